This design comes from an exercise in tuning for small area, a short achievable clock period and few clock cycles per item on the open sky130 flow, not from production work. At most, simulation tests tie the RTL to the original design; equivalence was not proved. Runs are listed by start time; runs that overlapped did not see each other's results, and the first one shown may already differ from the original design. Not every run is shown, and edits may drop behaviour that the tests do not exercise. The RTL of runs 1, 3 to 5 and 8 was laid out without a check of its function. Power figures rest on the tool's default switching activity, not on a simulated workload.

$ cat flow/design.v
package crfm_pkg;
  localparam int DATA_W      = 32;
  localparam int SR_W        = 16;
  localparam int REG_AW      = 4;
  localparam int REG_CNT     = 16;
  localparam int IN_TDATA_W  = 88;
  localparam int OUT_TDATA_W = 104;
  localparam logic [1:0] KIND_READ  = 2'd0;
  localparam logic [1:0] KIND_WRITE = 2'd1;
  localparam logic [1:0] KIND_MOVE  = 2'd2;
  localparam logic [1:0] MODE_IND = 2'd2;
  localparam logic [1:0] SIZE_BYTE = 2'd0;
  localparam logic [1:0] SIZE_WORD = 2'd1;
  localparam logic [1:0] SIZE_LONG = 2'd2;
  localparam logic [1:0] ERR_NONE       = 2'd0;
  localparam logic [1:0] ERR_MEM2MEM    = 2'd1;
  localparam logic [1:0] ERR_BYTE_MOVEA = 2'd2;
  localparam logic [4:0] SEL_PC    = 5'd0;
  localparam logic [4:0] SEL_SR    = 5'd1;
  localparam logic [4:0] SEL_USP   = 5'd2;
  localparam logic [4:0] SEL_SSP   = 5'd3;
  localparam logic [4:0] SEL_DATA0 = 5'd4;
  localparam logic [4:0] SEL_LAST  = 5'd19;
  localparam logic [SR_W-1:0] SR_RESET     = 16'h2000;
  localparam logic [SR_W-1:0] SR_FLAG_MASK = 16'h000f;
  localparam int              FLAG_N_BIT   = 3;
  localparam int              FLAG_Z_BIT   = 2;
  localparam logic [DATA_W-1:0] MASK_BYTE = 32'h0000_00ff;
  localparam logic [DATA_W-1:0] MASK_WORD = 32'h0000_ffff;
  localparam logic [DATA_W-1:0] MASK_LONG = 32'hffff_ffff;
  localparam logic [DATA_W-1:0] SIGN_BYTE = 32'h0000_0080;
  localparam logic [DATA_W-1:0] SIGN_WORD = 32'h0000_8000;
  localparam logic [DATA_W-1:0] SIGN_LONG = 32'h8000_0000;
  localparam logic [DATA_W-1:0] WORD_EXT  = 32'hffff_0000;
  typedef struct packed {
    logic [1:0]        kind;
    logic [4:0]        reg_select;
    logic [DATA_W-1:0] write_value;
    logic [3:0]        dest_reg;
    logic [1:0]        dest_mode;
    logic [3:0]        source_reg;
    logic [1:0]        source_mode;
    logic [1:0]        op_size;
    logic [DATA_W-1:0] mem_read_data;
  } item_t;
  typedef struct packed {
    logic [DATA_W-1:0] read_value;
    logic [DATA_W-1:0] mem_addr;
    logic              mem_read_used;
    logic              mem_write_valid;
    logic [DATA_W-1:0] mem_write_data;
    logic [1:0]        mem_write_size;
    logic [1:0]        error_code;
  } result_t;
  typedef struct packed {
    logic              ram_we;
    logic [REG_AW-1:0] ram_waddr;
    logic [DATA_W-1:0] ram_wdata;
    logic              pc_we;
    logic              usp_we;
    logic              sr_we;
    logic [SR_W-1:0]   sr_val;
  } wb_t;
  function automatic logic [REG_AW-1:0] sel_to_idx(input logic [4:0] sel);
    logic [4:0] diff;
    diff = sel - SEL_DATA0;
    sel_to_idx = diff[REG_AW-1:0];
  endfunction
endpackage
module crfm_ram #(
  parameter int WIDTH = 32,
  parameter int DEPTH = 16
) (
  input  logic                     clk,
  input  logic                     we,
  input  logic [$clog2(DEPTH)-1:0] waddr,
  input  logic [WIDTH-1:0]         wdata,
  input  logic [$clog2(DEPTH)-1:0] raddr_a,
  output logic [WIDTH-1:0]         rdata_a,
  input  logic [$clog2(DEPTH)-1:0] raddr_b,
  output logic [WIDTH-1:0]         rdata_b
);
  logic [WIDTH-1:0] mem [DEPTH];
  always_ff @(posedge clk) begin
    if (we) begin
      mem[waddr] <= wdata;
    end
    rdata_a <= mem[raddr_a];
    rdata_b <= mem[raddr_b];
  end
endmodule
module crfm_exec (
  input  crfm_pkg::item_t                 item,
  input  logic [crfm_pkg::DATA_W-1:0]     sval,
  input  logic [crfm_pkg::DATA_W-1:0]     dval,
  input  logic [crfm_pkg::DATA_W-1:0]     pc,
  input  logic [crfm_pkg::DATA_W-1:0]     usp,
  input  logic [crfm_pkg::SR_W-1:0]       sr,
  output crfm_pkg::result_t               res,
  output crfm_pkg::wb_t                   wb
);
  logic                          sind;
  logic                          dind;
  logic                          movea;
  logic [1:0]                    sz;
  logic [crfm_pkg::DATA_W-1:0]   mask;
  logic [crfm_pkg::DATA_W-1:0]   sign;
  logic [crfm_pkg::DATA_W-1:0]   src;
  logic [crfm_pkg::DATA_W-1:0]   val;
  logic                          sel_in_file;
  always_comb begin
    sind        = (item.source_mode == crfm_pkg::MODE_IND);
    dind        = (item.dest_mode == crfm_pkg::MODE_IND);
    movea       = !dind && item.dest_reg[3];
    sel_in_file = (item.reg_select >= crfm_pkg::SEL_SSP) &&
                  (item.reg_select <= crfm_pkg::SEL_LAST);
    if (item.op_size == crfm_pkg::SIZE_BYTE) begin
      sz = crfm_pkg::SIZE_BYTE;
    end else if (item.op_size == crfm_pkg::SIZE_WORD) begin
      sz = crfm_pkg::SIZE_WORD;
    end else begin
      sz = crfm_pkg::SIZE_LONG;
    end
    case (sz)
      crfm_pkg::SIZE_BYTE: begin
        mask = crfm_pkg::MASK_BYTE;
        sign = crfm_pkg::SIGN_BYTE;
      end
      crfm_pkg::SIZE_WORD: begin
        mask = crfm_pkg::MASK_WORD;
        sign = crfm_pkg::SIGN_WORD;
      end
      default: begin
        mask = crfm_pkg::MASK_LONG;
        sign = crfm_pkg::SIGN_LONG;
      end
    endcase
    src = sind ? item.mem_read_data : sval;
    val = src & mask;
    res       = '0;
    wb        = '0;
    wb.sr_val = sr;
    unique case (item.kind)
      crfm_pkg::KIND_READ: begin
        if (item.reg_select == crfm_pkg::SEL_PC) begin
          res.read_value = pc;
        end else if (item.reg_select == crfm_pkg::SEL_SR) begin
          res.read_value = {{(crfm_pkg::DATA_W-crfm_pkg::SR_W){1'b0}}, sr};
        end else if (item.reg_select == crfm_pkg::SEL_USP) begin
          res.read_value = usp;
        end else if (sel_in_file) begin
          res.read_value = sval;
        end
      end
      crfm_pkg::KIND_WRITE: begin
        wb.ram_waddr = crfm_pkg::sel_to_idx(item.reg_select);
        wb.ram_wdata = item.write_value;
        wb.sr_val    = item.write_value[crfm_pkg::SR_W-1:0];
        wb.pc_we     = (item.reg_select == crfm_pkg::SEL_PC);
        wb.sr_we     = (item.reg_select == crfm_pkg::SEL_SR);
        wb.usp_we    = (item.reg_select == crfm_pkg::SEL_USP);
        wb.ram_we    = sel_in_file;
      end
      crfm_pkg::KIND_MOVE: begin
        wb.ram_waddr = item.dest_reg;
        if (sind && dind) begin
          res.error_code = crfm_pkg::ERR_MEM2MEM;
        end else if (movea && sz == crfm_pkg::SIZE_BYTE) begin
          res.error_code = crfm_pkg::ERR_BYTE_MOVEA;
        end else begin
          if (sind) begin
            res.mem_addr      = sval;
            res.mem_read_used = 1'b1;
          end
          if (movea) begin
            wb.ram_we = 1'b1;
            if (sz == crfm_pkg::SIZE_WORD) begin
              wb.ram_wdata = val | (val[15] ? crfm_pkg::WORD_EXT : '0);
            end else begin
              wb.ram_wdata = src;
            end
          end else begin
            wb.sr_we                        = 1'b1;
            wb.sr_val                       = sr & ~crfm_pkg::SR_FLAG_MASK;
            wb.sr_val[crfm_pkg::FLAG_N_BIT] = |(val & sign);
            wb.sr_val[crfm_pkg::FLAG_Z_BIT] = (val == '0);
            if (dind) begin
              res.mem_addr        = dval;
              res.mem_write_valid = 1'b1;
              res.mem_write_data  = val;
              res.mem_write_size  = sz;
            end else begin
              wb.ram_we    = 1'b1;
              wb.ram_wdata = (dval & ~mask) | val;
            end
          end
        end
      end
      default: begin
      end
    endcase
  end
endmodule
module cpu_register_file_move (
  input  logic                                clk,
  input  logic                                rst_n,
  input  logic                                in_tvalid,
  output logic                                in_tready,
  input  logic [1:0]                          in_tuser,
  input  logic [crfm_pkg::IN_TDATA_W-1:0]     in_tdata,
  output logic                                out_tvalid,
  input  logic                                out_tready,
  output logic [crfm_pkg::OUT_TDATA_W-1:0]    out_tdata
);
  localparam logic ST_IDLE = 1'b0;
  localparam logic ST_EXEC = 1'b1;
  logic                              state_r;
  logic                              state_nxt;
  crfm_pkg::item_t                   in_item;
  crfm_pkg::item_t                   item_r;
  crfm_pkg::item_t                   cur_item;
  logic [crfm_pkg::REG_CNT-1:0]      vld_r;
  logic [crfm_pkg::DATA_W-1:0]       pc_r;
  logic [crfm_pkg::DATA_W-1:0]       usp_r;
  logic [crfm_pkg::SR_W-1:0]         sr_r;
  logic                              out_valid_r;
  crfm_pkg::result_t                 out_res_r;
  logic [crfm_pkg::REG_AW-1:0]       raddr_a;
  logic [crfm_pkg::REG_AW-1:0]       raddr_b;
  logic [crfm_pkg::REG_AW-1:0]       ex_addr_a;
  logic [crfm_pkg::DATA_W-1:0]       rdata_a;
  logic [crfm_pkg::DATA_W-1:0]       rdata_b;
  logic [crfm_pkg::DATA_W-1:0]       sval;
  logic [crfm_pkg::DATA_W-1:0]       dval;
  crfm_pkg::result_t                 res;
  crfm_pkg::wb_t                     wb;
  logic                              accept;
  logic                              done;
  assign in_item.kind          = in_tuser;
  assign in_item.reg_select    = in_tdata[4:0];
  assign in_item.write_value   = in_tdata[36:5];
  assign in_item.dest_reg      = in_tdata[40:37];
  assign in_item.dest_mode     = in_tdata[42:41];
  assign in_item.source_reg    = in_tdata[46:43];
  assign in_item.source_mode   = in_tdata[48:47];
  assign in_item.op_size       = in_tdata[50:49];
  assign in_item.mem_read_data = in_tdata[82:51];
  assign in_tready = (state_r == ST_IDLE);
  assign accept    = in_tvalid && in_tready;
  assign done      = (state_r == ST_EXEC) && (!out_valid_r || out_tready);
  assign cur_item  = (state_r == ST_IDLE) ? in_item : item_r;
  assign raddr_a   = (cur_item.kind == crfm_pkg::KIND_MOVE) ? cur_item.source_reg
                                                            : crfm_pkg::sel_to_idx(cur_item.reg_select);
  assign raddr_b   = cur_item.dest_reg;
  assign ex_addr_a = (item_r.kind == crfm_pkg::KIND_MOVE) ? item_r.source_reg
                                                          : crfm_pkg::sel_to_idx(item_r.reg_select);
  assign sval = vld_r[ex_addr_a] ? rdata_a : '0;
  assign dval = vld_r[item_r.dest_reg] ? rdata_b : '0;
  crfm_ram #(
    .WIDTH (crfm_pkg::DATA_W),
    .DEPTH (crfm_pkg::REG_CNT)
  ) u_regs (
    .clk     (clk),
    .we      (done && wb.ram_we),
    .waddr   (wb.ram_waddr),
    .wdata   (wb.ram_wdata),
    .raddr_a (raddr_a),
    .rdata_a (rdata_a),
    .raddr_b (raddr_b),
    .rdata_b (rdata_b)
  );
  crfm_exec u_exec (
    .item (item_r),
    .sval (sval),
    .dval (dval),
    .pc   (pc_r),
    .usp  (usp_r),
    .sr   (sr_r),
    .res  (res),
    .wb   (wb)
  );
  always_comb begin
    state_nxt = state_r;
    unique case (state_r)
      ST_IDLE: begin
        if (accept) begin
          state_nxt = ST_EXEC;
        end
      end
      ST_EXEC: begin
        if (done) begin
          state_nxt = ST_IDLE;
        end
      end
      default: begin
        state_nxt = ST_IDLE;
      end
    endcase
  end
  always_ff @(posedge clk) begin
    if (!rst_n) begin
      state_r     <= ST_IDLE;
      vld_r       <= '0;
      pc_r        <= '0;
      usp_r       <= '0;
      sr_r        <= crfm_pkg::SR_RESET;
      out_valid_r <= 1'b0;
    end else begin
      state_r <= state_nxt;
      if (done) begin
        out_valid_r <= 1'b1;
        if (wb.ram_we) begin
          vld_r[wb.ram_waddr] <= 1'b1;
        end
        if (wb.pc_we) begin
          pc_r <= wb.ram_wdata;
        end
        if (wb.usp_we) begin
          usp_r <= wb.ram_wdata;
        end
        if (wb.sr_we) begin
          sr_r <= wb.sr_val;
        end
      end else if (out_tready) begin
        out_valid_r <= 1'b0;
      end
    end
  end
  always_ff @(posedge clk) begin
    if (accept) begin
      item_r <= in_item;
    end
    if (done) begin
      out_res_r <= res;
    end
  end
  assign out_tvalid = out_valid_r;
  assign out_tdata  = {2'b00,
                       out_res_r.error_code,
                       out_res_r.mem_write_size,
                       out_res_r.mem_write_data,
                       out_res_r.mem_write_valid,
                       out_res_r.mem_read_used,
                       out_res_r.mem_addr,
                       out_res_r.read_value};
endmodule
$ cat flow/run.sh
#!/bin/bash
# synth_recipe.tcl (not shown) runs the flow's synth.tcl, then flattens the netlist and writes it again
# the make line also repeats each setting of config.mk as NAME=value (left out here)
make -C /OpenROAD-flow-scripts/flow DESIGN_CONFIG=/design/flow/config.mk WORK_HOME=/design/flow/orfs CLKGATE_MAP_FILE= SYNTH_SCRIPT=/design/flow/synth_recipe.tcl finish
$ cat flow/config.mk
export PLATFORM = sky130hd
export DESIGN_NAME = cpu_register_file_move
export DESIGN_NICKNAME = cpu_register_file_move
export VERILOG_FILES = /design/flow/design.v
export SDC_FILE = /design/flow/constraint.sdc
export NUM_CORES = 4
export LEC_CHECK = 0
export CAP_MARGIN = 20
export CORE_MARGIN = 2
export CORE_UTILIZATION = 40
export SLEW_MARGIN = 20
$ cat flow/constraint.sdc
create_clock -name core_clock -period 5.0 [get_ports {clk}]
set_input_delay 1.0000 -clock core_clock [delete_from_list [all_inputs] [get_ports {clk}]]
set_output_delay 1.0000 -clock core_clock [all_outputs]
set_load 0.01 [all_outputs]
==> impl_metrics.csv, run 1 <==
group,metric,value,unit
run_status,status,"complete, no violations",
sta,hold_violations,0,
logic_synthesis,synth_flop_cell,"edfxtp_1",
logic_synthesis,async_reset_ff_share,0,%
drt,drt-wirelength-per-cell,28.01,um
logic_synthesis,synth_top_area_share,55.29,%
clock_network,path_clk_slew,0.07,ns
global_routing,grt_max_degree,77,
sta,slew_headroom,21.96,%
sta,fin_crit,4.750,ns
drt,routed-wl-met2,51880,um
clock_network,postCtsSetupBuffers,0,
clock_network,root_buffer,"clkbuf_16",
drt,top_layer,"met5",
clock_network,clk_latency,0.66,ns
worst_hold_path,min_path_type,"flop to flop",
worst_setup_path,critical_path_required,5.27,ns
logic_synthesis,synth_edf_count,699,
drt,avgViaCountPerCell,6.151,
pwr,seqPwrFrac,49.7,%
drt,routed_wl,111500,um
global_routing,grt_first_pass_wirelength,164000,um
logic_synthesis,syn_inst,2467,
place,dp_slack,0.3691,ns
clock_network,clockBufferDepth,3,
sta,max_freq,210.5,MHz
finish,syn_to_final_growth,17.87,%
clock_network,numClockSinks,861,
die,rows,112,
place,hpwl,70820,um
global_routing,overflow,0,
die,die_h,312.1,um
finish,fin_nets,2756,
drt,antenna_left,0,
sta,rsz0062_at_grt,"false",
logic_synthesis,synth_warnings,3,
clock_network,numCtsBuffers,88,
pwr,leakagePower,0.01518,uW
drt,drtIter0Drc,2587,
logic_synthesis,synthDistinctLibCells,61,
die,start_util,40.49,%
worst_setup_path,critPathCaptureType,"flop",
worst_setup_path,path_class,"flop to flop",
pwr,power_frac_clock,39.2,%
sta,tightest_slew,1.165,ns
clock_network,cts_resized,0,
finish,n_antenna_cell,0,
drt,drt-met1-wl,45310,um
pwr,internal_power,12530,uW
worst_setup_path,cp-start-kind,"flop",
logic_synthesis,ys_ff_latch,861,
job,cap_viol_max_count,0,
die,die_w,312.1,um
pwr,p_sw,4086,uW
sta,tns,0,ns
pwr,peakVddDrop,0.2540,mV
die,dieArea,0.09738,mm2
drt,drc,0,
drt,firstDrtPassIters,8,
clock_network,cts_tree,"built",
pwr,p_per_area,371.3,mW/mm2
place,gp_congestion,0.9193,
sta,setup_viol,0,
finish,utilization,47.73,%
pwr,pwr-share-comb,11.1,%
clock_network,htreeDepth,3,
sta,fin_crit_sh,95.00,%
worst_setup_path,cp_max_fo,26,
sta,finClkSkew,0.02905,ns
pwr,p_sw_share,24.59,%
die,fp.coreArea,0.09375,mm2
global_routing,grt_usage,22.60,%
clock_network,ctsHoldBuffers,0,
logic_synthesis,seq_area_frac_synth,63.84,%
drt,met3_length,11250,um
place,port_buffers,192,
sta,drv_slew,0,
logic_synthesis,yosysTopAreaCell,"edfxtp_1",
drt,vias,24480,
die,ios,200,
logic_synthesis,synthTopCellsByArea,"edfxtp_1 (55%), mux4_2 (16%), dfxtp_1 (8.5%)",
sta,setup_ws,0.2500,ns
worst_setup_path,rrSetupSlack,0.25,ns
worst_setup_path,worstPathArrival,5.02,ns
finish,drive_above_1_share,19.22,%
global_routing,antenna_found_initial,2,
global_routing,grt_pass1_vias,24350,
logic_synthesis,synth_area,0.03796,mm2
logic_synthesis,syn_avg_cell_area,15.39,um2
## placed cells by master (no fill, tap or decap), types with 71 or more instances in the layout
cell type / n
clkbuf_16: 90
o21ai_0: 96
edfxtp_1: 699
a22oi_1: 71
a21oi_1: 105
buf_4: 72
mux4_2: 264
nand2_1: 155
nor2_1: 94
a211oi_1: 82
clkdlybuf4s50_1: 191
nor2b_1: 93
dfxtp_1: 162
## metrics by stage
step	total power, uW	cells	hold slack, ns	cell area [um2]
after floorplan	9407	2468	0.4432	37990
after global placement	10200	3815	0.4534	41840
after detailed placement	10230	3816	0.4668	41870
after CTS	16700	3979	0.4801	44740
after global routing	17130	3980	0.5042	44750
final	16610	3980	0.4852	44750
## critical path, stage by stage (launching register included)
cell and delay (ns):
edfxtp_1 0.42, inv_1 0.13, ha_1 0.52, mux2_4 0.31, mux4_1 0.55, nand2_1 0.11, and4_1 0.22, buf_4 0.29
o21a_1 0.54, o21ai_0 0.19, a221oi_1 0.58, inv_1 0.47
## flip-flops by register name, summed over array words and instances, names as in the netlist
| name | flops |
|---|---|
| item_r | 85 |
| out_res_r | 102 |
| out_valid_r | 1 |
| pc_r | 32 |
| sr_r | 16 |
| state_r | 1 |
| u_regs.mem | 512 |
| u_regs.rdata_a | 32 |
| u_regs.rdata_b | 32 |
| usp_r | 32 |
| vld_r | 16 |
## path summary, 6_finish.rpt
path              start  cells past startpoint                 end
max          item_r[83]                     11  u_regs.mem[10][30]
min             pc_r[6]                      2             pc_r[6]
max reg2reg  item_r[83]                     11  u_regs.mem[10][30]
min reg2reg     pc_r[6]                      2             pc_r[6]
## cell type report
cell class / instances / area [um2]
clock buffer: 126 / 2457
clock inverter: 37 / 407.9
fill: 7927 / 49000
inverter: 40 / 150.1
multi-input combinational: 1376 / 13020
sequential: 861 / 24230
tap: 1254 / 1569
timing repair buffer: 286 / 2905
## cell usage after synthesis, types with 3 or more instances
cell type	n
a21oi_1	105
nor2_1	103
edfxtp_1	699
o21ai_0	96
buf_4	12
nand2_1	155
nand3_1	33
nor3b_1	12
mux4_2	266
a2bb2oi_1	15
a22o_1	11
or4_1	5
a21o_1	8
o21a_1	3
a211oi_1	82
buf_1	18
buf_2	26
a22oi_1	71
mux2i_1	58
mux2_2	4
and2_1	56
nor2b_1	96
nand3b_1	17
nor3_1	14
dfxtp_1	162
o22ai_1	3
o21ai_1	4
nor4_1	17
inv_1	39
ha_1	9
o211ai_1	4
clkbuf_1	133
a31oi_1	43
a221oi_1	45
nand2b_1	6
and3_1	9
## power groups by stage
stage               Sequential [uW]  Combinational, uW  Clock, uW
finish                         8250               1850       6510
detailed placement             8380               1850          0
CTS                            8230               1850       6610
global placement               8380               1820          0
floorplan                      8230               1180          0
global route                   8250               1970       6910
## routing by layer
| layer | track usage (%) | vias to the layer above |
|---|---|---|
| met1 | 31.30 | 12570 |
| met5 | 0 | - |
| met2 | 35.49 | 1440 |
| met4 | 6.545 | 4 |
| li1 | - | 10250 |
| met3 | 5.614 | 214 |
## cells by family after synthesis
family | synth area share, %
AOI/OAI and AO/OA | 8.652
xor gates and xnor gates | 0.09230
adders and majority gates | 0.2966
buffers and inverters | 2.511
DFF | 63.84
muxes | 17.54
other | 0.009878
and+or+nand+nor | 7.063
==> run 2: changes to the inputs <==
==> flow/design.v (replaced) <==
package crfm_pkg;
  localparam int DATA_W      = 32;
  localparam int SR_W        = 16;
  localparam int REG_AW      = 4;
  localparam int REG_CNT     = 16;
  localparam int IN_TDATA_W  = 88;
  localparam int OUT_TDATA_W = 104;
  localparam logic [1:0] KIND_READ  = 2'd0;
  localparam logic [1:0] KIND_WRITE = 2'd1;
  localparam logic [1:0] KIND_MOVE  = 2'd2;
  localparam logic [1:0] MODE_IND = 2'd2;
  localparam logic [1:0] SIZE_BYTE = 2'd0;
  localparam logic [1:0] SIZE_WORD = 2'd1;
  localparam logic [1:0] SIZE_LONG = 2'd2;
  localparam logic [1:0] ERR_NONE       = 2'd0;
  localparam logic [1:0] ERR_MEM2MEM    = 2'd1;
  localparam logic [1:0] ERR_BYTE_MOVEA = 2'd2;
  localparam logic [4:0] SEL_PC    = 5'd0;
  localparam logic [4:0] SEL_SR    = 5'd1;
  localparam logic [4:0] SEL_USP   = 5'd2;
  localparam logic [4:0] SEL_SSP   = 5'd3;
  localparam logic [4:0] SEL_DATA0 = 5'd4;
  localparam logic [4:0] SEL_LAST  = 5'd19;
  localparam logic [SR_W-1:0] SR_RESET     = 16'h2000;
  localparam logic [SR_W-1:0] SR_FLAG_MASK = 16'h000f;
  localparam int              FLAG_N_BIT   = 3;
  localparam int              FLAG_Z_BIT   = 2;
  localparam logic [DATA_W-1:0] MASK_BYTE = 32'h0000_00ff;
  localparam logic [DATA_W-1:0] MASK_WORD = 32'h0000_ffff;
  localparam logic [DATA_W-1:0] MASK_LONG = 32'hffff_ffff;
  localparam logic [DATA_W-1:0] SIGN_BYTE = 32'h0000_0080;
  localparam logic [DATA_W-1:0] SIGN_WORD = 32'h0000_8000;
  localparam logic [DATA_W-1:0] SIGN_LONG = 32'h8000_0000;
  localparam logic [DATA_W-1:0] WORD_EXT  = 32'hffff_0000;
  typedef struct packed {
    logic [1:0]        kind;
    logic [4:0]        reg_select;
    logic [DATA_W-1:0] write_value;
    logic [3:0]        dest_reg;
    logic [1:0]        dest_mode;
    logic [3:0]        source_reg;
    logic [1:0]        source_mode;
    logic [1:0]        op_size;
    logic [DATA_W-1:0] mem_read_data;
  } item_t;
  typedef struct packed {
    logic [DATA_W-1:0] read_value;
    logic [DATA_W-1:0] mem_addr;
    logic              mem_read_used;
    logic              mem_write_valid;
    logic [DATA_W-1:0] mem_write_data;
    logic [1:0]        mem_write_size;
    logic [1:0]        error_code;
  } result_t;
  typedef struct packed {
    logic              ram_we;
    logic [REG_AW-1:0] ram_waddr;
    logic [DATA_W-1:0] ram_wdata;
    logic              pc_we;
    logic              usp_we;
    logic              sr_we;
    logic [SR_W-1:0]   sr_val;
  } wb_t;
  function automatic logic [REG_AW-1:0] sel_to_idx(input logic [4:0] sel);
    logic [4:0] diff;
    diff = sel - SEL_DATA0;
    sel_to_idx = diff[REG_AW-1:0];
  endfunction
endpackage
module cpu_register_file_move (
  input  logic                                clk,
  input  logic                                rst_n,
  input  logic                                in_tvalid,
  output logic                                in_tready,
  input  logic [1:0]                          in_tuser,
  input  logic [crfm_pkg::IN_TDATA_W-1:0]     in_tdata,
  output logic                                out_tvalid,
  input  logic                                out_tready,
  output logic [crfm_pkg::OUT_TDATA_W-1:0]    out_tdata
);
  logic [1:0]  kind;
  logic [4:0]  sel;
  logic [31:0] wval;
  logic [3:0]  dreg;
  logic [3:0]  sreg;
  logic        sind, dind;
  logic [1:0]  osz;
  logic [31:0] mdata;
  assign kind  = in_tuser;
  assign sel   = in_tdata[4:0];
  assign wval  = in_tdata[36:5];
  assign dreg  = in_tdata[40:37];
  assign dind  = (in_tdata[42:41] == crfm_pkg::MODE_IND);
  assign sreg  = in_tdata[46:43];
  assign sind  = (in_tdata[48:47] == crfm_pkg::MODE_IND);
  assign osz   = in_tdata[50:49];
  assign mdata = in_tdata[82:51];
  logic        d_read, d_write, d_move;
  logic        sel_file, sel_pc, sel_sr, sel_usp;
  logic [3:0]  sel_idx;
  logic        m_err1, m_err2, m_ok, m_movea;
  logic        szb, szw;
  logic [3:0]  n_aaddr;      
  logic [3:0]  n_baddr;      
  logic [3:0]  n_waddr;      
  logic        n_fwe;        
  logic        n_fl1;        
  logic        n_fl2;        
  logic        n_sext;       
  logic        n_usemem;     
  logic [31:0] n_data;       
  logic        n_pcw, n_uspw, n_srw, n_flagw;
  logic        n_rpc, n_rsr, n_rusp, n_rfile;
  logic        n_szb, n_szw;
  logic        n_maen;       
  logic        n_mwen;       
  logic        n_rused;
  logic [1:0]  n_err;
  logic [1:0]  n_wsize;
  always_comb begin
    d_read   = (kind == crfm_pkg::KIND_READ);
    d_write  = (kind == crfm_pkg::KIND_WRITE);
    d_move   = (kind == crfm_pkg::KIND_MOVE);
    sel_pc   = (sel == crfm_pkg::SEL_PC);
    sel_sr   = (sel == crfm_pkg::SEL_SR);
    sel_usp  = (sel == crfm_pkg::SEL_USP);
    sel_file = (sel >= crfm_pkg::SEL_SSP) && (sel <= crfm_pkg::SEL_LAST);
    sel_idx  = crfm_pkg::sel_to_idx(sel);
    szb      = (osz == crfm_pkg::SIZE_BYTE);
    szw      = (osz == crfm_pkg::SIZE_WORD);
    m_movea  = !dind && dreg[3];
    m_err1   = sind && dind;
    m_err2   = !m_err1 && m_movea && szb;
    m_ok     = d_move && !m_err1 && !m_err2;
    n_aaddr  = d_move ? sreg : sel_idx;
    n_baddr  = sind ? sreg : dreg;
    n_waddr  = d_move ? dreg : sel_idx;
    n_fwe    = (d_write && sel_file) || (m_ok && !dind);
    n_fl1    = d_write || m_movea || !szb;
    n_fl2    = d_write || m_movea || !(szb || szw);
    n_sext   = d_move && m_movea && szw;
    n_usemem = d_write || sind;
    n_data   = d_write ? wval : mdata;
    n_pcw    = d_write && sel_pc;
    n_uspw   = d_write && sel_usp;
    n_srw    = d_write && sel_sr;
    n_flagw  = m_ok && !m_movea;
    n_rpc    = d_read && sel_pc;
    n_rsr    = d_read && sel_sr;
    n_rusp   = d_read && sel_usp;
    n_rfile  = d_read && sel_file;
    n_szb    = szb;
    n_szw    = szw;
    n_maen   = m_ok && (sind || dind);
    n_mwen   = m_ok && dind;
    n_rused  = m_ok && sind;
    n_err    = !d_move ? crfm_pkg::ERR_NONE :
               m_err1  ? crfm_pkg::ERR_MEM2MEM :
               m_err2  ? crfm_pkg::ERR_BYTE_MOVEA : crfm_pkg::ERR_NONE;
    n_wsize  = n_mwen ? (szb ? crfm_pkg::SIZE_BYTE : szw ? crfm_pkg::SIZE_WORD
                                                         : crfm_pkg::SIZE_LONG) : 2'd0;
  end
  logic item_v, out_v, fire, accept;
  assign fire      = item_v && (!out_v || out_tready);
  assign in_tready = !item_v || fire;
  assign accept    = in_tvalid && in_tready;
  always_ff @(posedge clk) begin
    if (!rst_n) begin
      item_v <= 1'b0;
      out_v  <= 1'b0;
    end else begin
      item_v <= accept || (item_v && !fire);
      if (fire) begin
        out_v <= 1'b1;
      end else if (out_tready) begin
        out_v <= 1'b0;
      end
    end
  end
  logic [3:0]  aaddr, baddr, waddr;
  logic        fwe, fl1, fl2, sext, usemem;
  logic [31:0] data;
  logic        pcw, uspw, srw, flagw;
  logic        rpc, rsr, rusp, rfile;
  logic        isb, isw, maen, mwen, rused;
  logic [1:0]  err, wsize;
  always_ff @(posedge clk) begin
    if (accept) begin
      aaddr  <= n_aaddr;
      baddr  <= n_baddr;
      waddr  <= n_waddr;
      fwe    <= n_fwe;
      fl1    <= n_fl1;
      fl2    <= n_fl2;
      sext   <= n_sext;
      usemem <= n_usemem;
      data   <= n_data;
      pcw    <= n_pcw;
      uspw   <= n_uspw;
      srw    <= n_srw;
      flagw  <= n_flagw;
      rpc    <= n_rpc;
      rsr    <= n_rsr;
      rusp   <= n_rusp;
      rfile  <= n_rfile;
      isb    <= n_szb;
      isw    <= n_szw;
      maen   <= n_maen;
      mwen   <= n_mwen;
      rused  <= n_rused;
      err    <= n_err;
      wsize  <= n_wsize;
    end
  end
  logic [31:0] regs [16];
  logic [31:0] pc_r, usp_r;
  logic [15:0] sr_r;
  logic [31:0] porta, portb, src, wbus, val;
  logic        flag_n, flag_z;
  assign porta = regs[aaddr];
  assign portb = regs[baddr];
  assign src   = usemem ? data : porta;
  always_comb begin
    wbus[15:0]  = src[15:0];
    wbus[31:16] = sext ? {16{src[15]}} : src[31:16];
    val         = src & (isb ? crfm_pkg::MASK_BYTE : isw ? crfm_pkg::MASK_WORD
                                                     : crfm_pkg::MASK_LONG);
    flag_n      = isb ? src[7] : isw ? src[15] : src[31];
    flag_z      = (src[7:0] == 8'd0) && (isb || (src[15:8] == 8'd0)) &&
                  (isb || isw || (src[31:16] == 16'd0));
  end
  logic        rst;
  logic [31:0] wd;
  logic [31:0] xd;       
  logic        we0, we1, we2;
  assign rst = !rst_n;
  assign wd  = rst ? '0 : wbus;
  assign xd  = rst ? '0 : data;
  assign we0 = fire && fwe;
  assign we1 = we0 && fl1;
  assign we2 = we0 && fl2;
  always_ff @(posedge clk) begin
    for (int i = 0; i < 16; i++) begin
      if (rst || (we0 && waddr == 4'(i))) regs[i][7:0]   <= wd[7:0];
      if (rst || (we1 && waddr == 4'(i))) regs[i][15:8]  <= wd[15:8];
      if (rst || (we2 && waddr == 4'(i))) regs[i][31:16] <= wd[31:16];
    end
    if (rst || (fire && pcw))  pc_r  <= xd;
    if (rst || (fire && uspw)) usp_r <= xd;
    if (rst || (fire && srw)) begin
      sr_r[15:4] <= rst ? crfm_pkg::SR_RESET[15:4] : xd[15:4];
    end
    if (rst || (fire && (srw || flagw))) begin
      sr_r[3:0]  <= rst ? crfm_pkg::SR_RESET[3:0] :
                    srw ? xd[3:0] : {flag_n, flag_z, 2'b00};
    end
  end
  crfm_pkg::result_t res, res_r;
  always_comb begin
    res.read_value      = ({32{rpc}}   & pc_r) |
                          ({32{rsr}}   & {16'd0, sr_r}) |
                          ({32{rusp}}  & usp_r) |
                          ({32{rfile}} & porta);
    res.mem_addr        = {32{maen}} & portb;
    res.mem_read_used   = rused;
    res.mem_write_valid = mwen;
    res.mem_write_data  = {32{mwen}} & val;
    res.mem_write_size  = wsize;
    res.error_code      = err;
  end
  always_ff @(posedge clk) begin
    if (fire) begin
      res_r <= res;
    end
  end
  assign out_tvalid = out_v;
  assign out_tdata  = {2'b00,
                       res_r.error_code,
                       res_r.mem_write_size,
                       res_r.mem_write_data,
                       res_r.mem_write_valid,
                       res_r.mem_read_used,
                       res_r.mem_addr,
                       res_r.read_value};
endmodule
==> run 2 against run 1 <==
  * Sequential share of layout area is 2.5 points higher
  * Register-to-register slack better by 0.26 ns
  * Synthesized cell count is 0.85% higher
  * Synthesized area is 11% lower
==> impl_metrics.csv, run 2 <==
group,metric,value,unit
worst_setup_path,worstPathArrival,4.96,ns
finish,layout_commonest_cell,"edfxtp_1",
worst_setup_path,rrSetupSlack,0.51,ns
finish,drive_above_1_share,14.30,%
global_routing,overflow,0,
logic_synthesis,seq_area_frac_synth,67.69,%
pwr,internal_power,11930,uW
worst_setup_path,rr_endpoint,"sr_r[2]",
worst_setup_path,cp-start-kind,"flop",
sta,setup_viol,0,
logic_synthesis,synthDistinctLibCells,80,
logic_synthesis,synth_warnings,2,
worst_setup_path,rr_startpoint,"aaddr[2]",
die,dieArea,0.08677,mm2
finish,fin_nets,2843,
global_routing,grt_usage,29.95,%
global_routing,grt_max_degree,107,
die,die_w,294.6,um
worst_setup_path,critPathLaunch,"aaddr[2]",
finish,largest_reg_flops,512,
logic_synthesis,synth_flop_cell,"edfxtp_1",
sta,finClkSkew,0.02317,ns
sta,rsz0062_at_grt,"false",
clock_network,path_clk_slew,0.06,ns
drt,avgViaCountPerCell,6.634,
logic_synthesis,yosysTopAreaCell,"edfxtp_1",
place,hpwl,83450,um
pwr,seqPwrFrac,49.5,%
die,die_h,294.6,um
finish,most-common-layout-cells,"edfxtp_1 (760), a22oi_1 (259), nand2_1 (195)",
die,fp.coreArea,0.08369,mm2
logic_synthesis,synth_edf_count,760,
sta,tns,0,ns
drt,drc,0,
pwr,peakVddDrop,0.3306,mV
finish,largest_register,"regs",
worst_setup_path,critPathCaptureType,"flop",
finish,instances_no_fill,3948,
sta,fin_crit_sh,89.70,%
logic_synthesis,ys_ff_latch,762,
worst_setup_path,endpoint,"sr_r[2]",
sta,drv_slew,0,
drt,drtIter0Drc,4777,
place,gp_congestion,0.9692,
sta,slew_headroom,20.18,%
run_status,status,"complete, no violations",
finish,n_fill_cell,7224,
logic_synthesis,synth_area,0.03377,mm2
finish,utilization,48.19,%
clock_network,clockBufferDepth,3,
clock_network,clk_latency,0.64,ns
clock_network,numCtsBuffers,78,
clock_network,cts_tree,"built",
logic_synthesis,syn_inst,2488,
finish,top_regs,"regs (512), res_r (102)",
clock_network,postCtsSetupBuffers,0,
logic_synthesis,synthTopCellsByArea,"edfxtp_1 (68%), a22oi_1 (5.8%), nand2_1 (2.2%)",
worst_setup_path,cp_max_fo,18,
sta,hold_violations,0,
drt,vias,26190,
drt,firstDrtPassIters,8,
sta,max_freq,223.0,MHz
pwr,pwr-share-comb,13.0,%
global_routing,grt_pass1_vias,25170,
clock_network,numClockSinks,762,
drt,antenna_left,0,
drt,drt-wirelength-per-cell,33.77,um
logic_synthesis,synth_top_area_share,67.58,%
pwr,p_per_area,401.3,mW/mm2
die,ios,200,
clock_network,root_buffer,"clkbuf_16",
worst_setup_path,critical_path_required,5.48,ns
pwr,power_frac_clock,37.5,%
global_routing,antenna_found_initial,2,
logic_synthesis,synthTopCellsByCount,"edfxtp_1 (760), a22oi_1 (259), nand2_1 (195)",
drt,routed_wl,133300,um
pwr,p_sw,4248,uW
pwr,p_sw_share,26.25,%
sta,fin_crit,4.485,ns
clock_network,cts_resized,0,
sta,tightest_slew,1.167,ns
job,cap_viol_max_count,0,
die,rows,106,
logic_synthesis,async_reset_ff_share,0,%
pwr,total_power,16180,uW
place,dpl.cell_count,3802,
pwr,leakagePower,0.01408,uW
worst_setup_path,path_class,"flop to flop",
place,port_buffers,192,
global_routing,grt_first_pass_wirelength,183600,um
worst_hold_path,min_path_type,"flop to flop",
logic_synthesis,syn_avg_cell_area,13.57,um2
clock_network,ctsHoldBuffers,0,
worst_setup_path,rr_worst_depth,10,
clock_network,htreeDepth,3,
finish,syn_to_final_growth,19.41,%
logic_synthesis,synthMostInstantiatedCell,"edfxtp_1",
die,start_util,40.36,%
-- run 2: changes by cell type after synthesis, moves of 25 or more --
cell      change
nand4_1      +54
dfxtp_1     -160
nor2b_1      -49
o221a_2      +32
a31oi_1      -31
o21ai_0      -48
a22oi_1     +188
a211oi_1     -75
o22ai_1      +25
nor2_1       +41
mux4_2      -263
nand2_1      +40
edfxtp_1     +61
nand2b_1     +25
-- run 2: logic make-up after synthesis --
group / count (synthesis) / share of synthesized area (%)
flip-flops: 762 / 67.69
AND/OR/NAND/NOR: 720 / 10.91
AO/OA/AOI/OAI: 686 / 15.27
buffers and inverters: 227 / 3.149
multiplexers: 90 / 2.893
adder cells (fa/ha/maj): 1 / 0.03704
other: 1 / 0.01110
XOR/XNOR: 1 / 0.02594
-- run 2: how the worst min path moves through the flow --
stage | depth (start not counted) | startpoint | end
2_1_floorplan | 0 | err[0] | res_r[0]
3_3_place_gp | 0 | wsize[0] | res_r[2]
3_5_place_dp | 0 | err[1] | res_r[1]
4_1_cts | 0 | err[1] | res_r[1]
5_1_grt | 0 | err[0] | res_r[0]
6_report | 0 | err[1] | res_r[1]
-- run 2: layer usage --
layer / GRT usage [%] / share of wire, %
met1: 38.76 / 36
met2: 45.81 / 45
met3: 7.888 / 13
met4: 16.71 / 6.6
met5: 0 / 0.044
-- run 2: layout make-up --
cell class | count | area, um2 | share of cell area (%)
clock buffers | 87 | 2007 | 4.977
flip-flops and latches | 762 | 22860 | 56.69
multi-input cells | 1500 | 9982 | 24.75
inverters | 36 | 135.1 | 0.3351
well taps | 1134 | 1419 | 3.518
clock inverters | 56 | 635.6 | 1.576
repair buffers | 370 | 3278 | 8.129
diodes | 3 | 7.507 | 0.01862
-- run 2: stage by stage --
step	cell area [um2]	setup WS, ns	hold WS [ns]
6_report	40330	0.5149	0.4181
3_5_place_dp	37680	0.7183	0.4062
5_1_grt	40320	0.5324	0.4286
2_1_floorplan	33780	0.1524	0.4003
3_3_place_gp	37660	0.7488	0.4072
4_1_cts	40320	0.7207	0.4206
-- run 2: power groups by stage --
stage | clock [uW] | sequential, uW | combinational [uW]
4_1_cts | 6120 | 8000 | 2030
3_3_place_gp | 0 | 8110 | 2000
3_5_place_dp | 0 | 8130 | 2020
2_1_floorplan | 0 | 8020 | 1020
6_report | 6070 | 8020 | 2100
5_1_grt | 6360 | 8050 | 2150
-- run 2: critical path: stages, from the launching register on --
cell and delay, ns:
edfxtp_1 0.98, buf_4 0.39, or4_1 0.65, o21ai_0 0.35, a211o_1 0.31, a2111oi_1 0.45, buf_4 0.25, o31a_1 0.24
nand4_1 0.15, o311a_1 0.33, a211oi_2 0.20
Testbench counts for the RTL of run 2, summed over its fixed seeds: cycles 16,016, items 16,000.
==> run 3: changes to the inputs <==
--- a/flow/design.v
+++ b/flow/design.v
@@ -102,8 +102,8 @@
   logic        szb, szw;
   logic [3:0]  n_aaddr;      
   logic [3:0]  n_baddr;      
-  logic [3:0]  n_waddr;      
-  logic        n_fwe;        
+  logic [3:0]  n_waddr;
+  logic [15:0] n_wsel;       
   logic        n_fl1;        
   logic        n_fl2;        
   logic        n_sext;       
@@ -113,7 +113,8 @@
   logic        n_rpc, n_rsr, n_rusp, n_rfile;
   logic        n_szb, n_szw;
   logic        n_maen;       
-  logic        n_mwen;       
+  logic [2:0]  n_mwl;        
+  logic        n_mwen;
   logic        n_rused;
   logic [1:0]  n_err;
   logic [1:0]  n_wsize;
@@ -135,7 +136,8 @@
     n_aaddr  = d_move ? sreg : sel_idx;
     n_baddr  = sind ? sreg : dreg;
     n_waddr  = d_move ? dreg : sel_idx;
-    n_fwe    = (d_write && sel_file) || (m_ok && !dind);
+    n_wsel   = '0;
+    n_wsel[n_waddr] = (d_write && sel_file) || (m_ok && !dind);
     n_fl1    = d_write || m_movea || !szb;
     n_fl2    = d_write || m_movea || !(szb || szw);
     n_sext   = d_move && m_movea && szw;
@@ -153,6 +155,7 @@
     n_szw    = szw;
     n_maen   = m_ok && (sind || dind);
     n_mwen   = m_ok && dind;
+    n_mwl    = {n_mwen && !(szb || szw), n_mwen && !szb, n_mwen};
     n_rused  = m_ok && sind;
     n_err    = !d_move ? crfm_pkg::ERR_NONE :
                m_err1  ? crfm_pkg::ERR_MEM2MEM :
@@ -160,36 +163,47 @@
     n_wsize  = n_mwen ? (szb ? crfm_pkg::SIZE_BYTE : szw ? crfm_pkg::SIZE_WORD
                                                          : crfm_pkg::SIZE_LONG) : 2'd0;
   end
-  logic item_v, out_v, fire, accept;
-  assign fire      = item_v && (!out_v || out_tready);
-  assign in_tready = !item_v || fire;
+  logic item_v, fire, accept;
+  assign fire      = item_v && out_tready;
+  assign in_tready = !item_v || out_tready;
   assign accept    = in_tvalid && in_tready;
   always_ff @(posedge clk) begin
     if (!rst_n) begin
       item_v <= 1'b0;
-      out_v  <= 1'b0;
     end else begin
-      item_v <= accept || (item_v && !fire);
-      if (fire) begin
-        out_v <= 1'b1;
-      end else if (out_tready) begin
-        out_v <= 1'b0;
-      end
-    end
-  end
-  logic [3:0]  aaddr, baddr, waddr;
-  logic        fwe, fl1, fl2, sext, usemem;
+      item_v <= accept || (item_v && !out_tready);
+    end
+  end
+  logic [31:0] regs [16];
+  logic [31:0] pc_r, usp_r;
+  logic [15:0] sr_r;
+  logic [15:0] wsel;
+  logic        fl1, fl2, sext, usemem;
   logic [31:0] data;
   logic        pcw, uspw, srw, flagw;
   logic        rpc, rsr, rusp, rfile;
   logic        isb, isw, maen, mwen, rused;
+  logic [2:0]  mwl;
   logic [1:0]  err, wsize;
+  logic [31:0] opa, opb;     
+  logic [31:0] src, wbus;
+  logic [31:0] rda, rdb, n_opa, n_opb;
+  logic        fa0, fb0;
+  always_comb begin
+    rda   = regs[n_aaddr];
+    rdb   = regs[n_baddr];
+    fa0   = item_v && wsel[n_aaddr];
+    fb0   = item_v && wsel[n_baddr];
+    n_opa[7:0]   = fa0 ? wbus[7:0] : rda[7:0];
+    n_opa[15:8]  = (fa0 && fl1) ? wbus[15:8] : rda[15:8];
+    n_opa[31:16] = (fa0 && fl2) ? wbus[31:16] : rda[31:16];
+    n_opb[7:0]   = fb0 ? wbus[7:0] : rdb[7:0];
+    n_opb[15:8]  = (fb0 && fl1) ? wbus[15:8] : rdb[15:8];
+    n_opb[31:16] = (fb0 && fl2) ? wbus[31:16] : rdb[31:16];
+  end
   always_ff @(posedge clk) begin
     if (accept) begin
-      aaddr  <= n_aaddr;
-      baddr  <= n_baddr;
-      waddr  <= n_waddr;
-      fwe    <= n_fwe;
+      wsel   <= n_wsel;
       fl1    <= n_fl1;
       fl2    <= n_fl2;
       sext   <= n_sext;
@@ -207,24 +221,19 @@
       isw    <= n_szw;
       maen   <= n_maen;
       mwen   <= n_mwen;
+      mwl    <= n_mwl;
       rused  <= n_rused;
       err    <= n_err;
       wsize  <= n_wsize;
-    end
-  end
-  logic [31:0] regs [16];
-  logic [31:0] pc_r, usp_r;
-  logic [15:0] sr_r;
-  logic [31:0] porta, portb, src, wbus, val;
-  logic        flag_n, flag_z;
-  assign porta = regs[aaddr];
-  assign portb = regs[baddr];
-  assign src   = usemem ? data : porta;
-  always_comb begin
+      opa    <= n_opa;
+      opb    <= n_opb;
+    end
+  end
+  logic flag_n, flag_z;
+  always_comb begin
+    src         = usemem ? data : opa;
     wbus[15:0]  = src[15:0];
     wbus[31:16] = sext ? {16{src[15]}} : src[31:16];
-    val         = src & (isb ? crfm_pkg::MASK_BYTE : isw ? crfm_pkg::MASK_WORD
-                                                     : crfm_pkg::MASK_LONG);
     flag_n      = isb ? src[7] : isw ? src[15] : src[31];
     flag_z      = (src[7:0] == 8'd0) && (isb || (src[15:8] == 8'd0)) &&
                   (isb || isw || (src[31:16] == 16'd0));
@@ -232,18 +241,14 @@
   logic        rst;
   logic [31:0] wd;
   logic [31:0] xd;       
-  logic        we0, we1, we2;
   assign rst = !rst_n;
   assign wd  = rst ? '0 : wbus;
   assign xd  = rst ? '0 : data;
-  assign we0 = fire && fwe;
-  assign we1 = we0 && fl1;
-  assign we2 = we0 && fl2;
   always_ff @(posedge clk) begin
     for (int i = 0; i < 16; i++) begin
-      if (rst || (we0 && waddr == 4'(i))) regs[i][7:0]   <= wd[7:0];
-      if (rst || (we1 && waddr == 4'(i))) regs[i][15:8]  <= wd[15:8];
-      if (rst || (we2 && waddr == 4'(i))) regs[i][31:16] <= wd[31:16];
+      if (rst || (fire && wsel[i]))        regs[i][7:0]   <= wd[7:0];
+      if (rst || (fire && wsel[i] && fl1)) regs[i][15:8]  <= wd[15:8];
+      if (rst || (fire && wsel[i] && fl2)) regs[i][31:16] <= wd[31:16];
     end
     if (rst || (fire && pcw))  pc_r  <= xd;
     if (rst || (fire && uspw)) usp_r <= xd;
@@ -255,31 +260,26 @@
                     srw ? xd[3:0] : {flag_n, flag_z, 2'b00};
     end
   end
-  crfm_pkg::result_t res, res_r;
+  crfm_pkg::result_t res;
   always_comb begin
     res.read_value      = ({32{rpc}}   & pc_r) |
                           ({32{rsr}}   & {16'd0, sr_r}) |
                           ({32{rusp}}  & usp_r) |
-                          ({32{rfile}} & porta);
-    res.mem_addr        = {32{maen}} & portb;
+                          ({32{rfile}} & opa);
+    res.mem_addr        = {32{maen}} & opb;
     res.mem_read_used   = rused;
     res.mem_write_valid = mwen;
-    res.mem_write_data  = {32{mwen}} & val;
+    res.mem_write_data  = {{16{mwl[2]}}, {8{mwl[1]}}, {8{mwl[0]}}} & opa;
     res.mem_write_size  = wsize;
     res.error_code      = err;
   end
-  always_ff @(posedge clk) begin
-    if (fire) begin
-      res_r <= res;
-    end
-  end
-  assign out_tvalid = out_v;
+  assign out_tvalid = item_v;
   assign out_tdata  = {2'b00,
-                       res_r.error_code,
-                       res_r.mem_write_size,
-                       res_r.mem_write_data,
-                       res_r.mem_write_valid,
-                       res_r.mem_read_used,
-                       res_r.mem_addr,
-                       res_r.read_value};
+                       res.error_code,
+                       res.mem_write_size,
+                       res.mem_write_data,
+                       res.mem_write_valid,
+                       res.mem_read_used,
+                       res.mem_addr,
+                       res.read_value};
 endmodule
--- a/flow/config.mk
+++ b/flow/config.mk
@@ -8,4 +8,5 @@
 export CAP_MARGIN = 20
 export CORE_MARGIN = 2
 export CORE_UTILIZATION = 40
+export SETUP_SLACK_MARGIN = 2.3
 export SLEW_MARGIN = 20
==> run 3 against run 2 <==
  * Die area is 1.8% lower
  * Cell area increased by 7.7%
  * Total power increased by 0.17%
  * Synthesized cell count is 0.40% higher
  * Clock skew increased by 0.0061 ns
  * Synthesized area fell by 1.8%
  * Fmax up 47%
  * Global-route usage up 1.4 points
  * Wire length rose by 4.5%
  * Clock power down 5.9%
  * Sequential power is 2.6% lower
==> impl_metrics.csv, run 3 <==
group,metric,value,unit
drt,drt-wirelength-per-cell,34.45,um
worst_setup_path,rr_startpoint,"wsel[12]",
logic_synthesis,synthTopCellsByCount,"edfxtp_1 (727), a22oi_1 (322), nand2_1 (160)",
logic_synthesis,ys_ff_latch,728,
finish,layout_commonest_cell,"edfxtp_1",
clock_network,htreeDepth,3,
die,die_w,291.9,um
die,fp.coreArea,0.08211,mm2
die,ios,200,
sta,slew_headroom,32.34,%
drt,antenna_left,0,
sta,hold_violations,0,
worst_setup_path,rr_worst_depth,12,
clock_network,cts_tree,"built",
pwr,peakVddDrop,0.2016,mV
drt,routed_wl,139400,um
global_routing,overflow,0,
sta,rsz0062_at_grt,"true",
clock_network,ctsHoldBuffers,0,
worst_hold_path,min_path_type,"flop to flop",
sta,drv_slew,0,
logic_synthesis,synthTopCellsByArea,"edfxtp_1 (66%), a22oi_1 (7.3%), and2_1 (2.5%)",
place,hpwl,82600,um
place,port_buffers,192,
drt,firstDrtPassIters,10,
clock_network,clk_latency,0.65,ns
sta,finClkSkew,0.02931,ns
worst_setup_path,cp-start-kind,"flop",
sta,setup_viol,0,
global_routing,antenna_found_initial,5,
global_routing,grt_usage,31.40,%
pwr,p_per_area,373.3,mW/mm2
finish,fin_nets,3015,
pwr,seqPwrFrac,48.2,%
worst_setup_path,path_class,"flop to output port",
clock_network,root_buffer,"clkbuf_16",
logic_synthesis,synth_area,0.03316,mm2
worst_hold_path,hold_end,"item_v",
worst_setup_path,cp_max_fo,7,
worst_setup_path,rr_endpoint,"opa[7]",
clock_network,numCtsBuffers,73,
logic_synthesis,synth_flop_cell,"edfxtp_1",
logic_synthesis,synthDistinctLibCells,74,
sta,tightest_slew,0.9893,ns
logic_synthesis,synth_top_area_share,65.84,%
die,dieArea,0.08522,mm2
pwr,p_sw_share,27.19,%
finish,utilization,52.88,%
finish,n_fill_cell,6682,
pwr,internal_power,11800,uW
logic_synthesis,syn_inst,2498,
drt,drc,0,
sta,max_freq,327.2,MHz
drt,vias,27350,
pwr,p_sw,4407,uW
drt,drtIter0Drc,4592,
pwr,power_frac_clock,35.2,%
finish,syn_to_final_growth,30.94,%
run_status,status,"complete, no violations",
global_routing,grt_first_pass_wirelength,191100,um
finish,largest_reg_flops,512,
pwr,pwr-share-comb,16.5,%
clock_network,numClockSinks,728,
sta,fin_crit_sh,61.13,%
die,start_util,40.38,%
finish,drive_above_1_share,29.76,%
worst_hold_path,whs_path_depth,2,
logic_synthesis,seq_area_frac_synth,65.90,%
logic_synthesis,synth_edf_count,727,
logic_synthesis,yosysTopAreaCell,"edfxtp_1",
logic_synthesis,async_reset_ff_share,0,%
logic_synthesis,synth_warnings,2,
clock_network,clockBufferDepth,3,
die,die_h,291.9,um
worst_setup_path,critical_path_required,4.00,ns
global_routing,grt_max_degree,85,
drt,avgViaCountPerCell,6.760,
worst_setup_path,worstPathArrival,2.06,ns
worst_hold_path,min-delay-start,"item_v",
logic_synthesis,syn_avg_cell_area,13.27,um2
logic_synthesis,synthMostInstantiatedCell,"edfxtp_1",
sta,fin_crit,3.057,ns
pwr,leakagePower,0.01542,uW
finish,largest_register,"regs",
sta,tns,0,ns
place,gp_congestion,0.9866,
finish,most-common-layout-cells,"edfxtp_1 (727), a22oi_1 (291), buf_4 (209)",
worst_setup_path,critPathCaptureType,"output port",
die,rows,105,
clock_network,path_clk_slew,0.06,ns
job,cap_viol_max_count,0,
global_routing,grt_pass1_vias,26360,
worst_setup_path,rrSetupSlack,2.34,ns
[run 3: cell count changes after synthesis, moves of 34 or more]
cell	delta
nand2_1	-35
a22o_1	+38
and2_1	+61
a22oi_1	+63
a221oi_1	+34
mux2i_1	-52
[run 3: stage by stage]
stage / worst slack, ns / instances / instance area (um2) / hold slack [ns] / power (uW)
final: 1.943 / 4045 / 43420 / 0.5461 / 16210
after global routing: 1.875 / 4044 / 43420 / 0.5757 / 16550
after CTS: 2.051 / 4014 / 42580 / 0.5895 / 15970
after detailed placement: 0.4134 / 3738 / 37660 / 0.5632 / 10080
after global placement: 0.4907 / 3738 / 37660 / 0.5670 / 10050
after floorplan: 1.582 / 2499 / 33490 / 0.5209 / 8882
[run 3: routing by layer]
metal / share of wire (%) / vias to the layer above / routed length, um / GRT usage, %
li1: - / 10930 / - / -
met4: 6.3 / 8 / 8730 / 16.77
met5: 0.039 / - / 55 / 0
met2: 45 / 2484 / 62600 / 49.07
met1: 35 / 13340 / 48830 / 39.26
met3: 14 / 586 / 19140 / 9.446
[run 3: power groups by stage]
stage               clock (uW)  sequential (uW)  combinational, uW
floorplan                    0             7750               1130
global placement             0             7910               2130
detailed placement           0             7920               2160
CTS                       5720             7780               2470
global route              5960             7840               2750
finish                    5710             7810               2680
[run 3: kinds of logic after synthesis]
group	synth area share [%]
buffers and inverters	3.007
adders and majority gates	0.07545
other	0.01131
AOI/OAI and AO/OA	17.06
xor gates and xnor gates	0.07925
and+or+nand+nor	10.96
DFF	65.90
muxes	2.905
[run 3: cell type report]
type | instances | area (um2) | area share (%)
flip-flops and latches | 728 | 21850 | 50.33
multi-input cells | 1540 | 12020 | 27.69
repair buffers | 529 | 5568 | 12.82
clock buffers | 88 | 1926 | 4.435
well taps | 1070 | 1339 | 3.083
clock inverters | 42 | 519.2 | 1.196
inverters | 47 | 191.4 | 0.4409
diodes | 1 | 2.502 | 0.005763
[run 3: critical path, stage by stage (launching register included)]
cell	delay [ns]
edfxtp_1	0.45
buf_12	0.19
buf_4	0.15
buf_16	0.15
a222oi_1	0.25
inv_1	0.08
buf_2	0.15
[run 3: what timing repair did]
item	in CTS	in global routing
endpoints found under the setup margin	636	469
pin swaps	79	58
gates cloned	16	3
gates resized for setup	633	201
setup buffers	130	26
[run 3: how the worst max path moves through the flow]
stage	from	endpoint	slack, ns	cells after the start
CTS	rfile	out_tdata[23]	2.05	5
global route	rpc	out_tdata[23]	1.88	6
global placement	in_tdata[2]	opa[20]	0.49	11
floorplan	in_tuser[1]	opa[22]	1.58	11
finish	rfile	out_tdata[30]	1.94	6
detailed placement	in_tdata[2]	opa[0]	0.41	11
==> run 4: changes to the inputs <==
==> flow/design.v (replaced) <==
package crfm_pkg;
  localparam int DATA_W      = 32;
  localparam int SR_W        = 16;
  localparam int REG_AW      = 4;
  localparam int REG_CNT     = 16;
  localparam int IN_TDATA_W  = 88;
  localparam int OUT_TDATA_W = 104;
  localparam logic [1:0] KIND_READ  = 2'd0;
  localparam logic [1:0] KIND_WRITE = 2'd1;
  localparam logic [1:0] KIND_MOVE  = 2'd2;
  localparam logic [1:0] MODE_IND = 2'd2;
  localparam logic [1:0] SIZE_BYTE = 2'd0;
  localparam logic [1:0] SIZE_WORD = 2'd1;
  localparam logic [1:0] SIZE_LONG = 2'd2;
  localparam logic [1:0] ERR_NONE       = 2'd0;
  localparam logic [1:0] ERR_MEM2MEM    = 2'd1;
  localparam logic [1:0] ERR_BYTE_MOVEA = 2'd2;
  localparam logic [4:0] SEL_PC    = 5'd0;
  localparam logic [4:0] SEL_SR    = 5'd1;
  localparam logic [4:0] SEL_USP   = 5'd2;
  localparam logic [4:0] SEL_SSP   = 5'd3;
  localparam logic [4:0] SEL_DATA0 = 5'd4;
  localparam logic [4:0] SEL_LAST  = 5'd19;
  localparam logic [SR_W-1:0] SR_RESET     = 16'h2000;
  localparam logic [SR_W-1:0] SR_FLAG_MASK = 16'h000f;
  localparam int              FLAG_N_BIT   = 3;
  localparam int              FLAG_Z_BIT   = 2;
  localparam logic [DATA_W-1:0] MASK_BYTE = 32'h0000_00ff;
  localparam logic [DATA_W-1:0] MASK_WORD = 32'h0000_ffff;
  localparam logic [DATA_W-1:0] MASK_LONG = 32'hffff_ffff;
  localparam logic [DATA_W-1:0] SIGN_BYTE = 32'h0000_0080;
  localparam logic [DATA_W-1:0] SIGN_WORD = 32'h0000_8000;
  localparam logic [DATA_W-1:0] SIGN_LONG = 32'h8000_0000;
  localparam logic [DATA_W-1:0] WORD_EXT  = 32'hffff_0000;
  typedef struct packed {
    logic [1:0]        kind;
    logic [4:0]        reg_select;
    logic [DATA_W-1:0] write_value;
    logic [3:0]        dest_reg;
    logic [1:0]        dest_mode;
    logic [3:0]        source_reg;
    logic [1:0]        source_mode;
    logic [1:0]        op_size;
    logic [DATA_W-1:0] mem_read_data;
  } item_t;
  typedef struct packed {
    logic [DATA_W-1:0] read_value;
    logic [DATA_W-1:0] mem_addr;
    logic              mem_read_used;
    logic              mem_write_valid;
    logic [DATA_W-1:0] mem_write_data;
    logic [1:0]        mem_write_size;
    logic [1:0]        error_code;
  } result_t;
  typedef struct packed {
    logic              ram_we;
    logic [REG_AW-1:0] ram_waddr;
    logic [DATA_W-1:0] ram_wdata;
    logic              pc_we;
    logic              usp_we;
    logic              sr_we;
    logic [SR_W-1:0]   sr_val;
  } wb_t;
  function automatic logic [REG_AW-1:0] sel_to_idx(input logic [4:0] sel);
    logic [4:0] diff;
    diff = sel - SEL_DATA0;
    sel_to_idx = diff[REG_AW-1:0];
  endfunction
endpackage
module cpu_register_file_move (
  input  logic                                clk,
  input  logic                                rst_n,
  input  logic                                in_tvalid,
  output logic                                in_tready,
  input  logic [1:0]                          in_tuser,
  input  logic [crfm_pkg::IN_TDATA_W-1:0]     in_tdata,
  output logic                                out_tvalid,
  input  logic                                out_tready,
  output logic [crfm_pkg::OUT_TDATA_W-1:0]    out_tdata
);
  logic [1:0]  kind;
  logic [4:0]  sel;
  logic [31:0] wval;
  logic [3:0]  dreg;
  logic [3:0]  sreg;
  logic        sind, dind;
  logic [1:0]  osz;
  logic [31:0] mdata;
  assign kind  = in_tuser;
  assign sel   = in_tdata[4:0];
  assign wval  = in_tdata[36:5];
  assign dreg  = in_tdata[40:37];
  assign dind  = (in_tdata[42:41] == crfm_pkg::MODE_IND);
  assign sreg  = in_tdata[46:43];
  assign sind  = (in_tdata[48:47] == crfm_pkg::MODE_IND);
  assign osz   = in_tdata[50:49];
  assign mdata = in_tdata[82:51];
  logic        k_read, k_write, k_move;
  logic        sel_file, sel_pc, sel_sr, sel_usp;
  logic [3:0]  sel_idx;
  logic        m_err1, m_err2, m_ok, m_movea;
  logic        szb, szw;
  logic [3:0]  n_aaddr;      
  logic [3:0]  n_baddr;      
  logic [3:0]  n_waddr;      
  logic        n_fwe;        
  logic        n_fl1;        
  logic        n_fl2;        
  logic        n_sext;       
  logic        n_usemem;     
  logic [31:0] n_data;       
  logic        n_pcw, n_uspw, n_srw, n_flagw;
  logic        n_rpc, n_rsr, n_rusp, n_rfile;
  logic        n_szb, n_szw;
  logic        n_maen;       
  logic [2:0]  n_mwl;        
  logic        n_mwen;
  logic        n_rused;
  logic [1:0]  n_err;
  logic [1:0]  n_wsize;
  always_comb begin
    k_read   = (kind == crfm_pkg::KIND_READ);
    k_write  = (kind == crfm_pkg::KIND_WRITE);
    k_move   = (kind == crfm_pkg::KIND_MOVE);
    sel_pc   = (sel == crfm_pkg::SEL_PC);
    sel_sr   = (sel == crfm_pkg::SEL_SR);
    sel_usp  = (sel == crfm_pkg::SEL_USP);
    sel_file = (sel >= crfm_pkg::SEL_SSP) && (sel <= crfm_pkg::SEL_LAST);
    sel_idx  = crfm_pkg::sel_to_idx(sel);
    szb      = (osz == crfm_pkg::SIZE_BYTE);
    szw      = (osz == crfm_pkg::SIZE_WORD);
    m_movea  = !dind && dreg[3];
    m_err1   = sind && dind;
    m_err2   = !m_err1 && m_movea && szb;
    m_ok     = k_move && !m_err1 && !m_err2;
    n_aaddr  = k_move ? sreg : sel_idx;
    n_baddr  = sind ? sreg : dreg;
    n_waddr  = k_move ? dreg : sel_idx;
    n_fwe    = (k_write && sel_file) || (m_ok && !dind);
    n_fl1    = k_write || m_movea || !szb;
    n_fl2    = k_write || m_movea || !(szb || szw);
    n_sext   = k_move && m_movea && szw;
    n_usemem = k_write || sind;
    n_data   = k_write ? wval : mdata;
    n_pcw    = k_write && sel_pc;
    n_uspw   = k_write && sel_usp;
    n_srw    = k_write && sel_sr;
    n_flagw  = m_ok && !m_movea;
    n_rpc    = k_read && sel_pc;
    n_rsr    = k_read && sel_sr;
    n_rusp   = k_read && sel_usp;
    n_rfile  = k_read && sel_file;
    n_szb    = szb;
    n_szw    = szw;
    n_maen   = m_ok && (sind || dind);
    n_mwen   = m_ok && dind;
    n_mwl    = {n_mwen && !(szb || szw), n_mwen && !szb, n_mwen};
    n_rused  = m_ok && sind;
    n_err    = !k_move ? crfm_pkg::ERR_NONE :
               m_err1  ? crfm_pkg::ERR_MEM2MEM :
               m_err2  ? crfm_pkg::ERR_BYTE_MOVEA : crfm_pkg::ERR_NONE;
    n_wsize  = n_mwen ? (szb ? crfm_pkg::SIZE_BYTE : szw ? crfm_pkg::SIZE_WORD
                                                         : crfm_pkg::SIZE_LONG) : 2'd0;
  end
  logic d_v, e_v, d_move, accept, rst_r;
  assign d_move    = d_v && (!e_v || out_tready);
  assign in_tready = !d_v || !e_v || out_tready;
  assign accept    = in_tvalid && in_tready;
  always_ff @(posedge clk) begin
    rst_r <= !rst_n;
    if (!rst_n) begin
      d_v <= 1'b0;
      e_v <= 1'b0;
    end else begin
      d_v <= accept || (d_v && !d_move);
      e_v <= d_move || (e_v && !out_tready);
    end
  end
  logic [15:0] d_asel, d_bsel;    
  logic        d_hita, d_hitb;    
  logic [3:0]  d_waddr;
  logic        d_fwe, d_fl1, d_fl2, d_sext, d_usemem;
  logic [31:0] d_data;
  logic        d_pcw, d_uspw, d_srw, d_flagw;
  logic        d_rpc, d_rsr, d_rusp, d_rfile;
  logic        d_szb, d_szw, d_maen, d_mwen, d_rused;
  logic [2:0]  d_mwl;
  logic [1:0]  d_err, d_wsize;
  always_ff @(posedge clk) begin
    if (accept) begin
      d_asel   <= 16'd1 << n_aaddr;
      d_hita   <= d_fwe && (d_waddr == n_aaddr);
      d_hitb   <= d_fwe && (d_waddr == n_baddr);
      d_bsel   <= 16'd1 << n_baddr;
      d_waddr  <= n_waddr;
      d_fwe    <= n_fwe;
      d_fl1    <= n_fl1;
      d_fl2    <= n_fl2;
      d_sext   <= n_sext;
      d_usemem <= n_usemem;
      d_data   <= n_data;
      d_pcw    <= n_pcw;
      d_uspw   <= n_uspw;
      d_srw    <= n_srw;
      d_flagw  <= n_flagw;
      d_rpc    <= n_rpc;
      d_rsr    <= n_rsr;
      d_rusp   <= n_rusp;
      d_rfile  <= n_rfile;
      d_szb    <= n_szb;
      d_szw    <= n_szw;
      d_maen   <= n_maen;
      d_mwen   <= n_mwen;
      d_mwl    <= n_mwl;
      d_rused  <= n_rused;
      d_err    <= n_err;
      d_wsize  <= n_wsize;
    end
  end
  logic [31:0] regs [16];
  logic [31:0] pc_r, usp_r;
  logic [15:0] sr_r;
  logic [3:0]  e_waddr;
  logic        e_fwe, e_fl1, e_fl2, e_sext;
  logic        e_pcw, e_uspw, e_srw, e_flagw;
  logic        e_szb, e_szw, e_mwen, e_rused;
  logic [1:0]  e_err, e_wsize;
  logic [31:0] e_src;        
  logic [31:0] e_rv;         
  logic [31:0] e_ma;         
  logic [31:0] e_mwd;        
  logic [31:0] wbus, wd;
  logic [15:0] sr_flags;
  logic        flag_n, flag_z;
  always_comb begin
    wbus[15:0]  = e_src[15:0];
    wbus[31:16] = e_sext ? {16{e_src[15]}} : e_src[31:16];
    wd          = rst_r ? '0 : wbus;
    flag_n      = e_szb ? e_src[7] : e_szw ? e_src[15] : e_src[31];
    flag_z      = (e_src[7:0] == 8'd0) && (e_szb || (e_src[15:8] == 8'd0)) &&
                  (e_szb || e_szw || (e_src[31:16] == 16'd0));
    sr_flags    = {sr_r[15:4], flag_n, flag_z, 2'b00};
  end
  logic [31:0] rda, rdb, opa, opb;
  logic        hita, hitb;
  logic        fa0, fa1, fa2, fb0, fb1, fb2;
  logic [31:0] pc_f, usp_f;
  logic [15:0] sr_f;
  always_comb begin
    rda  = '0;
    rdb  = '0;
    for (int i = 0; i < 16; i++) begin
      rda = rda | ({32{d_asel[i]}} & regs[i]);
      rdb = rdb | ({32{d_bsel[i]}} & regs[i]);
    end
    hita = e_v && d_hita;
    hitb = e_v && d_hitb;
    fa0  = rst_r || hita;
    fa1  = rst_r || (hita && e_fl1);
    fa2  = rst_r || (hita && e_fl2);
    fb0  = rst_r || hitb;
    fb1  = rst_r || (hitb && e_fl1);
    fb2  = rst_r || (hitb && e_fl2);
    opa  = {fa2 ? wd[31:16] : rda[31:16], fa1 ? wd[15:8] : rda[15:8], fa0 ? wd[7:0] : rda[7:0]};
    opb  = {fb2 ? wd[31:16] : rdb[31:16], fb1 ? wd[15:8] : rdb[15:8], fb0 ? wd[7:0] : rdb[7:0]};
    pc_f  = rst_r ? '0 : (e_v && e_pcw)  ? e_src : pc_r;
    usp_f = rst_r ? '0 : (e_v && e_uspw) ? e_src : usp_r;
    sr_f  = rst_r ? crfm_pkg::SR_RESET :
            (e_v && e_srw)   ? e_src[15:0] :
            (e_v && e_flagw) ? sr_flags : sr_r;
  end
  always_ff @(posedge clk) begin
    if (d_move) begin
      e_waddr <= d_waddr;
      e_fwe   <= d_fwe;
      e_fl1   <= d_fl1;
      e_fl2   <= d_fl2;
      e_sext  <= d_sext;
      e_pcw   <= d_pcw;
      e_uspw  <= d_uspw;
      e_srw   <= d_srw;
      e_flagw <= d_flagw;
      e_szb   <= d_szb;
      e_szw   <= d_szw;
      e_mwen  <= d_mwen;
      e_rused <= d_rused;
      e_err   <= d_err;
      e_wsize <= d_wsize;
      e_src   <= d_usemem ? d_data : opa;
      e_rv    <= ({32{d_rpc}}   & pc_f) |
                 ({32{d_rsr}}   & {16'd0, sr_f}) |
                 ({32{d_rusp}}  & usp_f) |
                 ({32{d_rfile}} & opa);
      e_ma    <= {32{d_maen}} & opb;
      e_mwd   <= {{16{d_mwl[2]}}, {8{d_mwl[1]}}, {8{d_mwl[0]}}} & opa;
    end
  end
  logic we0, we1, we2;
  assign we0 = e_v && e_fwe;
  assign we1 = we0 && e_fl1;
  assign we2 = we0 && e_fl2;
  always_ff @(posedge clk) begin
    for (int i = 0; i < 16; i++) begin
      if (rst_r || (we0 && e_waddr == 4'(i))) regs[i][7:0]   <= wd[7:0];
      if (rst_r || (we1 && e_waddr == 4'(i))) regs[i][15:8]  <= wd[15:8];
      if (rst_r || (we2 && e_waddr == 4'(i))) regs[i][31:16] <= wd[31:16];
    end
    if (rst_r || (e_v && e_pcw))              pc_r  <= pc_f;
    if (rst_r || (e_v && e_uspw))             usp_r <= usp_f;
    if (rst_r || (e_v && (e_srw || e_flagw))) sr_r  <= sr_f;
  end
  assign out_tvalid = e_v;
  assign out_tdata  = {2'b00, e_err, e_wsize, e_mwd, e_mwen, e_rused, e_ma, e_rv};
endmodule
==> flow/flow/run.sh (new file) <==
#!/bin/bash
# Standard ORFS layout, with the port buffers made of plain buf_2 cells and
# cell resizing allowed to change footprints, so port buffers and other
# cells can be sized for speed. make's full output goes to its own log in
# this folder.
set -euo pipefail
bash standard.sh MATCH_CELL_FOOTPRINT=0 "BUFFER_PORTS_ARGS=-buffer_cell sky130_fd_sc_hd__buf_2" finish > make_finish.log 2>&1
==> flow/standard.sh (new file) <==
#!/bin/bash
# synth_recipe.tcl (not shown) runs the flow's synth.tcl, then flattens the netlist and writes it again
# the make line also repeats each setting of config.mk as NAME=value (left out here)
make -C /OpenROAD-flow-scripts/flow DESIGN_CONFIG=/design/flow/config.mk WORK_HOME=/design/flow/orfs CLKGATE_MAP_FILE= SYNTH_SCRIPT=/design/flow/synth_recipe.tcl "${@:-finish}"
removed: flow/run.sh
==> run 4 against run 3 <==
  * Critical path type is now flop to flop
  * Via count down 3.0%
  * Still clean
  * Synthesized cell count up 0.76%
  * Sequential share of layout area is 11 points higher
  * Register-to-register slack lost 0.12 ns
  * Fmax rose by 9.9%
  * Global-route usage is 4.3 points lower
  * Clock power is 11% higher
  * Largest power group unchanged
  * Die area grew 7.2%
  * Utilization down 6.2 points
  * Critical path depth is the same
==> impl_metrics.csv, run 4 <==
group,metric,value,unit
logic_synthesis,synthMostInstantiatedCell,"edfxtp_1",
logic_synthesis,synth_adder_area_share,0.03518,%
logic_synthesis,syn_inst,2517,
place,hpwl,73310,um
clock_network,numCtsBuffers,89,
die,die_h,302.2,um
finish,drive_above_1_share,17.39,%
logic_synthesis,ys_ff_latch,837,
logic_synthesis,synthMuxAreaShare,0.1970,%
clock_network,root_buffer,"clkbuf_16",
sta,fin_crit_sh,55.64,%
drt,drc,0,
logic_synthesis,async_reset_ff_share,0,%
sta,tightest_slew,1.298,ns
finish,n_fill_cell,7702,
pwr,seqPwrFrac,51.2,%
pwr,power_frac_clock,38.1,%
die,dieArea,0.09132,mm2
pwr,peakVddDrop,0.2714,mV
worst_setup_path,critical_path_required,5.39,ns
finish,instances_no_fill,3995,
pwr,p_sw_share,25.35,%
global_routing,busiest_layer,"met2",
pwr,pwr-share-comb,10.7,%
worst_hold_path,min_path_type,"flop to flop",
finish,fin_nets,2854,
sta,fin_crit,2.782,ns
worst_setup_path,cp-start-kind,"flop",
sta,finClkSkew,0.02847,ns
clock_network,cts_tree,"built",
global_routing,grtUsageMet1,36.03,%
finish,largest_reg_flops,512,
clock_network,clockBufferDepth,3,
sta,setup_viol,0,
logic_synthesis,synth_simple_gate_area_share,9.147,%
global_routing,grt_first_pass_wirelength,177200,um
pwr,p_per_area,405.3,mW/mm2
worst_setup_path,worstPathArrival,3.17,ns
finish,syn_to_final_growth,15.89,%
finish,postLayoutCellArea,0.04122,mm2
die,start_util,40.31,%
pwr,leakagePower,0.01484,uW
global_routing,grt_usage,27.08,%
sta,drv_slew,0,
finish,largest_register,"regs",
drt,routed_wl,127900,um
finish,n_antenna_cell,0,
logic_synthesis,synthDistinctLibCells,56,
sta,hold_violations,0,
logic_synthesis,yosysTopAreaCell,"edfxtp_1",
logic_synthesis,syn_avg_cell_area,14.13,um2
global_routing,antenna_found_initial,2,
global_routing,grt_max_degree,65,
finish,utilization,46.71,%
drt,vias,26510,
logic_synthesis,synth_top_area_share,70.42,%
place,dpl.cell_count,3811,
clock_network,htreeDepth,3,
global_routing,gr-usage-met3,7.556,%
logic_synthesis,synthTopCellsByCount,"edfxtp_1 (834), a22oi_1 (248), nand2_1 (220)",
logic_synthesis,seq_area_frac_synth,70.59,%
logic_synthesis,synth_edf_count,834,
logic_synthesis,synth-compound-area-share,17.29,%
clock_network,numClockSinks,837,
die,rows,109,
place,gp_congestion,0.9311,
worst_setup_path,path_class,"flop to flop",
die,die_w,302.2,um
global_routing,grt_pass1_vias,25400,
place,dp_slack,1.913,ns
drt,firstDrtPassIters,7,
sta,rsz0062_at_grt,"true",
logic_synthesis,synthTopCellsByArea,"edfxtp_1 (70%), a22oi_1 (5.2%), a22o_1 (4.3%)",
sta,tns,0,ns
die,fp.coreArea,0.08824,mm2
pwr,p_sw,4235,uW
logic_synthesis,synth_flop_cell,"edfxtp_1",
sta,setup_ws,2.218,ns
global_routing,grt_util_met2,40.91,%
run_status,status,"complete, no violations",
clock_network,path_clk_slew,0.06,ns
logic_synthesis,synth_comb_area_leader,"compound AO/OA/AOI/OAI gates",
finish,most-common-layout-cells,"edfxtp_1 (834), a22oi_1 (248), nand2_1 (219)",
logic_synthesis,synth_xor_area_share,0.2216,%
global_routing,overflow,0,
pwr,internal_power,12470,uW
drt,drt-wirelength-per-cell,32.01,um
place,placed_area,0.03815,mm2
worst_setup_path,critPathCaptureType,"flop",
logic_synthesis,synth_warnings,2,
clock_network,ctsHoldBuffers,0,
drt,avgViaCountPerCell,6.636,
logic_synthesis,synth_area,0.03557,mm2
sta,max_freq,359.4,MHz
worst_setup_path,cp_max_fo,26,
job,cap_viol_max_count,0,
finish,layout_commonest_cell,"edfxtp_1",
sta,slew_headroom,13.46,%
drt,antenna_left,0,
clock_network,clk_latency,0.65,ns
drt,drtIter0Drc,4833,
place,port_buffers,192,
die,ios,200,
## run 4: routing by layer
layer,up-vias,share of wire [%]
li1,10690,-
met1,12970,36
met2,2392,44
met3,455,14
met4,2,5.7
met5,-,0.0094
## run 4: cell type report
class	count	area (um2)	share of cell area (%)
repair buffers	324	2054	4.985
inverters	25	93.84	0.2277
well taps	1165	1458	3.537
clock buffers	112	2335	5.665
flip-flops and latches	837	25110	60.92
clock inverters	50	434.2	1.053
multi-input cells	1482	9734	23.62
## run 4: cells by family (layout without fill, tap and decap cells)
| group | Yosys count | after routing |
|---|---|---|
| AOI/OAI and AO/OA | 794 | 794 |
| xor gates and xnor gates | 9 | 9 |
| adders and majority gates | 1 | 1 |
| buffers and inverters | 199 | 511 |
| DFF | 837 | 837 |
| muxes | 7 | 7 |
| other | 1 | 2 |
| and+or+nand+nor | 669 | 669 |
## run 4: worst paths after layout
| path | slack [ns] | endpoint | from | cells past startpoint |
|---|---|---|---|---|
| worst max-delay path | 2.22 | e_rv[28] | d_asel[8] | 6 |
| worst min-delay path | 0.42 | e_pcw | d_pcw | 0 |
| worst max register to register | 2.22 | e_rv[28] | d_asel[8] | 6 |
| worst min register to register | 0.42 | e_pcw | d_pcw | 0 |
## run 4: power groups by stage
stage	logic [uW]	clock network [uW]	registers, uW
global placement	1640	0	8700
detailed placement	1660	0	8710
global route	1850	6680	8590
CTS	1700	6400	8550
floorplan	953	0	8610
finish	1790	6360	8560
## run 4: metrics by stage
step / total power (uW) / hold slack, ns
after floorplan: 9559 / 0.4003
after global placement: 10340 / 0.4021
after detailed placement: 10370 / 0.4056
after CTS: 16660 / 0.4197
after global routing: 17130 / 0.4309
final: 16710 / 0.4175
## run 4: what timing repair did
action,CTS,global route
setup buffers,13,6
pin swaps,0,2
gates resized for setup,8,9
setup endpoints to repair,57,68
endpoints found under the hold margin,0,0
## run 4: worst max-delay path, cell delays in order (launching register included)
cell	delay, ns
edfxtp_1	0.61
buf_4	0.43
a22o_1	0.28
a221oi_1	0.19
and3_1	0.23
nand4_1	0.38
a31o_1	0.37
==> run 5: changes to the inputs <==
--- a/flow/design.v
+++ b/flow/design.v
@@ -255,18 +255,17 @@
     end
     hita = e_v && d_hita;
     hitb = e_v && d_hitb;
-    fa0  = rst_r || hita;
-    fa1  = rst_r || (hita && e_fl1);
-    fa2  = rst_r || (hita && e_fl2);
-    fb0  = rst_r || hitb;
-    fb1  = rst_r || (hitb && e_fl1);
-    fb2  = rst_r || (hitb && e_fl2);
-    opa  = {fa2 ? wd[31:16] : rda[31:16], fa1 ? wd[15:8] : rda[15:8], fa0 ? wd[7:0] : rda[7:0]};
-    opb  = {fb2 ? wd[31:16] : rdb[31:16], fb1 ? wd[15:8] : rdb[15:8], fb0 ? wd[7:0] : rdb[7:0]};
-    pc_f  = rst_r ? '0 : (e_v && e_pcw)  ? e_src : pc_r;
-    usp_f = rst_r ? '0 : (e_v && e_uspw) ? e_src : usp_r;
-    sr_f  = rst_r ? crfm_pkg::SR_RESET :
-            (e_v && e_srw)   ? e_src[15:0] :
+    fa0  = hita;
+    fa1  = hita && e_fl1;
+    fa2  = hita && e_fl2;
+    fb0  = hitb;
+    fb1  = hitb && e_fl1;
+    fb2  = hitb && e_fl2;
+    opa  = {fa2 ? wbus[31:16] : rda[31:16], fa1 ? wbus[15:8] : rda[15:8], fa0 ? wbus[7:0] : rda[7:0]};
+    opb  = {fb2 ? wbus[31:16] : rdb[31:16], fb1 ? wbus[15:8] : rdb[15:8], fb0 ? wbus[7:0] : rdb[7:0]};
+    pc_f  = (e_v && e_pcw)  ? e_src : pc_r;
+    usp_f = (e_v && e_uspw) ? e_src : usp_r;
+    sr_f  = (e_v && e_srw)   ? e_src[15:0] :
             (e_v && e_flagw) ? sr_flags : sr_r;
   end
   always_ff @(posedge clk) begin
@@ -305,9 +304,9 @@
       if (rst_r || (we1 && e_waddr == 4'(i))) regs[i][15:8]  <= wd[15:8];
       if (rst_r || (we2 && e_waddr == 4'(i))) regs[i][31:16] <= wd[31:16];
     end
-    if (rst_r || (e_v && e_pcw))              pc_r  <= pc_f;
-    if (rst_r || (e_v && e_uspw))             usp_r <= usp_f;
-    if (rst_r || (e_v && (e_srw || e_flagw))) sr_r  <= sr_f;
+    if (rst_r || (e_v && e_pcw))              pc_r  <= rst_r ? '0 : pc_f;
+    if (rst_r || (e_v && e_uspw))             usp_r <= rst_r ? '0 : usp_f;
+    if (rst_r || (e_v && (e_srw || e_flagw))) sr_r  <= rst_r ? crfm_pkg::SR_RESET : sr_f;
   end
   assign out_tvalid = e_v;
   assign out_tdata  = {2'b00, e_err, e_wsize, e_mwd, e_mwen, e_rused, e_ma, e_rv};
--- a/flow/config.mk
+++ b/flow/config.mk
@@ -8,5 +8,5 @@
 export CAP_MARGIN = 20
 export CORE_MARGIN = 2
 export CORE_UTILIZATION = 40
-export SETUP_SLACK_MARGIN = 2.3
+export SETUP_SLACK_MARGIN = 2.4
 export SLEW_MARGIN = 20
==> run 5 against run 4 <==
  * Still clean
  * Fmax increased by 4.5%
  * Synthesized cell count up 2.9%
  * Highest routed layer unchanged
  * Utilization is 0.33 points lower
  * Sequential power barely moved
  * Synthesized area rose by 2.4%
  * Critical path depth down 1
  * Clock-buffer cell count down 13
  * Final cell count grew 0.78%
  * Largest cell class unchanged
  * Clock skew increased by 0.0014 ns
  * Sequential share of layout area is 0.86 points lower
==> impl_metrics.csv, run 5 <==
group,metric,value,unit
run_status,status,"complete, no violations",
worst_setup_path,max_stage_delay,0.78,ns
sta,tightest_slew,1.146,ns
place,port_buffers,192,
drt,drc,0,
pwr,p_per_area,402.9,mW/mm2
logic_synthesis,synthMostInstantiatedCell,"edfxtp_1",
global_routing,grt_pass1_vias,26010,
clock_network,numClockSinks,837,
worst_setup_path,rr_endpoint,"e_ma[21]",
die,fp.coreArea,0.09015,mm2
die,start_util,40.39,%
logic_synthesis,synth_warnings,2,
logic_synthesis,synthTopCellsByArea,"edfxtp_1 (69%), a22oi_1 (4.6%), a22o_1 (3.5%)",
place,dp_slack,2.082,ns
drt,routed_wl,130600,um
worst_setup_path,cp_num_buf_inv,1,
global_routing,busiest_layer,"met2",
worst_setup_path,path_class,"flop to flop",
finish,largest_reg_flops,512,
worst_setup_path,worstPathArrival,3.03,ns
logic_synthesis,syn_avg_cell_area,14.07,um2
place,gp_congestion,0.8977,
clock_network,clk_latency,0.65,ns
sta,hold_violations,0,
clock_network,clockBufferDepth,3,
logic_synthesis,synth_top_area_share,68.77,%
finish,most-common-layout-cells,"edfxtp_1 (834), nand2_1 (258), a22oi_1 (225)",
worst_setup_path,rrSetupSlack,2.34,ns
drt,drtIter0Drc,4362,
worst_setup_path,cp_max_fo,21,
worst_setup_path,slowest_stage,"edfxtp_1",
clock_network,root_buffer,"clkbuf_16",
sta,rsz0062_at_grt,"true",
die,dieArea,0.09347,mm2
worst_setup_path,critPathCaptureType,"flop",
finish,largest_register,"regs",
finish,layout_commonest_cell,"edfxtp_1",
worst_hold_path,min_path_type,"flop to flop",
pwr,peakVddDrop,0.2259,mV
sta,setup_viol,0,
worst_hold_path,min-delay-start,"d_wsize[0]",
clock_network,htreeDepth,3,
die,die_h,305.7,um
sta,finClkSkew,0.02990,ns
logic_synthesis,seq_area_frac_synth,68.94,%
worst_setup_path,crit_path_cell_trace,"buf_4, a22o_1, a221oi_1, nand3_1, o311a_1",
die,ios,200,
worst_hold_path,hold_end,"e_wsize[0]",
logic_synthesis,async_reset_ff_share,0,%
worst_setup_path,cp-start-kind,"flop",
global_routing,grt_max_degree,88,
sta,max_freq,375.5,MHz
global_routing,grt_usage,26.84,%
drt,avgViaCountPerCell,6.623,
logic_synthesis,synth_area,0.03641,mm2
logic_synthesis,ys_ff_latch,837,
clock_network,cts_tree,"built",
drt,vias,26670,
sta,fin_crit_sh,53.26,%
global_routing,grtUsageMet1,33.92,%
drt,drt-wirelength-per-cell,32.44,um
finish,fin_nets,2876,
die,rows,110,
logic_synthesis,yosysTopAreaCell,"edfxtp_1",
sta,tns,0,ns
global_routing,grt_util_met2,41.65,%
pwr,leakagePower,0.01503,uW
finish,drive_above_1_share,19.52,%
sta,drv_slew,0,
logic_synthesis,synthTopCellsByCount,"edfxtp_1 (834), nand2_1 (258), a22oi_1 (225)",
job,cap_viol_max_count,0,
worst_hold_path,whs_path_depth,0,
global_routing,overflow,0,
drt,antenna_left,0,
worst_setup_path,rr_startpoint,"d_bsel[13]",
logic_synthesis,synth_flop_cell,"edfxtp_1",
sta,slew_headroom,23.58,%
clock_network,numCtsBuffers,84,
worst_setup_path,cp_top_family,"compound AO/OA/AOI/OAI gates",
drt,firstDrtPassIters,9,
logic_synthesis,syn_inst,2589,
logic_synthesis,synth_edf_count,834,
place,hpwl,73440,um
sta,fin_crit,2.663,ns
global_routing,grt_first_pass_wirelength,181800,um
logic_synthesis,synthDistinctLibCells,61,
die,die_w,305.7,um
global_routing,gr-usage-met3,7.314,%
worst_setup_path,rr_worst_depth,5,
finish,syn_to_final_growth,14.83,%
clock_network,path_clk_slew,0.06,ns
global_routing,antenna_found_initial,3,
sta,setup_ws,2.337,ns
worst_setup_path,critPathLaunch,"d_bsel[13]",
worst_setup_path,critical_path_required,5.36,ns
## run 5: cell type report
class	instances	area, um2
clock buffers	99	2265
diodes	1	2.502
well taps	1176	1471
clock inverters	55	549.3
inverters	11	45.04
flip-flops and latches	837	25110
repair buffers	292	1823
multi-input cells	1555	10550
fillers	7699	48340
## run 5: cell families after synthesis
kind of cell	count (synthesis)	share of synthesized area, %
other cells	1	0.01030
flops	837	68.94
mux	69	2.220
simple gates	694	9.373
compound gates	780	16.72
fa+ha+maj	1	0.03435
buf+inv	198	2.484
xor+xnor	9	0.2164
## run 5: power by group
part / switching (uW) / internal, uW / leakage (uW)
logic: 1200 / 566 / 0.00526
clock network: 2710 / 3800 / 0.00138
registers: 293 / 8280 / 0.00839
## run 5: what timing repair did
item,4_1_cts,5_1_grt
gates cloned,0,1
pin swaps,0,0
resized for setup,13,18
hold buffers,0,0
setup buffers,11,8
setup endpoints to repair,156,236
## run 5: how the worst max path moves through the flow
stage	endpoint	slack (ns)	cells after the start
2_1_floorplan	e_err[0]	1.41	3
3_3_place_gp	d_data[27]	2.13	5
3_5_place_dp	d_data[26]	2.08	5
4_1_cts	in_tready	2.31	4
5_1_grt	regs[12][17]	2.37	3
6_report	e_ma[21]	2.34	5
## run 5: per-layer routing
metal  wire length (um)  up-vias  share of wire [%]
met2              58630     2349                 45
li1                   -    10790                  -
met3              16950      588                 13
met4               7906        2                6.1
met5                 13        -              0.010
met1              47110    12940                 36
## run 5: per-stage QoR
stage	area, um2	hold WS, ns	total power, uW	util, %	cells
2_1_floorplan	36440	0.4003	9583	-	2590
3_3_place_gp	38660	0.4055	10330	42.89	3848
3_5_place_dp	38680	0.4070	10360	42.90	3849
4_1_cts	41610	0.4217	16790	46.16	4014
5_1_grt	41810	0.4270	17270	46.38	4025
6_report	41810	0.4177	16850	46.38	4026
==> run 6: changes to the inputs <==
--- a/flow/design.v
+++ b/flow/design.v
@@ -113,7 +113,8 @@
   logic        n_rpc, n_rsr, n_rusp, n_rfile;
   logic        n_szb, n_szw;
   logic        n_maen;       
-  logic [2:0]  n_mwl;        
+  logic [2:0]  n_xl;         
+  logic        n_read;
   logic        n_mwen;
   logic        n_rused;
   logic [1:0]  n_err;
@@ -154,7 +155,8 @@
     n_szw    = szw;
     n_maen   = m_ok && (sind || dind);
     n_mwen   = m_ok && dind;
-    n_mwl    = {n_mwen && !(szb || szw), n_mwen && !szb, n_mwen};
+    n_xl     = {k_write || !(szb || szw), k_write || !szb, 1'b1};
+    n_read   = k_read;
     n_rused  = m_ok && sind;
     n_err    = !k_move ? crfm_pkg::ERR_NONE :
                m_err1  ? crfm_pkg::ERR_MEM2MEM :
@@ -184,7 +186,8 @@
   logic        d_pcw, d_uspw, d_srw, d_flagw;
   logic        d_rpc, d_rsr, d_rusp, d_rfile;
   logic        d_szb, d_szw, d_maen, d_mwen, d_rused;
-  logic [2:0]  d_mwl;
+  logic [2:0]  d_xl;
+  logic        d_read;
   logic [1:0]  d_err, d_wsize;
   always_ff @(posedge clk) begin
     if (accept) begin
@@ -211,7 +214,8 @@
       d_szw    <= n_szw;
       d_maen   <= n_maen;
       d_mwen   <= n_mwen;
-      d_mwl    <= n_mwl;
+      d_xl     <= n_xl;
+      d_read   <= n_read;
       d_rused  <= n_rused;
       d_err    <= n_err;
       d_wsize  <= n_wsize;
@@ -225,10 +229,9 @@
   logic        e_pcw, e_uspw, e_srw, e_flagw;
   logic        e_szb, e_szw, e_mwen, e_rused;
   logic [1:0]  e_err, e_wsize;
+  logic        e_read;
   logic [31:0] e_src;        
-  logic [31:0] e_rv;         
   logic [31:0] e_ma;         
-  logic [31:0] e_mwd;        
   logic [31:0] wbus, wd;
   logic [15:0] sr_flags;
   logic        flag_n, flag_z;
@@ -237,8 +240,7 @@
     wbus[31:16] = e_sext ? {16{e_src[15]}} : e_src[31:16];
     wd          = rst_r ? '0 : wbus;
     flag_n      = e_szb ? e_src[7] : e_szw ? e_src[15] : e_src[31];
-    flag_z      = (e_src[7:0] == 8'd0) && (e_szb || (e_src[15:8] == 8'd0)) &&
-                  (e_szb || e_szw || (e_src[31:16] == 16'd0));
+    flag_z      = (e_src == 32'd0);
     sr_flags    = {sr_r[15:4], flag_n, flag_z, 2'b00};
   end
   logic [31:0] rda, rdb, opa, opb;
@@ -285,13 +287,14 @@
       e_rused <= d_rused;
       e_err   <= d_err;
       e_wsize <= d_wsize;
-      e_src   <= d_usemem ? d_data : opa;
-      e_rv    <= ({32{d_rpc}}   & pc_f) |
-                 ({32{d_rsr}}   & {16'd0, sr_f}) |
-                 ({32{d_rusp}}  & usp_f) |
-                 ({32{d_rfile}} & opa);
+      e_read  <= d_read;
+      e_src   <= d_read ? (({32{d_rpc}}   & pc_f) |
+                           ({32{d_rsr}}   & {16'd0, sr_f}) |
+                           ({32{d_rusp}}  & usp_f) |
+                           ({32{d_rfile}} & opa))
+                        : ({{16{d_xl[2]}}, {8{d_xl[1]}}, {8{d_xl[0]}}} &
+                           (d_usemem ? d_data : opa));
       e_ma    <= {32{d_maen}} & opb;
-      e_mwd   <= {{16{d_mwl[2]}}, {8{d_mwl[1]}}, {8{d_mwl[0]}}} & opa;
     end
   end
   logic we0, we1, we2;
@@ -309,5 +312,6 @@
     if (rst_r || (e_v && (e_srw || e_flagw))) sr_r  <= rst_r ? crfm_pkg::SR_RESET : sr_f;
   end
   assign out_tvalid = e_v;
-  assign out_tdata  = {2'b00, e_err, e_wsize, e_mwd, e_mwen, e_rused, e_ma, e_rv};
+  assign out_tdata  = {2'b00, e_err, e_wsize, {32{e_mwen}} & e_src, e_mwen, e_rused, e_ma,
+                       {32{e_read}} & e_src};
 endmodule
--- a/flow/config.mk
+++ b/flow/config.mk
@@ -8,5 +8,7 @@
 export CAP_MARGIN = 20
 export CORE_MARGIN = 2
 export CORE_UTILIZATION = 40
+export CTS_CLUSTER_DIAMETER = 80
+export CTS_CLUSTER_SIZE = 30
 export SETUP_SLACK_MARGIN = 2.4
 export SLEW_MARGIN = 20
==> run 6 against run 5 <==
  * Utilization is 1.5 points lower
  * Synthesized cell count fell by 3.1%
  * Sequential share of layout area is 0.62 points higher
==> impl_metrics.csv, run 6 <==
group,metric,value,unit
logic_synthesis,synth_area,0.03462,mm2
logic_synthesis,synthDistinctLibCells,62,
logic_synthesis,synthTopCellsByArea,"edfxtp_1 (67%), a22oi_1 (4.4%), a22o_1 (3.7%)",
worst_setup_path,worstPathArrival,3.13,ns
sta,drv_slew,0,
sta,setup_ws,2.332,ns
global_routing,grt_first_pass_wirelength,178200,um
worst_setup_path,slowest_stage,"a41oi_1",
drt,drc,0,
finish,largest_register,"regs",
finish,most-common-layout-cells,"edfxtp_1 (772), a22oi_1 (205), buf_2 (192)",
worst_setup_path,cp-start-kind,"flop",
pwr,p_per_area,351.9,mW/mm2
sta,rsz0062_at_grt,"true",
drt,firstDrtPassIters,9,
logic_synthesis,yosysTopAreaCell,"edfxtp_1",
sta,setup_viol,0,
worst_setup_path,crit_path_cell_trace,"buf_4, a22o_1, a221oi_1, and3_1, a41oi_1, mux2i_1, a21oi_1",
sta,hold_violations,0,
logic_synthesis,syn_avg_cell_area,13.79,um2
clock_network,htreeDepth,2,
place,port_buffers,192,
pwr,total_power,13480,uW
logic_synthesis,syn_inst,2510,
global_routing,grt_pass1_vias,24590,
clock_network,numCtsBuffers,37,
worst_setup_path,cp_max_fo,32,
die,fp.coreArea,0.08541,mm2
worst_setup_path,critPathCaptureType,"flop",
logic_synthesis,async_reset_ff_share,0,%
die,dieArea,0.08891,mm2
clock_network,root_buffer,"clkbuf_16",
run_status,status,"complete, no violations",
clock_network,cts_tree,"built",
clock_network,clockBufferDepth,3,
worst_setup_path,max_stage_delay,0.67,ns
global_routing,antenna_found_initial,2,
die,rows,107,
logic_synthesis,synth_flop_cell,"edfxtp_1",
worst_setup_path,critical_path_required,5.46,ns
drt,drtIter0Drc,4917,
clock_network,ctsHoldBuffers,0,
drt,antenna_left,0,
finish,syn_to_final_growth,10.69,%
logic_synthesis,synth_warnings,2,
sta,slew_headroom,18.14,%
die,die_w,298.2,um
logic_synthesis,synthMostInstantiatedCell,"edfxtp_1",
finish,largest_reg_flops,512,
die,ios,200,
logic_synthesis,seq_area_frac_synth,67.14,%
finish,layout_commonest_cell,"edfxtp_1",
sta,tightest_slew,1.228,ns
drt,routed_wl,127700,um
sta,finClkSkew,0.02181,ns
place,gp_congestion,0.9410,
clock_network,path_clk_slew,0.12,ns
pwr,peakVddDrop,0.3390,mV
sta,fin_crit_sh,53.35,%
logic_synthesis,ys_ff_latch,775,
clock_network,numClockSinks,775,
sta,fin_crit,2.668,ns
drt,drt-wirelength-per-cell,33.40,um
logic_synthesis,synthTopCellsByCount,"edfxtp_1 (772), a22oi_1 (205), nand2_1 (181)",
drt,vias,25910,
place,dp_slack,1.994,ns
global_routing,grt_max_degree,63,
worst_hold_path,min_path_type,"flop to flop",
pwr,leakagePower,0.01407,uW
global_routing,grt_usage,27.74,%
die,start_util,40.53,%
logic_synthesis,synth_edf_count,772,
drt,avgViaCountPerCell,6.778,
worst_setup_path,path_class,"flop to flop",
job,cap_viol_max_count,0,
place,hpwl,74610,um
die,die_h,298.2,um
global_routing,overflow,0,
finish,fin_nets,2754,
sta,tns,0,ns
sta,worst_hold_slack,0.4275,ns
clock_network,clk_latency,0.62,ns
logic_synthesis,synth_top_area_share,66.97,%
sta,max_freq,374.9,MHz
finish,drive_above_1_share,16.17,%
[run 6: area by class of cell]
cell class	instances	area (um2)
clock buffers	37	925.9
fillers	7713	47100
clock inverters	21	289.0
repair buffers	316	1954
diodes	1	2.502
well taps	1144	1431
multi-input cells	1519	10430
inverters	10	41.29
flip-flops and latches	775	23250
[run 6: path summary, 6_finish.rpt]
check / from / end / slack, ns / cells after the start
max: d_asel[10] / e_src[7] / 2.33 / 7
min: d_szb / e_szb / 0.43 / 0
max reg2reg: d_asel[10] / e_src[7] / 2.33 / 7
min reg2reg: d_szb / e_szb / 0.43 / 0
[run 6: metal layers]
layer / global-route usage [%] / vias up / part of all wire (%)
met1: 37.94 / 12750 / 37
met2: 41.85 / 2298 / 44
li1: - / 10400 / -
met3: 5.965 / 470 / 13
met5: 0.2706 / - / 0.027
met4: 13.78 / 2 / 5.7
[run 6: kinds of logic after synthesis]
kind of cell	count (synthesis)	share of synthesized area, %
DFF	775	67.14
AOI/OAI and AO/OA	756	17.55
and+or+nand+nor	651	9.112
buffers and inverters	217	3.011
muxes	100	2.917
xor gates and xnor gates	9	0.2277
adders and majority gates	1	0.03614
other	1	0.01083
[run 6: repair_timing]
action | 4_1_cts | 5_1_grt
setup buffers | 35 | 8
gates resized for setup | 6 | 7
endpoints found under the setup margin | 354 | 51
cloned | 0 | 0
[run 6: worst max-delay path: cells and delay by family, from the launching register on]
| family | cells | cell delay [ns] |
|---|---|---|
| buf+inv | 1 | 0.63 |
| simple gates | 1 | 0.20 |
| flops | 1 | 0.34 |
| compound gates | 4 | 1.13 |
| mux | 1 | 0.15 |
[run 6: report_power, final]
part / switching [uW] / internal, uW
Clock: 2180 / 1550
Combinational: 1210 / 575
Sequential: 296 / 7670
[run 6: through the flow]
stage | utilization (%) | instance area [um2] | instances
floorplan | - | 34640 | 2511
global placement | 42.93 | 36670 | 3720
detailed placement | 42.93 | 36670 | 3720
CTS | 44.73 | 38210 | 3813
global route | 44.86 | 38320 | 3822
finish | 44.86 | 38320 | 3823
Testbench counts for the RTL of run 6, summed over its fixed seeds: cycles 16,016, items 16,000.
==> run 7: changes to the inputs <==
--- a/flow/config.mk
+++ b/flow/config.mk
@@ -7,8 +7,9 @@
 export LEC_CHECK = 0
 export CAP_MARGIN = 20
 export CORE_MARGIN = 2
-export CORE_UTILIZATION = 40
+export CORE_UTILIZATION = 70
 export CTS_CLUSTER_DIAMETER = 80
 export CTS_CLUSTER_SIZE = 30
+export PLACE_DENSITY = 0.8
 export SETUP_SLACK_MARGIN = 2.4
 export SLEW_MARGIN = 20
==> run 7 against run 6 <==
  * Still clean
  * Fmax up 0.64%
  * Sequential share of layout area is 1.2 points higher
  * Non-clock buffer count shrank 4
  * Synthesized cell count unchanged
  * Critical path type unchanged
==> impl_metrics.csv, run 7 <==
group,metric,value,unit
place,port_buffers,192,
pwr,seqPwrFrac,60.6,%
clock_network,clk_latency,0.62,ns
worst_setup_path,cp_max_fo,32,
sta,finClkSkew,0.02688,ns
logic_synthesis,synthTopCellsByCount,"edfxtp_1 (772), a22oi_1 (205), nand2_1 (181)",
sta,tightest_slew,1.326,ns
clock_network,root_buffer,"clkbuf_16",
logic_synthesis,synth-compound-area-share,17.55,%
finish,drive_above_1_share,15.87,%
clock_network,clockBufferDepth,3,
logic_synthesis,synth_edf_count,772,
die,fp.coreArea,0.04885,mm2
drt,vias,26580,
logic_synthesis,synthMuxAreaShare,2.917,%
drt,drt-wirelength-per-cell,35.11,um
worst_setup_path,rr_endpoint,"e_src[6]",
logic_synthesis,ys_ff_latch,775,
die,dieArea,0.05125,mm2
die,die_h,226.4,um
place,dp_slack,1.849,ns
global_routing,grt_first_pass_wirelength,163700,um
run_status,status,"complete, no violations",
worst_setup_path,crit_path_cell_trace,"buf_4, a22o_1, a221oi_1, and3_1, a41oi_1, mux2i_1, a21oi_1",
die,start_util,70.87,%
pwr,p_sw,3509,uW
worst_setup_path,critical_path_required,5.46,ns
global_routing,overflow,0,
worst_setup_path,rr_worst_depth,7,
logic_synthesis,syn_inst,2510,
logic_synthesis,synth_area,0.03462,mm2
worst_setup_path,cp-start-kind,"flop",
pwr,pwr-share-comb,13.4,%
worst_setup_path,critPathLaunch,"d_asel[5]",
clock_network,path_clk_slew,0.11,ns
finish,fin_nets,2747,
logic_synthesis,synthDistinctLibCells,62,
drt,drtIter0Drc,6179,
pwr,peakVddDrop,0.3949,mV
logic_synthesis,yosysTopAreaCell,"edfxtp_1",
logic_synthesis,syn_avg_cell_area,13.79,um2
global_routing,grt_usage,45.33,%
sta,setup_ws,2.349,ns
logic_synthesis,async_reset_ff_share,0,%
place,hpwl,66890,um
global_routing,grt_max_degree,72,
logic_synthesis,synth_simple_gate_area_share,9.112,%
logic_synthesis,synthTopCellsByArea,"edfxtp_1 (67%), a22oi_1 (4.4%), a22o_1 (3.7%)",
die,ios,200,
drt,avgViaCountPerCell,7.963,
logic_synthesis,synth_xor_area_share,0.2277,%
worst_setup_path,critPathCaptureType,"flop",
logic_synthesis,synth_flop_cell,"edfxtp_1",
pwr,internal_power,9646,uW
sta,setup_viol,0,
clock_network,cts_tree,"built",
clock_network,ctsHoldBuffers,0,
finish,largest_reg_flops,512,
die,die_w,226.4,um
drt,firstDrtPassIters,9,
drt,drc,0,
place,gp_congestion,0.9476,
sta,rsz0062_at_grt,"true",
clock_network,numCtsBuffers,34,
pwr,power_frac_clock,26.0,%
sta,tns,0,ns
pwr,p_per_area,350.2,mW/mm2
sta,drv_slew,0,
logic_synthesis,synth_top_area_share,66.97,%
logic_synthesis,seq_area_frac_synth,67.14,%
sta,slew_headroom,11.61,%
finish,most-common-layout-cells,"edfxtp_1 (772), a22oi_1 (204), buf_2 (192)",
clock_network,numClockSinks,775,
sta,fin_crit,2.651,ns
pwr,leakagePower,0.01399,uW
worst_setup_path,rrSetupSlack,2.35,ns
global_routing,antenna_found_initial,3,
global_routing,grt_pass1_vias,24850,
clock_network,htreeDepth,2,
logic_synthesis,synth_warnings,2,
finish,largest_register,"regs",
sta,fin_crit_sh,53.01,%
worst_setup_path,slowest_stage,"a41oi_1",
drt,routed_wl,117200,um
worst_hold_path,min_path_type,"flop to flop",
sta,max_freq,377.3,MHz
logic_synthesis,synth_adder_area_share,0.03614,%
sta,hold_violations,0,
worst_setup_path,endpoint,"e_src[6]",
worst_setup_path,rr_startpoint,"d_asel[5]",
worst_setup_path,max_stage_delay,0.66,ns
finish,layout_commonest_cell,"edfxtp_1",
worst_setup_path,worstPathArrival,3.11,ns
logic_synthesis,synthMostInstantiatedCell,"edfxtp_1",
finish,utilization,76.90,%
die,rows,81,
logic_synthesis,synth_comb_area_leader,"compound AO/OA/AOI/OAI gates",
drt,antenna_left,0,
job,cap_viol_max_count,0,
finish,syn_to_final_growth,8.515,%
sta,worst_hold_slack,0.4308,ns
pwr,p_sw_share,26.67,%
worst_setup_path,path_class,"flop to flop",
[run 7: logic make-up (layout without fill, tap and decap cells)]
family | Yosys count | in the layout
DFF | 775 | 775
AOI/OAI and AO/OA | 756 | 756
and+or+nand+nor | 651 | 651
buffers and inverters | 217 | 378
muxes | 100 | 100
xor gates and xnor gates | 9 | 9
adders and majority gates | 1 | 1
other | 1 | 4
[run 7: area by class of cell]
class                           instances  area (um2)
Inverter                               10       37.54
Clock buffer                           42       902.1
Antenna cell                            2       5.005
Multi-Input combinational cell       1519       10420
Timing Repair Buffer                  312        1962
Fill cell                            3050       11280
Clock inverter                         14       157.7
Sequential cell                       775       23250
Tap cell                              664       830.8
[run 7: power groups by stage]
stage / clock, uW / combinational [uW] / sequential, uW
floorplan: 0 / 1020 / 7970
global placement: 0 / 1490 / 8140
detailed placement: 0 / 1540 / 8160
CTS: 3380 / 1630 / 7970
global route: 3590 / 1810 / 7990
finish: 3420 / 1760 / 7970
[run 7: what timing repair did]
action	in CTS	in global routing
setup buffers	39	14
setup endpoints to repair	608	225
pin swaps	0	0
cloned	0	0
resized for setup	4	9
[run 7: routing by layer]
| layer | global-route usage [%] | routed length, um |
|---|---|---|
| met1 | 61.01 | 37760 |
| met2 | 63.87 | 49590 |
| met3 | 14.72 | 20510 |
| met4 | 29.52 | 9340 |
| met5 | 0 | 0 |
[run 7: how the worst min path moves through the flow]
stage,start,end,cells after the start
after floorplan,d_err[0],e_err[0],0
after global placement,d_mwen,e_mwen,0
after detailed placement,d_mwen,e_mwen,0
after CTS,d_mwen,e_mwen,0
after global routing,d_srw,e_srw,0
final,d_pcw,e_pcw,0
[run 7: worst max-delay path, delay by kind of cell (launching register included)]
family,cells,cell delay (ns)
AOI/OAI and AO/OA,4,1.16
buffers and inverters,1,0.63
DFF,1,0.34
muxes,1,0.16
and+or+nand+nor,1,0.17
[run 7: stage by stage]
step / instances / total power (uW) / area, um2
6_report: 3338 / 13150 / 37570
5_1_grt: 3338 / 13400 / 37570
4_1_cts: 3321 / 12970 / 37370
3_3_place_gp: 3224 / 9630 / 35960
3_5_place_dp: 3226 / 9693 / 35990
2_1_floorplan: 2511 / 8991 / 34640
==> run 8: changes to the inputs <==
--- a/flow/design.v
+++ b/flow/design.v
@@ -166,16 +166,19 @@
   end
   logic d_v, e_v, d_move, accept, rst_r;
   assign d_move    = d_v && (!e_v || out_tready);
-  assign in_tready = !d_v || !e_v || out_tready;
+  logic room;
+  assign in_tready = room || out_tready;
   assign accept    = in_tvalid && in_tready;
   always_ff @(posedge clk) begin
     rst_r <= !rst_n;
     if (!rst_n) begin
-      d_v <= 1'b0;
-      e_v <= 1'b0;
+      d_v  <= 1'b0;
+      e_v  <= 1'b0;
+      room <= 1'b1;
     end else begin
-      d_v <= accept || (d_v && !d_move);
-      e_v <= d_move || (e_v && !out_tready);
+      d_v  <= accept || (d_v && !d_move);
+      e_v  <= d_move || (e_v && !out_tready);
+      room <= !((accept || (d_v && !d_move)) && (d_move || (e_v && !out_tready)));
     end
   end
   logic [15:0] d_asel, d_bsel;    
@@ -307,9 +310,10 @@
       if (rst_r || (we1 && e_waddr == 4'(i))) regs[i][15:8]  <= wd[15:8];
       if (rst_r || (we2 && e_waddr == 4'(i))) regs[i][31:16] <= wd[31:16];
     end
-    if (rst_r || (e_v && e_pcw))              pc_r  <= rst_r ? '0 : pc_f;
-    if (rst_r || (e_v && e_uspw))             usp_r <= rst_r ? '0 : usp_f;
-    if (rst_r || (e_v && (e_srw || e_flagw))) sr_r  <= rst_r ? crfm_pkg::SR_RESET : sr_f;
+    if (rst_r || (e_v && e_pcw))              pc_r  <= wd;
+    if (rst_r || (e_v && e_uspw))             usp_r <= wd;
+    if (rst_r || (e_v && (e_srw || e_flagw))) sr_r  <= rst_r ? crfm_pkg::SR_RESET :
+                                                       e_srw ? e_src[15:0] : sr_flags;
   end
   assign out_tvalid = e_v;
   assign out_tdata  = {2'b00, e_err, e_wsize, {32{e_mwen}} & e_src, e_mwen, e_rused, e_ma,
==> run 8 against run 7 <==
  * Fmax about the same
  * Total power up 1.5%
  * Combinational power down 3%
  * Sequential cell count up 1
  * Setup slack worse by 0.0010 ns
  * Hold slack worse by 0.00083 ns
  * Wire length down 0.48%
  * Synthesized cell count down 2.7%
  * Sequential power about the same
  * Synthesized area down 1.4%
  * Largest cell class unchanged
  * Largest power group unchanged
==> impl_metrics.csv, run 8 <==
group,metric,value,unit
global_routing,grt_first_pass_wirelength,163600,um
global_routing,overflow,0,
clock_network,numCtsBuffers,36,
finish,most-common-layout-cells,"edfxtp_1 (772), a22oi_1 (309), nand2_1 (201)",
worst_setup_path,cp_max_fo,32,
run_status,status,"complete, no violations",
finish,largest_reg_flops,512,
sta,setup_viol,0,
clock_network,ctsHoldBuffers,0,
global_routing,antenna_found_initial,1,
clock_network,cts_tree,"built",
logic_synthesis,synthMostInstantiatedCell,"edfxtp_1",
sta,drv_slew,0,
sta,tns,0,ns
die,start_util,71.19,%
die,rows,80,
worst_setup_path,cp-start-kind,"flop",
clock_network,clockBufferDepth,3,
worst_setup_path,path_class,"flop to flop",
drt,firstDrtPassIters,11,
worst_hold_path,min_path_type,"flop to flop",
pwr,leakagePower,0.01358,uW
clock_network,numClockSinks,776,
logic_synthesis,seq_area_frac_synth,68.15,%
drt,vias,25750,
worst_setup_path,slowest_stage,"nor3_1",
drt,antenna_left,0,
job,cap_viol_max_count,0,
finish,syn_to_final_growth,9.308,%
place,gp_congestion,1.037,
pwr,p_per_area,357.8,mW/mm2
logic_synthesis,synth_top_area_share,67.92,%
finish,postLayoutCellArea,0.03731,mm2
place,port_buffers,192,
clock_network,root_buffer,"clkbuf_16",
logic_synthesis,syn_inst,2442,
sta,tightest_slew,1.219,ns
worst_setup_path,crit_path_cell_trace,"buf_4, a22oi_1, nand4_1, nor3_1, mux2i_1, a221o_1",
drt,drtIter0Drc,5616,
logic_synthesis,synth_flop_cell,"edfxtp_1",
drt,drt-wirelength-per-cell,36.24,um
logic_synthesis,synth_warnings,2,
worst_setup_path,max_stage_delay,0.68,ns
worst_setup_path,critical_path_required,5.36,ns
worst_setup_path,cp_top_family,"simple AND/OR/NAND/NOR gates",
clock_network,htreeDepth,2,
drt,routed_wl,116600,um
sta,finClkSkew,0.02784,ns
logic_synthesis,ys_ff_latch,776,
sta,fin_crit,2.652,ns
global_routing,grt_usage,45.68,%
worst_setup_path,critPathCaptureType,"flop",
sta,rsz0062_at_grt,"true",
die,die_h,224.8,um
finish,n_antenna_cell,0,
worst_setup_path,cp_num_buf_inv,1,
finish,drive_above_1_share,17.98,%
clock_network,clk_latency,0.62,ns
place,placed_area,0.03566,mm2
drt,drc,0,
place,hpwl,67510,um
logic_synthesis,synthDistinctLibCells,56,
die,fp.coreArea,0.04795,mm2
finish,utilization,77.81,%
global_routing,grt_max_degree,86,
sta,slew_headroom,18.56,%
die,ios,200,
finish,largest_register,"regs",
logic_synthesis,synthTopCellsByCount,"edfxtp_1 (772), a22oi_1 (309), nand2_1 (202)",
die,die_w,224.8,um
logic_synthesis,yosysTopAreaCell,"edfxtp_1",
sta,max_freq,377.1,MHz
logic_synthesis,synth_area,0.03413,mm2
global_routing,grt_pass1_vias,25020,
clock_network,path_clk_slew,0.11,ns
pwr,peakVddDrop,0.4490,mV
logic_synthesis,syn_avg_cell_area,13.98,um2
logic_synthesis,synth_edf_count,772,
sta,fin_crit_sh,53.03,%
sta,hold_violations,0,
drt,avgViaCountPerCell,8.000,
finish,layout_commonest_cell,"edfxtp_1",
finish,fin_nets,2678,
die,dieArea,0.05054,mm2
logic_synthesis,synthTopCellsByArea,"edfxtp_1 (68%), a22oi_1 (6.8%), a22o_1 (2.8%)",
worst_setup_path,worstPathArrival,3.01,ns
logic_synthesis,async_reset_ff_share,0,%
run 8: logic make-up after synthesis:
family                     share of synthesized area (%)
DFF                                                68.15
adders and majority gates                        0.03665
and+or+nand+nor                                    9.220
buffers and inverters                              2.434
xor gates and xnor gates                          0.2310
muxes                                              3.171
AOI/OAI and AO/OA                                  16.74
other                                            0.01099
run 8: worst paths after layout:
path	cells past startpoint	slack [ns]	endpoint	start
worst min-delay path	0	0.43	e_sext	d_sext
worst min register to register	0	0.43	e_sext	d_sext
worst max-delay path	6	2.35	e_src[20]	d_asel[3]
worst max register to register	6	2.35	e_src[20]	d_asel[3]
run 8: cell type report:
class | instances | area (um2)
repair buffers | 294 | 1853
clock inverters | 18 | 262.8
clock buffers | 40 | 937.1
multi-input cells | 1468 | 10190
flip-flops and latches | 776 | 23270
well taps | 615 | 769.5
fillers | 2769 | 10640
inverters | 7 | 26.28
run 8: through the flow:
stage	cells	setup slack (ns)	hold slack (ns)	total power, uW
floorplan	2443	2.281	0.4003	8922
global placement	3124	1.940	0.4016	9571
detailed placement	3125	2.048	0.4045	9639
CTS	3207	2.400	0.4287	13170
global route	3218	2.379	0.4318	13570
finish	3218	2.348	0.4300	13350
run 8: metal layers:
layer | track usage, % | part of all wire, %
met4 | 31.21 | 8.8
met1 | 59.57 | 32
met5 | 0 | 0
met2 | 66.56 | 43
met3 | 13.91 | 17
run 8: power breakdown:
part           internal (uW)  total (uW)  switching (uW)
Combinational            555        1700            1150
Sequential              7670        7960             292
Clock                   1620        3680            2060
Total                   9850       13300            3500
run 8: worst reg2reg max path, cell delays in order, from the launching register on:
cell      delay, ns
edfxtp_1       0.39
buf_4          0.38
a22oi_1        0.31
nand4_1        0.12
nor3_1         0.68
mux2i_1        0.20
a221o_1        0.34
run 8: what timing repair did:
item,CTS,global route
setup buffers,24,9
hold endpoints to repair,0,0
gates cloned,0,0
pin swaps,1,0
setup endpoints to repair,613,221
resized for setup,15,5
==> run 9: changes to the inputs <==
--- a/flow/design.v
+++ b/flow/design.v
@@ -166,19 +166,16 @@
   end
   logic d_v, e_v, d_move, accept, rst_r;
   assign d_move    = d_v && (!e_v || out_tready);
-  logic room;
-  assign in_tready = room || out_tready;
+  assign in_tready = out_tready;
   assign accept    = in_tvalid && in_tready;
   always_ff @(posedge clk) begin
     rst_r <= !rst_n;
     if (!rst_n) begin
       d_v  <= 1'b0;
       e_v  <= 1'b0;
-      room <= 1'b1;
     end else begin
       d_v  <= accept || (d_v && !d_move);
       e_v  <= d_move || (e_v && !out_tready);
-      room <= !((accept || (d_v && !d_move)) && (d_move || (e_v && !out_tready)));
     end
   end
   logic [15:0] d_asel, d_bsel;    
@@ -228,25 +225,25 @@
   logic [31:0] pc_r, usp_r;
   logic [15:0] sr_r;
   logic [3:0]  e_waddr;
-  logic        e_fwe, e_fl1, e_fl2, e_sext;
+  logic        e_fwe, e_fl1, e_fl2;
   logic        e_pcw, e_uspw, e_srw, e_flagw;
   logic        e_szb, e_szw, e_mwen, e_rused;
   logic [1:0]  e_err, e_wsize;
-  logic        e_read;
   logic [31:0] e_src;        
+  logic [31:0] e_rv;         
+  logic [31:0] e_mwd;        
   logic [31:0] e_ma;         
   logic [31:0] wbus, wd;
   logic [15:0] sr_flags;
   logic        flag_n, flag_z;
   always_comb begin
-    wbus[15:0]  = e_src[15:0];
-    wbus[31:16] = e_sext ? {16{e_src[15]}} : e_src[31:16];
+    wbus        = e_src;
     wd          = rst_r ? '0 : wbus;
     flag_n      = e_szb ? e_src[7] : e_szw ? e_src[15] : e_src[31];
     flag_z      = (e_src == 32'd0);
     sr_flags    = {sr_r[15:4], flag_n, flag_z, 2'b00};
   end
-  logic [31:0] rda, rdb, opa, opb;
+  logic [31:0] rda, rdb, opa, opb, msrc;
   logic        hita, hitb;
   logic        fa0, fa1, fa2, fb0, fb1, fb2;
   logic [31:0] pc_f, usp_f;
@@ -267,6 +264,7 @@
     fb1  = hitb && e_fl1;
     fb2  = hitb && e_fl2;
     opa  = {fa2 ? wbus[31:16] : rda[31:16], fa1 ? wbus[15:8] : rda[15:8], fa0 ? wbus[7:0] : rda[7:0]};
+    msrc = d_usemem ? d_data : opa;
     opb  = {fb2 ? wbus[31:16] : rdb[31:16], fb1 ? wbus[15:8] : rdb[15:8], fb0 ? wbus[7:0] : rdb[7:0]};
     pc_f  = (e_v && e_pcw)  ? e_src : pc_r;
     usp_f = (e_v && e_uspw) ? e_src : usp_r;
@@ -279,7 +277,6 @@
       e_fwe   <= d_fwe;
       e_fl1   <= d_fl1;
       e_fl2   <= d_fl2;
-      e_sext  <= d_sext;
       e_pcw   <= d_pcw;
       e_uspw  <= d_uspw;
       e_srw   <= d_srw;
@@ -290,13 +287,13 @@
       e_rused <= d_rused;
       e_err   <= d_err;
       e_wsize <= d_wsize;
-      e_read  <= d_read;
-      e_src   <= d_read ? (({32{d_rpc}}   & pc_f) |
-                           ({32{d_rsr}}   & {16'd0, sr_f}) |
-                           ({32{d_rusp}}  & usp_f) |
-                           ({32{d_rfile}} & opa))
-                        : ({{16{d_xl[2]}}, {8{d_xl[1]}}, {8{d_xl[0]}}} &
-                           (d_usemem ? d_data : opa));
+      e_rv    <= ({32{d_rpc}}   & pc_f) |
+                 ({32{d_rsr}}   & {16'd0, sr_f}) |
+                 ({32{d_rusp}}  & usp_f) |
+                 ({32{d_rfile}} & opa);
+      e_src   <= ({{16{d_xl[2]}}, {8{d_xl[1]}}, {8{d_xl[0]}}} & msrc) |
+                 {{16{d_sext && msrc[15]}}, 16'd0};
+      e_mwd   <= {{16{d_mwen && d_xl[2]}}, {8{d_mwen && d_xl[1]}}, {8{d_mwen}}} & opa;
       e_ma    <= {32{d_maen}} & opb;
     end
   end
@@ -316,6 +313,5 @@
                                                        e_srw ? e_src[15:0] : sr_flags;
   end
   assign out_tvalid = e_v;
-  assign out_tdata  = {2'b00, e_err, e_wsize, {32{e_mwen}} & e_src, e_mwen, e_rused, e_ma,
-                       {32{e_read}} & e_src};
+  assign out_tdata  = {2'b00, e_err, e_wsize, e_mwd, e_mwen, e_rused, e_ma, e_rv};
 endmodule
--- a/flow/config.mk
+++ b/flow/config.mk
@@ -11,5 +11,5 @@
 export CTS_CLUSTER_DIAMETER = 80
 export CTS_CLUSTER_SIZE = 30
 export PLACE_DENSITY = 0.8
-export SETUP_SLACK_MARGIN = 2.4
+export SETUP_SLACK_MARGIN = 2.7
 export SLEW_MARGIN = 20
==> run 9 against run 8 <==
  * Largest power group unchanged
  * Utilization up 0.92 points
  * First-iteration DRC count up 15%
  * Critical endpoint is now e_ma[25]
  * Synthesized area up 5.2%
  * Highest routed layer is now met5
  * Clock power about the same
  * Wire length up 4.1%
  * Hold slack worse by 0.0084 ns
  * Sequential power up 5.5%
  * Fmax up 11%
==> impl_metrics.csv, run 9 <==
group,metric,value,unit
logic_synthesis,async_reset_ff_share,0,%
drt,drtIter0Drc,6471,
logic_synthesis,synthTopCellsByCount,"edfxtp_1 (833), a22oi_1 (187), a22o_1 (175)",
logic_synthesis,syn_inst,2431,
job,cap_viol_max_count,0,
sta,slew_headroom,18.97,%
logic_synthesis,ys_ff_latch,836,
clock_network,cts_tree,"built",
global_routing,overflow,0,
worst_setup_path,cp_max_fo,26,
pwr,seqPwrFrac,61.6,%
worst_setup_path,worstPathArrival,2.74,ns
die,fp.coreArea,0.05038,mm2
global_routing,grt_pass1_vias,25480,
die,ios,200,
pwr,internal_power,10140,uW
finish,largest_register,"regs",
finish,syn_to_final_growth,10.49,%
logic_synthesis,synth_flop_cell,"edfxtp_1",
logic_synthesis,syn_avg_cell_area,14.77,um2
pwr,p_sw_share,25.57,%
clock_network,numClockSinks,836,
sta,tightest_slew,1.213,ns
run_status,status,"complete, no violations",
worst_setup_path,rr_worst_depth,5,
sta,fin_crit,2.392,ns
sta,rsz0062_at_grt,"true",
finish,layout_commonest_cell,"edfxtp_1",
logic_synthesis,synthMostInstantiatedCell,"edfxtp_1",
pwr,p_per_area,343.4,mW/mm2
drt,vias,26670,
die,rows,82,
pwr,leakagePower,0.01416,uW
finish,fin_nets,2719,
logic_synthesis,synth_top_area_share,69.69,%
place,gp_congestion,0.9913,
drt,drt-wirelength-per-cell,36.66,um
worst_hold_path,min_path_type,"flop to flop",
sta,max_freq,418.1,MHz
sta,tns,0,ns
clock_network,clockBufferDepth,3,
worst_setup_path,critical_path_required,5.35,ns
worst_hold_path,whs_path_depth,0,
pwr,power_frac_clock,26.9,%
worst_setup_path,cp-start-kind,"flop",
global_routing,antenna_found_initial,3,
global_routing,grt_usage,44.53,%
finish,largest_reg_flops,512,
pwr,p_sw,3483,uW
logic_synthesis,synth_edf_count,833,
clock_network,clk_latency,0.62,ns
clock_network,path_clk_slew,0.11,ns
pwr,pwr-share-comb,11.5,%
sta,setup_viol,0,
die,start_util,71.25,%
drt,avgViaCountPerCell,8.051,
sta,fin_crit_sh,47.83,%
sta,hold_violations,0,
drt,routed_wl,121500,um
clock_network,htreeDepth,2,
sta,drv_slew,0,
global_routing,grt_max_degree,75,
clock_network,numCtsBuffers,37,
logic_synthesis,synth_area,0.03589,mm2
drt,drc,0,
logic_synthesis,synth_warnings,2,
die,die_w,230.4,um
logic_synthesis,seq_area_frac_synth,69.85,%
finish,drive_above_1_share,20.88,%
place,port_buffers,192,
logic_synthesis,yosysTopAreaCell,"edfxtp_1",
worst_setup_path,path_class,"flop to flop",
pwr,peakVddDrop,0.4045,mV
global_routing,grt_first_pass_wirelength,168300,um
worst_setup_path,critPathCaptureType,"flop",
sta,finClkSkew,0.02674,ns
clock_network,ctsHoldBuffers,0,
pwr,total_power,13620,uW
logic_synthesis,synthTopCellsByArea,"edfxtp_1 (70%), a22o_1 (4.3%), a221oi_1 (4.1%)",
drt,firstDrtPassIters,10,
logic_synthesis,synthDistinctLibCells,66,
die,die_h,230.4,um
finish,n_fill_cell,2819,
clock_network,root_buffer,"clkbuf_16",
place,hpwl,69690,um
die,dieArea,0.05310,mm2
drt,antenna_left,0,
finish,most-common-layout-cells,"edfxtp_1 (833), buf_2 (192), a22oi_1 (183)",
run 9: area by class of cell:
class / count / area (um2) / area share (%)
clock buffers: 38 / 929.6 / 2.344
multi-input cells: 1413 / 10370 / 26.15
diodes: 2 / 5.005 / 0.01262
inverters: 9 / 33.78 / 0.08518
repair buffers: 327 / 2223 / 5.606
flip-flops and latches: 836 / 25080 / 63.24
clock inverters: 16 / 175.2 / 0.4417
well taps: 672 / 840.8 / 2.120
run 9: path summary, 6_finish.rpt:
kind	start	end	slack [ns]
setup reg to reg	d_hitb	e_ma[25]	2.61
setup / recovery	d_hitb	e_ma[25]	2.61
hold / removal	d_uspw	e_uspw	0.42
hold reg to reg	d_uspw	e_uspw	0.42
run 9: what timing repair did:
item | in CTS | in global routing
pin swaps | 7 | 13
gates cloned | 1 | 5
setup endpoints to repair | 666 | 129
setup buffers | 42 | 12
resized for setup | 56 | 51
run 9: cell families (layout without fill, tap and decap cells):
family,Yosys count,after routing,synth area share [%]
DFF,836,836,69.85
other,1,4,0.01045
and+or+nand+nor,536,539,7.665
xor gates and xnor gates,9,9,0.2196
adders and majority gates,1,1,0.03485
buffers and inverters,186,390,2.238
muxes,83,83,2.576
AOI/OAI and AO/OA,779,779,17.40
run 9: worst max-delay path: stages, from the launching register on:
cell and delay, ns:
edfxtp_1 0.57, and2_2 0.49, nand2_1 0.14, buf_4 0.27, o21ai_1 0.49, nor2_1 0.15
run 9: routing by layer:
metal / wire [um] / share of wire, % / GRT usage, % / vias to the layer above
li1: - / - / - / 10370
met1: 37380 / 31 / 57.35 / 12530
met2: 51920 / 43 / 64.50 / 3027
met3: 21350 / 18 / 14.93 / 734
met4: 10630 / 8.8 / 30.22 / 4
met5: 176 / 0.14 / 2.574 / -
run 9: power groups by stage:
| stage | Clock (uW) | Sequential [uW] | Combinational (uW) |
|---|---|---|---|
| detailed placement | 0 | 8570 | 1320 |
| finish | 3660 | 8400 | 1570 |
| global placement | 0 | 8560 | 1270 |
| floorplan | 0 | 8450 | 821 |
| CTS | 3610 | 8370 | 1420 |
| global route | 3820 | 8420 | 1590 |
run 9: per-stage QoR:
step,util (%),instances,area [um2],worst slack [ns],hold slack (ns)
floorplan,-,2432,35930,1.369,0.4003
global placement,74.53,3194,37550,1.962,0.4014
detailed placement,74.61,3196,37580,1.880,0.4106
CTS,77.90,3293,39240,2.699,0.4351
global route,78.73,3313,39660,2.594,0.4384
finish,78.73,3313,39660,2.608,0.4217
Testbench counts for the RTL of run 9, summed over its fixed seeds: cycles 16,016, items 16,000.
==> run 10: changes to the inputs <==
--- a/flow/config.mk
+++ b/flow/config.mk
@@ -11,5 +11,5 @@
 export CTS_CLUSTER_DIAMETER = 80
 export CTS_CLUSTER_SIZE = 30
 export PLACE_DENSITY = 0.8
-export SETUP_SLACK_MARGIN = 2.7
+export SETUP_SLACK_MARGIN = 2.85
 export SLEW_MARGIN = 20
==> run 10 against run 9 <==
  * Sequential cell count is the same
  * Critical path depth decreased by 1
  * Total power grew 1.6%
  * Clock power up 1%
  * Final cell count rose by 1.4%
  * Still clean on timing, DRC and antenna
  * Non-clock buffer count increased by 46
  * Utilization is 2.6 points higher
  * Synthesized cell count did not move
  * Global-route usage grew 0.97 points
  * Fmax fell by 14%
  * Clock-buffer cell count increased by 2
  * First-iteration DRC count is 3.1% higher
  * Highest routed layer unchanged
==> impl_metrics.csv, run 10 <==
group,metric,value,unit
worst_hold_path,min_path_type,"flop to flop",
drt,routed_wl,127400,um
job,cap_viol_max_count,0,
worst_setup_path,cp-start-kind,"flop",
logic_synthesis,syn_inst,2431,
place,hpwl,69940,um
global_routing,antenna_found_initial,5,
logic_synthesis,synth_warnings,2,
global_routing,grt_usage,45.50,%
finish,syn_to_final_growth,14.17,%
worst_setup_path,cp_max_fo,14,
clock_network,numClockSinks,836,
logic_synthesis,seq_area_frac_synth,69.85,%
drt,antenna_left,0,
finish,most-common-layout-cells,"edfxtp_1 (833), buf_2 (189), a22oi_1 (184)",
clock_network,cts_tree,"built",
place,dp_slack,1.897,ns
die,fp.coreArea,0.05038,mm2
clock_network,clk_latency,0.64,ns
sta,rsz0062_at_grt,"true",
pwr,p_sw_share,26.15,%
global_routing,overflow,0,
finish,seq_area,0.02508,mm2
sta,fin_crit,2.786,ns
sta,tightest_slew,1.171,ns
pwr,total_power,13830,uW
sta,slew_headroom,21.11,%
place,port_buffers,192,
logic_synthesis,async_reset_ff_share,0,%
die,ios,200,
clock_network,numCtsBuffers,37,
pwr,power_frac_clock,26.8,%
global_routing,grt_max_degree,128,
logic_synthesis,synthMostInstantiatedCell,"edfxtp_1",
finish,multi_input_area,0.01099,mm2
sta,drv_slew,0,
logic_synthesis,synth_flop_cell,"edfxtp_1",
worst_setup_path,path_class,"flop to flop",
pwr,seqPwrFrac,60.8,%
place,gp_congestion,0.9852,
worst_setup_path,critPathCaptureType,"flop",
drt,drtIter0Drc,6670,
die,die_w,230.4,um
pwr,pwr-share-comb,12.4,%
clock_network,root_buffer,"clkbuf_16",
finish,n_fill_cell,2634,
worst_setup_path,max_stage_delay,1.04,ns
logic_synthesis,syn_avg_cell_area,14.77,um2
clock_network,path_clk_slew,0.11,ns
die,dieArea,0.05310,mm2
sta,max_freq,359.0,MHz
drt,drt-wirelength-per-cell,37.93,um
die,start_util,71.25,%
finish,drive_above_1_share,25.65,%
worst_setup_path,crit_path_cell_trace,"and2_4, nand2_2, o21ai_0, a41oi_1",
die,die_h,230.4,um
clock_network,htreeDepth,2,
pwr,internal_power,10220,uW
pwr,p_sw,3617,uW
logic_synthesis,synthDistinctLibCells,66,
finish,largest_reg_flops,512,
drt,firstDrtPassIters,14,
worst_setup_path,critical_path_required,5.31,ns
logic_synthesis,synth_area,0.03589,mm2
sta,setup_viol,0,
global_routing,grt_pass1_vias,25870,
run_status,status,"complete, no violations",
sta,finClkSkew,0.03849,ns
sta,hold_violations,0,
die,rows,82,
logic_synthesis,synthTopCellsByCount,"edfxtp_1 (833), a22oi_1 (187), a22o_1 (175)",
clock_network,ctsHoldBuffers,0,
clock_network,clockBufferDepth,3,
logic_synthesis,synth_edf_count,833,
logic_synthesis,yosysTopAreaCell,"edfxtp_1",
logic_synthesis,ys_ff_latch,836,
drt,vias,27420,
pwr,peakVddDrop,0.3425,mV
sta,setup_ws,2.214,ns
finish,largest_register,"regs",
drt,avgViaCountPerCell,8.164,
pwr,leakagePower,0.01468,uW
logic_synthesis,synthTopCellsByArea,"edfxtp_1 (70%), a22o_1 (4.3%), a221oi_1 (4.1%)",
worst_setup_path,slowest_stage,"o21ai_0",
sta,fin_crit_sh,55.72,%
sta,tns,0,ns
drt,drc,0,
global_routing,grt_first_pass_wirelength,171100,um
finish,fin_nets,2765,
worst_setup_path,worstPathArrival,3.09,ns
pwr,p_per_area,337.5,mW/mm2
logic_synthesis,synth_top_area_share,69.69,%
finish,layout_commonest_cell,"edfxtp_1",
## run 10: cell counts after synthesis
Identical to the previous run, type by type.
## run 10: what timing repair did
action	4_1_cts	5_1_grt
gates resized for setup	149	147
setup buffers	62	35
pin swaps	17	67
cloned	6	9
setup endpoints to repair	887	461
## run 10: cells by family after synthesis
family | count (synthesis) | synth area share (%)
mux | 83 | 2.576
compound gates | 779 | 17.40
xor+xnor | 9 | 0.2196
simple gates | 536 | 7.665
fa+ha+maj | 1 | 0.03485
flops | 836 | 69.85
buf+inv | 186 | 2.238
other cells | 1 | 0.01045
## run 10: cell type report
type	instances	share of cell area, %
Clock buffer	40	2.287
Antenna cell	1	0.006106
Clock inverter	15	0.4274
Timing Repair Buffer	373	7.135
Tap cell	672	2.052
Inverter	9	0.08243
Multi-Input combinational cell	1413	26.81
Sequential cell	836	61.20
## run 10: worst paths after layout
check              start        to  slack, ns  cells after the start
setup / recovery  d_hitb  e_ma[14]       2.21                      4
hold / removal     d_srw     e_srw       0.42                      0
setup reg to reg  d_hitb  e_ma[14]       2.21                      4
hold reg to reg    d_srw     e_srw       0.42                      0
## run 10: worst max-delay path: cells and delay by family, from the launching register on
kind / cells / cell delay, ns
compound gates: 2 / 1.17
simple gates: 2 / 0.74
flops: 1 / 0.55
## run 10: power by group through the flow
stage | combinational [uW] | clock (uW) | sequential (uW)
floorplan | 822 | 0 | 8450
global placement | 1270 | 0 | 8550
detailed placement | 1320 | 0 | 8570
CTS | 1480 | 3620 | 8370
global route | 1730 | 3870 | 8430
finish | 1710 | 3710 | 8410
## run 10: per-layer routing
layer	track usage (%)	vias up	share of wire (%)
met2	65.41	3150	43
met4	31.98	6	9.1
met1	56.99	12990	30
met3	17.66	811	18
li1	-	10470	-
met5	1.195	-	0.17
## run 10: stage by stage
step           utilization (%)  hold slack [ns]  cell area (um2)  std cells
5_1_grt                  81.35           0.4440            40980       3359
3_5_place_dp             74.57           0.4061            37560       3191
3_3_place_gp             74.49           0.4028            37520       3189
4_1_cts                  78.97           0.4303            39780       3314
6_report                 81.35           0.4218            40980       3359
2_1_floorplan                -           0.4003            35950       2432
==> run 11: changes to the inputs <==
--- a/flow/design.v
+++ b/flow/design.v
@@ -179,7 +179,7 @@
     end
   end
   logic [15:0] d_asel, d_bsel;    
-  logic        d_hita, d_hitb;    
+  logic        d_fa0, d_fa1, d_fa2, d_fb0, d_fb1, d_fb2;
   logic [3:0]  d_waddr;
   logic        d_fwe, d_fl1, d_fl2, d_sext, d_usemem;
   logic [31:0] d_data;
@@ -190,13 +190,23 @@
   logic        d_read;
   logic [1:0]  d_err, d_wsize;
   always_ff @(posedge clk) begin
+    if (!rst_n) begin
+      d_fwe <= 1'b0;
+    end else if (accept) begin
+      d_fwe <= n_fwe;
+    end
+  end
+  always_ff @(posedge clk) begin
     if (accept) begin
       d_asel   <= 16'd1 << n_aaddr;
-      d_hita   <= d_fwe && (d_waddr == n_aaddr);
-      d_hitb   <= d_fwe && (d_waddr == n_baddr);
+      d_fa0    <= d_fwe && (d_waddr == n_aaddr);
+      d_fa1    <= d_fwe && (d_waddr == n_aaddr) && d_fl1;
+      d_fa2    <= d_fwe && (d_waddr == n_aaddr) && d_fl2;
+      d_fb0    <= d_fwe && (d_waddr == n_baddr);
+      d_fb1    <= d_fwe && (d_waddr == n_baddr) && d_fl1;
+      d_fb2    <= d_fwe && (d_waddr == n_baddr) && d_fl2;
       d_bsel   <= 16'd1 << n_baddr;
       d_waddr  <= n_waddr;
-      d_fwe    <= n_fwe;
       d_fl1    <= n_fl1;
       d_fl2    <= n_fl2;
       d_sext   <= n_sext;
@@ -244,7 +254,6 @@
     sr_flags    = {sr_r[15:4], flag_n, flag_z, 2'b00};
   end
   logic [31:0] rda, rdb, opa, opb, msrc;
-  logic        hita, hitb;
   logic        fa0, fa1, fa2, fb0, fb1, fb2;
   logic [31:0] pc_f, usp_f;
   logic [15:0] sr_f;
@@ -255,14 +264,12 @@
       rda = rda | ({32{d_asel[i]}} & regs[i]);
       rdb = rdb | ({32{d_bsel[i]}} & regs[i]);
     end
-    hita = e_v && d_hita;
-    hitb = e_v && d_hitb;
-    fa0  = hita;
-    fa1  = hita && e_fl1;
-    fa2  = hita && e_fl2;
-    fb0  = hitb;
-    fb1  = hitb && e_fl1;
-    fb2  = hitb && e_fl2;
+    fa0  = d_fa0;
+    fa1  = d_fa1;
+    fa2  = d_fa2;
+    fb0  = d_fb0;
+    fb1  = d_fb1;
+    fb2  = d_fb2;
     opa  = {fa2 ? wbus[31:16] : rda[31:16], fa1 ? wbus[15:8] : rda[15:8], fa0 ? wbus[7:0] : rda[7:0]};
     msrc = d_usemem ? d_data : opa;
     opb  = {fb2 ? wbus[31:16] : rdb[31:16], fb1 ? wbus[15:8] : rdb[15:8], fb0 ? wbus[7:0] : rdb[7:0]};
--- a/flow/config.mk
+++ b/flow/config.mk
@@ -7,9 +7,8 @@
 export LEC_CHECK = 0
 export CAP_MARGIN = 20
 export CORE_MARGIN = 2
-export CORE_UTILIZATION = 70
+export CORE_UTILIZATION = 50
 export CTS_CLUSTER_DIAMETER = 80
 export CTS_CLUSTER_SIZE = 30
-export PLACE_DENSITY = 0.8
-export SETUP_SLACK_MARGIN = 2.85
+export SETUP_SLACK_MARGIN = 2.7
 export SLEW_MARGIN = 20
==> run 11 against run 10 <==
  * Clock skew is 0.0088 ns lower
  * Sequential power hardly changed
  * Combinational power is 7% lower
  * Synthesized cell count is 1.1% higher
  * Final cell count is 8.0% higher
  * First-iteration DRC count is 19% lower
  * Still clean
  * Synthesized area is 0.95% lower
  * Via count is 5.6% lower
  * Register-to-register slack better by 0.44 ns
  * Largest power group unchanged
==> impl_metrics.csv, run 11 <==
group,metric,value,unit
run_status,status,"complete, no violations",
sta,worst_hold_slack,0.4292,ns
sta,fin_crit_sh,46.88,%
place,gp_congestion,0.9239,
pwr,seqPwrFrac,61.2,%
clock_network,numClockSinks,840,
worst_setup_path,critPathCaptureType,"flop",
drt,avgViaCountPerCell,7.137,
finish,utilization,57.01,%
finish,fin_nets,2758,
logic_synthesis,seq_area_frac_synth,70.84,%
global_routing,grt_pass1_vias,24710,
finish,syn_to_final_growth,12.69,%
logic_synthesis,synth_warnings,2,
place,placed_area,0.03775,mm2
clock_network,cts_tree,"built",
finish,drive_above_1_share,18.13,%
finish,postLayoutCellArea,0.04006,mm2
logic_synthesis,async_reset_ff_share,0,%
job,cap_viol_max_count,0,
drt,firstDrtPassIters,8,
global_routing,grt_first_pass_wirelength,175900,um
global_routing,antenna_found_initial,2,
logic_synthesis,synthMostInstantiatedCell,"edfxtp_1",
sta,setup_viol,0,
global_routing,grt_usage,33.74,%
global_routing,overflow,0,
worst_hold_path,min_path_type,"flop to flop",
finish,instances_no_fill,3627,
pwr,p_sw_share,25.96,%
logic_synthesis,synthDistinctLibCells,58,
pwr,p_per_area,342.5,mW/mm2
die,die_h,270.7,um
drt,drt-wirelength-per-cell,35.35,um
sta,tightest_slew,1.129,ns
logic_synthesis,synth_area,0.03555,mm2
pwr,leakagePower,0.01409,uW
logic_synthesis,syn_inst,2457,
die,start_util,50.59,%
worst_setup_path,cp-start-kind,"flop",
clock_network,numCtsBuffers,37,
finish,n_fill_cell,5564,
clock_network,clockBufferDepth,3,
die,rows,97,
drt,antenna_left,0,
finish,largest_reg_flops,512,
clock_network,path_clk_slew,0.11,ns
sta,max_freq,426.7,MHz
finish,multi_input_area,0.01002,mm2
sta,fin_crit,2.344,ns
worst_setup_path,path_class,"flop to flop",
logic_synthesis,ys_ff_latch,840,
logic_synthesis,synth_flop_cell,"edfxtp_1",
finish,most-common-layout-cells,"edfxtp_1 (836), a22oi_1 (322), buf_2 (192)",
pwr,internal_power,10160,uW
drt,drtIter0Drc,5428,
worst_setup_path,cp_max_fo,32,
worst_setup_path,critical_path_required,5.35,ns
global_routing,grt_max_degree,127,
drt,drc,0,
die,dieArea,0.07325,mm2
sta,rsz0062_at_grt,"true",
worst_setup_path,worstPathArrival,2.69,ns
pwr,power_frac_clock,27.2,%
sta,finClkSkew,0.02974,ns
place,port_buffers,192,
drt,routed_wl,128200,um
die,die_w,270.7,um
logic_synthesis,synthTopCellsByArea,"edfxtp_1 (71%), a22oi_1 (6.8%), mux2_1 (2.3%)",
logic_synthesis,synthTopCellsByCount,"edfxtp_1 (836), a22oi_1 (323), nand2_1 (174)",
sta,drv_slew,0,
place,dpl.cell_count,3512,
pwr,pwr-share-comb,11.6,%
finish,largest_register,"regs",
clock_network,clk_latency,0.62,ns
logic_synthesis,synth_top_area_share,70.61,%
pwr,peakVddDrop,0.2661,mV
logic_synthesis,synth_edf_count,836,
pwr,p_sw,3561,uW
sta,hold_violations,0,
logic_synthesis,syn_avg_cell_area,14.47,um2
logic_synthesis,yosysTopAreaCell,"edfxtp_1",
sta,tns,0,ns
clock_network,htreeDepth,2,
die,fp.coreArea,0.07027,mm2
die,ios,200,
clock_network,root_buffer,"clkbuf_16",
place,hpwl,72670,um
finish,layout_commonest_cell,"edfxtp_1",
sta,slew_headroom,24.59,%
finish,seq_area,0.02519,mm2
drt,vias,25890,
## run 11: cell count changes in the layout (fill, tap and decap cells not counted), sizes merged, moves of 24 or more
| cell | change |
|---|---|
| a22oi | +135 |
| a221oi | -122 |
| a22o | -119 |
| nand3 | +70 |
| a222oi | +44 |
| buf | -38 |
| a21oi | +26 |
| nand2 | +26 |
| a2111oi | +25 |
| and4 | -24 |
## run 11: worst paths after layout
kind	from	end	slack (ns)	cells past startpoint
worst min register to register	d_uspw	e_uspw	0.43	0
worst max-delay path	d_asel[8]	e_src[26]	2.66	9
worst max register to register	d_asel[8]	e_src[26]	2.66	9
worst min-delay path	d_uspw	e_uspw	0.43	0
## run 11: final cells by class
class | instances | share of cell area, %
timing repair buffer | 334 | 6.084
clock inverter | 17 | 0.4372
antenna | 1 | 0.006246
multi-input combinational | 1422 | 25.01
inverter | 28 | 0.2623
tap | 940 | 2.936
sequential | 840 | 62.88
clock buffer | 45 | 2.386
## run 11: logic make-up after synthesis
family | after synthesis | share of synthesized area [%]
AND/OR/NAND/NOR | 574 | 7.700
adder cells (fa/ha/maj) | 1 | 0.03519
AO/OA/AOI/OAI | 751 | 16.26
buffers and inverters | 196 | 2.277
XOR/XNOR | 9 | 0.2217
flip-flops | 840 | 70.84
multiplexers | 85 | 2.664
other | 1 | 0.01055
## run 11: layer usage
metal	GRT usage (%)	wire length (um)	vias to the layer above	share of wire, %
met5	0.2632	13	-	0.010
met4	17.64	7711	2	6.0
met3	7.420	17820	472	14
met2	51.67	57300	2281	45
met1	45.40	45360	12750	35
li1	-	-	10380	-
## run 11: worst max-delay path, cell delays in order (launching register included)
cell       delay [ns]
edfxtp_1         0.41
buf_8            0.26
a22o_1           0.25
a221oi_2         0.20
nand4_2          0.14
buf_6            0.17
o311ai_4         0.26
buf_12           0.16
clkbuf_16        0.15
o211ai_2         0.07
## run 11: power by group through the flow
stage          Clock (uW)  Sequential (uW)  Combinational [uW]
3_3_place_gp            0             8550                1370
2_1_floorplan           0             8470                 799
3_5_place_dp            0             8560                1390
5_1_grt              3980             8430                1640
4_1_cts              3730             8390                1470
6_report             3730             8400                1590
## run 11: what timing repair did
action,in CTS,in global routing
gates cloned,2,5
hold buffers,0,0
endpoints found under the setup margin,424,366
gates resized for setup,87,44
setup buffers,29,16
pin swaps,5,13
## run 11: per-stage QoR
stage,setup WS [ns],total power (uW)
CTS,2.494,13600
finish,2.656,13720
floorplan,1.369,9273
detailed placement,1.608,9951
global placement,1.703,9918
global route,2.602,14040
Testbench counts for the RTL of run 11, summed over its fixed seeds: cycles 16,016, items 16,000.
==> run 12: changes to the inputs <==
--- a/flow/config.mk
+++ b/flow/config.mk
@@ -8,7 +8,7 @@
 export CAP_MARGIN = 20
 export CORE_MARGIN = 2
 export CORE_UTILIZATION = 50
-export CTS_CLUSTER_DIAMETER = 80
-export CTS_CLUSTER_SIZE = 30
-export SETUP_SLACK_MARGIN = 2.7
+export CTS_CLUSTER_DIAMETER = 60
+export CTS_CLUSTER_SIZE = 40
+export SETUP_SLACK_MARGIN = 2.75
 export SLEW_MARGIN = 20
==> run 12 against run 11 <==
  * Still clean on timing, DRC and antenna
  * Synthesized cell count did not move
  * Critical path depth is 1 lower
  * Die area unchanged
  * Clock power increased by 35%
  * Wire length is 3.4% higher
  * First-iteration DRC count about the same
  * Via count increased by 1.7%
  * Cell area rose by 3.9%
  * Final cell count rose by 1.8%
  * Register-to-register slack got worse by 0.02 ns
  * Largest cell class unchanged
  * Largest power group unchanged
  * Highest routed layer unchanged
==> impl_metrics.csv, run 12 <==
group,metric,value,unit
run_status,status,"complete, no violations",
finish,fin_nets,2800,
job,cap_viol_max_count,0,
clock_network,htreeDepth,2,
logic_synthesis,ys_ff_latch,840,
pwr,peakVddDrop,0.4043,mV
global_routing,grt_max_degree,70,
worst_setup_path,slowest_stage,"edfxtp_1",
die,fp.coreArea,0.07027,mm2
finish,largest_reg_flops,512,
die,start_util,50.59,%
global_routing,grt_first_pass_wirelength,177800,um
place,placed_area,0.03773,mm2
clock_network,clockBufferDepth,3,
place,dpl.cell_count,3510,
clock_network,numClockSinks,840,
drt,firstDrtPassIters,10,
worst_setup_path,cp_max_fo,16,
place,hpwl,71600,um
drt,routed_wl,132500,um
pwr,pwr-share-comb,11.2,%
drt,drt-wirelength-per-cell,35.91,um
worst_setup_path,worstPathArrival,2.73,ns
place,port_buffers,192,
logic_synthesis,yosysTopAreaCell,"edfxtp_1",
logic_synthesis,synth_warnings,2,
global_routing,grt_pass1_vias,25110,
worst_setup_path,crit_path_cell_trace,"buf_12, a22o_1, a221oi_4, nand4_2, o311ai_4, buf_12, buf_12, o211ai_1",
finish,drive_above_1_share,20.75,%
global_routing,antenna_found_initial,3,
sta,slew_headroom,24.31,%
pwr,p_per_area,364.0,mW/mm2
sta,worst_hold_slack,0.4243,ns
finish,postLayoutCellArea,0.04162,mm2
die,rows,97,
place,gp_congestion,0.9079,
pwr,leakagePower,0.01477,uW
pwr,p_sw_share,27.85,%
sta,drv_slew,0,
sta,tightest_slew,1.133,ns
sta,finClkSkew,0.04285,ns
clock_network,numCtsBuffers,50,
logic_synthesis,synth_area,0.03555,mm2
pwr,internal_power,10930,uW
worst_hold_path,min_path_type,"flop to flop",
logic_synthesis,syn_avg_cell_area,14.47,um2
worst_setup_path,max_stage_delay,0.45,ns
global_routing,overflow,0,
finish,largest_register,"regs",
logic_synthesis,synthTopCellsByArea,"edfxtp_1 (71%), a22oi_1 (6.8%), mux2_1 (2.3%)",
global_routing,grt_usage,34.13,%
sta,rsz0062_at_grt,"true",
worst_setup_path,critPathCaptureType,"flop",
finish,layout_commonest_cell,"edfxtp_1",
clock_network,root_buffer,"clkbuf_16",
pwr,seqPwrFrac,55.5,%
sta,setup_viol,0,
worst_setup_path,critical_path_required,5.37,ns
logic_synthesis,synthMostInstantiatedCell,"edfxtp_1",
logic_synthesis,async_reset_ff_share,0,%
drt,drc,0,
sta,tns,0,ns
clock_network,ctsHoldBuffers,0,
worst_setup_path,cp_top_family,"compound AO/OA/AOI/OAI gates",
drt,avgViaCountPerCell,7.135,
sta,fin_crit_sh,47.21,%
pwr,power_frac_clock,33.3,%
logic_synthesis,synth_top_area_share,70.61,%
die,dieArea,0.07325,mm2
worst_setup_path,cp_num_buf_inv,3,
clock_network,clk_latency,0.67,ns
logic_synthesis,syn_inst,2457,
pwr,p_sw,4219,uW
worst_setup_path,path_class,"flop to flop",
drt,vias,26330,
drt,antenna_left,0,
die,ios,200,
logic_synthesis,synth_edf_count,836,
finish,most-common-layout-cells,"edfxtp_1 (836), a22oi_1 (320), buf_2 (188)",
logic_synthesis,synthDistinctLibCells,58,
worst_setup_path,cp-start-kind,"flop",
clock_network,path_clk_slew,0.12,ns
sta,fin_crit,2.360,ns
clock_network,cts_tree,"built",
finish,utilization,59.22,%
sta,hold_violations,0,
drt,drtIter0Drc,5429,
logic_synthesis,seq_area_frac_synth,70.84,%
sta,max_freq,423.7,MHz
finish,instances_no_fill,3691,
worst_setup_path,cpMostUsedCell,"buf_12",
die,die_w,270.7,um
die,die_h,270.7,um
logic_synthesis,synthTopCellsByCount,"edfxtp_1 (836), a22oi_1 (323), nand2_1 (174)",
logic_synthesis,synth_flop_cell,"edfxtp_1",
finish,syn_to_final_growth,17.06,%
## run 12: final cells by class
class	instances	area, um2
antenna	4	10.01
tap	940	1176
clock inverter	40	644.4
multi-input combinational	1423	10180
timing repair buffer	362	2974
sequential	840	25190
clock buffer	54	1330
inverter	28	108.9
fill	5390	28650
## run 12: repair_timing
item,in CTS,in global routing
resized for setup,121,87
cloned,7,10
setup buffers,38,28
setup endpoints to repair,805,371
pin swaps,9,17
## run 12: worst paths after layout
path              startpoint         to  slack, ns  cells after the start
hold reg to reg      d_rused    e_rused       0.42                      0
setup / recovery   d_asel[8]  e_src[18]       2.64                      8
setup reg to reg   d_asel[8]  e_src[18]       2.64                      8
hold / removal       d_rused    e_rused       0.42                      0
## run 12: metal layers
metal / GRT usage [%] / routed length (um) / vias up
li1: - / - / 10510
met1: 45.30 / 45810 / 13000
met2: 50.90 / 58890 / 2321
met3: 8.822 / 19240 / 496
met4: 20.22 / 8588 / 2
met5: 0 / 16 / -
## run 12: cell families after synthesis
kind of cell,count (synthesis),share of synthesized area [%]
simple gates,574,7.700
xor+xnor,9,0.2217
mux,85,2.664
compound gates,751,16.26
fa+ha+maj,1,0.03519
other cells,1,0.01055
flops,840,70.84
buf+inv,196,2.277
## run 12: power groups by stage
stage,Clock [uW],Combinational [uW],Sequential [uW]
6_report,5050,1700,8410
5_1_grt,5330,1730,8430
4_1_cts,5080,1520,8390
3_5_place_dp,0,1390,8550
3_3_place_gp,0,1370,8540
2_1_floorplan,0,800,8470
## run 12: worst register-to-register path: cells and delay by family, from the launching register on
kind                   cells  cell delay [ns]
AO/OA/AOI/OAI              4             0.92
buffers and inverters      3             0.50
flip-flops                 1             0.45
AND/OR/NAND/NOR            1             0.22
## run 12: metrics by stage
stage                     setup slack, ns  power [uW]
after floorplan                     1.369        9274
after global placement              1.974        9911
after detailed placement            1.940        9945
after CTS                           2.640       14980
after global routing                2.610       15500
final                               2.640       15150
==> run 13: changes to the inputs <==
--- a/flow/config.mk
+++ b/flow/config.mk
@@ -8,7 +8,7 @@
 export CAP_MARGIN = 20
 export CORE_MARGIN = 2
 export CORE_UTILIZATION = 50
-export CTS_CLUSTER_DIAMETER = 60
-export CTS_CLUSTER_SIZE = 40
-export SETUP_SLACK_MARGIN = 2.75
+export CTS_CLUSTER_DIAMETER = 50
+export CTS_CLUSTER_SIZE = 30
+export SETUP_SLACK_MARGIN = 2.65
 export SLEW_MARGIN = 20
==> run 13 against run 12 <==
  * Still clean on timing, DRC and antenna
  * Global-route usage about the same
  * Sequential share of layout area shrank 0.054 points
  * Hold slack worse by 0.0058 ns
  * Largest cell class unchanged
  * Highest routed layer unchanged
==> impl_metrics.csv, run 13 <==
group,metric,value,unit
drt,avgViaCountPerCell,7.034,
sta,setup_ws,2.472,ns
sta,setup_viol,0,
clock_network,htreeDepth,3,
sta,fin_crit,2.528,ns
sta,tightest_slew,1.103,ns
place,hpwl,72670,um
pwr,p_per_area,401.0,mW/mm2
die,die_h,270.7,um
drt,vias,26070,
sta,worst_hold_slack,0.4185,ns
logic_synthesis,ys_ff_latch,840,
pwr,seqPwrFrac,50.4,%
die,ios,200,
die,dieArea,0.07325,mm2
place,dp_slack,1.608,ns
drt,routed_wl,128000,um
logic_synthesis,synthTopCellsByArea,"edfxtp_1 (71%), a22oi_1 (6.8%), mux2_1 (2.3%)",
drt,drtIter0Drc,5444,
pwr,p_sw,4271,uW
logic_synthesis,synth_top_area_share,70.61,%
clock_network,clk_latency,0.65,ns
sta,drv_slew,0,
logic_synthesis,syn_avg_cell_area,14.47,um2
sta,finClkSkew,0.02771,ns
sta,hold_violations,0,
finish,utilization,59.28,%
die,start_util,50.59,%
worst_setup_path,cp-start-kind,"flop",
drt,firstDrtPassIters,11,
logic_synthesis,yosysTopAreaCell,"edfxtp_1",
die,fp.coreArea,0.07027,mm2
sta,tns,0,ns
clock_network,cts_tree,"built",
clock_network,numClockSinks,840,
global_routing,antenna_found_initial,2,
clock_network,numCtsBuffers,84,
logic_synthesis,synth_area,0.03555,mm2
finish,layout_commonest_cell,"edfxtp_1",
sta,slew_headroom,26.46,%
clock_network,ctsHoldBuffers,0,
place,gp_congestion,0.9239,
logic_synthesis,syn_inst,2457,
global_routing,grt_usage,34.18,%
die,rows,97,
clock_network,path_clk_slew,0.07,ns
pwr,internal_power,12440,uW
logic_synthesis,synthTopCellsByCount,"edfxtp_1 (836), a22oi_1 (323), nand2_1 (174)",
pwr,leakagePower,0.01486,uW
logic_synthesis,synth_edf_count,836,
drt,antenna_left,0,
worst_setup_path,critPathCaptureType,"flop",
pwr,power_frac_clock,40.3,%
global_routing,grt_pass1_vias,25370,
job,cap_viol_max_count,0,
place,port_buffers,192,
pwr,pwr-share-comb,9.3,%
finish,n_antenna_cell,0,
finish,largest_reg_flops,512,
pwr,p_sw_share,25.56,%
worst_hold_path,min_path_type,"flop to flop",
finish,largest_register,"regs",
clock_network,clockBufferDepth,3,
worst_setup_path,critical_path_required,5.36,ns
drt,drt-wirelength-per-cell,34.52,um
sta,max_freq,395.5,MHz
sta,rsz0062_at_grt,"true",
global_routing,grt_first_pass_wirelength,178200,um
logic_synthesis,synth_warnings,2,
die,die_w,270.7,um
worst_setup_path,cp_max_fo,9,
finish,drive_above_1_share,20.56,%
global_routing,grt_max_degree,127,
clock_network,root_buffer,"clkbuf_16",
sta,fin_crit_sh,50.57,%
worst_setup_path,worstPathArrival,2.89,ns
finish,most-common-layout-cells,"edfxtp_1 (836), a22oi_1 (322), buf_2 (192)",
global_routing,overflow,0,
drt,drc,0,
pwr,peakVddDrop,0.3153,mV
logic_synthesis,async_reset_ff_share,0,%
logic_synthesis,synthMostInstantiatedCell,"edfxtp_1",
logic_synthesis,synthDistinctLibCells,58,
worst_setup_path,path_class,"flop to flop",
finish,fin_nets,2795,
logic_synthesis,seq_area_frac_synth,70.84,%
logic_synthesis,synth_flop_cell,"edfxtp_1",
run_status,status,"complete, no violations",
finish,syn_to_final_growth,17.17,%
## run 13: cell counts after synthesis
Identical to the previous run, type by type.
## run 13: per-layer routing
layer	up-vias	GRT usage, %	part of all wire [%]
met4	4	18.54	6.0
met3	489	8.716	14
li1	10530	-	-
met2	2188	52.16	45
met1	12870	45.06	35
met5	-	0.2632	0.017
## run 13: cells by family after synthesis
family	count (synthesis)	synth area share, %
AO/OA/AOI/OAI	751	16.26
XOR/XNOR	9	0.2217
adder cells (fa/ha/maj)	1	0.03519
buffers and inverters	196	2.277
flip-flops	840	70.84
multiplexers	85	2.664
other	1	0.01055
AND/OR/NAND/NOR	574	7.700
## run 13: area by class of cell
class	count	area [um2]
clock buffer	90	2188
clock inverter	63	775.7
fill	5426	28610
inverter	28	105.1
multi-input combinational	1422	9981
sequential	840	25190
tap	940	1176
timing repair buffer	324	2241
## run 13: final timing paths
check / startpoint / end / slack, ns / cells past startpoint
max reg2reg: d_fb0 / e_ma[3] / 2.47 / 3
min reg2reg: d_pcw / e_pcw / 0.42 / 0
min: d_pcw / e_pcw / 0.42 / 0
max: d_fb0 / e_ma[3] / 2.47 / 3
## run 13: metrics by stage
step                instances  cell area (um2)  total power [uW]
finish                   3707            41660             16710
CTS                      3690            41270             16640
floorplan                2458            35570              9273
detailed placement       3512            37750              9951
global placement         3511            37720              9918
global route             3707            41660             17110
## run 13: power groups by stage
stage	Combinational [uW]	Clock, uW	Sequential [uW]
floorplan	799	0	8470
global placement	1370	0	8550
detailed placement	1390	0	8560
CTS	1460	6780	8400
global route	1600	7070	8430
finish	1550	6740	8410
## run 13: critical path: stages, from the launching register on
cell      delay, ns
edfxtp_1       1.08
inv_1          0.45
o21ai_1        0.59
nor2_1         0.11
## run 13: what timing repair did
action	4_1_cts	5_1_grt
endpoints found under the hold margin	0	0
gates cloned	2	1
pin swaps	7	15
endpoints found under the setup margin	382	205
resized for setup	70	49
setup buffers	23	16
==> run 14: changes to the inputs <==
--- a/flow/config.mk
+++ b/flow/config.mk
@@ -7,8 +7,8 @@
 export LEC_CHECK = 0
 export CAP_MARGIN = 20
 export CORE_MARGIN = 2
-export CORE_UTILIZATION = 50
-export CTS_CLUSTER_DIAMETER = 50
+export CORE_UTILIZATION = 40
+export CTS_CLUSTER_DIAMETER = 80
 export CTS_CLUSTER_SIZE = 30
-export SETUP_SLACK_MARGIN = 2.65
+export SETUP_SLACK_MARGIN = 2.7
 export SLEW_MARGIN = 20
==> run 14 against run 13 <==
  * Hold slack improved by 0.015 ns
  * Clock power decreased by 45%
  * Setup slack improved by 0.18 ns
  * Fmax increased by 7.5%
  * Synthesized cell count unchanged
  * Sequential power about the same
  * Die area increased by 25%
  * Wire length increased by 0.37%
  * Critical path type unchanged
==> impl_metrics.csv, run 14 <==
group,metric,value,unit
global_routing,grt_first_pass_wirelength,176700,um
place,port_buffers,192,
global_routing,overflow,0,
logic_synthesis,synth_area,0.03555,mm2
finish,most-common-layout-cells,"edfxtp_1 (836), a22oi_1 (322), buf_2 (192)",
logic_synthesis,yosysTopAreaCell,"edfxtp_1",
die,fp.coreArea,0.08824,mm2
sta,setup_ws,2.648,ns
run_status,status,"complete, no violations",
sta,drv_slew,0,
sta,finClkSkew,0.02055,ns
pwr,peakVddDrop,0.2612,mV
place,gp_congestion,0.9177,
die,die_w,302.1,um
logic_synthesis,synth_flop_cell,"edfxtp_1",
drt,routed_wl,128400,um
sta,worst_hold_slack,0.4338,ns
clock_network,htreeDepth,2,
logic_synthesis,synthDistinctLibCells,58,
worst_setup_path,worstPathArrival,2.67,ns
finish,fin_nets,2740,
finish,layout_commonest_cell,"edfxtp_1",
global_routing,grt_pass1_vias,24960,
worst_setup_path,cp_max_fo,32,
clock_network,ctsHoldBuffers,0,
worst_hold_path,min_path_type,"flop to flop",
pwr,p_sw_share,25.75,%
die,dieArea,0.09128,mm2
die,ios,200,
sta,max_freq,425.1,MHz
sta,fin_crit,2.352,ns
drt,firstDrtPassIters,13,
global_routing,grt_usage,27.12,%
finish,largest_reg_flops,512,
logic_synthesis,synthTopCellsByCount,"edfxtp_1 (836), a22oi_1 (323), nand2_1 (174)",
logic_synthesis,syn_avg_cell_area,14.47,um2
logic_synthesis,seq_area_frac_synth,70.84,%
logic_synthesis,ys_ff_latch,840,
logic_synthesis,synthTopCellsByArea,"edfxtp_1 (71%), a22oi_1 (6.8%), mux2_1 (2.3%)",
finish,largest_register,"regs",
finish,utilization,45.59,%
logic_synthesis,synthMostInstantiatedCell,"edfxtp_1",
drt,antenna_left,0,
pwr,internal_power,10180,uW
logic_synthesis,synth_top_area_share,70.61,%
sta,tns,0,ns
finish,syn_to_final_growth,13.14,%
clock_network,clockBufferDepth,3,
logic_synthesis,synth_warnings,2,
logic_synthesis,async_reset_ff_share,0,%
worst_setup_path,critPathCaptureType,"flop",
clock_network,numClockSinks,840,
drt,drt-wirelength-per-cell,33.54,um
pwr,p_per_area,340.9,mW/mm2
logic_synthesis,synth_edf_count,836,
drt,drtIter0Drc,5286,
pwr,pwr-share-comb,11.6,%
sta,fin_crit_sh,47.04,%
sta,tightest_slew,1.111,ns
die,rows,109,
place,hpwl,72460,um
job,cap_viol_max_count,0,
worst_setup_path,critical_path_required,5.32,ns
die,die_h,302.1,um
clock_network,clk_latency,0.61,ns
pwr,seqPwrFrac,61.3,%
finish,drive_above_1_share,17.60,%
clock_network,path_clk_slew,0.11,ns
die,start_util,40.29,%
finish,n_antenna_cell,0,
sta,setup_viol,0,
worst_setup_path,path_class,"flop to flop",
clock_network,root_buffer,"clkbuf_16",
drt,vias,25830,
clock_network,numCtsBuffers,36,
pwr,total_power,13710,uW
logic_synthesis,syn_inst,2457,
global_routing,grt_max_degree,87,
sta,hold_violations,0,
global_routing,antenna_found_initial,2,
drt,avgViaCountPerCell,6.745,
sta,rsz0062_at_grt,"true",
drt,drc,0,
place,dp_slack,1.721,ns
worst_setup_path,cp-start-kind,"flop",
pwr,p_sw,3530,uW
sta,slew_headroom,25.77,%
clock_network,cts_tree,"built",
pwr,power_frac_clock,27.1,%
pwr,leakagePower,0.01398,uW
==> run 14: cell types whose count changed in the layout (fill, tap and decap cells not counted), moves of 4 or more <==
cell	previous run	this run
clkinv_8	6	2
inv_6	9	2
inv_8	12	2
buf_12	12	16
buf_4	98	80
clkbuf_16	90	42
clkbuf_1	3	7
clkinv_4	8	1
o22ai_4	0	4
bufinv_16	9	2
clkinv_2	7	0
o22ai_1	7	3
==> run 14: final cells by class <==
cell class / count / area, um2
Clock buffer: 44 / 952.2
Clock inverter: 14 / 167.7
Fill cell: 7665 / 48010
Inverter: 28 / 108.9
Multi-Input combinational cell: 1424 / 10060
Sequential cell: 840 / 25190
Tap cell: 1165 / 1458
Timing Repair Buffer: 315 / 2282
==> run 14: repair_timing <==
item	4_1_cts	5_1_grt
endpoints found under the setup margin	510	216
setup buffers	22	9
gates resized for setup	79	64
gates cloned	3	4
pin swaps	7	12
==> run 14: layer usage <==
| layer | vias to the layer above | GRT usage [%] | share of wire (%) |
|---|---|---|---|
| met5 | - | 0 | 0.025 |
| met4 | 4 | 11.99 | 5.1 |
| met3 | 431 | 7.685 | 15 |
| met2 | 2329 | 40.34 | 43 |
| met1 | 12730 | 37.09 | 36 |
| li1 | 10340 | - | - |
==> run 14: stage by stage <==
| stage | cells | area, um2 |
|---|---|---|
| 3_3_place_gp | 3733 | 37990 |
| 5_1_grt | 3830 | 40220 |
| 2_1_floorplan | 2458 | 35570 |
| 3_5_place_dp | 3734 | 38020 |
| 6_report | 3830 | 40220 |
| 4_1_cts | 3817 | 39790 |
==> run 14: cells by family (layout without fill, tap and decap cells) <==
group	count (synthesis)	after routing	synth area share, %
other	1	2	0.01055
and+or+nand+nor	574	576	7.700
buffers and inverters	196	401	2.277
DFF	840	840	70.84
adders and majority gates	1	1	0.03519
muxes	85	85	2.664
AOI/OAI and AO/OA	751	751	16.26
xor gates and xnor gates	9	9	0.2217
==> run 14: final timing paths <==
check                           startpoint    endpoint  slack (ns)  cells after the start
worst max-delay path             d_asel[8]   e_src[19]        2.65                      8
worst min-delay path            d_wsize[1]  e_wsize[1]        0.43                      0
worst max register to register   d_asel[8]   e_src[19]        2.65                      8
worst min register to register  d_wsize[1]  e_wsize[1]        0.43                      0
==> run 14: power by group through the flow <==
stage / clock (uW) / sequential, uW / combinational (uW)
finish: 3710 / 8400 / 1590
global route: 3950 / 8430 / 1650
CTS: 3720 / 8390 / 1480
detailed placement: 0 / 8550 / 1410
global placement: 0 / 8540 / 1380
floorplan: 0 / 8470 / 799
==> run 14: worst max-delay path, cell delays in order, from the launching register on <==
cell and delay, ns:
edfxtp_1 0.41, buf_8 0.27, a22o_1 0.24, a221oi_2 0.19, nand4_2 0.22, o311ai_4 0.32, buf_12 0.17, buf_12 0.13
o211ai_1 0.10

==> static timing again, ports no longer ideal <==
How much do the figures lean on ideal ports? The routed layouts below were timed once more, with nothing changed but the port constraints. Step 1 assumes that a clkbuf_16 drives the clock port and a buf_2 every other input. Step 2, shift: input delay + t, output delay - t, t = (earliest + latest rising clock arrival at the registers) / 2. This alone moves slack from input paths to output paths. Three values: ideal, step 1, step 2; two values: the first two.
| run | t (ns) | setup WS [ns] | latest minus earliest clock arrival (ns) |
|---|---|---|---|
| run 1 | 0.710 | 0.250 / 0.250 / 0.250 | 0.032 / 0.031 |
| run 2 | 0.697 | 0.515 / 0.515 / 0.515 | 0.025 / 0.026 |
| run 3 | 0.707 | 1.943 / 1.871 / 1.320 | 0.036 / 0.036 |
| run 4 | 0.710 | 2.218 / 2.218 / 2.218 | 0.029 / 0.028 |
| run 5 | 0.703 | 2.337 / 2.337 / 2.102 | 0.030 / 0.030 |
| run 6 | 0.671 | 2.332 / 2.332 / 2.161 | 0.026 / 0.026 |
| run 7 | 0.668 | 2.349 / 2.339 / 2.055 | 0.028 / 0.028 |
| run 8 | 0.671 | 2.348 / 2.339 / 2.107 | 0.029 / 0.029 |
| run 9 | 0.673 | 2.608 / 2.608 / 2.261 | 0.028 / 0.029 |
| run 10 | 0.690 | 2.214 / 2.214 / 2.214 | 0.041 / 0.040 |
| run 11 | 0.676 | 2.656 / 2.656 / 2.307 | 0.030 / 0.031 |
| run 12 | 0.710 | 2.640 / 2.640 / 2.378 | 0.044 / 0.043 |
| run 13 | 0.710 | 2.472 / 2.472 / 2.291 | 0.027 / 0.028 |
| run 14 | 0.671 | 2.648 / 2.648 / 2.269 | 0.022 / 0.022 |
After both steps every run listed still meets setup and hold. The setup slack of run 3, which loses most, moves by -0.072 ns with the drivers and by -0.623 ns with both steps.
